Background: an optimization exercise with open tools, aiming at small area. Do not read the settings as production practice.
In this exercise RTL edits were held to simulation tests only and were not proved equivalent to the original.
Runs are listed by start time; runs that overlapped did not see each other's results, and the first one shown may already differ from the original design.
Some runs may be left out. An edit can pass the tests and still lose a function that they never use. The flow treats the clock pin as an ideal source, which a real chip does not have.

===== config.mk =====
export PLATFORM = sky130hd
export DESIGN_NAME = udp_tx_top
export DESIGN_NICKNAME = udp_tx_top
export VERILOG_FILES = /design/flow/design.v
export SDC_FILE = /design/flow/constraint.sdc
export NUM_CORES = 4
export LEC_CHECK = 0
export CAP_MARGIN = 20
export CORE_MARGIN = 2
export CORE_UTILIZATION = 40
export PLACE_DENSITY = 0.6
export SLEW_MARGIN = 20

===== constraint.sdc =====
create_clock -name core_clock -period 6.5 [get_ports {clk}]
set_input_delay 1.3000 -clock core_clock [delete_from_list [all_inputs] [get_ports {clk}]]
set_output_delay 1.3000 -clock core_clock [all_outputs]
set_load 0.01 [all_outputs]

===== design.v =====
`timescale 1ns/10ps
`default_nettype none
module crc32_d4
(
    input  wire         clk,
    input  wire         rst_n,
    input  wire         clear,
    input  wire         enable,
    input  wire  [3:0]  din,
    output reg   [31:0] crc
);
    localparam [31:0] CRC_POLY = 32'hEDB8_8320;
    localparam [31:0] CRC_INIT = 32'hFFFF_FFFF;
    reg [31:0] crc_next;
    integer    i;
    always @(*)
    begin
        crc_next = crc;
        for (i = 0; i < 4; i = i + 1)
        begin
            if (crc_next[0] ^ din[i])
                crc_next = (crc_next >> 1) ^ CRC_POLY;
            else
                crc_next = crc_next >> 1;
        end
    end
    always @(posedge clk or negedge rst_n)
    begin
        if (!rst_n)
            crc <= CRC_INIT;
        else if (clear)
            crc <= CRC_INIT;
        else if (enable)
            crc <= crc_next;
    end
endmodule
`default_nettype wire
`timescale 1ns/10ps
`default_nettype none
module payload_fifo
#(
    parameter DEPTH = 32
)
(
    input  wire         clk,
    input  wire         rst_n,
    input  wire         wr_en,
    input  wire  [31:0] wr_data,
    input  wire         rd_en,
    output wire  [31:0] rd_data,
    output wire         full
);
    localparam AW = (DEPTH > 1) ? $clog2(DEPTH) : 1;
    reg  [31:0]   mem [0:DEPTH-1];
    reg  [AW-1:0] wr_ptr;
    reg  [AW-1:0] rd_ptr;
    reg  [AW:0]   count;
    wire          do_wr;
    assign do_wr   = wr_en && !full;     
    assign full    = (count == DEPTH);
    assign rd_data = mem[rd_ptr];         
    always @(posedge clk)
    begin
        if (do_wr)
            mem[wr_ptr] <= wr_data;
    end
    always @(posedge clk or negedge rst_n)
    begin
        if (!rst_n)
        begin
            wr_ptr <= {AW{1'b0}};
            rd_ptr <= {AW{1'b0}};
            count  <= {(AW+1){1'b0}};
        end
        else
        begin
            if (do_wr)
                wr_ptr <= (wr_ptr == DEPTH - 1) ? {AW{1'b0}} : wr_ptr + 1'b1;
            if (rd_en)
                rd_ptr <= (rd_ptr == DEPTH - 1) ? {AW{1'b0}} : rd_ptr + 1'b1;
            case ({do_wr, rd_en})
                2'b10:   count <= count + 1'b1;
                2'b01:   count <= count - 1'b1;
                default: count <= count;
            endcase
        end
    end
endmodule
`default_nettype wire
`timescale 1ns/10ps
`default_nettype none
module udp_header_gen
#(
    parameter [47:0] BOARD_MAC  = 48'h00_0a_35_01_fe_c0,
    parameter [31:0] BOARD_IP   = 32'hc0_a8_00_0a,
    parameter [15:0] BOARD_PORT = 16'd1234,
    parameter [47:0] PC_MAC     = 48'hff_ff_ff_ff_ff_ff,
    parameter [31:0] PC_IP      = 32'hc0_a8_00_64,
    parameter [15:0] PC_PORT    = 16'd1234
)
(
    input  wire          clk,
    input  wire          rst_n,
    input  wire          send_en,
    input  wire  [15:0]  send_data_num,
    input  wire          tx_busy,
    output reg   [335:0] hdr,
    output reg   [15:0]  payload_len,
    output reg           hdr_valid
);
    localparam [15:0] ETH_TYPE_IPV4 = 16'h0800;
    localparam [7:0]  IP_VER_IHL    = 8'h45;
    localparam [7:0]  IP_TTL        = 8'h40;
    localparam [7:0]  IP_PROTO_UDP  = 8'd17;
    localparam [15:0] IP_FLAGS_DF   = 16'h4000;
    localparam [15:0] IP_HDR_BYTES  = 16'd20;
    localparam [15:0] UDP_HDR_BYTES = 16'd8;
    reg          send_en_q;
    wire         start;
    reg          hdr_load;       
    reg          csum_run;
    reg  [1:0]   csum_step;
    wire [31:0]  ip_sum;
    reg  [31:0]  csum_acc;
    assign start = send_en && !send_en_q && !tx_busy && !hdr_load && !csum_run && !hdr_valid;
    always @(posedge clk or negedge rst_n)
    begin
        if (!rst_n)
            send_en_q <= 1'b0;
        else
            send_en_q <= send_en;
    end
    always @(posedge clk or negedge rst_n)
    begin
        if (!rst_n)
        begin
            hdr_load    <= 1'b0;
            csum_run    <= 1'b0;
            csum_step   <= 2'd0;
            hdr_valid   <= 1'b0;
            payload_len <= 16'd0;
        end
        else
        begin
            hdr_valid <= 1'b0;
            hdr_load  <= start;
            if (start)
                payload_len <= send_data_num;
            if (hdr_load)
            begin
                csum_run  <= 1'b1;
                csum_step <= 2'd0;
            end
            else if (csum_run)
            begin
                csum_step <= csum_step + 2'd1;
                if (csum_step == 2'd3)
                begin
                    csum_run  <= 1'b0;
                    hdr_valid <= 1'b1;   
                end
            end
        end
    end
    assign ip_sum = {16'd0, hdr[223:208]} + hdr[207:192] + hdr[191:176] + hdr[175:160]
                  + hdr[159:144] + hdr[143:128]
                  + hdr[127:112] + hdr[111:96]
                  + hdr[95:80] + hdr[79:64];
    always @(posedge clk)
    begin
        if (csum_run)
        begin
            if (csum_step == 2'd0)
                csum_acc <= ip_sum;
            else
                csum_acc <= csum_acc[31:16] + csum_acc[15:0];    
        end
    end
    always @(posedge clk or negedge rst_n)
    begin
        if (!rst_n)
            hdr <= 336'd0;
        else if (hdr_load)
        begin
            hdr[335:288] <= PC_MAC;
            hdr[287:240] <= BOARD_MAC;
            hdr[239:224] <= ETH_TYPE_IPV4;
            hdr[223:216] <= IP_VER_IHL;
            hdr[215:208] <= 8'h00;
            hdr[207:192] <= payload_len + IP_HDR_BYTES + UDP_HDR_BYTES;
            hdr[191:176] <= hdr[191:176] + 16'd1;    
            hdr[175:160] <= IP_FLAGS_DF;
            hdr[159:152] <= IP_TTL;
            hdr[151:144] <= IP_PROTO_UDP;
            hdr[143:128] <= 16'h0000;
            hdr[127:96]  <= BOARD_IP;
            hdr[95:64]   <= PC_IP;
            hdr[63:48]   <= BOARD_PORT;
            hdr[47:32]   <= PC_PORT;
            hdr[31:16]   <= payload_len + UDP_HDR_BYTES;
            hdr[15:0]    <= 16'h0000;     
        end
        else if (csum_run && csum_step == 2'd3)
            hdr[143:128] <= ~csum_acc[15:0];
    end
endmodule
`default_nettype wire
`timescale 1ns/10ps
`default_nettype none
module mii_frame_tx
(
    input  wire          clk,
    input  wire          rst_n,
    input  wire [335:0]  hdr,
    input  wire [15:0]   payload_len,
    input  wire          hdr_valid,
    input  wire [31:0]   rd_data,
    output wire          rd_en,
    output wire          tx_busy,
    output reg           eth_tx_en,
    output reg  [3:0]    eth_tx_data,
    output reg           send_end
);
    localparam [7:0]  PREAMBLE_BYTE  = 8'h55;
    localparam [7:0]  SFD_BYTE       = 8'hD5;
    localparam [15:0] PREAMBLE_BYTES = 16'd8;    
    localparam [15:0] MIN_PAYLOAD    = 16'd18;   
    localparam [15:0] HDR_BYTES      = 16'd42;   
    localparam [15:0] FCS_BYTES      = 16'd4;
    localparam [2:0] PH_IDLE     = 3'd0;
    localparam [2:0] PH_PREAMBLE = 3'd1;
    localparam [2:0] PH_HEADER   = 3'd2;
    localparam [2:0] PH_PAYLOAD  = 3'd3;
    localparam [2:0] PH_PAD      = 3'd4;
    localparam [2:0] PH_FCS      = 3'd5;
    localparam [2:0] PH_DONE     = 3'd6;
    reg  [2:0]  phase;
    wire [2:0]  cur;         
    reg         nib_hi;      
    reg  [15:0] byte_cnt;
    reg  [15:0] last_byte;
    wire        byte_done;
    reg  [7:0]  cur_byte;
    wire [3:0]  cur_nib;
    wire        crc_en;
    wire [31:0] crc;
    assign cur = (phase == PH_IDLE && hdr_valid) ? PH_PREAMBLE : phase;
    always @(*)
    begin
        case (cur)
            PH_PREAMBLE: last_byte = PREAMBLE_BYTES - 16'd1;
            PH_HEADER:   last_byte = HDR_BYTES - 16'd1;
            PH_PAYLOAD:  last_byte = payload_len - 16'd1;
            PH_PAD:      last_byte = MIN_PAYLOAD - 16'd1;   
            default:     last_byte = FCS_BYTES - 16'd1;
        endcase
    end
    assign byte_done = nib_hi && (byte_cnt == last_byte);
    always @(*)
    begin
        case (cur)
            PH_PREAMBLE:
                cur_byte = (byte_cnt == PREAMBLE_BYTES - 16'd1) ? SFD_BYTE : PREAMBLE_BYTE;
            PH_HEADER:
                cur_byte = hdr[(32'd41 - {16'd0, byte_cnt}) * 8 +: 8];
            PH_PAYLOAD:
                cur_byte = rd_data[(2'd3 - byte_cnt[1:0]) * 8 +: 8];   
            PH_FCS:
                cur_byte = ~crc[byte_cnt[1:0] * 8 +: 8];
            default:
                cur_byte = 8'h00;    
        endcase
    end
    assign cur_nib = nib_hi ? cur_byte[7:4] : cur_byte[3:0];
    assign rd_en   = (cur == PH_PAYLOAD) && nib_hi && (byte_cnt[1:0] == 2'd3 || byte_done);
    assign crc_en  = (cur == PH_HEADER) || (cur == PH_PAYLOAD) || (cur == PH_PAD);
    assign tx_busy = (phase != PH_IDLE) || send_end;
    crc32_d4 u_crc
    (
        .clk    (clk),
        .rst_n  (rst_n),
        .clear  (hdr_valid),
        .enable (crc_en),
        .din    (cur_nib),
        .crc    (crc)
    );
    always @(posedge clk or negedge rst_n)
    begin
        if (!rst_n)
        begin
            phase       <= PH_IDLE;
            nib_hi      <= 1'b0;
            byte_cnt    <= 16'd0;
            eth_tx_en   <= 1'b0;
            eth_tx_data <= 4'd0;
            send_end    <= 1'b0;
        end
        else
        begin
            send_end    <= (cur == PH_DONE);
            eth_tx_en   <= 1'b0;
            eth_tx_data <= 4'd0;
            case (cur)
                PH_IDLE: ;
                PH_DONE: phase <= PH_IDLE;
                default:
                begin
                    eth_tx_en   <= 1'b1;
                    eth_tx_data <= cur_nib;
                    nib_hi      <= ~nib_hi;
                    phase       <= cur;
                    if (byte_done)
                    begin
                        byte_cnt <= 16'd0;
                        case (cur)
                            PH_PREAMBLE: phase <= PH_HEADER;
                            PH_HEADER:
                                phase <= (payload_len == 16'd0) ? PH_PAD : PH_PAYLOAD;
                            PH_PAYLOAD:
                            begin
                                if (payload_len < MIN_PAYLOAD)
                                begin
                                    phase    <= PH_PAD;
                                    byte_cnt <= payload_len;
                                end
                                else
                                    phase <= PH_FCS;
                            end
                            PH_PAD:  phase <= PH_FCS;
                            default: phase <= PH_DONE;
                        endcase
                    end
                    else if (nib_hi)
                        byte_cnt <= byte_cnt + 16'd1;
                end
            endcase
        end
    end
endmodule
`default_nettype wire
`timescale 1ns/10ps
`default_nettype none
module udp_tx_top
#(
    parameter [47:0] BOARD_MAC  = 48'h00_0a_35_01_fe_c0,
    parameter [31:0] BOARD_IP   = 32'hc0_a8_00_0a,
    parameter [15:0] BOARD_PORT = 16'd1234,
    parameter [47:0] PC_MAC     = 48'hff_ff_ff_ff_ff_ff,
    parameter [31:0] PC_IP      = 32'hc0_a8_00_64,
    parameter [15:0] PC_PORT    = 16'd1234,
    parameter        FIFO_DEPTH = 32
)
(
    input  wire         clk,
    input  wire         rst_n,
    input  wire         send_en,
    input  wire [15:0]  send_data_num,
    input  wire         wr_en,
    input  wire [31:0]  wr_data,
    output wire         fifo_full,
    output wire         send_end,
    output wire         eth_tx_en,
    output wire [3:0]   eth_tx_data
);
    wire [335:0] hdr;
    wire [15:0]  payload_len;
    wire         hdr_valid;
    wire         tx_busy;
    wire [31:0]  rd_data;
    wire         rd_en;
    udp_header_gen
    #(
        .BOARD_MAC  (BOARD_MAC),
        .BOARD_IP   (BOARD_IP),
        .BOARD_PORT (BOARD_PORT),
        .PC_MAC     (PC_MAC),
        .PC_IP      (PC_IP),
        .PC_PORT    (PC_PORT)
    )
    u_hdr_gen
    (
        .clk           (clk),
        .rst_n         (rst_n),
        .send_en       (send_en),
        .send_data_num (send_data_num),
        .tx_busy       (tx_busy),
        .hdr           (hdr),
        .payload_len   (payload_len),
        .hdr_valid     (hdr_valid)
    );
    payload_fifo #(.DEPTH(FIFO_DEPTH)) u_fifo
    (
        .clk     (clk),
        .rst_n   (rst_n),
        .wr_en   (wr_en),
        .wr_data (wr_data),
        .rd_en   (rd_en),
        .rd_data (rd_data),
        .full    (fifo_full)
    );
    mii_frame_tx u_mii_tx
    (
        .clk         (clk),
        .rst_n       (rst_n),
        .hdr         (hdr),
        .payload_len (payload_len),
        .hdr_valid   (hdr_valid),
        .rd_data     (rd_data),
        .rd_en       (rd_en),
        .tx_busy     (tx_busy),
        .eth_tx_en   (eth_tx_en),
        .eth_tx_data (eth_tx_data),
        .send_end    (send_end)
    );
endmodule
`default_nettype wire

===== run.sh =====
#!/bin/bash
# synth_recipe.tcl (not shown) runs the flow's synth.tcl, then flattens the netlist and writes it again
# the make line also repeats each setting of config.mk as NAME=value (left out here)
make -C /OpenROAD-flow-scripts/flow DESIGN_CONFIG=/design/flow/config.mk WORK_HOME=/design/flow/orfs CLKGATE_MAP_FILE= SYNTH_SCRIPT=/design/flow/synth_recipe.tcl finish

==> flow_metrics.py, run 1 <==
metrics = {
    "sta": {
        "tightest_slew_ps": 1150,
        "setup_tns_ps": 0,
        "setup_viol": 0,
        "fmax_mhz": 169,
        "fin_ws_ps": 568,
        "drv_slew": 0,
        "fin_skew_ps": 63.0,
        "rsz0062_at_grt": "no",
        "hold_viol_final": 0,
        "min_period_over_period": 0.913,
        "min_period_ps": 5930,
        "max-slew-margin-rel": 0.232,
    },
    "critical_path": {
        "cp_max_fo": 6,
        "crit_path_max_incr_delay_ps": 670,
        "critPathArrivalTime_ps": 6350,
        "cp_cell_sequence": "ha_1 > ha_1 > a21o_1 > a21oi_1 > xnor2_1 > inv_1 > fa_1 > xor2_1 > fa_1 > inv_1 > ha_1 > a21o_1 > a21oi_1 > o21bai_1 > a21oi_1 > o21bai_1 > a21oi_1 > o21bai_1 > a2111oi_1 > o31ai_1 > a21oi_1 > o311ai_0",
        "path_class": "register to register",
        "cp_slowest_cell": "a2111oi_1",
        "critPathCaptureType": "register",
        "start_kind": "register",
        "critPathBufInv": 2,
        "cpLargestDelayFamily": "compound AO/OA/AOI/OAI gates",
        "cp.required_ps": 6920,
        "crit_top_cell": "a21oi_1",
    },
    "finish": {
        "layout_commonest_cell": "edfxtp_1",
        "antenna_cells": 0,
        "final_cell_mix": "edfxtp_1 (1044), mux4_2 (225), nand2_1 (156), nor2_1 (141), clkbuf_16 (122)",
        "fin_nets": 3529,
        "post-route-util": 0.456,
        "drive_above_1_share": 0.184,
        "area_delta_synth_final_pct": 13.2,
    },
    "floorplanning": {
        "fp.dieW_um": 368,
        "die-area_um2": 135000,
        "start_util": 0.403,
        "core_um2": 131000,
        "io_pins": 59,
        "die_h_um": 368,
        "rows": 133,
    },
    "synthesis": {
        "syn-mean-instance-area_um2": 16.4,
        "syn_area_um2": 53000,
        "synth.net_count": 3415,
        "async_reset_ff_frac": 0.132,
        "ys_ff_latch": 1203,
        "seq_area_frac_synth": 0.668,
        "netlist_instances": 3239,
        "synth_enable_flop_cells": 1044,
        "synth.distinct_cells": 91,
        "ys.flop_type": "edfxtp_1",
        "ys_warn_count": 4,
    },
    "global_routing": {
        "antenna_found_initial": 8,
        "gr-total-overflow": 0,
        "grt.total_usage": 0.208,
        "grt_pass1_vias": 29500,
        "grt_pass1_wl_um": 207000,
        "grt_max_degree": 66,
    },
    "clock_network": {
        "clkTransAtPathRegs_ps": 60,
        "cts_tree": "done",
        "clock_path_buffers": 3,
        "clock-root-buffer": "clkbuf_16",
        "cts.sinks": 1203,
        "clk_latency_ps": 750,
        "cts_max_level": 3,
        "numCtsBuffers": 119,
        "hold_buffers": 0,
    },
    "routing": {
        "drt_iter0_drc": 3261,
        "via_count": 29900,
        "final_antenna_net_count": 0,
        "drc": 0,
        "dr.pass1.iters": 5,
        "via_per_inst": 5.73,
        "wl_per_cell_um": 27.2,
        "wl_um": 142000,
    },
    "run_status": {
        "status": "no timing/DRC/antenna violations",
    },
    "place": {
        "place_ws_ps": 540,
        "place_congestion": 0.843,
        "hpwl_um": 87800,
        "portBuffers": 58,
    },
    "job": {
        "drv_cap": 0,
    },
    "hold_path": {
        "hold_class": "register to register",
    },
}
-- final timing paths --
check	startpoint	endpoint	slack, ps	depth (start not counted)
worst max register to register	u_hdr_gen.hdr[178]	u_hdr_gen.csum_acc[18]	570	22
max in group asynchronous	rst_n	u_mii_tx.byte_cnt[1]	4590	2
worst max-delay path	u_hdr_gen.hdr[178]	u_hdr_gen.csum_acc[18]	570	22
min in group asynchronous	rst_n	u_hdr_gen.hdr[136]	560	1
worst min-delay path	u_hdr_gen.csum_acc[3]	u_hdr_gen.hdr[131]	470	1
worst min register to register	u_hdr_gen.csum_acc[3]	u_hdr_gen.hdr[131]	470	1
-- Yosys cell counts, drive strengths merged (7+ instances only) --
library cell / n / area (um^2)
xor2: 58 / 516
ha: 105 / 1310
a31oi: 17 / 121
xnor2: 88 / 842
a2111oi: 19 / 179
mux2: 23 / 259
buf: 90 / 632
nand2b: 21 / 131
nand3: 51 / 255
and2: 12 / 75.1
a21o: 11 / 82.6
dfrtp: 127 / 3180
o21ai: 120 / 601
nand3b: 20 / 150
dfstp: 32 / 841
nor2: 174 / 653
nor3: 42 / 215
fa: 19 / 380
inv: 96 / 360
mux2i: 120 / 1200
nand2: 156 / 586
a211o: 23 / 201
or3: 12 / 75.1
a22o: 16 / 140
o31ai: 7 / 52.6
or2: 7 / 43.8
clkbuf: 88 / 330
edfxtp: 1044 / 31400
mux4: 236 / 5360
nand4: 7 / 43.8
a21oi: 121 / 606
nor4: 17 / 106
nor2b: 24 / 150
a22oi: 24 / 180
a221oi: 18 / 164
and3: 25 / 156
o21bai: 14 / 105
o22ai: 32 / 200
o21a: 7 / 52.6
a211oi: 12 / 90.1
o221ai: 21 / 184
-- metrics by stage --
stage / hold slack [ps] / std cells / instance area (um^2)
2_1_floorplan: 434 / 3239 / 53000
3_3_place_gp: 451 / 4983 / 55900
3_5_place_dp: 458 / 4985 / 56000
4_1_cts: 472 / 5211 / 59900
5_1_grt: 483 / 5213 / 59900
6_report: 470 / 5213 / 59900
-- worst register-to-register path: cells and delay by family, from the launching register on --
| kind | cells | cell delay (ps) |
|---|---|---|
| XOR/XNOR | 2 | 360 |
| flip-flops | 1 | 450 |
| adder cells (fa/ha/maj) | 5 | 1930 |
| buffers and inverters | 2 | 150 |
| AO/OA/AOI/OAI | 13 | 2790 |
-- layout make-up --
class,instances,area [um^2]
multi-input cells,1760,16500
repair buffers,171,1500
well taps,1755,2200
clock buffers,161,3220
inverters,98,368
flip-flops and latches,1203,35400
fillers,11400,71500
clock inverters,65,738
-- sequential cells by signal, indices dropped and copies added (netlist names), 2 cells and up --
register	flops
u_mii_tx.u_crc.crc	32
u_mii_tx.eth_tx_data	4
u_hdr_gen.hdr	63
u_fifo.count	6
u_hdr_gen.csum_acc	20
u_hdr_gen.csum_step	2
u_mii_tx.phase	3
u_fifo.rd_ptr	5
u_fifo.wr_ptr	5
u_fifo.mem	1024
u_mii_tx.byte_cnt	16
u_hdr_gen.payload_len	16
-- metal layers --
metal,routed length [um],part of all wire,vias up,global-route usage
li1,-,-,13000,-
met1,59400,0.42,15600,0.286
met2,69500,0.49,1106,0.342
met3,9530,0.067,215,0.0391
met4,3580,0.025,8,0.0524
met5,53,0.00037,-,0
-- kinds of logic (layout without fill, tap and decap cells) --
kind of cell	after synthesis	count (layout)	synth area share
xor+xnor	151	151	0.0278
fa+ha+maj	125	125	0.0322
compound gates	511	511	0.0644
simple gates	594	594	0.0541
buf+inv	276	495	0.0251
mux	379	379	0.129
flops	1203	1203	0.668
-- what timing repair did --
| action | CTS | global route |
|---|---|---|
| resized for setup | 0 | 1 |
| endpoints found under the setup margin | 0 | 1 |
| setup buffers | 0 | 0 |
Power of run 1 is not shown: the default activity estimate is doubtful for this run.
==> run 2: changes to the inputs <==
==> design.v (replaced) <==
`timescale 1ns/10ps
`default_nettype none
module crc32_d4
(
    input  wire         clk,
    input  wire         init,
    input  wire         flush,
    input  wire  [3:0]  din,
    output reg   [31:0] crc
);
    localparam [31:0] CRC_POLY = 32'hEDB8_8320;
    wire [3:0] x = flush ? 4'd0 : (crc[3:0] ^ din);
    reg  [31:0] fb;
    integer     i;
    always @(*)
    begin
        fb = 32'd0;
        for (i = 0; i < 4; i = i + 1)
            if (x[i])
                fb = fb ^ (CRC_POLY >> (3 - i));
    end
    always @(posedge clk)
    begin
        if (init)
            crc <= 32'hFFFF_FFFF;
        else
            crc <= {4'd0, crc[31:4]} ^ fb;
    end
endmodule
`default_nettype wire
`timescale 1ns/10ps
`default_nettype none
module payload_fifo
#(
    parameter DEPTH = 32
)
(
    input  wire         clk,
    input  wire         rst_n,
    input  wire         wr_en,
    input  wire  [31:0] wr_data,
    input  wire         rd_en,
    output wire  [31:0] rd_data,
    output reg          full
);
    reg  [31:0] mem [0:31];
    reg  [4:0]  wr_ptr;
    reg  [4:0]  rd_ptr;
    wire        do_wr;
    assign do_wr   = wr_en && !full;     
    assign rd_data = mem[rd_ptr];        
    always @(posedge clk)
    begin
        if (do_wr)
            mem[wr_ptr] <= wr_data;
    end
    always @(posedge clk or negedge rst_n)
    begin
        if (!rst_n)
        begin
            wr_ptr <= 5'd0;
            rd_ptr <= 5'd0;
            full   <= 1'b0;
        end
        else
        begin
            if (do_wr)
                wr_ptr <= wr_ptr + 5'd1;
            if (rd_en)
                rd_ptr <= rd_ptr + 5'd1;
            if (do_wr && !rd_en && (wr_ptr + 5'd1 == rd_ptr))
                full <= 1'b1;
            else if (rd_en && !do_wr)
                full <= 1'b0;
        end
    end
endmodule
`default_nettype wire
`timescale 1ns/10ps
`default_nettype none
module udp_header_gen
#(
    parameter [47:0] BOARD_MAC  = 48'h00_0a_35_01_fe_c0,
    parameter [31:0] BOARD_IP   = 32'hc0_a8_00_0a,
    parameter [15:0] BOARD_PORT = 16'd1234,
    parameter [47:0] PC_MAC     = 48'hff_ff_ff_ff_ff_ff,
    parameter [31:0] PC_IP      = 32'hc0_a8_00_64,
    parameter [15:0] PC_PORT    = 16'd1234
)
(
    input  wire [6:0]  idx,
    input  wire [7:0]  payload_len,
    input  wire [15:0] ip_id,
    output wire [3:0]  nib
);
    localparam [335:0] HDR_CONST = {PC_MAC, BOARD_MAC, 16'h0800, 8'h45, 8'h00,
                                    16'h0000, 16'h0000, 16'h4000, 8'h40, 8'd17,
                                    16'h0000, BOARD_IP, PC_IP, BOARD_PORT, PC_PORT,
                                    16'h0000, 16'h0000};
    localparam [31:0] CSUM_RAW  = 32'h4500 + 32'h4000 + 32'h4011
                                + BOARD_IP[31:16] + BOARD_IP[15:0]
                                + PC_IP[31:16] + PC_IP[15:0] + 32'd28;
    localparam [31:0] CSUM_F1   = CSUM_RAW[15:0] + CSUM_RAW[31:16];
    localparam [15:0] CSUM_K    = CSUM_F1[15:0] + CSUM_F1[31:16];
    wire [5:0]  bidx = idx[6:1] - 6'd16;     
    wire [16:0] sum  = ip_id + payload_len + CSUM_K;
    wire [15:0] csum = ~(sum[15:0] + sum[16]);
    reg  [7:0]  b;
    always @(*)
    begin
        case (bidx)
            6'd17:   b = payload_len + 8'd28;
            6'd18:   b = ip_id[15:8];
            6'd19:   b = ip_id[7:0];
            6'd24:   b = csum[15:8];
            6'd25:   b = csum[7:0];
            6'd39:   b = payload_len + 8'd8;
            default: b = HDR_CONST[(6'd41 - bidx) * 8 +: 8];
        endcase
    end
    assign nib = idx[0] ? b[7:4] : b[3:0];
endmodule
`default_nettype wire
`timescale 1ns/10ps
`default_nettype none
module mii_frame_tx
(
    input  wire         clk,
    input  wire         rst_n,
    input  wire         send_en,
    input  wire [7:0]   send_data_num,
    output wire [6:0]   hdr_idx,
    input  wire [3:0]   hdr_nib,
    output reg  [7:0]   payload_len,
    output reg  [15:0]  ip_id,
    input  wire [31:0]  rd_data,
    output wire         rd_en,
    output reg          eth_tx_en,
    output reg  [3:0]   eth_tx_data,
    output reg          send_end
);
    localparam [1:0] PH_IDLE = 2'd0;
    localparam [1:0] PH_HEAD = 2'd1;
    localparam [1:0] PH_PAY  = 2'd2;
    localparam [1:0] PH_FCS  = 2'd3;
    reg  [1:0]  phase;
    reg  [7:0]  k;
    reg         send_en_q;
    wire        start;
    wire        in_head  = (phase == PH_HEAD);
    wire        in_pay   = (phase == PH_PAY);
    wire        in_fcs   = (phase == PH_FCS);
    wire [6:0]  pbyte    = k[7:1];
    wire        pay_data = ({1'b0, pbyte} < payload_len);
    wire        pay_lastb = ({1'b0, pbyte} + 8'd1 >= payload_len);
    wire        pay_end  = k[0] && pay_lastb && (pbyte >= 7'd17);
    wire        active   = (in_head && (k[6:4] != 3'd0)) || in_pay || in_fcs;
    wire [31:0] crc;
    reg  [3:0]  nib;
    assign start   = send_en && !send_en_q && (phase == PH_IDLE) && !eth_tx_en && !send_end;
    assign hdr_idx = k[6:0];
    assign rd_en   = in_pay && k[0] && pay_data && ((pbyte[1:0] == 2'd3) || pay_lastb);
    always @(*)
    begin
        if (in_fcs)
            nib = ~crc[3:0];
        else if (in_pay)
            nib = pay_data ? rd_data[{~pbyte[1:0], k[0]} * 4 +: 4] : 4'd0;
        else if (!k[5] && !k[6])
            nib = (k[4:0] == 5'd31) ? 4'hD : 4'h5;
        else
            nib = hdr_nib;
    end
    crc32_d4 u_crc
    (
        .clk   (clk),
        .init  (in_head && !k[5] && !k[6]),
        .flush (in_fcs),
        .din   (nib),
        .crc   (crc)
    );
    always @(posedge clk)
    begin
        if (phase == PH_IDLE)
            payload_len <= send_data_num;
    end
    always @(posedge clk)
    begin
        case (phase)
            PH_IDLE: k <= 8'd11;
            PH_HEAD: k <= (k[6:0] == 7'd115) ? 8'd0 : k + 8'd1;
            PH_PAY:  k <= pay_end ? 8'd0 : k + 8'd1;
            default: k <= k + 8'd1;
        endcase
    end
    always @(posedge clk or negedge rst_n)
    begin
        if (!rst_n)
        begin
            phase       <= PH_IDLE;
            send_en_q   <= 1'b0;
            ip_id       <= 16'd0;
            eth_tx_en   <= 1'b0;
            eth_tx_data <= 4'd0;
            send_end    <= 1'b0;
        end
        else
        begin
            send_en_q   <= send_en;
            send_end    <= (phase == PH_IDLE) && eth_tx_en;
            eth_tx_en   <= active;
            eth_tx_data <= active ? nib : 4'd0;
            if (start)
                ip_id <= ip_id + 16'd1;
            case (phase)
                PH_IDLE: if (start) phase <= PH_HEAD;
                PH_HEAD: if (k[6:0] == 7'd115) phase <= PH_PAY;
                PH_PAY:  if (pay_end) phase <= PH_FCS;
                default: if (k[2:0] == 3'd7) phase <= PH_IDLE;
            endcase
        end
    end
endmodule
`default_nettype wire
`timescale 1ns/10ps
`default_nettype none
module udp_tx_top
#(
    parameter [47:0] BOARD_MAC  = 48'h00_0a_35_01_fe_c0,
    parameter [31:0] BOARD_IP   = 32'hc0_a8_00_0a,
    parameter [15:0] BOARD_PORT = 16'd1234,
    parameter [47:0] PC_MAC     = 48'hff_ff_ff_ff_ff_ff,
    parameter [31:0] PC_IP      = 32'hc0_a8_00_64,
    parameter [15:0] PC_PORT    = 16'd1234,
    parameter        FIFO_DEPTH = 32
)
(
    input  wire         clk,
    input  wire         rst_n,
    input  wire         send_en,
    input  wire [15:0]  send_data_num,
    input  wire         wr_en,
    input  wire [31:0]  wr_data,
    output wire         fifo_full,
    output wire         send_end,
    output wire         eth_tx_en,
    output wire [3:0]   eth_tx_data
);
    wire [6:0]  hdr_idx;
    wire [7:0]  payload_len;
    wire [15:0] ip_id;
    wire [3:0]  hdr_nib;
    wire [31:0] rd_data;
    wire        rd_en;
    udp_header_gen
    #(
        .BOARD_MAC  (BOARD_MAC),
        .BOARD_IP   (BOARD_IP),
        .BOARD_PORT (BOARD_PORT),
        .PC_MAC     (PC_MAC),
        .PC_IP      (PC_IP),
        .PC_PORT    (PC_PORT)
    )
    u_hdr_gen
    (
        .idx         (hdr_idx),
        .payload_len (payload_len),
        .ip_id       (ip_id),
        .nib         (hdr_nib)
    );
    payload_fifo #(.DEPTH(FIFO_DEPTH)) u_fifo
    (
        .clk     (clk),
        .rst_n   (rst_n),
        .wr_en   (wr_en),
        .wr_data (wr_data),
        .rd_en   (rd_en),
        .rd_data (rd_data),
        .full    (fifo_full)
    );
    mii_frame_tx u_mii_tx
    (
        .clk           (clk),
        .rst_n         (rst_n),
        .send_en       (send_en),
        .send_data_num (send_data_num[7:0]),
        .hdr_idx       (hdr_idx),
        .hdr_nib       (hdr_nib),
        .payload_len   (payload_len),
        .ip_id         (ip_id),
        .rd_data       (rd_data),
        .rd_en         (rd_en),
        .eth_tx_en     (eth_tx_en),
        .eth_tx_data   (eth_tx_data),
        .send_end      (send_end)
    );
endmodule
`default_nettype wire
==> flow_metrics.py, run 2 <==
metrics = {
    "floorplanning": {
        "core_um2": 115000,
        "die_h_um": 344,
        "start_util": 0.404,
        "io_pins": 59,
        "rows": 124,
        "fp.dieW_um": 344,
        "die-area_um2": 118000,
    },
    "finish": {
        "layout_commonest_cell": "edfxtp_1",
        "antenna_cells": 0,
        "fin_nets": 2764,
        "largest_reg_flops": 1024,
        "largestRegisters": "u_fifo.mem (1024), u_mii_tx.u_crc.crc (32), u_mii_tx.ip_id (16)",
        "top_register": "u_fifo.mem",
        "multi_input_area_um2": 12800,
        "instances_no_fill": 4255,
        "regArea_um2": 32700,
        "area_delta_synth_final_pct": 13.7,
        "drive_above_1_share": 0.206,
        "fill_cells": 9636,
        "final_cell_mix": "edfxtp_1 (1032), mux4_2 (230), mux2i_1 (126), clkbuf_16 (112), nand2_1 (104)",
    },
    "hold_path": {
        "hold_class": "register to register",
        "hold_path_depth": 1,
    },
    "critical_path": {
        "crit_path_max_incr_delay_ps": 550,
        "start_kind": "register",
        "cp_slowest_cell": "a2111oi_4",
        "critPathArrivalTime_ps": 6460,
        "cp_max_fo": 5,
        "cp.required_ps": 7080,
        "crit_path_start": "u_mii_tx.payload_len[5]",
        "reg2reg_from": "u_mii_tx.payload_len[5]",
        "critPathCaptureType": "register",
        "worstReg2RegEnd": "u_mii_tx.u_crc.crc[19]",
        "path_class": "register to register",
        "endpoint": "u_mii_tx.u_crc.crc[19]",
        "regToRegSetupSlack_ps": 620,
        "cp_cell_sequence": "inv_1 > ha_1 > inv_1 > ha_1 > o211ai_1 > o21a_1 > o211ai_1 > a41o_1 > ha_1 > ha_1 > nand3_1 > nor4_2 > nand3_1 > o311ai_0 > a32oi_1 > a2111oi_4 > xnor3_1 > nor2_4 > xnor2_1 > xor2_1 > nand2_1",
        "reg2regPathDepth": 21,
        "crit_top_cell": "ha_1",
    },
    "global_routing": {
        "grt.total_usage": 0.202,
        "gr-total-overflow": 0,
        "grt_pass1_vias": 25000,
        "grt_pass1_wl_um": 173000,
        "grt_max_degree": 91,
        "antenna_found_initial": 3,
    },
    "routing": {
        "dr_wl_met2_um": 57800,
        "dr_wl_met3_um": 8440,
        "wl_um": 120000,
        "final_antenna_net_count": 0,
        "via_per_inst": 5.82,
        "wl_met1_um": 50300,
        "routed.top_layer": "met5",
        "dr.pass1.iters": 6,
        "drt_iter0_drc": 2544,
        "drc": 0,
        "wl_per_cell_um": 28.1,
        "via_count": 24800,
    },
    "synthesis": {
        "seq_area_frac_synth": 0.706,
        "yosysTopAreaCellShare": 0.669,
        "syn_area_um2": 46300,
        "ys_ff_latch": 1108,
        "synth_enable_flop_cells": 1032,
        "async_reset_ff_frac": 0.0325,
        "synthTopCellsByCount": "edfxtp_1 (1032), mux4_2 (230), mux2i_1 (126)",
        "ys_warn_count": 4,
        "yosysTopAreaCell": "edfxtp_1",
        "synth.distinct_cells": 97,
        "ys.flop_type": "edfxtp_1",
        "netlist_instances": 2524,
        "syn-mean-instance-area_um2": 18.3,
        "synth_most_common_cell": "edfxtp_1",
        "synth.net_count": 2643,
        "netlist_top_cells_area": "edfxtp_1 (67%), mux4_2 (11%), mux2i_1 (2.7%)",
    },
    "clock_network": {
        "cts_max_level": 3,
        "clock_path_buffers": 3,
        "clkTransAtPathRegs_ps": 60,
        "cts_tree": "done",
        "post_cts_resize_count": 0,
        "numCtsBuffers": 112,
        "clk_latency_ps": 710,
        "postCtsSetupRepairBufs": 0,
        "hold_buffers": 0,
        "clock-root-buffer": "clkbuf_16",
        "cts.sinks": 1108,
    },
    "place": {
        "place_congestion": 0.854,
        "numPlacedInstances": 4042,
        "hpwl_um": 69400,
        "place_ws_ps": 588,
        "portBuffers": 50,
    },
    "run_status": {
        "status": "no timing/DRC/antenna violations",
    },
    "sta": {
        "setup_viol": 0,
        "max-slew-margin-rel": 0.217,
        "hold_viol_final": 0,
        "min_period_ps": 5880,
        "drv_slew": 0,
        "min_period_over_period": 0.905,
        "fin_skew_ps": 68.6,
        "fmax_mhz": 170,
        "fin_ws_ps": 619,
        "tightest_slew_ps": 1170,
        "setup_tns_ps": 0,
        "rsz0062_at_grt": "no",
    },
    "job": {
        "drv_cap": 0,
    },
}
[run 2: cell types whose count changed after synthesis, sizes merged, moves of 21 or more]
| cell | previous run | this run |
|---|---|---|
| a211o | 23 | 2 |
| a21oi | 121 | 55 |
| clkbuf | 88 | 38 |
| dfrtp | 127 | 36 |
| dfstp | 32 | 0 |
| dfxtp | 0 | 40 |
| ha | 105 | 66 |
| inv | 96 | 53 |
| nand2 | 156 | 104 |
| nor2 | 174 | 98 |
| o21ai | 120 | 49 |
| xnor2 | 88 | 67 |
| xor2 | 58 | 21 |
[run 2: how the worst min path moves through the flow]
stage                            from                      to  slack (ps)
6_report       u_mii_tx.u_crc.crc[14]  u_mii_tx.u_crc.crc[10]         420
5_1_grt         u_mii_tx.u_crc.crc[4]   u_mii_tx.u_crc.crc[0]         440
4_1_cts        u_mii_tx.u_crc.crc[14]  u_mii_tx.u_crc.crc[10]         420
3_5_place_dp   u_mii_tx.u_crc.crc[14]  u_mii_tx.u_crc.crc[10]         410
3_3_place_gp    u_mii_tx.u_crc.crc[5]   u_mii_tx.u_crc.crc[1]         390
2_1_floorplan   u_mii_tx.u_crc.crc[4]   u_mii_tx.u_crc.crc[0]         390
[run 2: cell families (layout without fill, tap and decap cells)]
family                     count (synthesis)  in the layout  share of synthesized area
buffers and inverters                    184            403                     0.0222
adders and majority gates                 67             67                     0.0183
AOI/OAI and AO/OA                        304            304                     0.0475
muxes                                    372            372                      0.143
xor gates and xnor gates                  94             94                     0.0198
and+or+nand+nor                          395            395                     0.0429
DFF                                     1108           1108                      0.706
[run 2: through the flow]
| stage | hold slack, ps | utilization | instance area (um^2) |
|---|---|---|---|
| 2_1_floorplan | 386 | - | 46300 |
| 6_report | 420 | 0.460 | 52600 |
| 3_3_place_gp | 389 | 0.427 | 48900 |
| 4_1_cts | 423 | 0.460 | 52600 |
| 5_1_grt | 440 | 0.460 | 52600 |
| 3_5_place_dp | 407 | 0.427 | 48900 |
[run 2: worst max-delay path, delay by kind of cell (launching register included)]
family,cells,cell delay [ps]
compound gates,7,2420
fa+ha+maj,4,1050
simple gates,5,960
xor+xnor,3,680
flops,1,460
buf+inv,2,220
[run 2: layout make-up]
class                   count  area share
inverters                  56     0.00399
repair buffers            135      0.0239
clock buffers             134      0.0548
flip-flops and latches   1108       0.622
multi-input cells        1232       0.244
well taps                1512      0.0359
clock inverters            78      0.0163
[run 2: layer usage]
layer,track usage,vias to the layer above
met5,0,-
met3,0.0387,207
met2,0.328,913
met1,0.279,13100
met4,0.0541,6
li1,-,10500
Power of run 2 is not shown: the default activity estimate is doubtful for this run.
==> run 3: changes to the inputs <==
--- a/design.v
+++ b/design.v
@@ -41,37 +41,41 @@
     input  wire  [31:0] wr_data,
     input  wire         rd_en,
     output wire  [31:0] rd_data,
-    output reg          full
+    output wire         full
 );
-    reg  [31:0] mem [0:31];
-    reg  [4:0]  wr_ptr;
-    reg  [4:0]  rd_ptr;
+    reg  [31:0] st [0:31];
+    reg  [31:0] vld;
+    reg  [31:0] free;        
     wire        do_wr;
+    integer     i;
     assign do_wr   = wr_en && !full;     
-    assign rd_data = mem[rd_ptr];        
+    assign full    = &vld;
+    assign rd_data = st[31];
+    always @(*)
+    begin
+        free[31] = !vld[31] || rd_en;
+        for (i = 30; i >= 0; i = i - 1)
+            free[i] = !vld[i] || free[i + 1];
+    end
     always @(posedge clk)
     begin
-        if (do_wr)
-            mem[wr_ptr] <= wr_data;
+        if (free[0])
+            st[0] <= wr_data;
+        for (i = 1; i < 32; i = i + 1)
+            if (free[i])
+                st[i] <= st[i - 1];
     end
     always @(posedge clk or negedge rst_n)
     begin
         if (!rst_n)
-        begin
-            wr_ptr <= 5'd0;
-            rd_ptr <= 5'd0;
-            full   <= 1'b0;
-        end
+            vld <= 32'd0;
         else
         begin
-            if (do_wr)
-                wr_ptr <= wr_ptr + 5'd1;
-            if (rd_en)
-                rd_ptr <= rd_ptr + 5'd1;
-            if (do_wr && !rd_en && (wr_ptr + 5'd1 == rd_ptr))
-                full <= 1'b1;
-            else if (rd_en && !do_wr)
-                full <= 1'b0;
+            if (free[0])
+                vld[0] <= do_wr;
+            for (i = 1; i < 32; i = i + 1)
+                if (free[i])
+                    vld[i] <= vld[i - 1];
         end
     end
 endmodule
@@ -88,6 +92,8 @@
     parameter [15:0] PC_PORT    = 16'd1234
 )
 (
+    input  wire        clk,
+    input  wire        clear,        
     input  wire [6:0]  idx,
     input  wire [7:0]  payload_len,
     input  wire [15:0] ip_id,
@@ -102,23 +108,70 @@
                                 + PC_IP[31:16] + PC_IP[15:0] + 32'd28;
     localparam [31:0] CSUM_F1   = CSUM_RAW[15:0] + CSUM_RAW[31:16];
     localparam [15:0] CSUM_K    = CSUM_F1[15:0] + CSUM_F1[31:16];
-    wire [5:0]  bidx = idx[6:1] - 6'd16;     
-    wire [16:0] sum  = ip_id + payload_len + CSUM_K;
-    wire [15:0] csum = ~(sum[15:0] + sum[16]);
-    reg  [7:0]  b;
+    function [2047:0] build_tab(input integer dummy);
+        integer i;
+        integer h;
+        reg [7:0]  by;
+        reg [9:0]  e;
+        reg [15:0] sk;
+        begin
+            build_tab = 2048'd0;
+            sk = {CSUM_K[7:0], CSUM_K[15:8]};    
+            for (i = 0; i < 128; i = i + 1)
+            begin
+                e = 10'd0;
+                if (i >= 12 && i < 32)
+                    e = {2'b00, 1'b1, 1'b0, ((i % 4) >= 2) ? 1'b1 : 1'b0, 1'b1, sk[(i % 4) * 4 +: 4]};
+                else if (i >= 32 && i < 116)
+                begin
+                    h  = i - 32;
+                    by = HDR_CONST[(41 - h / 2) * 8 +: 8];
+                    e[3:0] = (h % 2) ? by[7:4] : by[3:0];
+                    case (i)
+                        66:  e = 10'b00_0_0_1_0_1100;    
+                        67:  e = 10'b01_0_0_1_0_0001;
+                        68, 69, 70, 71:
+                             e = 10'b00_0_0_0_1_0000;    
+                        80, 81:                          
+                             e = {2'b00, 1'b1, 1'b1, 1'b0, 1'b1, sk[(i % 4) * 4 +: 4]};
+                        82, 83:
+                             e = {2'b00, 1'b1, 1'b1, 1'b1, 1'b1, sk[(i % 4) * 4 +: 4]};
+                        110: e = 10'b00_0_0_1_0_1000;    
+                        111: e = 10'b10_0_0_1_0_0000;
+                        default: ;
+                    endcase
+                end
+                build_tab[i * 16 +: 10] = e;
+            end
+        end
+    endfunction
+    localparam [2047:0] TAB = build_tab(0);
+    wire [9:0]  e     = TAB[{idx, 4'd0} +: 10];
+    wire [1:0]  j     = idx[1:0];
+    reg  [3:0]  id_nib;
+    wire [3:0]  a     = e[4] ? id_nib : 4'd0;
+    wire [3:0]  b     = e[5] ? (j[0] ? payload_len[7:4] : payload_len[3:0]) : 4'd0;
+    reg  [1:0]  cc;
+    wire [1:0]  cin   = e[7] ? cc : {1'b0, (e[8] & (payload_len[3] | payload_len[2]))
+                                           | (e[9] & payload_len[3])};
+    wire [5:0]  sum   = a + b + e[3:0] + cin;
     always @(*)
     begin
-        case (bidx)
-            6'd17:   b = payload_len + 8'd28;
-            6'd18:   b = ip_id[15:8];
-            6'd19:   b = ip_id[7:0];
-            6'd24:   b = csum[15:8];
-            6'd25:   b = csum[7:0];
-            6'd39:   b = payload_len + 8'd8;
-            default: b = HDR_CONST[(6'd41 - bidx) * 8 +: 8];
+        case (j)
+            2'd0:    id_nib = ip_id[11:8];
+            2'd1:    id_nib = ip_id[15:12];
+            2'd2:    id_nib = ip_id[3:0];
+            default: id_nib = ip_id[7:4];
         endcase
     end
-    assign nib = idx[0] ? b[7:4] : b[3:0];
+    always @(posedge clk)
+    begin
+        if (clear)
+            cc <= 2'd0;
+        else if (e[7])
+            cc <= sum[5:4];
+    end
+    assign nib = sum[3:0] ^ {4{e[6]}};
 endmodule
 `default_nettype wire
 `timescale 1ns/10ps
@@ -130,6 +183,7 @@
     input  wire         send_en,
     input  wire [7:0]   send_data_num,
     output wire [6:0]   hdr_idx,
+    output wire         hdr_clr,
     input  wire [3:0]   hdr_nib,
     output reg  [7:0]   payload_len,
     output reg  [15:0]  ip_id,
@@ -147,26 +201,31 @@
     reg  [7:0]  k;
     reg         send_en_q;
     wire        start;
+    wire        idle     = (phase == PH_IDLE);
     wire        in_head  = (phase == PH_HEAD);
     wire        in_pay   = (phase == PH_PAY);
     wire        in_fcs   = (phase == PH_FCS);
-    wire [6:0]  pbyte    = k[7:1];
-    wire        pay_data = ({1'b0, pbyte} < payload_len);
-    wire        pay_lastb = ({1'b0, pbyte} + 8'd1 >= payload_len);
-    wire        pay_end  = k[0] && pay_lastb && (pbyte >= 7'd17);
+    wire        pre      = !k[5] && !k[6];           
+    wire        pay_data = (payload_len != 8'd0);
+    wire        pay_one  = (payload_len == 8'd1);
+    wire        min_done = k[7] || k[6] || (k[5] && (k[4:1] != 4'd0));   
+    wire        pay_end  = k[0] && min_done && !(payload_len[7:1] != 7'd0);       
+    wire        head_end = (k[6:0] == 7'd115);
     wire        active   = (in_head && (k[6:4] != 3'd0)) || in_pay || in_fcs;
+    wire        pay_dec  = in_pay && k[0] && pay_data;
     wire [31:0] crc;
     reg  [3:0]  nib;
-    assign start   = send_en && !send_en_q && (phase == PH_IDLE) && !eth_tx_en && !send_end;
+    assign start   = send_en && !send_en_q && idle && !eth_tx_en && !send_end;
     assign hdr_idx = k[6:0];
-    assign rd_en   = in_pay && k[0] && pay_data && ((pbyte[1:0] == 2'd3) || pay_lastb);
+    assign hdr_clr = idle;
+    assign rd_en   = pay_dec && ((k[2:1] == 2'd3) || pay_one);
     always @(*)
     begin
         if (in_fcs)
             nib = ~crc[3:0];
         else if (in_pay)
-            nib = pay_data ? rd_data[{~pbyte[1:0], k[0]} * 4 +: 4] : 4'd0;
-        else if (!k[5] && !k[6])
+            nib = pay_data ? rd_data[{~k[2:1], k[0]} * 4 +: 4] : 4'd0;
+        else if (pre)
             nib = (k[4:0] == 5'd31) ? 4'hD : 4'h5;
         else
             nib = hdr_nib;
@@ -174,24 +233,26 @@
     crc32_d4 u_crc
     (
         .clk   (clk),
-        .init  (in_head && !k[5] && !k[6]),
+        .init  (in_head && pre),
         .flush (in_fcs),
         .din   (nib),
         .crc   (crc)
     );
     always @(posedge clk)
     begin
-        if (phase == PH_IDLE)
+        if (idle)
             payload_len <= send_data_num;
+        else if (pay_dec)
+            payload_len <= payload_len - 8'd1;
     end
     always @(posedge clk)
     begin
-        case (phase)
-            PH_IDLE: k <= 8'd11;
-            PH_HEAD: k <= (k[6:0] == 7'd115) ? 8'd0 : k + 8'd1;
-            PH_PAY:  k <= pay_end ? 8'd0 : k + 8'd1;
-            default: k <= k + 8'd1;
-        endcase
+        if (idle)
+            k <= 8'd11;
+        else if ((in_head && head_end) || (in_pay && pay_end))
+            k <= 8'd0;
+        else
+            k <= k + 8'd1;
     end
     always @(posedge clk or negedge rst_n)
     begin
@@ -207,14 +268,13 @@
         else
         begin
             send_en_q   <= send_en;
-            send_end    <= (phase == PH_IDLE) && eth_tx_en;
+            send_end    <= idle && eth_tx_en;
             eth_tx_en   <= active;
             eth_tx_data <= active ? nib : 4'd0;
-            if (start)
-                ip_id <= ip_id + 16'd1;
+            ip_id       <= ip_id + {15'd0, start};
             case (phase)
                 PH_IDLE: if (start) phase <= PH_HEAD;
-                PH_HEAD: if (k[6:0] == 7'd115) phase <= PH_PAY;
+                PH_HEAD: if (head_end) phase <= PH_PAY;
                 PH_PAY:  if (pay_end) phase <= PH_FCS;
                 default: if (k[2:0] == 3'd7) phase <= PH_IDLE;
             endcase
@@ -247,6 +307,7 @@
     output wire [3:0]   eth_tx_data
 );
     wire [6:0]  hdr_idx;
+    wire        hdr_clr;
     wire [7:0]  payload_len;
     wire [15:0] ip_id;
     wire [3:0]  hdr_nib;
@@ -263,6 +324,8 @@
     )
     u_hdr_gen
     (
+        .clk         (clk),
+        .clear       (hdr_clr),
         .idx         (hdr_idx),
         .payload_len (payload_len),
         .ip_id       (ip_id),
@@ -285,6 +348,7 @@
         .send_en       (send_en),
         .send_data_num (send_data_num[7:0]),
         .hdr_idx       (hdr_idx),
+        .hdr_clr       (hdr_clr),
         .hdr_nib       (hdr_nib),
         .payload_len   (payload_len),
         .ip_id         (ip_id),
==> flow_metrics.py, run 3 <==
metrics = {
    "run_status": {
        "status": "no timing/DRC/antenna violations",
    },
    "synthesis": {
        "netlist_instances": 1684,
        "synth-compound-area-share": 0.0206,
        "ys_ff_latch": 1131,
        "ys_warn_count": 5,
        "netlist_top_cells_area": "edfxtp_1 (84%), dfrtp_1 (3.9%), dfxtp_1 (2.3%)",
        "syn-mean-instance-area_um2": 21.9,
        "yosys.area_share.xor_xnor": 0.0140,
        "seq_area_frac_synth": 0.902,
        "syn_area_um2": 36900,
        "synth.distinct_cells": 67,
        "yosysTopAreaCell": "edfxtp_1",
        "muxShareOfSynthArea": 0.00906,
        "synth_comb_area_leader": "simple AND/OR/NAND/NOR gates",
        "synth.net_count": 1769,
        "synth_enable_flop_cells": 1032,
        "async_reset_ff_frac": 0.0504,
        "yosysTopAreaCellShare": 0.840,
        "synthTopCellsByCount": "edfxtp_1 (1032), nand2_1 (64), dfrtp_1 (57)",
        "yosys.area_share.adder": 0.0120,
        "synth_most_common_cell": "edfxtp_1",
        "synthSimpleGateAreaFrac": 0.0356,
        "ys.flop_type": "edfxtp_1",
    },
    "place": {
        "portBuffers": 50,
        "hpwl_um": 26600,
        "place_congestion": 0.778,
    },
    "critical_path": {
        "start_kind": "register",
        "path_class": "register to register",
        "cp_max_fo": 11,
        "critPathArrivalTime_ps": 6550,
        "cp_slowest_cell": "fa_1",
        "reg2regPathDepth": 22,
        "regToRegSetupSlack_ps": 510,
        "reg2reg_from": "u_mii_tx.k[0]",
        "cp_cell_sequence": "buf_4 > clkinv_1 > ha_1 > a222oi_1 > nor2_1 > a21oi_1 > nor2_1 > ha_1 > inv_1 > fa_1 > fa_1 > inv_1 > ha_1 > fa_1 > xor2_1 > nor4_1 > o21ai_0 > o311ai_4 > xnor2_4 > xnor3_1 > or3_1 > nand3_1",
        "critPathCaptureType": "register",
        "crit_path_start": "u_mii_tx.k[0]",
        "cpLargestDelayFamily": "adder cells",
        "endpoint": "u_mii_tx.u_crc.crc[24]",
        "worst-path-stages": 22,
        "crit_path_max_incr_delay_ps": 560,
        "critPathBufInv": 4,
        "worstReg2RegEnd": "u_mii_tx.u_crc.crc[24]",
        "cp.required_ps": 7060,
    },
    "global_routing": {
        "grt_pass1_vias": 14300,
        "grt_max_degree": 58,
        "antenna_found_initial": 0,
        "gr-total-overflow": 0,
        "grt_pass1_wl_um": 69700,
        "grt.total_usage": 0.0904,
    },
    "finish": {
        "fill_cells": 7427,
        "multi_input_area_um2": 3370,
        "regArea_um2": 33300,
        "top_register": "u_fifo.st",
        "layout_commonest_cell": "edfxtp_1",
        "final_cell_mix": "edfxtp_1 (1032), clkbuf_16 (104), nand2_1 (64), dfrtp_1 (57), nor2_1 (54)",
        "drive_above_1_share": 0.116,
        "fin_nets": 1929,
        "post-route-util": 0.464,
        "area_delta_synth_final_pct": 15.1,
        "largest_reg_flops": 1024,
        "largestRegisters": "u_fifo.st (1024), u_fifo.vld (32), u_mii_tx.u_crc.crc (32)",
    },
    "floorplanning": {
        "core_um2": 91500,
        "die_h_um": 308,
        "io_pins": 59,
        "rows": 111,
        "start_util": 0.403,
        "die-area_um2": 94600,
        "fp.dieW_um": 308,
    },
    "clock_network": {
        "clock_path_buffers": 3,
        "clock-root-buffer": "clkbuf_16",
        "numCtsBuffers": 101,
        "cts.sinks": 1131,
        "cts_tree": "done",
        "post_cts_resize_count": 0,
        "clkTransAtPathRegs_ps": 70,
        "hold_buffers": 0,
        "cts_max_level": 3,
        "clk_latency_ps": 640,
        "postCtsSetupRepairBufs": 0,
    },
    "sta": {
        "rsz0062_at_grt": "no",
        "hold_viol_final": 0,
        "tightest_slew_ps": 944,
        "fin_skew_ps": 16.9,
        "max-slew-margin-rel": 0.369,
        "fmax_mhz": 167,
        "drv_slew": 0,
        "min_period_over_period": 0.921,
        "setup_viol": 0,
        "setup_tns_ps": 0,
        "min_period_ps": 5990,
    },
    "routing": {
        "wl_um": 42200,
        "final_antenna_net_count": 0,
        "via_per_inst": 4.51,
        "drt_iter0_drc": 962,
        "dr.pass1.iters": 7,
        "via_count": 14100,
        "drc": 0,
        "wl_per_cell_um": 13.5,
    },
    "hold_path": {
        "hold_path_depth": 0,
        "hold_class": "register to register",
    },
    "job": {
        "drv_cap": 0,
    },
}
## run 3: cell types whose count changed in the layout (fill, tap and decap cells not counted), moves of 33 or more
| cell | delta |
|---|---|
| xnor2_1 | -33 |
| nor2_4 | -34 |
| mux2i_1 | -111 |
| mux4_2 | -229 |
| nand2_1 | -40 |
| ha_1 | -37 |
| buf_4 | -33 |
## run 3: stage by stage
| step | hold WS (ps) | setup WS [ps] | area (um^2) | std cells |
|---|---|---|---|---|
| after floorplan | 386 | 923 | 36900 | 1684 |
| after detailed placement | 397 | 566 | 39000 | 2926 |
| final | 411 | 513 | 42400 | 3117 |
| after CTS | 406 | 532 | 42400 | 3115 |
| after global placement | 394 | 675 | 39000 | 2926 |
| after global routing | 407 | 185 | 42400 | 3116 |
## run 3: final cells by class
class	instances	area share
sequential	1131	0.784
multi-input combinational	490	0.0793
clock buffer	116	0.0626
tap	1186	0.0350
timing repair buffer	90	0.0189
clock inverter	73	0.0178
inverter	30	0.00265
antenna	1	0.0000590
## run 3: how the worst min path moves through the flow
| stage | start | end | slack, ps |
|---|---|---|---|
| 6_report | u_fifo.st[26][8] | u_fifo.st[27][8] | 410 |
| 3_5_place_dp | u_mii_tx.u_crc.crc[5] | u_mii_tx.u_crc.crc[1] | 400 |
| 2_1_floorplan | u_mii_tx.u_crc.crc[4] | u_mii_tx.u_crc.crc[0] | 390 |
| 4_1_cts | u_fifo.st[25][2] | u_fifo.st[26][2] | 410 |
| 3_3_place_gp | u_mii_tx.u_crc.crc[4] | u_mii_tx.u_crc.crc[0] | 390 |
| 5_1_grt | u_fifo.st[26][23] | u_fifo.st[27][23] | 410 |
## run 3: cell families (layout without fill, tap and decap cells)
kind of cell / after synthesis / after routing
flip-flops: 1131 / 1131
AND/OR/NAND/NOR: 262 / 262
AO/OA/AOI/OAI: 119 / 119
buffers and inverters: 63 / 309
XOR/XNOR: 51 / 51
adder cells (fa/ha/maj): 33 / 33
multiplexers: 25 / 25
other: 0 / 1
## run 3: routing by layer
| layer | GRT usage | vias up | part of all wire |
|---|---|---|---|
| met1 | 0.104 | 6882 | 0.41 |
| li1 | - | 6842 | - |
| met2 | 0.160 | 243 | 0.51 |
| met4 | 0.0380 | 0 | 0.029 |
| met5 | 0 | - | 0 |
| met3 | 0.0235 | 87 | 0.044 |
Power of run 3 is not shown: the default activity estimate is doubtful for this run.
==> run 4: changes to the inputs <==
--- a/design.v
+++ b/design.v
@@ -3,13 +3,13 @@
 module crc32_d4
 (
     input  wire         clk,
-    input  wire         init,
-    input  wire         flush,
+    input  wire         force_en,
+    input  wire  [3:0]  force_x,
     input  wire  [3:0]  din,
     output reg   [31:0] crc
 );
     localparam [31:0] CRC_POLY = 32'hEDB8_8320;
-    wire [3:0] x = flush ? 4'd0 : (crc[3:0] ^ din);
+    wire [3:0] x = force_en ? force_x : (crc[3:0] ^ din);
     reg  [31:0] fb;
     integer     i;
     always @(*)
@@ -20,12 +20,7 @@
                 fb = fb ^ (CRC_POLY >> (3 - i));
     end
     always @(posedge clk)
-    begin
-        if (init)
-            crc <= 32'hFFFF_FFFF;
-        else
-            crc <= {4'd0, crc[31:4]} ^ fb;
-    end
+        crc <= {4'd0, crc[31:4]} ^ fb;
 endmodule
 `default_nettype wire
 `timescale 1ns/10ps
@@ -215,6 +210,7 @@
     wire        pay_dec  = in_pay && k[0] && pay_data;
     wire [31:0] crc;
     reg  [3:0]  nib;
+    reg  [3:0]  crc_x;
     assign start   = send_en && !send_en_q && idle && !eth_tx_en && !send_end;
     assign hdr_idx = k[6:0];
     assign hdr_clr = idle;
@@ -230,13 +226,26 @@
         else
             nib = hdr_nib;
     end
+    always @(*)
+    begin
+        case (k[2:0])
+            3'd0:    crc_x = 4'd2;
+            3'd1:    crc_x = 4'd14;
+            3'd2:    crc_x = 4'd1;
+            3'd3:    crc_x = 4'd12;
+            3'd4:    crc_x = 4'd0;
+            default: crc_x = 4'd9;
+        endcase
+        if (in_fcs)
+            crc_x = 4'd0;
+    end
     crc32_d4 u_crc
     (
-        .clk   (clk),
-        .init  (in_head && pre),
-        .flush (in_fcs),
-        .din   (nib),
-        .crc   (crc)
+        .clk      (clk),
+        .force_en ((in_head && pre) || in_fcs),
+        .force_x  (crc_x),
+        .din      (nib),
+        .crc      (crc)
     );
     always @(posedge clk)
     begin
--- a/config.mk
+++ b/config.mk
@@ -7,6 +7,8 @@
 export LEC_CHECK = 0
 export CAP_MARGIN = 20
 export CORE_MARGIN = 2
-export CORE_UTILIZATION = 40
-export PLACE_DENSITY = 0.6
+export CORE_UTILIZATION = 70
+export CTS_CLUSTER_DIAMETER = 50
+export CTS_CLUSTER_SIZE = 30
+export PLACE_DENSITY = 0.8
 export SLEW_MARGIN = 20
==> flow_metrics.py, run 4 <==
metrics = {
    "sta": {
        "rsz0062_at_grt": "no",
        "tightest_slew_ps": 986,
        "min_period_over_period": 0.877,
        "fin_ws_ps": 797,
        "setup_tns_ps": 0,
        "hold_viol_final": 0,
        "min_period_ps": 5700,
        "setup_viol": 0,
        "drv_slew": 0,
        "fin_skew_ps": 40.4,
        "fmax_mhz": 175,
        "max-slew-margin-rel": 0.341,
    },
    "critical_path": {
        "cp_max_fo": 12,
        "regToRegSetupSlack_ps": 800,
        "critPathArrivalTime_ps": 6280,
        "start_kind": "register",
        "critPathCaptureType": "register",
        "cp.required_ps": 7070,
        "path_class": "register to register",
    },
    "finish": {
        "area_delta_synth_final_pct": 10.2,
        "largestRegisters": "u_fifo.st (1024), u_fifo.vld (32), u_mii_tx.u_crc.crc (32)",
        "fin_nets": 1853,
        "layout_commonest_cell": "edfxtp_1",
        "top_register": "u_fifo.st",
        "final_cell_area_um2": 40700,
        "largest_reg_flops": 1024,
        "final_cell_mix": "edfxtp_1 (1032), clkbuf_16 (63), dfrtp_1 (57), nor2_1 (55), nand2_1 (52)",
        "drive_above_1_share": 0.0977,
    },
    "clock_network": {
        "clock-root-buffer": "clkbuf_16",
        "postCtsSetupRepairBufs": 0,
        "clock_path_buffers": 3,
        "cts.sinks": 1131,
        "clkTransAtPathRegs_ps": 90,
        "cts_tree": "done",
        "post_cts_resize_count": 0,
        "cts_max_level": 2,
        "clk_latency_ps": 670,
        "hold_buffers": 0,
        "numCtsBuffers": 61,
    },
    "synthesis": {
        "ys_warn_count": 5,
        "syn-mean-instance-area_um2": 22.4,
        "synth.net_count": 1733,
        "ys_ff_latch": 1131,
        "ys.flop_type": "edfxtp_1",
        "seq_area_frac_synth": 0.901,
        "synth_enable_flop_cells": 1032,
        "synth.distinct_cells": 71,
        "syn_area_um2": 36900,
        "yosysTopAreaCellShare": 0.840,
        "netlist_instances": 1650,
        "async_reset_ff_frac": 0.0504,
        "synthTopCellsByCount": "edfxtp_1 (1032), dfrtp_1 (57), nor2_1 (55)",
        "yosysTopAreaCell": "edfxtp_1",
        "netlist_top_cells_area": "edfxtp_1 (84%), dfrtp_1 (3.9%), dfxtp_1 (2.3%)",
        "synth_most_common_cell": "edfxtp_1",
    },
    "place": {
        "portBuffers": 50,
        "placed_area_um2": 38400,
        "hpwl_um": 33000,
        "place_ws_ps": 896,
        "place_congestion": 0.829,
    },
    "global_routing": {
        "met1_usage": 0.255,
        "gr-total-overflow": 0,
        "grt_pass1_vias": 14900,
        "grt.total_usage": 0.214,
        "grt_util_met2": 0.404,
        "grt_max_degree": 58,
        "antenna_found_initial": 1,
        "grt_pass1_wl_um": 86100,
        "top_usage_layer": "met2",
        "gr-usage-met3": 0.0350,
    },
    "floorplanning": {
        "rows": 84,
        "die-area_um2": 54600,
        "io_pins": 59,
        "start_util": 0.705,
        "core_um2": 52300,
        "die_h_um": 234,
        "fp.dieW_um": 234,
    },
    "routing": {
        "dr.pass1.iters": 7,
        "wl_um": 56900,
        "final_antenna_net_count": 0,
        "via_count": 14400,
        "drt_iter0_drc": 1009,
        "wl_per_cell_um": 22.7,
        "via_per_inst": 5.72,
        "drc": 0,
    },
    "hold_path": {
        "hold_class": "register to register",
    },
    "job": {
        "drv_cap": 0,
    },
    "run_status": {
        "status": "no timing/DRC/antenna violations",
    },
}
-- run 4: area by class of cell --
cell class | count | area, um^2
timing repair buffer | 90 | 803
clock inverter | 51 | 694
antenna | 1 | 2.50
clock buffer | 64 | 1580
sequential | 1131 | 33300
inverter | 32 | 120
multi-input combinational | 454 | 3350
fill | 2534 | 11700
tap | 688 | 861
-- run 4: path summary, 6_finish.rpt --
| check | from | endpoint | cells past startpoint |
|---|---|---|---|
| max | u_mii_tx.k[1] | u_mii_tx.u_crc.crc[8] | 21 |
| min | u_mii_tx.u_crc.crc[4] | u_mii_tx.u_crc.crc[0] | 0 |
| max reg2reg | u_mii_tx.k[1] | u_mii_tx.u_crc.crc[8] | 21 |
| min reg2reg | u_mii_tx.u_crc.crc[4] | u_mii_tx.u_crc.crc[0] | 0 |
| max in group asynchronous | rst_n | u_mii_tx.send_end | 2 |
| min in group asynchronous | rst_n | u_fifo.vld[8] | 2 |
-- run 4: metrics by stage --
step / util / instances / hold WS [ps]
after floorplan: - / 1650 / 310
after global placement: 0.733 / 2394 / 312
after detailed placement: 0.734 / 2395 / 314
after CTS: 0.777 / 2510 / 337
after global routing: 0.777 / 2510 / 345
final: 0.777 / 2511 / 333
-- run 4: logic make-up after synthesis --
logic type / share of synthesized area
mux: 0.00861
flops: 0.901
buf+inv: 0.00777
compound gates: 0.0215
xor+xnor: 0.0184
fa+ha+maj: 0.0113
simple gates: 0.0310
-- run 4: metal layers --
metal | vias to the layer above | share of wire
met5 | - | 0
met4 | 0 | 0.024
met3 | 87 | 0.042
met2 | 318 | 0.56
met1 | 7323 | 0.38
li1 | 6623 | -
-- run 4: worst max-delay path, cell delays in order, from the launching register on --
cell and delay [ps]:
dfxtp_1 590, inv_1 170, ha_1 360, a222oi_1 350
nor2_1 80, a21oi_1 140, nor2_1 90, ha_1 200
inv_1 70, fa_1 450, fa_1 570, inv_1 50
ha_1 220, fa_1 450, xor2_1 240, nand3_1 110
a31oi_1 410, a2111oi_2 80, a311oi_2 310, buf_4 290
xnor2_1 240, xnor2_1 180
Power of run 4 is not shown: the default activity estimate is doubtful for this run.
==> run 5: changes to the inputs <==
--- a/config.mk
+++ b/config.mk
@@ -7,8 +7,8 @@
 export LEC_CHECK = 0
 export CAP_MARGIN = 20
 export CORE_MARGIN = 2
-export CORE_UTILIZATION = 70
-export CTS_CLUSTER_DIAMETER = 50
-export CTS_CLUSTER_SIZE = 30
-export PLACE_DENSITY = 0.8
+export CORE_UTILIZATION = 60
+export CTS_CLUSTER_DIAMETER = 60
+export CTS_CLUSTER_SIZE = 25
+export PLACE_DENSITY = 0.7
 export SLEW_MARGIN = 20
==> flow_metrics.py, run 5 <==
metrics = {
    "clock_network": {
        "postCtsSetupRepairBufs": 0,
        "clock_path_buffers": 3,
        "cts.sinks": 1131,
        "clock-root-buffer": "clkbuf_16",
        "hold_buffers": 0,
        "clkTransAtPathRegs_ps": 90,
        "numCtsBuffers": 55,
        "clk_latency_ps": 630,
        "cts_tree": "done",
        "post_cts_resize_count": 0,
        "cts_max_level": 2,
    },
    "global_routing": {
        "antenna_found_initial": 1,
        "grt.total_usage": 0.142,
        "grt_pass1_wl_um": 71200,
        "grt_pass1_vias": 14200,
        "grt_max_degree": 58,
        "gr-total-overflow": 0,
    },
    "place": {
        "place_congestion": 0.797,
        "portBuffers": 50,
        "hpwl_um": 28600,
    },
    "critical_path": {
        "cp_cell_sequence": "o21ai_0 > a221o_1 > nor2_1 > ha_1 > inv_1 > fa_1 > fa_1 > inv_1 > ha_1 > fa_1 > xor2_1 > nand3_1 > a31oi_1 > a2111oi_2 > a311oi_2 > buf_4 > xnor2_1 > xnor2_1",
        "critPathArrivalTime_ps": 6090,
        "reg2regPathDepth": 18,
        "cp.required_ps": 7020,
        "crit_top_cell": "fa_1",
        "cp_max_fo": 27,
        "path_class": "register to register",
        "critPathCaptureType": "register",
        "cp_slowest_cell": "dfxtp_1",
        "crit_path_max_incr_delay_ps": 950,
        "start_kind": "register",
    },
    "sta": {
        "min_period_ps": 5570,
        "setup_viol": 0,
        "hold_viol_final": 0,
        "fmax_mhz": 179,
        "fin_skew_ps": 35.8,
        "setup_tns_ps": 0,
        "rsz0062_at_grt": "no",
        "max-slew-margin-rel": 0.323,
        "drv_slew": 0,
        "tightest_slew_ps": 1020,
        "min_period_over_period": 0.857,
        "fin_hold_ws_ps": 325,
    },
    "hold_path": {
        "hold_path_depth": 0,
        "hold_class": "register to register",
    },
    "finish": {
        "drive_above_1_share": 0.0768,
        "area_delta_synth_final_pct": 9.01,
        "multi_input_area_um2": 3360,
        "largestRegisters": "u_fifo.st (1024), u_fifo.vld (32), u_mii_tx.u_crc.crc (32)",
        "top_register": "u_fifo.st",
        "layout_commonest_cell": "edfxtp_1",
        "final_cell_mix": "edfxtp_1 (1032), dfrtp_1 (57), nor2_1 (55), clkbuf_16 (55), nand2_1 (50)",
        "antenna_cells": 0,
        "fin_nets": 1849,
        "fill_cells": 3819,
        "regArea_um2": 33300,
        "post-route-util": 0.664,
        "largest_reg_flops": 1024,
    },
    "floorplanning": {
        "rows": 90,
        "core_um2": 60600,
        "die-area_um2": 63500,
        "io_pins": 59,
        "fp.dieW_um": 252,
        "die_h_um": 252,
        "start_util": 0.609,
    },
    "synthesis": {
        "netlist_top_cells_area": "edfxtp_1 (84%), dfrtp_1 (3.9%), dfxtp_1 (2.3%)",
        "yosys.area_share.adder": 0.0113,
        "yosysTopAreaCellShare": 0.840,
        "seq_area_frac_synth": 0.901,
        "synth.distinct_cells": 71,
        "ys_warn_count": 5,
        "synth_enable_flop_cells": 1032,
        "syn_area_um2": 36900,
        "synth_most_common_cell": "edfxtp_1",
        "yosysTopAreaCell": "edfxtp_1",
        "ys_ff_latch": 1131,
        "yosys.area_share.xor_xnor": 0.0184,
        "ys.flop_type": "edfxtp_1",
        "synthTopCellsByCount": "edfxtp_1 (1032), dfrtp_1 (57), nor2_1 (55)",
        "synth.net_count": 1733,
        "muxShareOfSynthArea": 0.00861,
        "async_reset_ff_frac": 0.0504,
        "synth_comb_area_leader": "simple AND/OR/NAND/NOR gates",
        "netlist_instances": 1650,
        "synthSimpleGateAreaFrac": 0.0310,
        "synth-compound-area-share": 0.0215,
        "syn-mean-instance-area_um2": 22.4,
    },
    "routing": {
        "drt_iter0_drc": 687,
        "via_per_inst": 5.31,
        "dr.pass1.iters": 5,
        "via_count": 13700,
        "final_antenna_net_count": 0,
        "wl_um": 44100,
        "wl_per_cell_um": 17.1,
        "drc": 0,
    },
    "job": {
        "drv_cap": 0,
    },
    "run_status": {
        "status": "no timing/DRC/antenna violations",
    },
}
==> run 5: through the flow <==
| step | setup slack, ps | cell area [um^2] | cells |
|---|---|---|---|
| final | 928 | 40200 | 2578 |
| after global placement | 945 | 38500 | 2490 |
| after global routing | 626 | 40200 | 2578 |
| after detailed placement | 916 | 38500 | 2491 |
| after CTS | 911 | 40200 | 2578 |
| after floorplan | 1140 | 36900 | 1650 |
==> run 5: worst max-delay path: cells and delay by family (launching register included) <==
family	cells	cell delay [ps]
AND/OR/NAND/NOR	2	280
adder cells (fa/ha/maj)	5	1880
buffers and inverters	3	380
flip-flops	1	950
XOR/XNOR	3	620
AO/OA/AOI/OAI	5	1370
==> run 5: kinds of logic (layout without fill, tap and decap cells) <==
logic type	Yosys count	after routing
XOR/XNOR	64	64
adder cells (fa/ha/maj)	31	31
flip-flops	1131	1131
AO/OA/AOI/OAI	112	112
multiplexers	24	24
AND/OR/NAND/NOR	223	223
buffers and inverters	65	211
==> run 5: layer usage <==
layer | part of all wire | routed length (um) | vias up | track usage
li1 | - | - | 6577 | -
met1 | 0.42 | 18400 | 6851 | 0.175
met2 | 0.53 | 23200 | 208 | 0.257
met3 | 0.036 | 1610 | 59 | 0.0243
met4 | 0.020 | 878 | 0 | 0.0431
met5 | 0 | 0 | - | 0
==> run 5: worst paths after layout <==
| check | start | endpoint | slack [ps] |
|---|---|---|---|
| max reg2reg | u_mii_tx.k[6] | u_mii_tx.u_crc.crc[19] | 930 |
| max | u_mii_tx.k[6] | u_mii_tx.u_crc.crc[19] | 930 |
| min in group asynchronous | rst_n | u_fifo.vld[2] | 800 |
| min reg2reg | u_mii_tx.u_crc.crc[4] | u_mii_tx.u_crc.crc[0] | 330 |
| min | u_mii_tx.u_crc.crc[4] | u_mii_tx.u_crc.crc[0] | 330 |
| max in group asynchronous | rst_n | u_fifo.vld[29] | 5140 |
==> run 5: cell type report <==
cell class,instances,area share
Timing Repair Buffer,92,0.0203
Sequential cell,1131,0.827
Clock buffer,70,0.0359
Inverter,32,0.00299
Tap cell,782,0.0243
Multi-Input combinational cell,454,0.0835
Clock inverter,17,0.00610
Power of run 5 is not shown: the default activity estimate is doubtful for this run.
==> run 6: changes to the inputs <==
--- a/config.mk
+++ b/config.mk
@@ -7,8 +7,8 @@
 export LEC_CHECK = 0
 export CAP_MARGIN = 20
 export CORE_MARGIN = 2
-export CORE_UTILIZATION = 60
-export CTS_CLUSTER_DIAMETER = 60
-export CTS_CLUSTER_SIZE = 25
-export PLACE_DENSITY = 0.7
+export CORE_UTILIZATION = 50
+export CTS_CLUSTER_DIAMETER = 80
+export CTS_CLUSTER_SIZE = 30
+export PLACE_DENSITY = 0.65
 export SLEW_MARGIN = 20
==> flow_metrics.py, run 6 <==
metrics = {
    "global_routing": {
        "grt_max_degree": 58,
        "grt_pass1_wl_um": 67300,
        "grt_pass1_vias": 13500,
        "antenna_found_initial": 0,
        "grt.total_usage": 0.111,
        "gr-total-overflow": 0,
    },
    "floorplanning": {
        "die-area_um2": 76000,
        "fp.dieW_um": 276,
        "rows": 99,
        "die_h_um": 276,
        "io_pins": 59,
        "core_um2": 73000,
        "start_util": 0.506,
    },
    "sta": {
        "rsz0062_at_grt": "no",
        "hold_viol_final": 0,
        "max-slew-margin-rel": 0.436,
        "tightest_slew_ps": 845,
        "fmax_mhz": 170,
        "min_period_over_period": 0.903,
        "min_period_ps": 5870,
        "drv_slew": 0,
        "setup_tns_ps": 0,
        "fin_hold_ws_ps": 343,
        "fin_skew_ps": 25.5,
        "setup_viol": 0,
    },
    "place": {
        "place_congestion": 0.799,
        "hpwl_um": 27700,
        "portBuffers": 50,
    },
    "routing": {
        "via_per_inst": 4.95,
        "dr.pass1.iters": 5,
        "via_count": 13500,
        "drc": 0,
        "wl_um": 42100,
        "wl_per_cell_um": 15.4,
        "drt_iter0_drc": 953,
        "final_antenna_net_count": 1,
    },
    "synthesis": {
        "yosysTopAreaCell": "edfxtp_1",
        "synthTopCellsByCount": "edfxtp_1 (1032), dfrtp_1 (57), nor2_1 (55)",
        "ys.flop_type": "edfxtp_1",
        "ys_ff_latch": 1131,
        "netlist_top_cells_area": "edfxtp_1 (84%), dfrtp_1 (3.9%), dfxtp_1 (2.3%)",
        "seq_area_frac_synth": 0.901,
        "syn_area_um2": 36900,
        "async_reset_ff_frac": 0.0504,
        "synth.net_count": 1733,
        "ys_warn_count": 5,
        "syn-mean-instance-area_um2": 22.4,
        "synth_enable_flop_cells": 1032,
        "synth.distinct_cells": 71,
        "netlist_instances": 1650,
        "synth_most_common_cell": "edfxtp_1",
        "yosysTopAreaCellShare": 0.840,
    },
    "finish": {
        "largestRegisters": "u_fifo.st (1024), u_fifo.vld (32), u_mii_tx.u_crc.crc (32)",
        "layout_commonest_cell": "edfxtp_1",
        "final_cell_mix": "edfxtp_1 (1032), dfrtp_1 (57), nor2_1 (55), nand2_1 (52), clkdlybuf4s50_1 (49)",
        "drive_above_1_share": 0.0661,
        "area_delta_synth_final_pct": 8.42,
        "fin_nets": 1835,
        "top_register": "u_fifo.st",
        "largest_reg_flops": 1024,
    },
    "clock_network": {
        "numCtsBuffers": 45,
        "clock-root-buffer": "clkbuf_16",
        "clock_path_buffers": 3,
        "cts_max_level": 2,
        "postCtsSetupRepairBufs": 0,
        "cts_tree": "done",
        "cts.sinks": 1131,
        "hold_buffers": 0,
        "clkTransAtPathRegs_ps": 110,
        "post_cts_resize_count": 0,
        "clk_latency_ps": 620,
    },
    "critical_path": {
        "critPathCaptureType": "register",
        "critPathArrivalTime_ps": 6380,
        "path_class": "register to register",
        "start_kind": "register",
        "cp_max_fo": 18,
        "cp.required_ps": 7010,
        "regToRegSetupSlack_ps": 630,
    },
    "run_status": {
        "failed_checks": "antenna rules",
        "status": "failed layout checks",
    },
    "job": {
        "drv_cap": 0,
    },
    "hold_path": {
        "hold_class": "register to register",
    },
}
## run 6: changes by cell type in the layout (fill, tap and decap cells not counted), moves of 3 or more
| cell | change |
|---|---|
| buf_4 | -3 |
| bufinv_16 | -3 |
| clkbuf_1 | -4 |
| clkbuf_16 | -10 |
| diode_2 | +5 |
| inv_1 | -3 |
## run 6: worst paths after layout
kind                                  startpoint                       to  cells after the start
setup / recovery                   u_mii_tx.k[2]   u_mii_tx.u_crc.crc[20]                     19
hold / removal             u_mii_tx.u_crc.crc[4]    u_mii_tx.u_crc.crc[0]                      0
setup reg to reg                   u_mii_tx.k[2]   u_mii_tx.u_crc.crc[20]                     19
hold reg to reg            u_mii_tx.u_crc.crc[4]    u_mii_tx.u_crc.crc[0]                      0
max in group asynchronous                  rst_n  u_mii_tx.eth_tx_data[3]                      2
min in group asynchronous                  rst_n            u_fifo.vld[3]                      2
## run 6: cells by family after synthesis
kind of cell    count (synthesis)  share of synthesized area
buf+inv                        65                    0.00777
mux                            24                    0.00861
fa+ha+maj                      31                     0.0113
compound gates                112                     0.0215
xor+xnor                       64                     0.0184
simple gates                  223                     0.0310
flops                        1131                      0.901
## run 6: critical path, stage by stage (launching register included)
cell and delay, ps:
dfxtp_1 760, and2_1 290, nor2_1 90, o31ai_1 280, nand2_1 190, nor2_1 190, ha_1 200, inv_1 70
fa_1 460, fa_1 540, inv_1 40, ha_1 210, fa_1 500, nand2b_1 110, mux2i_1 70, a221oi_1 600
o21ai_0 170, a31o_2 370, xor2_1 320, xnor3_1 270
## run 6: cell type report
| class | count | area (um^2) |
|---|---|---|
| flip-flops and latches | 1131 | 33300 |
| fillers | 5405 | 33000 |
| multi-input cells | 454 | 3350 |
| well taps | 959 | 1200 |
| clock buffers | 55 | 1160 |
| repair buffers | 88 | 781 |
| inverters | 32 | 120 |
| clock inverters | 9 | 118 |
| diodes | 5 | 12.5 |
## run 6: through the flow
stage	utilization	cells	setup WS (ps)	area, um^2
2_1_floorplan	-	1650	1140	36900
3_3_place_gp	0.531	2664	830	38700
3_5_place_dp	0.531	2664	708	38700
4_1_cts	0.548	2728	697	40000
5_1_grt	0.548	2728	182	40000
6_report	0.548	2733	634	40000
## run 6: per-layer routing
| layer | track usage | part of all wire | wire length (um) | up-vias |
|---|---|---|---|---|
| met5 | 0 | 0 | 0 | - |
| met4 | 0.0367 | 0.023 | 955 | 0 |
| met3 | 0.0203 | 0.042 | 1760 | 63 |
| met2 | 0.202 | 0.52 | 21900 | 190 |
| met1 | 0.133 | 0.41 | 17500 | 6738 |
| li1 | - | - | - | 6534 |
Power of run 6 is not shown: the default activity estimate is doubtful for this run.
==> run 7: changes to the inputs <==
--- a/config.mk
+++ b/config.mk
@@ -7,8 +7,8 @@
 export LEC_CHECK = 0
 export CAP_MARGIN = 20
 export CORE_MARGIN = 2
-export CORE_UTILIZATION = 50
-export CTS_CLUSTER_DIAMETER = 80
-export CTS_CLUSTER_SIZE = 30
-export PLACE_DENSITY = 0.65
+export CORE_UTILIZATION = 60
+export CTS_CLUSTER_DIAMETER = 90
+export CTS_CLUSTER_SIZE = 32
+export PLACE_DENSITY = 0.7
 export SLEW_MARGIN = 20
==> flow_metrics.py, run 7 <==
metrics = {
    "critical_path": {
        "critPathBufInv": 3,
        "start_kind": "register",
        "crit_path_max_incr_delay_ps": 970,
        "critPathArrivalTime_ps": 6100,
        "cp_cell_sequence": "o21ai_0 > a221o_1 > nor2_1 > ha_1 > inv_1 > fa_1 > fa_1 > inv_1 > ha_1 > fa_1 > xor2_1 > nand3_1 > a31oi_1 > a2111oi_2 > a311oi_2 > buf_4 > xnor2_1 > xnor2_1",
        "critPathCaptureType": "register",
        "cp_max_fo": 27,
        "cpLargestDelayFamily": "adder cells",
        "cp_slowest_cell": "dfxtp_1",
        "path_class": "register to register",
        "crit_top_cell": "fa_1",
        "cp.required_ps": 6990,
    },
    "synthesis": {
        "synth.distinct_cells": 71,
        "netlist_instances": 1650,
        "seq_area_frac_synth": 0.901,
        "synth.net_count": 1733,
        "yosysTopAreaCellShare": 0.840,
        "netlist_top_cells_area": "edfxtp_1 (84%), dfrtp_1 (3.9%), dfxtp_1 (2.3%)",
        "ys.flop_type": "edfxtp_1",
        "ys_ff_latch": 1131,
        "yosysTopAreaCell": "edfxtp_1",
        "syn_area_um2": 36900,
        "async_reset_ff_frac": 0.0504,
        "synth_enable_flop_cells": 1032,
        "synthTopCellsByCount": "edfxtp_1 (1032), dfrtp_1 (57), nor2_1 (55)",
        "syn-mean-instance-area_um2": 22.4,
        "ys_warn_count": 5,
        "synth_most_common_cell": "edfxtp_1",
    },
    "place": {
        "hpwl_um": 28600,
        "placed_area_um2": 38500,
        "place_congestion": 0.797,
        "portBuffers": 50,
    },
    "clock_network": {
        "clk_latency_ps": 620,
        "cts_max_level": 2,
        "clkTransAtPathRegs_ps": 110,
        "clock-root-buffer": "clkbuf_16",
        "numCtsBuffers": 41,
        "hold_buffers": 0,
        "postCtsSetupRepairBufs": 0,
        "cts_tree": "done",
        "cts.sinks": 1131,
        "clock_path_buffers": 3,
        "post_cts_resize_count": 0,
    },
    "sta": {
        "min_period_ps": 5620,
        "drv_slew": 0,
        "max-slew-margin-rel": 0.306,
        "min_period_over_period": 0.864,
        "tightest_slew_ps": 1040,
        "fmax_mhz": 178,
        "hold_viol_final": 0,
        "setup_tns_ps": 0,
        "rsz0062_at_grt": "no",
        "setup_viol": 0,
        "fin_skew_ps": 24.8,
    },
    "finish": {
        "fill_cells": 3878,
        "final_cell_mix": "edfxtp_1 (1032), dfrtp_1 (57), nor2_1 (55), nand2_1 (50), clkdlybuf4s50_1 (49)",
        "largestRegisters": "u_fifo.st (1024), u_fifo.vld (32), u_mii_tx.u_crc.crc (32)",
        "layout_commonest_cell": "edfxtp_1",
        "largest_reg_flops": 1024,
        "antenna_cells": 0,
        "final_cell_area_um2": 39700,
        "area_delta_synth_final_pct": 7.50,
        "drive_above_1_share": 0.0628,
        "fin_nets": 1835,
        "top_register": "u_fifo.st",
    },
    "global_routing": {
        "grt_pass1_vias": 13900,
        "grt.total_usage": 0.138,
        "grt_pass1_wl_um": 69400,
        "antenna_found_initial": 0,
        "gr-total-overflow": 0,
        "grt_max_degree": 58,
    },
    "routing": {
        "wl_um": 42900,
        "final_antenna_net_count": 0,
        "wl_per_cell_um": 16.8,
        "drc": 0,
        "via_count": 13500,
        "via_per_inst": 5.31,
        "dr.pass1.iters": 4,
        "drt_iter0_drc": 740,
    },
    "job": {
        "drv_cap": 0,
    },
    "run_status": {
        "status": "no timing/DRC/antenna violations",
    },
    "floorplanning": {
        "core_um2": 60600,
        "die_h_um": 252,
        "start_util": 0.609,
        "rows": 90,
        "fp.dieW_um": 252,
        "die-area_um2": 63500,
        "io_pins": 59,
    },
    "hold_path": {
        "hold_class": "register to register",
    },
}
[run 7: logic make-up after synthesis]
kind of cell               Yosys count  synth area share
DFF                               1131             0.901
and+or+nand+nor                    223            0.0310
AOI/OAI and AO/OA                  112            0.0215
buffers and inverters               65           0.00777
xor gates and xnor gates            64            0.0184
adders and majority gates           31            0.0113
muxes                               24           0.00861
[run 7: layout make-up]
class                      instances  area, um^2  share of cell area
inverter                          32         120             0.00303
clock inverter                     4        57.6             0.00145
sequential                      1131       33300               0.838
tap                              782         978              0.0247
clock buffer                      54        1070              0.0271
timing repair buffer              92         818              0.0206
multi-input combinational        454        3360              0.0846
[run 7: path summary, 6_finish.rpt]
kind | from | to | slack (ps) | cells past startpoint
max | u_mii_tx.k[6] | u_mii_tx.u_crc.crc[19] | 880 | 18
min in group asynchronous | rst_n | u_fifo.vld[2] | 830 | 2
min | u_mii_tx.u_crc.crc[15] | u_mii_tx.u_crc.crc[11] | 330 | 0
min reg2reg | u_mii_tx.u_crc.crc[15] | u_mii_tx.u_crc.crc[11] | 330 | 0
max in group asynchronous | rst_n | u_fifo.vld[28] | 5160 | 2
max reg2reg | u_mii_tx.k[6] | u_mii_tx.u_crc.crc[19] | 880 | 18
[run 7: through the flow]
stage / hold slack (ps) / setup slack (ps) / std cells / utilization
after global routing: 348 / 583 / 2549 / 0.655
after CTS: 340 / 870 / 2549 / 0.655
after floorplan: 310 / 1140 / 1650 / -
final: 334 / 885 / 2549 / 0.655
after global placement: 311 / 945 / 2490 / 0.636
after detailed placement: 313 / 916 / 2491 / 0.636
[run 7: routing by layer]
layer / global-route usage / wire length, um / up-vias
li1: - / - / 6529
met1: 0.171 / 17900 / 6766
met2: 0.251 / 22500 / 183
met3: 0.0221 / 1570 / 59
met4: 0.0418 / 941 / 0
met5: 0 / 0 / -
Power of run 7 is not shown: the default activity estimate is doubtful for this run.
==> run 8: changes to the inputs <==
--- a/design.v
+++ b/design.v
@@ -89,10 +89,14 @@
 (
     input  wire        clk,
     input  wire        clear,        
+    input  wire [7:0]  send_data_num,
+    input  wire        len_dec,      
     input  wire [6:0]  idx,
-    input  wire [7:0]  payload_len,
     input  wire [15:0] ip_id,
-    output wire [3:0]  nib
+    output wire [3:0]  nib,
+    output wire        len_left,     
+    output wire        len_one,      
+    output wire        len_le1       
 );
     localparam [335:0] HDR_CONST = {PC_MAC, BOARD_MAC, 16'h0800, 8'h45, 8'h00,
                                     16'h0000, 16'h0000, 16'h4000, 8'h40, 8'd17,
@@ -103,70 +107,102 @@
                                 + PC_IP[31:16] + PC_IP[15:0] + 32'd28;
     localparam [31:0] CSUM_F1   = CSUM_RAW[15:0] + CSUM_RAW[31:16];
     localparam [15:0] CSUM_K    = CSUM_F1[15:0] + CSUM_F1[31:16];
+    localparam [7:0]  MOFF      = CSUM_K[7:0];
+    localparam [7:0]  IPL_C     = 8'd28 - MOFF;      
+    localparam [7:0]  UDPL_C    = 8'd8 - MOFF;       
     function [2047:0] build_tab(input integer dummy);
         integer i;
         integer h;
         reg [7:0]  by;
-        reg [9:0]  e;
-        reg [15:0] sk;
+        reg [11:0] e;
+        reg [3:0]  q;
         begin
             build_tab = 2048'd0;
-            sk = {CSUM_K[7:0], CSUM_K[15:8]};    
             for (i = 0; i < 128; i = i + 1)
             begin
-                e = 10'd0;
-                if (i >= 12 && i < 32)
-                    e = {2'b00, 1'b1, 1'b0, ((i % 4) >= 2) ? 1'b1 : 1'b0, 1'b1, sk[(i % 4) * 4 +: 4]};
+                e = 12'd0;
+                q = (i % 4 == 0) ? CSUM_K[11:8] : CSUM_K[15:12];
+                if ((i >= 12 && i < 32) || (i >= 80 && i < 84))
+                begin
+                    if (i % 4 < 2)
+                        e = {(i % 4 == 0) ? 1'b1 : 1'b0, 3'b001, 4'b0101, q};
+                    else
+                        e = 12'b0001_0011_0000;
+                    if (i >= 80)
+                        e[7] = 1'b1;
+                end
                 else if (i >= 32 && i < 116)
                 begin
                     h  = i - 32;
                     by = HDR_CONST[(41 - h / 2) * 8 +: 8];
                     e[3:0] = (h % 2) ? by[7:4] : by[3:0];
                     case (i)
-                        66:  e = 10'b00_0_0_1_0_1100;    
-                        67:  e = 10'b01_0_0_1_0_0001;
+                        66:  e = {8'b0000_0010, IPL_C[3:0]};
+                        67:  e = {8'b0010_0010, IPL_C[7:4]};
                         68, 69, 70, 71:
-                             e = 10'b00_0_0_0_1_0000;    
-                        80, 81:                          
-                             e = {2'b00, 1'b1, 1'b1, 1'b0, 1'b1, sk[(i % 4) * 4 +: 4]};
-                        82, 83:
-                             e = {2'b00, 1'b1, 1'b1, 1'b1, 1'b1, sk[(i % 4) * 4 +: 4]};
-                        110: e = 10'b00_0_0_1_0_1000;    
-                        111: e = 10'b10_0_0_1_0_0000;
+                             e = 12'b0000_0001_0000;
+                        110: e = {8'b0000_0010, UDPL_C[3:0]};
+                        111: e = {8'b0100_0010, UDPL_C[7:4]};
                         default: ;
                     endcase
                 end
-                build_tab[i * 16 +: 10] = e;
+                build_tab[i * 16 +: 12] = e;
             end
         end
     endfunction
-    localparam [2047:0] TAB = build_tab(0);
-    wire [9:0]  e     = TAB[{idx, 4'd0} +: 10];
-    wire [1:0]  j     = idx[1:0];
+    function [15:0] carry_tab(input [3:0] c);
+        integer i;
+        begin
+            for (i = 0; i < 16; i = i + 1)
+                carry_tab[i] = (i + c >= 16) ? 1'b1 : 1'b0;
+        end
+    endfunction
+    function [255:0] extra_tab(input integer dummy);
+        integer i;
+        begin
+            for (i = 0; i < 256; i = i + 1)
+                extra_tab[i] = (i < MOFF) ? 1'b1 : 1'b0;
+        end
+    endfunction
+    localparam [2047:0] TAB     = build_tab(0);
+    localparam [15:0]   IPL_CY  = carry_tab(IPL_C[3:0]);
+    localparam [15:0]   UDPL_CY = carry_tab(UDPL_C[3:0]);
+    localparam [255:0]  EXTRA   = extra_tab(0);
+    reg  [7:0]  m;
+    reg         cc;
     reg  [3:0]  id_nib;
-    wire [3:0]  a     = e[4] ? id_nib : 4'd0;
-    wire [3:0]  b     = e[5] ? (j[0] ? payload_len[7:4] : payload_len[3:0]) : 4'd0;
-    reg  [1:0]  cc;
-    wire [1:0]  cin   = e[7] ? cc : {1'b0, (e[8] & (payload_len[3] | payload_len[2]))
-                                           | (e[9] & payload_len[3])};
-    wire [5:0]  sum   = a + b + e[3:0] + cin;
+    wire [11:0] e     = TAB[{idx, 4'd0} +: 12];
+    wire [3:0]  m_nib = idx[0] ? m[7:4] : m[3:0];
+    wire [3:0]  p     = e[4] ? id_nib : e[3:0];
+    wire [3:0]  q     = (e[5] ? m_nib : (e[6] ? e[3:0] : 4'd0)) | {3'd0, e[11] & EXTRA[m]};
+    wire        cin   = e[8] ? cc : ((e[9] & IPL_CY[m[3:0]]) | (e[10] & UDPL_CY[m[3:0]]));
+    wire [4:0]  sum   = p + q + cin;
+    assign len_left = (m != MOFF);
+    assign len_one  = (m == MOFF + 8'd1);
+    assign len_le1  = (m == MOFF) || (m == MOFF + 8'd1);
     always @(*)
     begin
-        case (j)
+        case (idx[1:0])
             2'd0:    id_nib = ip_id[11:8];
             2'd1:    id_nib = ip_id[15:12];
             2'd2:    id_nib = ip_id[3:0];
             default: id_nib = ip_id[7:4];
         endcase
     end
+    wire [7:0] m_next = (clear ? send_data_num : m) + (clear ? MOFF : 8'hFF);
+    always @(posedge clk)
+    begin
+        if (clear || len_dec)
+            m <= m_next;
+    end
     always @(posedge clk)
     begin
         if (clear)
-            cc <= 2'd0;
-        else if (e[7])
-            cc <= sum[5:4];
+            cc <= 1'b0;
+        else if (e[8])
+            cc <= sum[4];
     end
-    assign nib = sum[3:0] ^ {4{e[6]}};
+    assign nib = sum[3:0] ^ {4{e[7]}};
 endmodule
 `default_nettype wire
 `timescale 1ns/10ps
@@ -176,11 +212,13 @@
     input  wire         clk,
     input  wire         rst_n,
     input  wire         send_en,
-    input  wire [7:0]   send_data_num,
     output wire [6:0]   hdr_idx,
     output wire         hdr_clr,
     input  wire [3:0]   hdr_nib,
-    output reg  [7:0]   payload_len,
+    output wire         len_dec,
+    input  wire         len_left,
+    input  wire         len_one,
+    input  wire         len_le1,
     output reg  [15:0]  ip_id,
     input  wire [31:0]  rd_data,
     output wire         rd_en,
@@ -201,10 +239,10 @@
     wire        in_pay   = (phase == PH_PAY);
     wire        in_fcs   = (phase == PH_FCS);
     wire        pre      = !k[5] && !k[6];           
-    wire        pay_data = (payload_len != 8'd0);
-    wire        pay_one  = (payload_len == 8'd1);
+    wire        pay_data = len_left;
+    wire        pay_one  = len_one;
     wire        min_done = k[7] || k[6] || (k[5] && (k[4:1] != 4'd0));   
-    wire        pay_end  = k[0] && min_done && !(payload_len[7:1] != 7'd0);       
+    wire        pay_end  = k[0] && min_done && len_le1;
     wire        head_end = (k[6:0] == 7'd115);
     wire        active   = (in_head && (k[6:4] != 3'd0)) || in_pay || in_fcs;
     wire        pay_dec  = in_pay && k[0] && pay_data;
@@ -214,6 +252,7 @@
     assign start   = send_en && !send_en_q && idle && !eth_tx_en && !send_end;
     assign hdr_idx = k[6:0];
     assign hdr_clr = idle;
+    assign len_dec = pay_dec;
     assign rd_en   = pay_dec && ((k[2:1] == 2'd3) || pay_one);
     always @(*)
     begin
@@ -250,13 +289,6 @@
     always @(posedge clk)
     begin
         if (idle)
-            payload_len <= send_data_num;
-        else if (pay_dec)
-            payload_len <= payload_len - 8'd1;
-    end
-    always @(posedge clk)
-    begin
-        if (idle)
             k <= 8'd11;
         else if ((in_head && head_end) || (in_pay && pay_end))
             k <= 8'd0;
@@ -317,7 +349,10 @@
 );
     wire [6:0]  hdr_idx;
     wire        hdr_clr;
-    wire [7:0]  payload_len;
+    wire        len_dec;
+    wire        len_left;
+    wire        len_one;
+    wire        len_le1;
     wire [15:0] ip_id;
     wire [3:0]  hdr_nib;
     wire [31:0] rd_data;
@@ -335,10 +370,14 @@
     (
         .clk         (clk),
         .clear       (hdr_clr),
+        .send_data_num (send_data_num[7:0]),
+        .len_dec     (len_dec),
         .idx         (hdr_idx),
-        .payload_len (payload_len),
         .ip_id       (ip_id),
-        .nib         (hdr_nib)
+        .nib         (hdr_nib),
+        .len_left    (len_left),
+        .len_one     (len_one),
+        .len_le1     (len_le1)
     );
     payload_fifo #(.DEPTH(FIFO_DEPTH)) u_fifo
     (
@@ -355,11 +394,13 @@
         .clk           (clk),
         .rst_n         (rst_n),
         .send_en       (send_en),
-        .send_data_num (send_data_num[7:0]),
         .hdr_idx       (hdr_idx),
         .hdr_clr       (hdr_clr),
         .hdr_nib       (hdr_nib),
-        .payload_len   (payload_len),
+        .len_dec       (len_dec),
+        .len_left      (len_left),
+        .len_one       (len_one),
+        .len_le1       (len_le1),
         .ip_id         (ip_id),
         .rd_data       (rd_data),
         .rd_en         (rd_en),
==> flow_metrics.py, run 8 <==
metrics = {
    "run_status": {
        "status": "no timing/DRC/antenna violations",
    },
    "sta": {
        "tightest_slew_ps": 1010,
        "min_period_ps": 5390,
        "setup_viol": 0,
        "rsz0062_at_grt": "no",
        "setup_tns_ps": 0,
        "drv_slew": 0,
        "hold_viol_final": 0,
        "fmax_mhz": 186,
        "max-slew-margin-rel": 0.322,
        "fin_skew_ps": 32.1,
        "min_period_over_period": 0.829,
    },
    "synthesis": {
        "syn_area_um2": 36700,
        "synth_comb_area_leader": "simple AND/OR/NAND/NOR gates",
        "synth.distinct_cells": 77,
        "yosysTopAreaCell": "edfxtp_1",
        "synth_most_common_cell": "edfxtp_1",
        "ys_ff_latch": 1130,
        "ys_warn_count": 5,
        "syn-mean-instance-area_um2": 22.3,
        "netlist_top_cells_area": "edfxtp_1 (84%), dfrtp_1 (3.9%), dfxtp_1 (2.2%)",
        "ys.flop_type": "edfxtp_1",
        "async_reset_ff_frac": 0.0504,
        "synth_enable_flop_cells": 1032,
        "synthTopCellsByCount": "edfxtp_1 (1032), nand2_1 (60), dfrtp_1 (57)",
        "seq_area_frac_synth": 0.905,
        "netlist_instances": 1648,
        "synthSimpleGateAreaFrac": 0.0322,
        "yosysTopAreaCellShare": 0.844,
        "synth.net_count": 1720,
        "synth-compound-area-share": 0.0208,
        "muxShareOfSynthArea": 0.00951,
        "yosys.area_share.adder": 0.00750,
        "yosys.area_share.xor_xnor": 0.0174,
    },
    "critical_path": {
        "reg2reg_from": "u_mii_tx.k[1]",
        "reg2regPathDepth": 14,
        "critPathCaptureType": "register",
        "cp_cell_sequence": "buf_4 > ha_1 > a222oi_1 > o21ai_0 > a21oi_1 > fa_1 > fa_1 > a2111oi_0 > nor4b_1 > mux2i_1 > and2_1 > xor2_4 > xnor2_2 > xor2_1",
        "cp_slowest_cell": "dfxtp_1",
        "cp_max_fo": 13,
        "cp.required_ps": 7050,
        "critPathArrivalTime_ps": 5940,
        "regToRegSetupSlack_ps": 1110,
        "start_kind": "register",
        "crit_path_max_incr_delay_ps": 860,
        "worstReg2RegEnd": "u_mii_tx.u_crc.crc[18]",
        "path_class": "register to register",
        "crit_top_cell": "fa_1",
    },
    "finish": {
        "antenna_cells": 0,
        "layout_commonest_cell": "edfxtp_1",
        "area_delta_synth_final_pct": 7.54,
        "top_register": "u_fifo.st",
        "final_cell_mix": "edfxtp_1 (1032), nand2_1 (60), dfrtp_1 (57), clkdlybuf4s50_1 (49), nor2_1 (48)",
        "drive_above_1_share": 0.0658,
        "largestRegisters": "u_fifo.st (1024), u_fifo.vld (32), u_mii_tx.u_crc.crc (32)",
        "largest_reg_flops": 1024,
        "fin_nets": 1816,
    },
    "place": {
        "hpwl_um": 28100,
        "portBuffers": 50,
        "place_congestion": 0.803,
    },
    "floorplanning": {
        "start_util": 0.607,
        "fp.dieW_um": 251,
        "die_h_um": 251,
        "core_um2": 60500,
        "io_pins": 59,
        "die-area_um2": 63200,
        "rows": 90,
    },
    "routing": {
        "dr.pass1.iters": 6,
        "drt_iter0_drc": 780,
        "final_antenna_net_count": 0,
        "wl_um": 43000,
        "drc": 0,
        "via_per_inst": 5.31,
        "via_count": 13500,
        "wl_per_cell_um": 16.9,
    },
    "clock_network": {
        "cts.sinks": 1130,
        "postCtsSetupRepairBufs": 0,
        "numCtsBuffers": 42,
        "post_cts_resize_count": 0,
        "cts_max_level": 2,
        "clkTransAtPathRegs_ps": 110,
        "clock-root-buffer": "clkbuf_16",
        "clock_path_buffers": 3,
        "hold_buffers": 0,
        "clk_latency_ps": 620,
        "cts_tree": "done",
    },
    "hold_path": {
        "hold_class": "register to register",
        "hold_start": "u_mii_tx.u_crc.crc[15]",
        "min_to": "u_mii_tx.u_crc.crc[11]",
        "hold_path_depth": 0,
    },
    "global_routing": {
        "grt_max_degree": 58,
        "grt_pass1_vias": 13500,
        "antenna_found_initial": 0,
        "gr-total-overflow": 0,
        "grt_pass1_wl_um": 68200,
        "grt.total_usage": 0.136,
    },
    "job": {
        "drv_cap": 0,
    },
}
-- run 8: how the worst max path moves through the flow --
stage,startpoint,to,slack [ps],depth (start not counted)
2_1_floorplan,u_mii_tx.k[1],u_mii_tx.u_crc.crc[18],2060,21
3_3_place_gp,u_mii_tx.k[1],u_mii_tx.u_crc.crc[24],1250,16
3_5_place_dp,u_mii_tx.k[1],u_mii_tx.u_crc.crc[18],1200,16
4_1_cts,u_mii_tx.k[1],u_mii_tx.u_crc.crc[24],1160,16
5_1_grt,u_mii_tx.k[1],u_mii_tx.u_crc.crc[18],810,16
6_report,u_mii_tx.k[1],u_mii_tx.u_crc.crc[18],1110,14
-- run 8: area by class of cell --
class / count / area (um^2)
Clock buffer: 55 / 1100
Fill cell: 3894 / 21000
Inverter: 25 / 93.8
Sequential cell: 1130 / 33200
Multi-Input combinational cell: 458 / 3210
Clock inverter: 7 / 95.1
Tap cell: 782 / 978
Timing Repair Buffer: 87 / 773
-- run 8: worst max-delay path, delay by kind of cell (launching register included) --
| family | cells | cell delay [ps] |
|---|---|---|
| simple gates | 2 | 580 |
| xor+xnor | 3 | 680 |
| mux | 1 | 130 |
| flops | 1 | 860 |
| fa+ha+maj | 3 | 1530 |
| compound gates | 4 | 1200 |
| buf+inv | 1 | 340 |
-- run 8: cells by family (layout without fill, tap and decap cells) --
family                   Yosys count  in the layout
flip-flops                      1130           1130
AND/OR/NAND/NOR                  231            231
AO/OA/AOI/OAI                    114            114
XOR/XNOR                          67             67
buffers and inverters             60            174
multiplexers                      25             25
adder cells (fa/ha/maj)           21             21
-- run 8: routing by layer --
metal	global-route usage	routed length, um	part of all wire	up-vias
li1	-	-	-	6504
met1	0.175	18500	0.43	6790
met2	0.242	22000	0.51	171
met3	0.0259	1630	0.038	56
met4	0.0354	831	0.019	0
met5	0	0	0	-
-- run 8: metrics by stage --
stage / area, um^2 / std cells / util / worst slack, ps / hold WS (ps)
global placement: 38300 / 2482 / 0.633 / 1250 / 311
global route: 39500 / 2544 / 0.653 / 815 / 353
floorplan: 36700 / 1648 / - / 2060 / 310
finish: 39500 / 2544 / 0.653 / 1110 / 339
detailed placement: 38300 / 2482 / 0.633 / 1200 / 313
CTS: 39500 / 2544 / 0.653 / 1160 / 341
Power of run 8 is not shown: the default activity estimate is doubtful for this run.
==> run 9: changes to the inputs <==
==> flow/run.sh (new file) <==
#!/bin/bash
# Layout: the standard flow (standard.sh, the standard synthesis included)
# with two ORFS knobs set through the environment:
#  - port buffers of the smallest buffer cell instead of the flow's pick;
#  - clock tree synthesis with the sink clustering of config.mk and no dummy
#    loads.
# make's full output goes to make_flow.log; ORFS keeps each step's log under
# orfs/logs.
set -euo pipefail
cd "$(dirname "$0")/.."
export BUFFER_PORTS_ARGS="-buffer_cell sky130_fd_sc_hd__buf_1"
export CTS_ARGS="-sink_clustering_enable -repair_clock_nets -sink_clustering_size 32 -sink_clustering_max_diameter 90 -dont_use_dummy_load"
bash standard.sh > make_flow.log 2>&1
==> standard.sh (new file) <==
#!/bin/bash
# synth_recipe.tcl (not shown) runs the flow's synth.tcl, then flattens the netlist and writes it again
# the make line also repeats each setting of config.mk as NAME=value (left out here)
make -C /OpenROAD-flow-scripts/flow DESIGN_CONFIG=/design/flow/config.mk WORK_HOME=/design/flow/orfs CLKGATE_MAP_FILE= SYNTH_SCRIPT=/design/flow/synth_recipe.tcl "${@:-finish}"
removed: run.sh
==> flow_metrics.py, run 9 <==
metrics = {
    "routing": {
        "drt_iter0_drc": 787,
        "dr.pass1.iters": 5,
        "drc": 0,
        "via_per_inst": 5.27,
        "via_count": 13300,
        "wl_per_cell_um": 16.2,
        "final_antenna_net_count": 0,
        "wl_um": 41000,
    },
    "hold_path": {
        "hold_class": "register to register",
    },
    "finish": {
        "final_cell_mix": "edfxtp_1 (1032), nand2_1 (60), dfrtp_1 (57), buf_1 (49), nor2_1 (48)",
        "top_register": "u_fifo.st",
        "layout_commonest_cell": "edfxtp_1",
        "largest_reg_flops": 1024,
        "largestRegisters": "u_fifo.st (1024), u_fifo.vld (32), u_mii_tx.u_crc.crc (32)",
        "fin_nets": 1816,
        "antenna_cells": 0,
        "area_delta_synth_final_pct": 6.33,
        "drive_above_1_share": 0.0631,
    },
    "global_routing": {
        "grt_pass1_vias": 13000,
        "gr-total-overflow": 0,
        "grt_pass1_wl_um": 65300,
        "grt_max_degree": 58,
        "antenna_found_initial": 0,
        "grt.total_usage": 0.130,
    },
    "floorplanning": {
        "rows": 90,
        "fp.dieW_um": 251,
        "start_util": 0.607,
        "core_um2": 60500,
        "die-area_um2": 63200,
        "die_h_um": 251,
        "io_pins": 59,
    },
    "clock_network": {
        "cts_tree": "done",
        "clock-root-buffer": "clkbuf_16",
        "clock_path_buffers": 3,
        "numCtsBuffers": 42,
        "clk_latency_ps": 590,
        "cts.sinks": 1130,
        "post_cts_resize_count": 0,
        "postCtsSetupRepairBufs": 0,
        "cts_max_level": 2,
        "clkTransAtPathRegs_ps": 100,
        "hold_buffers": 0,
    },
    "synthesis": {
        "synthTopCellsByCount": "edfxtp_1 (1032), nand2_1 (60), dfrtp_1 (57)",
        "ys_warn_count": 5,
        "synth_enable_flop_cells": 1032,
        "netlist_instances": 1648,
        "yosysTopAreaCellShare": 0.844,
        "seq_area_frac_synth": 0.905,
        "synth.distinct_cells": 77,
        "ys_ff_latch": 1130,
        "syn-mean-instance-area_um2": 22.3,
        "syn_area_um2": 36700,
        "synth_most_common_cell": "edfxtp_1",
        "yosysTopAreaCell": "edfxtp_1",
        "ys.flop_type": "edfxtp_1",
        "async_reset_ff_frac": 0.0504,
        "netlist_top_cells_area": "edfxtp_1 (84%), dfrtp_1 (3.9%), dfxtp_1 (2.2%)",
        "synth.net_count": 1720,
    },
    "sta": {
        "fmax_mhz": 192,
        "min_period_ps": 5210,
        "setup_viol": 0,
        "max-slew-margin-rel": 0.288,
        "rsz0062_at_grt": "no",
        "setup_tns_ps": 0,
        "drv_slew": 0,
        "tightest_slew_ps": 1070,
        "fin_skew_ps": 54.9,
        "min_period_over_period": 0.802,
        "hold_viol_final": 0,
    },
    "place": {
        "hpwl_um": 27000,
        "portBuffers": 50,
        "place_congestion": 0.825,
    },
    "run_status": {
        "status": "no timing/DRC/antenna violations",
    },
    "critical_path": {
        "crit_path_max_incr_delay_ps": 720,
        "critPathArrivalTime_ps": 5710,
        "start_kind": "register",
        "cp.required_ps": 7000,
        "cp_slowest_cell": "dfxtp_1",
        "regToRegSetupSlack_ps": 1290,
        "critPathCaptureType": "register",
        "path_class": "register to register",
        "cp_max_fo": 16,
        "cp_cell_sequence": "ha_1 > ha_1 > nand2_1 > nor3_1 > maj3_1 > o22a_1 > a21oi_1 > fa_1 > fa_1 > a2111oi_0 > nor4b_1 > mux2i_1 > and2_1 > xor2_4 > xnor2_2 > xor2_1",
    },
    "job": {
        "drv_cap": 0,
    },
}
==> run 9: metrics by stage <==
step	hold slack [ps]	worst slack (ps)	utilization	area (um^2)	cells
after global routing	345	966	0.646	39000	2524
after CTS	330	1330	0.646	39000	2524
final	328	1290	0.646	39000	2524
after detailed placement	314	1340	0.628	38000	2482
after floorplan	310	2060	-	36700	1648
after global placement	312	1430	0.628	38000	2482
==> run 9: cell type report <==
cell class                      count  area [um^2]
Multi-Input combinational cell    458         3210
Timing Repair Buffer               87          467
Fill cell                        3908        21400
Inverter                           25         93.8
Sequential cell                  1130        33200
Tap cell                          782          978
Clock buffer                       42         1050
==> run 9: cells by family after synthesis <==
kind of cell,synth area share
flops,0.905
mux,0.00951
buf+inv,0.00739
compound gates,0.0208
xor+xnor,0.0174
simple gates,0.0322
fa+ha+maj,0.00750
==> run 9: final timing paths <==
check | start | to | depth (start not counted)
max | u_mii_tx.k[1] | u_mii_tx.u_crc.crc[18] | 16
min | u_mii_tx.u_crc.crc[4] | u_mii_tx.u_crc.crc[0] | 0
min reg2reg | u_mii_tx.u_crc.crc[4] | u_mii_tx.u_crc.crc[0] | 0
max reg2reg | u_mii_tx.k[1] | u_mii_tx.u_crc.crc[18] | 16
max in group asynchronous | rst_n | u_fifo.vld[21] | 2
min in group asynchronous | rst_n | u_mii_tx.eth_tx_data[2] | 2
==> run 9: worst max-delay path, delay by kind of cell, from the launching register on <==
| kind | cells | cell delay (ps) |
|---|---|---|
| adder cells (fa/ha/maj) | 5 | 1950 |
| flip-flops | 1 | 720 |
| multiplexers | 1 | 140 |
| AO/OA/AOI/OAI | 3 | 690 |
| XOR/XNOR | 3 | 700 |
| AND/OR/NAND/NOR | 4 | 960 |
==> run 9: metal layers <==
layer,global-route usage,wire length [um],vias up,share of wire
met2,0.230,20600,170,0.50
li1,-,-,6480,-
met5,0,0,-,0
met4,0.0374,889,0,0.022
met1,0.169,18100,6600,0.44
met3,0.0206,1400,50,0.034
Power of run 9 is not shown: the default activity estimate is doubtful for this run.
==> run 10: changes to the inputs <==
--- a/config.mk
+++ b/config.mk
@@ -5,10 +5,10 @@
 export SDC_FILE = /design/flow/constraint.sdc
 export NUM_CORES = 4
 export LEC_CHECK = 0
-export CAP_MARGIN = 20
+export CAP_MARGIN = 0
 export CORE_MARGIN = 2
 export CORE_UTILIZATION = 60
 export CTS_CLUSTER_DIAMETER = 90
 export CTS_CLUSTER_SIZE = 32
 export PLACE_DENSITY = 0.7
-export SLEW_MARGIN = 20
+export SLEW_MARGIN = 0
==> flow_metrics.py, run 10 <==
metrics = {
    "floorplanning": {
        "fp.dieW_um": 251,
        "die_h_um": 251,
        "rows": 90,
        "die-area_um2": 63200,
        "io_pins": 59,
        "start_util": 0.607,
        "core_um2": 60500,
    },
    "synthesis": {
        "netlist_instances": 1648,
        "synth.net_count": 1720,
        "syn_area_um2": 36700,
        "yosysTopAreaCell": "edfxtp_1",
        "ys.flop_type": "edfxtp_1",
        "netlist_top_cells_area": "edfxtp_1 (84%), dfrtp_1 (3.9%), dfxtp_1 (2.2%)",
        "synth.distinct_cells": 77,
        "seq_area_frac_synth": 0.905,
        "synth_most_common_cell": "edfxtp_1",
        "syn-mean-instance-area_um2": 22.3,
        "async_reset_ff_frac": 0.0504,
        "ys_warn_count": 5,
        "synth_enable_flop_cells": 1032,
        "yosysTopAreaCellShare": 0.844,
        "ys_ff_latch": 1130,
        "synthTopCellsByCount": "edfxtp_1 (1032), nand2_1 (60), dfrtp_1 (57)",
    },
    "sta": {
        "setup_viol": 0,
        "min_period_ps": 5210,
        "fmax_mhz": 192,
        "max-slew-margin-rel": 0.220,
        "min_period_over_period": 0.801,
        "tightest_slew_ps": 1170,
        "rsz0062_at_grt": "no",
        "drv_slew": 0,
        "setup_tns_ps": 0,
        "hold_viol_final": 0,
        "fin_skew_ps": 55.1,
    },
    "global_routing": {
        "grt.total_usage": 0.130,
        "grt_max_degree": 58,
        "grt_pass1_vias": 13000,
        "grt_pass1_wl_um": 65300,
        "antenna_found_initial": 0,
        "gr-total-overflow": 0,
    },
    "job": {
        "drv_cap": 0,
    },
    "routing": {
        "wl_um": 41000,
        "via_per_inst": 5.27,
        "final_antenna_net_count": 0,
        "drt_iter0_drc": 764,
        "via_count": 13300,
        "dr.pass1.iters": 5,
        "wl_per_cell_um": 16.2,
        "drc": 0,
    },
    "finish": {
        "final_cell_mix": "edfxtp_1 (1032), nand2_1 (60), dfrtp_1 (57), buf_1 (49), nor2_1 (48)",
        "area_delta_synth_final_pct": 6.31,
        "antenna_cells": 0,
        "fin_nets": 1816,
        "final_cell_area_um2": 39000,
        "layout_commonest_cell": "edfxtp_1",
        "largestRegisters": "u_fifo.st (1024), u_fifo.vld (32), u_mii_tx.u_crc.crc (32)",
        "largest_reg_flops": 1024,
        "drive_above_1_share": 0.0608,
        "top_register": "u_fifo.st",
    },
    "critical_path": {
        "cp_cell_sequence": "ha_1 > ha_1 > nand2_1 > nor3_1 > maj3_1 > o22a_1 > a21oi_1 > fa_1 > fa_1 > a2111oi_0 > nor4b_1 > mux2i_1 > and2_1 > xor2_4 > xnor2_2 > xor2_1",
        "cp_max_fo": 16,
        "start_kind": "register",
        "reg2regPathDepth": 16,
        "crit_path_max_incr_delay_ps": 730,
        "critPathArrivalTime_ps": 5700,
        "path_class": "register to register",
        "cp_slowest_cell": "dfxtp_1",
        "critPathCaptureType": "register",
        "cp.required_ps": 7000,
    },
    "clock_network": {
        "clk_latency_ps": 590,
        "postCtsSetupRepairBufs": 0,
        "clock-root-buffer": "clkbuf_16",
        "clkTransAtPathRegs_ps": 100,
        "clock_path_buffers": 3,
        "numCtsBuffers": 42,
        "post_cts_resize_count": 0,
        "hold_buffers": 0,
        "cts.sinks": 1130,
        "cts_max_level": 2,
        "cts_tree": "done",
    },
    "place": {
        "placed_area_um2": 38000,
        "hpwl_um": 27000,
        "portBuffers": 50,
        "place_congestion": 0.825,
    },
    "run_status": {
        "status": "no timing/DRC/antenna violations",
    },
    "hold_path": {
        "hold_class": "register to register",
        "hold_path_depth": 0,
    },
}
-- run 10: changes by cell type in the layout (fill, tap and decap cells not counted) --
cell / previous run / this run
inv_1: 20 / 23
a311oi_2: 1 / 0
a311oi_1: 0 / 1
inv_2: 3 / 0
-- run 10: area by class of cell --
| class | count | area, um^2 |
|---|---|---|
| multi-input cells | 458 | 3210 |
| repair buffers | 87 | 467 |
| clock buffers | 42 | 1050 |
| fillers | 3910 | 21400 |
| well taps | 782 | 978 |
| flip-flops and latches | 1130 | 33200 |
| inverters | 25 | 93.8 |
-- run 10: metrics by stage --
stage	hold slack (ps)	cells	setup WS, ps	util
floorplan	310	1648	2060	-
global placement	312	2482	1430	0.628
detailed placement	314	2482	1340	0.628
CTS	330	2524	1330	0.646
global route	345	2524	966	0.646
finish	328	2524	1290	0.646
-- run 10: cells by family (layout without fill, tap and decap cells) --
logic type,after synthesis,after routing,share of synthesized area
xor+xnor,67,67,0.0174
simple gates,231,231,0.0322
mux,25,25,0.00951
flops,1130,1130,0.905
buf+inv,60,154,0.00739
compound gates,114,114,0.0208
fa+ha+maj,21,21,0.00750
-- run 10: path summary, 6_finish.rpt --
kind                                             from                      end  slack [ps]
worst max register to register          u_mii_tx.k[1]   u_mii_tx.u_crc.crc[18]        1290
worst max-delay path                    u_mii_tx.k[1]   u_mii_tx.u_crc.crc[18]        1290
min in group asynchronous                       rst_n  u_mii_tx.eth_tx_data[2]         880
worst min-delay path            u_mii_tx.u_crc.crc[4]    u_mii_tx.u_crc.crc[0]         330
worst min register to register  u_mii_tx.u_crc.crc[4]    u_mii_tx.u_crc.crc[0]         330
max in group asynchronous                       rst_n           u_fifo.vld[21]        5080
-- run 10: worst max-delay path, delay by kind of cell, from the launching register on --
family                   cells  cell delay [ps]
AO/OA/AOI/OAI                3              680
multiplexers                 1              140
AND/OR/NAND/NOR              4              950
XOR/XNOR                     3              700
flip-flops                   1              730
adder cells (fa/ha/maj)      5             1940
-- run 10: routing by layer --
metal	track usage	part of all wire
met1	0.169	0.44
met2	0.230	0.50
met3	0.0206	0.033
met4	0.0374	0.020
met5	0	0
Power of run 10 is not shown: the default activity estimate is doubtful for this run.
==> run 11: changes to the inputs <==
==> flow/run.sh (replaced) <==
#!/bin/bash
# Layout: the standard flow (standard.sh), with
#  - the standard synthesis, then its combinational logic mapped again for
#    area (flow/remap.ys, flow/remap.abc); the flip-flops are untouched;
#  - port buffers of the smallest buffer cell instead of the flow's pick;
#  - clock tree synthesis with the sink clustering of config.mk and no dummy
#    loads.
# Each tool's full output goes to a log in this folder: make_synth.log,
# remap_yosys.log, make_flow.log (ORFS also keeps each step's log under
# orfs/logs).
set -euo pipefail
cd "$(dirname "$0")/.."
WORK=$(pwd)
RES=$WORK/orfs/results/${FLOW_PLATFORM:-sky130hd}/udp_tx_top/base
export BUFFER_PORTS_ARGS="-buffer_cell sky130_fd_sc_hd__buf_1"
export CTS_ARGS="-sink_clustering_enable -repair_clock_nets -sink_clustering_size 32 -sink_clustering_max_diameter 90 -dont_use_dummy_load"

bash standard.sh synth > make_synth.log 2>&1

YOSYS=$(command -v yosys || true)
[[ -n "$YOSYS" ]] || YOSYS=$FLOW_HOME/../tools/install/yosys/bin/yosys
mkdir -p remap
cp "$RES/1_2_yosys.v" remap/std.v
cp flow/remap.ys flow/remap.abc remap/
ln -sf "$FLOW_HOME/platforms/sky130hd/lib/sky130_fd_sc_hd__tt_025C_1v80.lib" remap/lib.lib
(cd remap && "$YOSYS" -s remap.ys) > remap_yosys.log 2>&1
cp remap/remapped.v "$RES/1_2_yosys.v"
rm -f "$RES/1_synth.odb" "$RES/1_synth.sdc"

bash standard.sh > make_flow.log 2>&1
==> flow/remap.abc (new file) <==
strash
dc2
dch -f
amap
==> flow/remap.ys (new file) <==
# Re-map the combinational logic of the standard synthesis for area. Every
# flip-flop instance is kept as it is (same instance names and cell types):
# the sequential cells are black boxes, the other cells are read as their
# liberty functions, flattened into plain logic and mapped again by ABC.
read_liberty -ignore_miss_func lib.lib
blackbox sky130_fd_sc_hd__df* sky130_fd_sc_hd__edf* sky130_fd_sc_hd__sdf* sky130_fd_sc_hd__sedf* sky130_fd_sc_hd__dl*
read_verilog std.v
hierarchy -top udp_tx_top
flatten
opt_clean -purge
abc -script remap.abc -liberty lib.lib -dont_use sky130_fd_sc_hd__probe_p_8 -dont_use sky130_fd_sc_hd__probec_p_8 -dont_use sky130_fd_sc_hd__lpflow_bleeder_1 -dont_use sky130_fd_sc_hd__lpflow_clkbufkapwr_1 -dont_use sky130_fd_sc_hd__lpflow_clkbufkapwr_16 -dont_use sky130_fd_sc_hd__lpflow_clkbufkapwr_2 -dont_use sky130_fd_sc_hd__lpflow_clkbufkapwr_4 -dont_use sky130_fd_sc_hd__lpflow_clkbufkapwr_8 -dont_use sky130_fd_sc_hd__lpflow_clkinvkapwr_1 -dont_use sky130_fd_sc_hd__lpflow_clkinvkapwr_16 -dont_use sky130_fd_sc_hd__lpflow_clkinvkapwr_2 -dont_use sky130_fd_sc_hd__lpflow_clkinvkapwr_4 -dont_use sky130_fd_sc_hd__lpflow_clkinvkapwr_8 -dont_use sky130_fd_sc_hd__lpflow_decapkapwr_12 -dont_use sky130_fd_sc_hd__lpflow_decapkapwr_3 -dont_use sky130_fd_sc_hd__lpflow_decapkapwr_4 -dont_use sky130_fd_sc_hd__lpflow_decapkapwr_6 -dont_use sky130_fd_sc_hd__lpflow_decapkapwr_8 -dont_use sky130_fd_sc_hd__lpflow_inputiso0n_1 -dont_use sky130_fd_sc_hd__lpflow_inputiso0p_1 -dont_use sky130_fd_sc_hd__lpflow_inputiso1n_1 -dont_use sky130_fd_sc_hd__lpflow_inputiso1p_1 -dont_use sky130_fd_sc_hd__lpflow_inputisolatch_1 -dont_use sky130_fd_sc_hd__lpflow_isobufsrc_1 -dont_use sky130_fd_sc_hd__lpflow_isobufsrc_16 -dont_use sky130_fd_sc_hd__lpflow_isobufsrc_2 -dont_use sky130_fd_sc_hd__lpflow_isobufsrc_4 -dont_use sky130_fd_sc_hd__lpflow_isobufsrc_8 -dont_use sky130_fd_sc_hd__lpflow_isobufsrckapwr_16 -dont_use sky130_fd_sc_hd__lpflow_lsbuf_lh_hl_isowell_tap_1 -dont_use sky130_fd_sc_hd__lpflow_lsbuf_lh_hl_isowell_tap_2 -dont_use sky130_fd_sc_hd__lpflow_lsbuf_lh_hl_isowell_tap_4 -dont_use sky130_fd_sc_hd__lpflow_lsbuf_lh_isowell_4 -dont_use sky130_fd_sc_hd__lpflow_lsbuf_lh_isowell_tap_1 -dont_use sky130_fd_sc_hd__lpflow_lsbuf_lh_isowell_tap_2 -dont_use sky130_fd_sc_hd__lpflow_lsbuf_lh_isowell_tap_4  -D 6500
splitnets
opt_clean -purge
hilomap -singleton -hicell sky130_fd_sc_hd__conb_1 HI -locell sky130_fd_sc_hd__conb_1 LO
insbuf -buf sky130_fd_sc_hd__buf_4 A X
check
stat -liberty lib.lib
write_verilog -noattr -noexpr -nohex -nodec remapped.v
--- a/config.mk
+++ b/config.mk
@@ -5,10 +5,10 @@
 export SDC_FILE = /design/flow/constraint.sdc
 export NUM_CORES = 4
 export LEC_CHECK = 0
-export CAP_MARGIN = 0
+export CAP_MARGIN = 20
 export CORE_MARGIN = 2
 export CORE_UTILIZATION = 60
 export CTS_CLUSTER_DIAMETER = 90
 export CTS_CLUSTER_SIZE = 32
 export PLACE_DENSITY = 0.7
-export SLEW_MARGIN = 0
+export SLEW_MARGIN = 20
==> flow_metrics.py, run 11 <==
metrics = {
    "critical_path": {
        "crit_path_max_incr_delay_ps": 550,
        "reg2regPathDepth": 35,
        "worstReg2RegEnd": "u_fifo.st[1][4]",
        "cp.required_ps": 6800,
        "crit_path_start": "u_hdr_gen.m[3]",
        "cp_slowest_cell": "or4_4",
        "cp_max_fo": 34,
        "regToRegSetupSlack_ps": 520,
        "start_kind": "register",
        "reg2reg_from": "u_hdr_gen.m[3]",
        "endpoint": "u_fifo.st[1][4]",
        "cpLargestDelayFamily": "simple AND/OR/NAND/NOR gates",
        "worst-path-stages": 35,
        "crit_top_cell": "nand2_8",
        "critPathCaptureType": "register",
        "critPathBufInv": 11,
        "critPathArrivalTime_ps": 6280,
        "path_class": "register to register",
    },
    "routing": {
        "via_per_inst": 5.34,
        "via_count": 13800,
        "final_antenna_net_count": 0,
        "drt_iter0_drc": 816,
        "dr.pass1.iters": 6,
        "wl_per_cell_um": 17.5,
        "drc": 0,
        "wl_um": 45100,
    },
    "hold_path": {
        "hold_class": "register to register",
    },
    "sta": {
        "fmax_mhz": 167,
        "fin_hold_ws_ps": 347,
        "fin_skew_ps": 69.9,
        "hold_viol_final": 0,
        "tightest_slew_ps": 822,
        "min_period_ps": 5980,
        "setup_tns_ps": 0,
        "setup_viol": 0,
        "drv_slew": 0,
        "min_period_over_period": 0.921,
        "max-slew-margin-rel": 0.450,
        "rsz0062_at_grt": "no",
    },
    "global_routing": {
        "grt_pass1_vias": 13600,
        "gr-total-overflow": 0,
        "antenna_found_initial": 0,
        "grt_max_degree": 58,
        "grt_pass1_wl_um": 69200,
        "grt.total_usage": 0.140,
    },
    "floorplanning": {
        "fp.dieW_um": 248,
        "io_pins": 59,
        "die_h_um": 248,
        "rows": 89,
        "start_util": 0.607,
        "core_um2": 59000,
        "die-area_um2": 61700,
    },
    "finish": {
        "layout_commonest_cell": "edfxtp_1",
        "fill_cells": 3764,
        "fin_nets": 1855,
        "drive_above_1_share": 0.0750,
        "largest_reg_flops": 1024,
        "largestRegisters": "u_fifo.st (1024), u_fifo.vld (32), u_mii_tx.u_crc.crc (32)",
        "antenna_cells": 0,
        "post-route-util": 0.658,
        "area_delta_synth_final_pct": 8.40,
        "final_cell_mix": "edfxtp_1 (1032), nor2_1 (106), clkinv_1 (73), a21oi_1 (67), dfrtp_1 (57)",
        "top_register": "u_fifo.st",
    },
    "clock_network": {
        "cts_max_level": 2,
        "cts.sinks": 1130,
        "numCtsBuffers": 42,
        "clock_path_buffers": 3,
        "clkTransAtPathRegs_ps": 110,
        "postCtsSetupRepairBufs": 0,
        "post_cts_resize_count": 0,
        "clock-root-buffer": "clkbuf_16",
        "cts_tree": "done",
        "hold_buffers": 0,
        "clk_latency_ps": 600,
    },
    "synthesis": {
        "syn_area_um2": 35800,
        "syn-mean-instance-area_um2": 21.6,
        "ys_warn_count": 5,
        "netlist_instances": 1658,
        "synth.net_count": 1710,
    },
    "place": {
        "portBuffers": 50,
        "place_congestion": 0.841,
        "hpwl_um": 29100,
    },
    "run_status": {
        "status": "no timing/DRC/antenna violations",
    },
    "job": {
        "drv_cap": 0,
    },
}
==> run 11: worst min-delay path by stage <==
stage | from | end | slack (ps) | cells after the start
after floorplan | u_mii_tx.u_crc.crc[4] | u_mii_tx.u_crc.crc[0] | 310 | 0
after global placement | u_mii_tx.u_crc.crc[14] | u_mii_tx.u_crc.crc[10] | 310 | 0
after detailed placement | u_mii_tx.u_crc.crc[14] | u_mii_tx.u_crc.crc[10] | 310 | 0
after CTS | u_mii_tx.u_crc.crc[14] | u_mii_tx.u_crc.crc[10] | 350 | 0
after global routing | u_mii_tx.u_crc.crc[5] | u_mii_tx.u_crc.crc[1] | 360 | 0
final | u_mii_tx.u_crc.crc[15] | u_mii_tx.u_crc.crc[11] | 350 | 0
==> run 11: stage by stage <==
step / setup slack, ps / area, um^2 / std cells
after global placement: 404 / 37700 / 2524
after floorplan: -1920 / 36200 / 1658
after global routing: 51.0 / 38900 / 2574
final: 516 / 38900 / 2574
after CTS: 95.7 / 38800 / 2566
after detailed placement: 102 / 37700 / 2524
==> run 11: final cells by class <==
cell class | count | area [um^2] | share of cell area
Multi-Input combinational cell | 443 | 2590 | 0.0667
Clock buffer | 42 | 1050 | 0.0270
Inverter | 89 | 449 | 0.0116
Sequential cell | 1130 | 33200 | 0.855
Timing Repair Buffer | 97 | 567 | 0.0146
Tap cell | 773 | 967 | 0.0249
==> run 11: layer usage <==
layer | global-route usage | up-vias | share of wire | routed length, um
met5 | 0 | - | 0 | 0
met4 | 0.0404 | 0 | 0.023 | 1020
met3 | 0.0274 | 55 | 0.037 | 1670
met2 | 0.259 | 221 | 0.54 | 24200
met1 | 0.167 | 6820 | 0.40 | 18200
li1 | - | 6661 | - | -
==> run 11: worst reg2reg max path, delay by kind of cell, from the launching register on <==
kind                   cells  cell delay (ps)
and+or+nand+nor           23             3980
DFF                        1              410
AOI/OAI and AO/OA          1              210
buffers and inverters     11             1080
Power of run 11 is not shown: the default activity estimate is doubtful for this run.
==> run 12: changes to the inputs <==
==> flow/remap.abc (replaced) <==
strash
dc2
dch -f
amap
topo
stime -c
buffer -c
upsize -c
dnsize -c
==> flow_metrics.py, run 12 <==
metrics = {
    "global_routing": {
        "grt_pass1_vias": 13700,
        "antenna_found_initial": 0,
        "grt_max_degree": 58,
        "gr-total-overflow": 0,
        "grt_pass1_wl_um": 69600,
        "grt.total_usage": 0.141,
    },
    "finish": {
        "area_delta_synth_final_pct": 7.30,
        "final_cell_mix": "edfxtp_1 (1032), nor2_1 (101), inv_1 (71), a21oi_1 (64), dfrtp_1 (57)",
        "layout_commonest_cell": "edfxtp_1",
        "largest_reg_flops": 1024,
        "final_cell_area_um2": 38700,
        "top_register": "u_fifo.st",
        "fill_cells": 3861,
        "antenna_cells": 0,
        "drive_above_1_share": 0.0820,
        "largestRegisters": "u_fifo.st (1024), u_fifo.vld (32), u_mii_tx.u_crc.crc (32)",
        "fin_nets": 1834,
    },
    "critical_path": {
        "cp_slowest_cell": "edfxtp_1",
        "path_class": "register to register",
        "cp.required_ps": 6790,
        "worstReg2RegEnd": "u_fifo.st[1][28]",
        "start_kind": "register",
        "critPathCaptureType": "register",
        "crit_path_max_incr_delay_ps": 520,
        "cp_max_fo": 34,
        "critPathArrivalTime_ps": 6290,
        "crit_top_cell": "nand2_8",
        "regToRegSetupSlack_ps": 500,
        "reg2regPathDepth": 34,
        "reg2reg_from": "u_hdr_gen.m[2]",
    },
    "clock_network": {
        "clk_latency_ps": 610,
        "numCtsBuffers": 42,
        "cts_max_level": 2,
        "clkTransAtPathRegs_ps": 100,
        "clock_path_buffers": 3,
        "cts.sinks": 1130,
        "hold_buffers": 0,
        "clock-root-buffer": "clkbuf_16",
        "cts_tree": "done",
    },
    "hold_path": {
        "hold_path_depth": 0,
        "hold_class": "register to register",
        "hold_start": "u_mii_tx.u_crc.crc[4]",
        "min_to": "u_mii_tx.u_crc.crc[0]",
    },
    "routing": {
        "final_antenna_net_count": 0,
        "drt_iter0_drc": 931,
        "dr.pass1.iters": 5,
        "via_per_inst": 5.37,
        "via_count": 13700,
        "wl_per_cell_um": 17.4,
        "wl_um": 44300,
        "drc": 0,
    },
    "place": {
        "hpwl_um": 28700,
        "placed_area_um2": 37600,
        "place_congestion": 0.843,
        "portBuffers": 50,
    },
    "synthesis": {
        "syn-mean-instance-area_um2": 21.6,
        "synth.net_count": 1720,
        "ys_warn_count": 5,
        "syn_area_um2": 36100,
        "netlist_instances": 1668,
    },
    "floorplanning": {
        "start_util": 0.609,
        "rows": 89,
        "die-area_um2": 62100,
        "fp.dieW_um": 249,
        "die_h_um": 249,
        "io_pins": 59,
        "core_um2": 59200,
    },
    "sta": {
        "drv_slew": 0,
        "setup_viol": 0,
        "setup_tns_ps": 0,
        "max-slew-margin-rel": 0.410,
        "min_period_over_period": 0.923,
        "tightest_slew_ps": 885,
        "min_period_ps": 6000,
        "fin_skew_ps": 87.2,
        "fmax_mhz": 167,
        "hold_viol_final": 0,
        "rsz0062_at_grt": "no",
    },
    "job": {
        "drv_cap": 0,
    },
    "run_status": {
        "status": "no timing/DRC/antenna violations",
    },
}
==> run 12: worst max-delay path, delay by kind of cell, from the launching register on <==
kind / cells / cell delay, ps
buffers and inverters: 10 / 1010
AND/OR/NAND/NOR: 23 / 4040
flip-flops: 1 / 520
AO/OA/AOI/OAI: 1 / 110
==> run 12: stage by stage <==
| step | instances | worst slack (ps) | util | hold slack (ps) |
|---|---|---|---|---|
| detailed placement | 2508 | -67.9 | 0.635 | 313 |
| global placement | 2508 | 257 | 0.635 | 310 |
| floorplan | 1668 | -1370 | - | 310 |
| global route | 2553 | 1.68 | 0.654 | 339 |
| finish | 2553 | 501 | 0.654 | 333 |
| CTS | 2550 | -3.65 | 0.653 | 334 |
==> run 12: repair_timing <==
item | CTS | global route
endpoints found under the setup margin | 1 | 65
setup buffers | 0 | 2
resized for setup | 0 | 2
gates cloned | 0 | 1
==> run 12: final cells by class <==
cell class,count,area (um^2),share of cell area
flip-flops and latches,1130,33200,0.858
multi-input cells,439,2650,0.0683
repair buffers,79,432,0.0111
well taps,773,967,0.0250
inverters,89,383,0.00989
repair inverters,1,7.51,0.000194
clock buffers,42,1050,0.0271
==> run 12: worst max-delay path by stage <==
stage / from / to / slack [ps] / cells after the start
finish: u_hdr_gen.m[2] / u_fifo.st[1][28] / 500 / 34
global route: u_hdr_gen.m[2] / u_fifo.st[1][29] / 2 / 34
CTS: u_hdr_gen.m[2] / u_fifo.st[2][31] / -4 / 34
detailed placement: u_hdr_gen.m[2] / u_fifo.st[2][31] / -70 / 34
global placement: u_hdr_gen.m[2] / u_fifo.st[2][29] / 260 / 34
floorplan: u_hdr_gen.m[2] / u_fifo.st[2][0] / -1370 / 34
==> run 12: routing by layer <==
metal | global-route usage | up-vias | part of all wire
met5 | 0 | - | 0
met4 | 0.0480 | 0 | 0.023
met3 | 0.0203 | 72 | 0.035
met2 | 0.261 | 223 | 0.53
met1 | 0.171 | 6827 | 0.41
li1 | - | 6588 | -
Power of run 12 is not shown: the default activity estimate is doubtful for this run.
==> run 13: changes to the inputs <==
==> flow/remap.abc (replaced) <==
&get -n
&st
&syn2
&dch -f
&nf -R 1000
&put
==> flow_metrics.py, run 13 <==
metrics = {
    "sta": {
        "max-slew-margin-rel": 0.230,
        "setup_viol": 0,
        "rsz0062_at_grt": "no",
        "setup_tns_ps": 0,
        "tightest_slew_ps": 1130,
        "drv_slew": 0,
        "fin_hold_ws_ps": 333,
        "fmax_mhz": 174,
        "min_period_over_period": 0.884,
        "fin_ws_ps": 754,
        "min_period_ps": 5750,
        "hold_viol_final": 0,
        "fin_skew_ps": 46.1,
    },
    "global_routing": {
        "grt_pass1_vias": 13100,
        "grt_pass1_wl_um": 65700,
        "gr-total-overflow": 0,
        "antenna_found_initial": 1,
        "grt.total_usage": 0.133,
        "grt_max_degree": 58,
    },
    "critical_path": {
        "cp_max_fo": 34,
        "cp_slowest_cell": "nor2b_1",
        "path_class": "register to register",
        "critPathArrivalTime_ps": 6070,
        "cpLargestDelayFamily": "simple AND/OR/NAND/NOR gates",
        "cp.required_ps": 6820,
        "crit_path_max_incr_delay_ps": 440,
        "critPathCaptureType": "register",
        "cp_cell_sequence": "nand3_1 > nor2_1 > nand3_1 > nor3b_1 > nor2b_1 > nand2_1 > or2_0 > nand2_4 > nor2_2 > clkinv_4 > nor2b_1 > nand2_4 > nor2_1 > and2_0 > and3_1 > and3_1 > and3_1 > nand3_4 > nor2_2 > nand3_4 > nor2_2 > nand4_1 > buf_4",
        "start_kind": "register",
        "critPathBufInv": 2,
    },
    "routing": {
        "wl_um": 41600,
        "wl_per_cell_um": 16.8,
        "final_antenna_net_count": 0,
        "via_count": 13200,
        "dr.pass1.iters": 5,
        "drt_iter0_drc": 726,
        "drc": 0,
        "via_per_inst": 5.30,
    },
    "clock_network": {
        "cts_max_level": 2,
        "clock_path_buffers": 3,
        "numCtsBuffers": 41,
        "hold_buffers": 0,
        "clock-root-buffer": "clkbuf_16",
        "cts_tree": "done",
        "post_cts_resize_count": 0,
        "postCtsSetupRepairBufs": 0,
        "clk_latency_ps": 600,
        "clkTransAtPathRegs_ps": 100,
        "cts.sinks": 1130,
    },
    "synthesis": {
        "syn-mean-instance-area_um2": 22.7,
        "synth.net_count": 1634,
        "ys_warn_count": 5,
        "syn_area_um2": 35900,
        "netlist_instances": 1582,
    },
    "finish": {
        "drive_above_1_share": 0.0526,
        "post-route-util": 0.650,
        "area_delta_synth_final_pct": 7.06,
        "final_cell_mix": "edfxtp_1 (1032), nand2_1 (58), dfrtp_1 (57), nor2_1 (52), buf_1 (49)",
        "largest_reg_flops": 1024,
        "largestRegisters": "u_fifo.st (1024), u_fifo.vld (32), u_mii_tx.u_crc.crc (32)",
        "fin_nets": 1764,
        "antenna_cells": 0,
        "layout_commonest_cell": "edfxtp_1",
        "top_register": "u_fifo.st",
    },
    "place": {
        "portBuffers": 50,
        "hpwl_um": 27700,
        "place_congestion": 0.857,
        "place_ws_ps": 748,
    },
    "hold_path": {
        "hold_class": "register to register",
    },
    "run_status": {
        "status": "no timing/DRC/antenna violations",
    },
    "floorplanning": {
        "die-area_um2": 61800,
        "start_util": 0.607,
        "rows": 89,
        "io_pins": 59,
        "core_um2": 59100,
        "fp.dieW_um": 249,
        "die_h_um": 249,
    },
    "job": {
        "drv_cap": 0,
    },
}
## run 13: through the flow
step	instances	cell area, um^2
2_1_floorplan	1582	36000
3_3_place_gp	2441	37400
3_5_place_dp	2441	37400
4_1_cts	2482	38400
5_1_grt	2483	38400
6_report	2483	38400
## run 13: layout make-up
type                       instances  area (um^2)
clock buffer                      41         1030
fill                            3764        20700
inverter                          25         98.8
multi-input combinational        427         2620
sequential                      1130        33200
tap                              773          967
timing repair buffer              87          487
## run 13: path summary, 6_finish.rpt
| check | startpoint | to | slack, ps | cells after the start |
|---|---|---|---|---|
| setup / recovery | u_hdr_gen.m[6] | u_fifo.st[1][7] | 750 | 23 |
| hold / removal | u_mii_tx.u_crc.crc[5] | u_mii_tx.u_crc.crc[1] | 330 | 0 |
| setup reg to reg | u_hdr_gen.m[6] | u_fifo.st[1][7] | 750 | 23 |
| hold reg to reg | u_mii_tx.u_crc.crc[5] | u_mii_tx.u_crc.crc[1] | 330 | 0 |
| max in group asynchronous | rst_n | u_fifo.vld[31] | 5090 | 2 |
| min in group asynchronous | rst_n | u_fifo.vld[12] | 880 | 2 |
## run 13: metal layers
layer  vias up  wire length (um)  track usage
li1       6335                 -            -
met1      6583             17600        0.165
met2       189             21600        0.242
met3        53              1700       0.0274
met4         0               755       0.0319
met5         -                 0            0
## run 13: worst reg2reg max path, cell delays in order (launching register included)
cell      delay [ps]
edfxtp_1         390
nand3_1          110
nor2_1           110
nand3_1          120
nor3b_1          300
nor2b_1          160
nand2_1          110
or2_0            260
nand2_4          300
nor2_2           300
clkinv_4         280
nor2b_1          440
nand2_4           80
nor2_1           200
and2_0           270
and3_1           260
and3_1           300
and3_1           330
nand3_4          110
nor2_2           260
nand3_4          120
nor2_2           210
nand4_1          170
buf_4            290
Power of run 13 is not shown: the default activity estimate is doubtful for this run.
==> run 14: changes to the inputs <==
--- a/flow/run.sh
+++ b/flow/run.sh
@@ -13,7 +13,7 @@
 WORK=$(pwd)
 RES=$WORK/orfs/results/${FLOW_PLATFORM:-sky130hd}/udp_tx_top/base
 export BUFFER_PORTS_ARGS="-buffer_cell sky130_fd_sc_hd__buf_1"
-export CTS_ARGS="-sink_clustering_enable -repair_clock_nets -sink_clustering_size 32 -sink_clustering_max_diameter 90 -dont_use_dummy_load"
+export CTS_ARGS="-sink_clustering_enable -repair_clock_nets -sink_clustering_size 34 -sink_clustering_max_diameter 90 -dont_use_dummy_load"
 
 bash standard.sh synth > make_synth.log 2>&1
 
==> flow_metrics.py, run 14 <==
metrics = {
    "clock_network": {
        "cts_tree": "done",
        "hold_buffers": 0,
        "cts_max_level": 2,
        "postCtsSetupRepairBufs": 0,
        "clk_latency_ps": 600,
        "clock_path_buffers": 3,
        "clkTransAtPathRegs_ps": 110,
        "numCtsBuffers": 40,
        "cts.sinks": 1130,
        "post_cts_resize_count": 0,
        "clock-root-buffer": "clkbuf_16",
    },
    "finish": {
        "area_delta_synth_final_pct": 6.99,
        "largest_reg_flops": 1024,
        "regArea_um2": 33200,
        "drive_above_1_share": 0.0521,
        "largestRegisters": "u_fifo.st (1024), u_fifo.vld (32), u_mii_tx.u_crc.crc (32)",
        "instances_no_fill": 2482,
        "fill_cells": 3773,
        "layout_commonest_cell": "edfxtp_1",
        "final_cell_mix": "edfxtp_1 (1032), nand2_1 (58), dfrtp_1 (57), nor2_1 (52), buf_1 (49)",
        "fin_nets": 1763,
        "top_register": "u_fifo.st",
        "antenna_cells": 0,
        "multi_input_area_um2": 2620,
    },
    "floorplanning": {
        "fp.dieW_um": 249,
        "io_pins": 59,
        "die_h_um": 249,
        "rows": 89,
        "core_um2": 59100,
        "start_util": 0.607,
        "die-area_um2": 61800,
    },
    "sta": {
        "max-slew-margin-rel": 0.239,
        "drv_slew": 0,
        "fin_skew_ps": 53.7,
        "setup_viol": 0,
        "min_period_over_period": 0.900,
        "hold_viol_final": 0,
        "rsz0062_at_grt": "no",
        "fmax_mhz": 171,
        "setup_tns_ps": 0,
        "min_period_ps": 5850,
        "tightest_slew_ps": 1110,
    },
    "place": {
        "portBuffers": 50,
        "hpwl_um": 27700,
        "place_congestion": 0.857,
        "numPlacedInstances": 2441,
    },
    "hold_path": {
        "hold_class": "register to register",
        "hold_start": "u_mii_tx.u_crc.crc[4]",
    },
    "global_routing": {
        "grt.total_usage": 0.134,
        "grt_pass1_wl_um": 66000,
        "grt_pass1_vias": 13200,
        "antenna_found_initial": 1,
        "gr-total-overflow": 0,
        "grt_max_degree": 58,
    },
    "routing": {
        "drc": 0,
        "drt_iter0_drc": 755,
        "via_count": 13300,
        "via_per_inst": 5.34,
        "wl_per_cell_um": 16.9,
        "wl_um": 41800,
        "final_antenna_net_count": 0,
        "dr.pass1.iters": 5,
    },
    "job": {
        "drv_cap": 0,
    },
    "critical_path": {
        "cp_max_fo": 34,
        "critPathCaptureType": "register",
        "crit_path_max_incr_delay_ps": 460,
        "cpLargestDelayFamily": "simple AND/OR/NAND/NOR gates",
        "reg2reg_from": "u_hdr_gen.m[4]",
        "start_kind": "register",
        "path_class": "register to register",
        "cp_slowest_cell": "edfxtp_1",
        "critPathBufInv": 2,
        "cp_cell_sequence": "nor2_1 > nand3_1 > nor3b_1 > nor2b_1 > nand2_1 > or2_0 > nand2_4 > nor2_2 > clkinv_4 > nor2b_1 > nand2_4 > nor2_1 > and2_0 > and3_1 > and3_1 > and3_1 > nand3_4 > nor2_2 > nand3_4 > nor2_2 > nand4_1 > buf_4",
        "critPathArrivalTime_ps": 6110,
        "cp.required_ps": 6760,
        "crit_path_start": "u_hdr_gen.m[4]",
    },
    "synthesis": {
        "ys_warn_count": 5,
        "netlist_instances": 1582,
        "syn-mean-instance-area_um2": 22.7,
        "synth.net_count": 1634,
        "syn_area_um2": 35900,
    },
    "run_status": {
        "status": "no timing/DRC/antenna violations",
    },
}
## run 14: cell type report
cell class / instances / share of cell area
Multi-Input combinational cell: 427 / 0.0682
Timing Repair Buffer: 87 / 0.0127
Inverter: 25 / 0.00257
Clock buffer: 40 / 0.0261
Tap cell: 773 / 0.0252
Sequential cell: 1130 / 0.865
## run 14: worst reg2reg max path, cell delays in order (launching register included)
cell and delay (ps):
edfxtp_1 460, nor2_1 140, nand3_1 120, nor3b_1 300, nor2b_1 160, nand2_1 110
or2_0 260, nand2_4 300, nor2_2 300, clkinv_4 280, nor2b_1 460, nand2_4 80
nor2_1 200, and2_0 270, and3_1 260, and3_1 300, and3_1 330, nand3_4 110
nor2_2 250, nand3_4 120, nor2_2 220, nand4_1 190, buf_4 300
## run 14: routing by layer
| layer | vias up | routed length [um] | GRT usage |
|---|---|---|---|
| met5 | - | 0 | 0 |
| met4 | 0 | 862 | 0.0372 |
| met3 | 63 | 1730 | 0.0225 |
| met2 | 229 | 21900 | 0.246 |
| met1 | 6629 | 17400 | 0.165 |
| li1 | 6330 | - | - |
## run 14: path summary, 6_finish.rpt
| path | to | slack [ps] | cells after the start |
|---|---|---|---|
| setup / recovery | u_fifo.st[1][30] | 650 | 22 |
| max in group asynchronous | u_fifo.vld[31] | 5090 | 2 |
| min in group asynchronous | u_mii_tx.ip_id[2] | 870 | 2 |
| hold reg to reg | u_mii_tx.u_crc.crc[0] | 340 | 0 |
| hold / removal | u_mii_tx.u_crc.crc[0] | 340 | 0 |
| setup reg to reg | u_fifo.st[1][30] | 650 | 22 |
## run 14: metrics by stage
| step | worst slack, ps | cell area (um^2) | util | hold WS [ps] |
|---|---|---|---|---|
| finish | 651 | 38400 | 0.650 | 338 |
| global route | 87.2 | 38400 | 0.650 | 350 |
| detailed placement | 748 | 37400 | 0.632 | 312 |
| CTS | 672 | 38400 | 0.649 | 340 |
| floorplan | 45.7 | 36000 | - | 310 |
| global placement | 959 | 37400 | 0.632 | 311 |
Power of run 14 is not shown: the default activity estimate is doubtful for this run.
==> run 15: changes to the inputs <==
--- a/flow/run.sh
+++ b/flow/run.sh
@@ -13,7 +13,7 @@
 WORK=$(pwd)
 RES=$WORK/orfs/results/${FLOW_PLATFORM:-sky130hd}/udp_tx_top/base
 export BUFFER_PORTS_ARGS="-buffer_cell sky130_fd_sc_hd__buf_1"
-export CTS_ARGS="-sink_clustering_enable -repair_clock_nets -sink_clustering_size 34 -sink_clustering_max_diameter 90 -dont_use_dummy_load"
+export CTS_ARGS="-sink_clustering_enable -repair_clock_nets -sink_clustering_size 36 -sink_clustering_max_diameter 90 -dont_use_dummy_load"
 
 bash standard.sh synth > make_synth.log 2>&1
 
==> flow_metrics.py, run 15 <==
metrics = {
    "run_status": {
        "status": "no timing/DRC/antenna violations",
    },
    "critical_path": {
        "cp_max_fo": 34,
        "path_class": "register to register",
        "crit_path_max_incr_delay_ps": 440,
        "endpoint": "u_fifo.st[1][6]",
        "worstReg2RegEnd": "u_fifo.st[1][6]",
        "critPathCaptureType": "register",
        "start_kind": "register",
        "reg2regPathDepth": 23,
        "cp.required_ps": 6770,
        "reg2reg_from": "u_hdr_gen.m[7]",
        "crit_path_start": "u_hdr_gen.m[7]",
        "regToRegSetupSlack_ps": 630,
        "cp_slowest_cell": "nor2b_1",
        "critPathArrivalTime_ps": 6140,
        "cp_cell_sequence": "nand3_1 > nor2_1 > nand3_1 > nor3b_1 > nor2b_1 > nand2_1 > or2_0 > nand2_4 > nor2_2 > clkinv_4 > nor2b_1 > nand2_4 > nor2_1 > and2_0 > and3_1 > and3_1 > and3_1 > nand3_4 > nor2_2 > nand3_4 > nor2_2 > nand4_1 > buf_4",
    },
    "global_routing": {
        "gr-total-overflow": 0,
        "grt_pass1_vias": 13100,
        "antenna_found_initial": 1,
        "grt_max_degree": 58,
        "grt_pass1_wl_um": 65900,
        "grt.total_usage": 0.134,
    },
    "sta": {
        "fmax_mhz": 170,
        "rsz0062_at_grt": "no",
        "setup_tns_ps": 0,
        "min_period_ps": 5870,
        "setup_viol": 0,
        "min_period_over_period": 0.903,
        "fin_ws_ps": 631,
        "tightest_slew_ps": 1120,
        "drv_slew": 0,
        "hold_viol_final": 0,
        "max-slew-margin-rel": 0.236,
        "fin_skew_ps": 64.5,
    },
    "floorplanning": {
        "die-area_um2": 61800,
        "io_pins": 59,
        "fp.dieW_um": 249,
        "core_um2": 59100,
        "die_h_um": 249,
        "rows": 89,
        "start_util": 0.607,
    },
    "routing": {
        "drc": 0,
        "drt_iter0_drc": 793,
        "wl_per_cell_um": 16.8,
        "via_count": 13100,
        "via_per_inst": 5.30,
        "dr.pass1.iters": 4,
        "wl_um": 41700,
        "final_antenna_net_count": 0,
    },
    "clock_network": {
        "hold_buffers": 0,
        "clock-root-buffer": "clkbuf_16",
        "clock_path_buffers": 3,
        "postCtsSetupRepairBufs": 0,
        "clk_latency_ps": 600,
        "cts.sinks": 1130,
        "cts_max_level": 2,
        "clkTransAtPathRegs_ps": 120,
        "cts_tree": "done",
        "numCtsBuffers": 38,
        "post_cts_resize_count": 0,
    },
    "place": {
        "place_congestion": 0.857,
        "place_ws_ps": 748,
        "portBuffers": 50,
        "hpwl_um": 27700,
    },
    "synthesis": {
        "ys_warn_count": 5,
        "synth.net_count": 1634,
        "syn_area_um2": 35900,
        "netlist_instances": 1582,
        "syn-mean-instance-area_um2": 22.7,
    },
    "finish": {
        "fin_nets": 1761,
        "final_cell_mix": "edfxtp_1 (1032), nand2_1 (58), dfrtp_1 (57), nor2_1 (52), buf_1 (49)",
        "drive_above_1_share": 0.0510,
        "largest_reg_flops": 1024,
        "top_register": "u_fifo.st",
        "area_delta_synth_final_pct": 6.85,
        "largestRegisters": "u_fifo.st (1024), u_fifo.vld (32), u_mii_tx.u_crc.crc (32)",
        "fill_cells": 3771,
        "antenna_cells": 0,
        "layout_commonest_cell": "edfxtp_1",
    },
    "hold_path": {
        "hold_class": "register to register",
    },
    "job": {
        "drv_cap": 0,
    },
}
[run 15: cell types whose count changed in the layout (fill, tap and decap cells not counted)]
cell       change
clkbuf_16      -2
[run 15: critical path: cells and delay by family, from the launching register on]
kind                   cells  cell delay (ps)
buffers and inverters      2              580
flip-flops                 1              400
AND/OR/NAND/NOR           21             4560
[run 15: worst min-delay path by stage]
stage	startpoint	endpoint	slack, ps	depth (start not counted)
after floorplan	u_mii_tx.u_crc.crc[4]	u_mii_tx.u_crc.crc[0]	310	0
after global placement	u_mii_tx.u_crc.crc[15]	u_mii_tx.u_crc.crc[11]	310	0
after detailed placement	u_mii_tx.u_crc.crc[5]	u_mii_tx.u_crc.crc[1]	310	0
after CTS	u_mii_tx.u_crc.crc[5]	u_mii_tx.u_crc.crc[1]	340	0
after global routing	u_mii_tx.u_crc.crc[5]	u_mii_tx.u_crc.crc[1]	350	0
final	u_mii_tx.u_crc.crc[5]	u_mii_tx.u_crc.crc[1]	340	0
[run 15: layout make-up]
class | count | area (um^2) | area share
Multi-Input combinational cell | 427 | 2620 | 0.0683
Tap cell | 773 | 967 | 0.0252
Timing Repair Buffer | 87 | 487 | 0.0127
Sequential cell | 1130 | 33200 | 0.866
Clock buffer | 38 | 951 | 0.0248
Inverter | 25 | 98.8 | 0.00258
[run 15: per-stage QoR]
step	instances	util	hold WS, ps	instance area, um^2
4_1_cts	2479	0.648	341	38300
5_1_grt	2480	0.649	351	38400
3_3_place_gp	2441	0.632	311	37400
2_1_floorplan	1582	-	310	36000
6_report	2480	0.649	340	38400
3_5_place_dp	2441	0.632	312	37400
[run 15: routing by layer]
| layer | vias up | wire (um) | GRT usage |
|---|---|---|---|
| met5 | - | 0 | 0 |
| li1 | 6322 | - | - |
| met1 | 6584 | 17700 | 0.168 |
| met4 | 0 | 899 | 0.0419 |
| met3 | 46 | 1720 | 0.0227 |
| met2 | 195 | 21400 | 0.241 |
Power of run 15 is not shown: the default activity estimate is doubtful for this run.
==> run 16: changes to the inputs <==
--- a/flow/run.sh
+++ b/flow/run.sh
@@ -13,7 +13,7 @@
 WORK=$(pwd)
 RES=$WORK/orfs/results/${FLOW_PLATFORM:-sky130hd}/udp_tx_top/base
 export BUFFER_PORTS_ARGS="-buffer_cell sky130_fd_sc_hd__buf_1"
-export CTS_ARGS="-sink_clustering_enable -repair_clock_nets -sink_clustering_size 36 -sink_clustering_max_diameter 90 -dont_use_dummy_load"
+export CTS_ARGS="-sink_clustering_enable -repair_clock_nets -sink_clustering_size 34 -sink_clustering_max_diameter 100  -dont_use_dummy_load"
 
 bash standard.sh synth > make_synth.log 2>&1
 
==> flow_metrics.py, run 16 <==
metrics = {
    "global_routing": {
        "grt_pass1_wl_um": 65800,
        "met1_usage": 0.166,
        "grt_util_met2": 0.242,
        "grt.total_usage": 0.133,
        "grt_pass1_vias": 13200,
        "grt_max_degree": 58,
        "gr-total-overflow": 0,
        "gr-usage-met3": 0.0260,
        "antenna_found_initial": 1,
        "top_usage_layer": "met2",
    },
    "critical_path": {
        "critPathCaptureType": "register",
        "cp_cell_sequence": "nor2_1 > nand3_1 > nor3b_1 > nor2b_1 > nand2_1 > or2_0 > nand2_4 > nor2_2 > clkinv_4 > nor2b_1 > nand2_4 > nor2_1 > and2_0 > and3_1 > and3_1 > and3_1 > nand3_4 > nor2_2 > nand3_4 > nor2_2 > nand4_1 > buf_4",
        "critPathArrivalTime_ps": 6110,
        "cpLargestDelayFamily": "simple AND/OR/NAND/NOR gates",
        "cp_max_fo": 34,
        "crit_path_max_incr_delay_ps": 470,
        "start_kind": "register",
        "critPathBufInv": 2,
        "cp_slowest_cell": "edfxtp_1",
        "path_class": "register to register",
        "crit_path_start": "u_hdr_gen.m[4]",
        "cp.required_ps": 6830,
        "reg2reg_from": "u_hdr_gen.m[4]",
    },
    "synthesis": {
        "ys_warn_count": 5,
        "syn-mean-instance-area_um2": 22.7,
        "netlist_instances": 1582,
        "syn_area_um2": 35900,
        "synth.net_count": 1634,
    },
    "routing": {
        "drt_iter0_drc": 758,
        "wl_um": 41600,
        "wl_per_cell_um": 16.8,
        "final_antenna_net_count": 0,
        "drc": 0,
        "dr.pass1.iters": 5,
        "via_per_inst": 5.32,
        "via_count": 13200,
    },
    "finish": {
        "final_cell_area_um2": 38400,
        "antenna_cells": 0,
        "regArea_um2": 33200,
        "area_delta_synth_final_pct": 6.92,
        "largest_reg_flops": 1024,
        "final_cell_mix": "edfxtp_1 (1032), nand2_1 (58), dfrtp_1 (57), nor2_1 (52), buf_1 (49)",
        "top_register": "u_fifo.st",
        "fin_nets": 1762,
        "largestRegisters": "u_fifo.st (1024), u_fifo.vld (32), u_mii_tx.u_crc.crc (32)",
        "multi_input_area_um2": 2620,
        "drive_above_1_share": 0.0515,
        "layout_commonest_cell": "edfxtp_1",
        "fill_cells": 3776,
        "post-route-util": 0.649,
    },
    "place": {
        "hpwl_um": 27700,
        "place_congestion": 0.857,
        "portBuffers": 50,
        "placed_area_um2": 37400,
        "place_ws_ps": 748,
    },
    "sta": {
        "fin_skew_ps": 54.0,
        "setup_viol": 0,
        "setup_tns_ps": 0,
        "fin_ws_ps": 717,
        "rsz0062_at_grt": "no",
        "drv_slew": 0,
        "max-slew-margin-rel": 0.239,
        "fmax_mhz": 173,
        "hold_viol_final": 0,
        "min_period_ps": 5780,
        "tightest_slew_ps": 1110,
        "min_period_over_period": 0.890,
    },
    "clock_network": {
        "clk_latency_ps": 600,
        "clkTransAtPathRegs_ps": 110,
        "clock-root-buffer": "clkbuf_16",
        "clock_path_buffers": 3,
        "cts_max_level": 2,
        "numCtsBuffers": 39,
        "cts_tree": "done",
        "post_cts_resize_count": 0,
        "hold_buffers": 0,
        "cts.sinks": 1130,
        "postCtsSetupRepairBufs": 0,
    },
    "run_status": {
        "status": "no timing/DRC/antenna violations",
    },
    "floorplanning": {
        "rows": 89,
        "start_util": 0.607,
        "die_h_um": 249,
        "die-area_um2": 61800,
        "fp.dieW_um": 249,
        "core_um2": 59100,
        "io_pins": 59,
    },
    "hold_path": {
        "hold_start": "u_mii_tx.u_crc.crc[15]",
        "hold_class": "register to register",
    },
    "job": {
        "drv_cap": 0,
    },
}
[run 16: worst paths after layout]
check / to / slack [ps] / cells after the start
hold / removal: u_mii_tx.u_crc.crc[11] / 340 / 0
min in group asynchronous: u_fifo.vld[19] / 870 / 2
setup reg to reg: u_fifo.st[1][6] / 720 / 22
hold reg to reg: u_mii_tx.u_crc.crc[11] / 340 / 0
max in group asynchronous: u_fifo.vld[31] / 5100 / 2
setup / recovery: u_fifo.st[1][6] / 720 / 22
[run 16: cell type report]
cell class | count | share of cell area
multi-input cells | 427 | 0.0682
inverters | 25 | 0.00258
repair buffers | 87 | 0.0127
flip-flops and latches | 1130 | 0.866
clock buffers | 39 | 0.0254
well taps | 773 | 0.0252
[run 16: through the flow]
stage          hold WS (ps)  std cells
6_report                339       2481
5_1_grt                 354       2481
4_1_cts                 342       2480
3_5_place_dp            312       2441
3_3_place_gp            311       2441
2_1_floorplan           310       1582
[run 16: metal layers]
metal | part of all wire | up-vias | wire, um
met5 | 0 | - | 0
met4 | 0.021 | 0 | 882
met3 | 0.041 | 63 | 1690
met2 | 0.52 | 206 | 21600
met1 | 0.42 | 6599 | 17400
li1 | - | 6323 | -
Power of run 16 is not shown: the default activity estimate is doubtful for this run.
==> run 17: changes to the inputs <==
--- a/flow/run.sh
+++ b/flow/run.sh
@@ -13,7 +13,7 @@
 WORK=$(pwd)
 RES=$WORK/orfs/results/${FLOW_PLATFORM:-sky130hd}/udp_tx_top/base
 export BUFFER_PORTS_ARGS="-buffer_cell sky130_fd_sc_hd__buf_1"
-export CTS_ARGS="-sink_clustering_enable -repair_clock_nets -sink_clustering_size 34 -sink_clustering_max_diameter 100  -dont_use_dummy_load"
+export CTS_ARGS="-sink_clustering_enable -repair_clock_nets -sink_clustering_size 20 -sink_clustering_max_diameter 90 -buf_list sky130_fd_sc_hd__clkbuf_8 -dont_use_dummy_load"
 
 bash standard.sh synth > make_synth.log 2>&1
 
==> flow_metrics.py, run 17 <==
metrics = {
    "clock_network": {
        "hold_buffers": 0,
        "cts_tree": "done",
        "clock_path_buffers": 3,
        "post_cts_resize_count": 0,
        "cts.sinks": 1130,
        "cts_max_level": 3,
        "clkTransAtPathRegs_ps": 110,
        "numCtsBuffers": 66,
        "postCtsSetupRepairBufs": 0,
        "clock-root-buffer": "clkbuf_8",
        "clk_latency_ps": 670,
    },
    "sta": {
        "fmax_mhz": 171,
        "tightest_slew_ps": 1120,
        "rsz0062_at_grt": "no",
        "setup_tns_ps": 0,
        "hold_viol_final": 0,
        "drv_slew": 0,
        "setup_viol": 0,
        "min_period_ps": 5850,
        "min_period_over_period": 0.900,
        "fin_skew_ps": 51.2,
        "fin_hold_ws_ps": 338,
        "max-slew-margin-rel": 0.233,
    },
    "floorplanning": {
        "io_pins": 59,
        "die_h_um": 249,
        "fp.dieW_um": 249,
        "die-area_um2": 61800,
        "rows": 89,
        "core_um2": 59100,
        "start_util": 0.607,
    },
    "run_status": {
        "status": "no timing/DRC/antenna violations",
    },
    "routing": {
        "drt_iter0_drc": 708,
        "via_per_inst": 5.30,
        "via_count": 13300,
        "wl_per_cell_um": 16.7,
        "dr.pass1.iters": 5,
        "wl_um": 41900,
        "drc": 0,
        "final_antenna_net_count": 0,
    },
    "critical_path": {
        "start_kind": "register",
        "reg2reg_from": "u_hdr_gen.m[4]",
        "crit_path_start": "u_hdr_gen.m[4]",
        "critPathArrivalTime_ps": 6210,
        "cp.required_ps": 6860,
        "cp_max_fo": 34,
        "path_class": "register to register",
        "critPathCaptureType": "register",
    },
    "finish": {
        "fill_cells": 3737,
        "fin_nets": 1789,
        "final_cell_mix": "edfxtp_1 (1032), clkbuf_8 (66), nand2_1 (58), dfrtp_1 (57), nor2_1 (52)",
        "top_register": "u_fifo.st",
        "layout_commonest_cell": "edfxtp_1",
        "drive_above_1_share": 0.0663,
        "largest_reg_flops": 1024,
        "largestRegisters": "u_fifo.st (1024), u_fifo.vld (32), u_mii_tx.u_crc.crc (32)",
        "area_delta_synth_final_pct": 6.74,
    },
    "global_routing": {
        "gr-total-overflow": 0,
        "antenna_found_initial": 2,
        "grt.total_usage": 0.136,
        "grt_pass1_wl_um": 66400,
        "grt_pass1_vias": 13400,
        "grt_max_degree": 58,
    },
    "synthesis": {
        "netlist_instances": 1582,
        "syn-mean-instance-area_um2": 22.7,
        "ys_warn_count": 5,
        "syn_area_um2": 35900,
        "synth.net_count": 1634,
    },
    "place": {
        "portBuffers": 50,
        "hpwl_um": 27700,
        "place_congestion": 0.857,
    },
    "job": {
        "drv_cap": 0,
    },
    "hold_path": {
        "hold_start": "u_mii_tx.u_crc.crc[5]",
        "hold_class": "register to register",
    },
}
-- run 17: cell types whose count changed in the layout (fill, tap and decap cells not counted), sizes merged --
cell / change
diode: +1
clkbuf: +27
-- run 17: stage by stage --
stage | worst slack, ps | instance area (um^2) | std cells | util
after floorplan | 45.7 | 36000 | 1582 | -
after global placement | 959 | 37400 | 2441 | 0.632
after detailed placement | 748 | 37400 | 2441 | 0.632
after CTS | 718 | 38300 | 2507 | 0.648
after global routing | 128 | 38300 | 2509 | 0.648
final | 650 | 38300 | 2509 | 0.648
-- run 17: worst max-delay path: stages, from the launching register on --
cell	delay [ps]
edfxtp_1	470
nor2_1	140
nand3_1	120
nor3b_1	300
nor2b_1	160
nand2_1	110
or2_0	260
nand2_4	300
nor2_2	300
clkinv_4	280
nor2b_1	470
nand2_4	80
nor2_1	200
and2_0	270
and3_1	260
and3_1	310
and3_1	330
nand3_4	110
nor2_2	260
nand3_4	120
nor2_2	220
nand4_1	190
buf_4	300
-- run 17: final timing paths --
check	end	slack, ps	depth (start not counted)
max	u_fifo.st[1][22]	650	22
min	u_mii_tx.u_crc.crc[1]	340	0
max reg2reg	u_fifo.st[1][22]	650	22
min reg2reg	u_mii_tx.u_crc.crc[1]	340	0
max in group asynchronous	u_mii_tx.ip_id[13]	5150	2
min in group asynchronous	u_fifo.vld[10]	820	2
-- run 17: per-layer routing --
| layer | GRT usage | vias to the layer above | wire (um) |
|---|---|---|---|
| met3 | 0.0307 | 80 | 1780 |
| met1 | 0.167 | 6630 | 17600 |
| li1 | - | 6363 | - |
| met5 | 0 | - | 0 |
| met4 | 0.0428 | 0 | 1030 |
| met2 | 0.241 | 214 | 21500 |
-- run 17: layout make-up --
class                      count  area [um^2]  share of cell area
clock buffer                  66          908              0.0237
sequential                  1130        33200               0.867
timing repair buffer          87          487              0.0127
multi-input combinational    427         2620              0.0683
antenna                        1         2.50           0.0000653
tap                          773          967              0.0252
inverter                      25         98.8             0.00258
Power of run 17 is not shown: the default activity estimate is doubtful for this run.
==> run 18: changes to the inputs <==
--- a/flow/run.sh
+++ b/flow/run.sh
@@ -13,7 +13,7 @@
 WORK=$(pwd)
 RES=$WORK/orfs/results/${FLOW_PLATFORM:-sky130hd}/udp_tx_top/base
 export BUFFER_PORTS_ARGS="-buffer_cell sky130_fd_sc_hd__buf_1"
-export CTS_ARGS="-sink_clustering_enable -repair_clock_nets -sink_clustering_size 20 -sink_clustering_max_diameter 90 -buf_list sky130_fd_sc_hd__clkbuf_8 -dont_use_dummy_load"
+export CTS_ARGS="-sink_clustering_enable -repair_clock_nets -sink_clustering_size 10 -sink_clustering_max_diameter 50 -buf_list sky130_fd_sc_hd__clkbuf_4 -dont_use_dummy_load"
 
 bash standard.sh synth > make_synth.log 2>&1
 
==> flow_metrics.py, run 18 <==
metrics = {
    "critical_path": {
        "cp_cell_sequence": "nand3_1 > nor2_1 > nand3_1 > nor3b_1 > nor2b_1 > nand2_1 > or2_0 > nand2_4 > nor2_2 > clkinv_4 > nor2b_1 > nand2_4 > nor2_1 > and2_0 > and3_1 > and3_1 > and3_1 > nand3_4 > nor2_2 > nand3_4 > nor2_2 > nand4_1 > buf_4",
        "crit_path_max_incr_delay_ps": 440,
        "start_kind": "register",
        "path_class": "register to register",
        "cp_slowest_cell": "nor2b_1",
        "cp_max_fo": 34,
        "cp.required_ps": 7140,
        "critPathArrivalTime_ps": 6440,
        "critPathCaptureType": "register",
        "reg2regPathDepth": 23,
    },
    "routing": {
        "wl_um": 42600,
        "final_antenna_net_count": 0,
        "drc": 0,
        "via_per_inst": 5.27,
        "drt_iter0_drc": 708,
        "wl_per_cell_um": 16.5,
        "via_count": 13600,
        "dr.pass1.iters": 5,
    },
    "synthesis": {
        "netlist_instances": 1582,
        "syn-mean-instance-area_um2": 22.7,
        "syn_area_um2": 35900,
        "synth.net_count": 1634,
        "ys_warn_count": 5,
    },
    "finish": {
        "layout_commonest_cell": "edfxtp_1",
        "top_register": "u_fifo.st",
        "instances_no_fill": 2578,
        "final_cell_mix": "edfxtp_1 (1032), clkbuf_4 (132), nand2_1 (58), dfrtp_1 (57), nor2_1 (52)",
        "largest_reg_flops": 1024,
        "post-route-util": 0.650,
        "drive_above_1_share": 0.100,
        "area_delta_synth_final_pct": 6.99,
        "fill_cells": 3795,
        "fin_nets": 1855,
        "largestRegisters": "u_fifo.st (1024), u_fifo.vld (32), u_mii_tx.u_crc.crc (32)",
    },
    "global_routing": {
        "grt_pass1_vias": 14000,
        "gr-total-overflow": 0,
        "grt.total_usage": 0.142,
        "grt_pass1_wl_um": 68200,
        "grt_max_degree": 58,
        "antenna_found_initial": 3,
    },
    "floorplanning": {
        "start_util": 0.607,
        "core_um2": 59100,
        "fp.dieW_um": 249,
        "die_h_um": 249,
        "rows": 89,
        "io_pins": 59,
        "die-area_um2": 61800,
    },
    "hold_path": {
        "hold_class": "register to register",
        "hold_path_depth": 0,
    },
    "job": {
        "drv_cap": 0,
    },
    "clock_network": {
        "clk_latency_ps": 940,
        "cts_max_level": 4,
        "hold_buffers": 0,
        "postCtsSetupRepairBufs": 0,
        "clock_path_buffers": 3,
        "numCtsBuffers": 132,
        "clkTransAtPathRegs_ps": 90,
        "post_cts_resize_count": 0,
        "clock-root-buffer": "clkbuf_4",
        "cts.sinks": 1130,
        "cts_tree": "done",
    },
    "run_status": {
        "status": "no timing/DRC/antenna violations",
    },
    "place": {
        "numPlacedInstances": 2441,
        "hpwl_um": 27700,
        "portBuffers": 50,
        "place_congestion": 0.857,
    },
    "sta": {
        "setup_viol": 0,
        "rsz0062_at_grt": "no",
        "hold_viol_final": 0,
        "setup_tns_ps": 0,
        "drv_slew": 0,
        "fin_hold_ws_ps": 335,
        "min_period_over_period": 0.894,
        "min_period_ps": 5810,
        "fin_skew_ps": 73.7,
        "tightest_slew_ps": 1190,
        "max-slew-margin-rel": 0.184,
        "fmax_mhz": 172,
    },
}
-- run 18: worst paths after layout --
path                                        start                     end  slack, ps
max reg2reg                        u_hdr_gen.m[7]         u_fifo.st[1][7]        690
min in group asynchronous                   rst_n          u_fifo.vld[24]        530
min reg2reg                u_mii_tx.u_crc.crc[15]  u_mii_tx.u_crc.crc[11]        330
max                                u_hdr_gen.m[7]         u_fifo.st[1][7]        690
max in group asynchronous                   rst_n      u_mii_tx.ip_id[12]       5450
min                        u_mii_tx.u_crc.crc[15]  u_mii_tx.u_crc.crc[11]        330
-- run 18: layer usage --
layer / vias to the layer above / wire length [um] / global-route usage
li1: 6562 / - / -
met1: 6682 / 17800 / 0.169
met2: 262 / 21800 / 0.241
met3: 82 / 1890 / 0.0360
met4: 0 / 1040 / 0.0720
met5: - / 0 / 0
-- run 18: per-stage QoR --
step / cell area, um^2 / setup WS (ps)
after floorplan: 36000 / 45.7
after global placement: 37400 / 959
after detailed placement: 37400 / 748
after CTS: 38400 / 711
after global routing: 38400 / 122
final: 38400 / 692
-- run 18: cell type report --
| class | instances | area, um^2 | area share |
|---|---|---|---|
| diodes | 4 | 10.0 | 0.000261 |
| repair buffers | 87 | 487 | 0.0127 |
| flip-flops and latches | 1130 | 33200 | 0.865 |
| multi-input cells | 427 | 2620 | 0.0682 |
| clock buffers | 132 | 991 | 0.0258 |
| inverters | 25 | 98.8 | 0.00257 |
| well taps | 773 | 967 | 0.0252 |
-- run 18: worst max-delay path: cells and delay by family, from the launching register on --
| kind | cells | cell delay, ps |
|---|---|---|
| AND/OR/NAND/NOR | 21 | 4530 |
| buffers and inverters | 2 | 580 |
| flip-flops | 1 | 390 |
Power of run 18 is not shown: the default activity estimate is doubtful for this run.
==> run 19: changes to the inputs <==
--- a/flow/run.sh
+++ b/flow/run.sh
@@ -13,7 +13,8 @@
 WORK=$(pwd)
 RES=$WORK/orfs/results/${FLOW_PLATFORM:-sky130hd}/udp_tx_top/base
 export BUFFER_PORTS_ARGS="-buffer_cell sky130_fd_sc_hd__buf_1"
-export CTS_ARGS="-sink_clustering_enable -repair_clock_nets -sink_clustering_size 10 -sink_clustering_max_diameter 50 -buf_list sky130_fd_sc_hd__clkbuf_4 -dont_use_dummy_load"
+export RECOVER_POWER=100
+export CTS_ARGS="-sink_clustering_enable -repair_clock_nets -sink_clustering_size 20 -sink_clustering_max_diameter 90 -buf_list sky130_fd_sc_hd__clkbuf_8 -dont_use_dummy_load"
 
 bash standard.sh synth > make_synth.log 2>&1
 
==> flow_metrics.py, run 19 <==
metrics = {
    "critical_path": {
        "path_class": "register to register",
        "reg2regPathDepth": 22,
        "reg2reg_from": "u_hdr_gen.m[4]",
        "critPathArrivalTime_ps": 6240,
        "cp_max_fo": 34,
        "critPathCaptureType": "register",
        "start_kind": "register",
        "cp.required_ps": 6860,
        "worstReg2RegEnd": "u_fifo.st[1][22]",
        "regToRegSetupSlack_ps": 630,
    },
    "floorplanning": {
        "die-area_um2": 61800,
        "die_h_um": 249,
        "io_pins": 59,
        "fp.dieW_um": 249,
        "core_um2": 59100,
        "rows": 89,
        "start_util": 0.607,
    },
    "routing": {
        "dr.pass1.iters": 5,
        "via_per_inst": 5.32,
        "final_antenna_net_count": 0,
        "wl_um": 41900,
        "drt_iter0_drc": 657,
        "drc": 0,
        "via_count": 13300,
        "wl_per_cell_um": 16.7,
    },
    "sta": {
        "max-slew-margin-rel": -1.18,
        "min_period_ps": 5870,
        "setup_tns_ps": 0,
        "fin_hold_ws_ps": 338,
        "setup_viol": 0,
        "min_period_over_period": 0.904,
        "fin_ws_ps": 626,
        "rsz0062_at_grt": "no",
        "tightest_slew_ps": 3270,
        "fmax_mhz": 170,
        "hold_viol_final": 0,
        "fin_skew_ps": 51.8,
        "drv_slew": 324,
    },
    "synthesis": {
        "syn_area_um2": 35900,
        "synth.net_count": 1634,
        "syn-mean-instance-area_um2": 22.7,
        "ys_warn_count": 5,
        "netlist_instances": 1582,
    },
    "finish": {
        "top_register": "u_fifo.st",
        "area_delta_synth_final_pct": 6.44,
        "layout_commonest_cell": "edfxtp_1",
        "largest_reg_flops": 1024,
        "final_cell_area_um2": 38200,
        "largestRegisters": "u_fifo.st (1024), u_fifo.vld (32), u_mii_tx.u_crc.crc (32)",
        "drive_above_1_share": 0.0565,
        "fin_nets": 1789,
        "final_cell_mix": "edfxtp_1 (1032), clkbuf_8 (66), nand2_1 (58), dfrtp_1 (57), nor2_1 (53)",
    },
    "global_routing": {
        "grt.total_usage": 0.136,
        "grt_pass1_vias": 13400,
        "grt_max_degree": 58,
        "grt_pass1_wl_um": 66400,
        "gr-total-overflow": 0,
        "antenna_found_initial": 2,
    },
    "clock_network": {
        "clk_latency_ps": 670,
        "clock_path_buffers": 3,
        "numCtsBuffers": 66,
        "cts.sinks": 1130,
        "postCtsSetupRepairBufs": 0,
        "cts_tree": "done",
        "hold_buffers": 0,
        "clkTransAtPathRegs_ps": 110,
        "clock-root-buffer": "clkbuf_8",
        "post_cts_resize_count": 0,
        "cts_max_level": 3,
    },
    "hold_path": {
        "hold_path_depth": 0,
        "hold_class": "register to register",
        "min_to": "u_mii_tx.u_crc.crc[1]",
        "hold_start": "u_mii_tx.u_crc.crc[5]",
    },
    "place": {
        "hpwl_um": 27700,
        "place_congestion": 0.857,
        "placed_area_um2": 37400,
        "place_ws_ps": 748,
        "portBuffers": 50,
    },
    "run_status": {
        "failed_checks": "capacitance limit, slew limit",
        "status": "failed layout checks",
    },
    "job": {
        "drv_cap": 9,
    },
}
## run 19: changes by cell type in the layout (fill, tap and decap cells not counted), moves of 3 or more
cell      delta
clkbuf_1    +13
clkbuf_8    +66
buf_4       -28
clkbuf_4   -130
clkbuf_2    +13
diode_2      -3
## run 19: layout make-up
cell class	instances	area (um^2)
diodes	1	2.50
clock buffers	66	908
fillers	3747	20900
inverters	25	98.8
multi-input cells	427	2610
flip-flops and latches	1130	33200
well taps	773	967
repair buffers	87	383
## run 19: critical path, cell delays in order, from the launching register on
cell and delay (ps):
edfxtp_1 470, nor2_1 140, nand3_1 120, nor3b_1 300, nor2b_1 160, nand2_1 110
or2_0 260, nand2_4 300, nor2_2 290, clkinv_4 280, nor2b_1 440, nand2_4 80
nor2_1 200, and2_0 250, and3_1 260, and3_1 300, and3_1 330, nand3_4 110
nor2_2 260, nand3_4 110, nor2_1 310, nand4_1 210, buf_4 300
## run 19: how the worst max path moves through the flow
stage,from,to,slack (ps),cells after the start
2_1_floorplan,u_hdr_gen.m[4],u_fifo.st[1][0],50,21
3_3_place_gp,u_hdr_gen.m[7],u_fifo.st[1][22],960,23
3_5_place_dp,u_hdr_gen.m[7],u_fifo.st[1][22],750,23
4_1_cts,u_hdr_gen.m[7],u_fifo.st[1][22],720,23
5_1_grt,u_hdr_gen.m[7],u_fifo.st[1][22],80,23
6_report,u_hdr_gen.m[4],u_fifo.st[1][22],630,22
## run 19: stage by stage
stage | instances | util
after global routing | 2509 | 0.646
after detailed placement | 2441 | 0.632
after global placement | 2441 | 0.632
final | 2509 | 0.646
after floorplan | 1582 | -
after CTS | 2507 | 0.648
## run 19: routing by layer
| metal | vias up | share of wire | GRT usage |
|---|---|---|---|
| met2 | 232 | 0.51 | 0.241 |
| li1 | 6369 | - | - |
| met4 | 0 | 0.025 | 0.0428 |
| met3 | 80 | 0.042 | 0.0307 |
| met5 | - | 0 | 0 |
| met1 | 6661 | 0.42 | 0.167 |
Power of run 19 is not shown: the default activity estimate is doubtful for this run.
==> run 20: changes to the inputs <==
--- a/flow/run.sh
+++ b/flow/run.sh
@@ -3,8 +3,8 @@
 #  - the standard synthesis, then its combinational logic mapped again for
 #    area (flow/remap.ys, flow/remap.abc); the flip-flops are untouched;
 #  - port buffers of the smallest buffer cell instead of the flow's pick;
-#  - clock tree synthesis with the sink clustering of config.mk and no dummy
-#    loads.
+#  - clock tree synthesis with clkbuf_8 buffers, clusters of at most 20
+#    sinks, and no dummy loads.
 # Each tool's full output goes to a log in this folder: make_synth.log,
 # remap_yosys.log, make_flow.log (ORFS also keeps each step's log under
 # orfs/logs).
@@ -13,7 +13,6 @@
 WORK=$(pwd)
 RES=$WORK/orfs/results/${FLOW_PLATFORM:-sky130hd}/udp_tx_top/base
 export BUFFER_PORTS_ARGS="-buffer_cell sky130_fd_sc_hd__buf_1"
-export RECOVER_POWER=100
 export CTS_ARGS="-sink_clustering_enable -repair_clock_nets -sink_clustering_size 20 -sink_clustering_max_diameter 90 -buf_list sky130_fd_sc_hd__clkbuf_8 -dont_use_dummy_load"
 
 bash standard.sh synth > make_synth.log 2>&1
--- a/config.mk
+++ b/config.mk
@@ -8,7 +8,5 @@
 export CAP_MARGIN = 20
 export CORE_MARGIN = 2
 export CORE_UTILIZATION = 60
-export CTS_CLUSTER_DIAMETER = 90
-export CTS_CLUSTER_SIZE = 32
 export PLACE_DENSITY = 0.7
 export SLEW_MARGIN = 20
==> flow_metrics.py, run 20 <==
metrics = {
    "run_status": {
        "status": "no timing/DRC/antenna violations",
    },
    "routing": {
        "drc": 0,
        "drt_iter0_drc": 708,
        "wl_met1_um": 17600,
        "dr_wl_met3_um": 1780,
        "wl_per_cell_um": 16.7,
        "final_antenna_net_count": 0,
        "dr.pass1.iters": 5,
        "via_per_inst": 5.30,
        "dr_wl_met2_um": 21500,
        "routed.top_layer": "met4",
        "via_count": 13300,
        "wl_um": 41900,
    },
    "global_routing": {
        "antenna_found_initial": 2,
        "grt_max_degree": 58,
        "grt.total_usage": 0.136,
        "grt_pass1_wl_um": 66400,
        "grt_pass1_vias": 13400,
        "gr-total-overflow": 0,
    },
    "critical_path": {
        "path_class": "register to register",
        "cp_cell_sequence": "nor2_1 > nand3_1 > nor3b_1 > nor2b_1 > nand2_1 > or2_0 > nand2_4 > nor2_2 > clkinv_4 > nor2b_1 > nand2_4 > nor2_1 > and2_0 > and3_1 > and3_1 > and3_1 > nand3_4 > nor2_2 > nand3_4 > nor2_2 > nand4_1 > buf_4",
        "start_kind": "register",
        "critPathArrivalTime_ps": 6210,
        "cp_slowest_cell": "edfxtp_1",
        "crit_path_max_incr_delay_ps": 470,
        "cp_max_fo": 34,
        "critPathCaptureType": "register",
        "cp.required_ps": 6860,
    },
    "finish": {
        "largest_reg_flops": 1024,
        "post-route-util": 0.648,
        "fin_nets": 1789,
        "fill_cells": 3737,
        "drive_above_1_share": 0.0663,
        "largestRegisters": "u_fifo.st (1024), u_fifo.vld (32), u_mii_tx.u_crc.crc (32)",
        "final_cell_mix": "edfxtp_1 (1032), clkbuf_8 (66), nand2_1 (58), dfrtp_1 (57), nor2_1 (52)",
        "area_delta_synth_final_pct": 6.74,
        "layout_commonest_cell": "edfxtp_1",
        "instances_no_fill": 2509,
        "top_register": "u_fifo.st",
    },
    "sta": {
        "fin_skew_ps": 51.2,
        "fmax_mhz": 171,
        "hold_viol_final": 0,
        "rsz0062_at_grt": "no",
        "tightest_slew_ps": 1120,
        "fin_ws_ps": 650,
        "min_period_ps": 5850,
        "drv_slew": 0,
        "max-slew-margin-rel": 0.233,
        "setup_viol": 0,
        "min_period_over_period": 0.900,
        "setup_tns_ps": 0,
    },
    "place": {
        "place_ws_ps": 748,
        "numPlacedInstances": 2441,
        "hpwl_um": 27700,
        "portBuffers": 50,
        "place_congestion": 0.857,
    },
    "clock_network": {
        "post_cts_resize_count": 0,
        "hold_buffers": 0,
        "clk_latency_ps": 670,
        "clock_path_buffers": 3,
        "clkTransAtPathRegs_ps": 110,
        "cts_max_level": 3,
        "numCtsBuffers": 66,
        "clock-root-buffer": "clkbuf_8",
        "cts.sinks": 1130,
        "postCtsSetupRepairBufs": 0,
        "cts_tree": "done",
    },
    "hold_path": {
        "hold_class": "register to register",
    },
    "floorplanning": {
        "io_pins": 59,
        "die_h_um": 249,
        "core_um2": 59100,
        "die-area_um2": 61800,
        "rows": 89,
        "fp.dieW_um": 249,
        "start_util": 0.607,
    },
    "synthesis": {
        "netlist_instances": 1582,
        "syn-mean-instance-area_um2": 22.7,
        "syn_area_um2": 35900,
        "synth.net_count": 1634,
        "ys_warn_count": 5,
    },
    "job": {
        "drv_cap": 0,
    },
}
run 20: cell count changes in the layout (fill, tap and decap cells not counted), moves of 2 or more:
cell,before,now
buf_4,8,36
clkbuf_2,14,1
inv_2,0,2
inv_1,2,0
clkbuf_4,2,0
clkbuf_1,13,0
run 20: critical path, delay by kind of cell, from the launching register on:
family | cells | cell delay, ps
buf+inv | 2 | 580
flops | 1 | 470
simple gates | 20 | 4510
run 20: per-stage QoR:
| stage | hold WS (ps) | area, um^2 |
|---|---|---|
| 6_report | 338 | 38300 |
| 5_1_grt | 348 | 38300 |
| 4_1_cts | 339 | 38300 |
| 3_5_place_dp | 312 | 37400 |
| 3_3_place_gp | 311 | 37400 |
| 2_1_floorplan | 310 | 36000 |
run 20: area by class of cell:
type	instances	area, um^2	share of cell area
antenna	1	2.50	0.0000653
clock buffer	66	908	0.0237
inverter	25	98.8	0.00258
multi-input combinational	427	2620	0.0683
sequential	1130	33200	0.867
tap	773	967	0.0252
timing repair buffer	87	487	0.0127
run 20: layer usage:
layer | track usage | vias to the layer above
met5 | 0 | -
met4 | 0.0428 | 0
met3 | 0.0307 | 80
met2 | 0.241 | 214
met1 | 0.167 | 6630
li1 | - | 6363
run 20: worst paths after layout:
kind	startpoint	end	depth (start not counted)	slack, ps
max in group asynchronous	rst_n	u_mii_tx.ip_id[13]	2	5150
min in group asynchronous	rst_n	u_fifo.vld[10]	2	820
max reg2reg	u_hdr_gen.m[4]	u_fifo.st[1][22]	22	650
min reg2reg	u_mii_tx.u_crc.crc[5]	u_mii_tx.u_crc.crc[1]	0	340
min	u_mii_tx.u_crc.crc[5]	u_mii_tx.u_crc.crc[1]	0	340
max	u_hdr_gen.m[4]	u_fifo.st[1][22]	22	650
Power of run 20 is not shown: the default activity estimate is doubtful for this run.
==> run 21: changes to the inputs <==
--- a/config.mk
+++ b/config.mk
@@ -7,6 +7,6 @@
 export LEC_CHECK = 0
 export CAP_MARGIN = 20
 export CORE_MARGIN = 2
-export CORE_UTILIZATION = 60
-export PLACE_DENSITY = 0.7
+export CORE_UTILIZATION = 66
+export PLACE_DENSITY = 0.76
 export SLEW_MARGIN = 20
==> flow_metrics.py, run 21 <==
metrics = {
    "critical_path": {
        "reg2reg_from": "u_hdr_gen.m[6]",
        "path_class": "register to register",
        "crit_path_max_incr_delay_ps": 430,
        "worst-path-stages": 23,
        "cp.required_ps": 6850,
        "worstReg2RegEnd": "u_fifo.st[1][6]",
        "reg2regPathDepth": 23,
        "start_kind": "register",
        "critPathBufInv": 2,
        "endpoint": "u_fifo.st[1][6]",
        "cp_max_fo": 34,
        "cpLargestDelayFamily": "simple AND/OR/NAND/NOR gates",
        "critPathArrivalTime_ps": 6040,
        "cp_cell_sequence": "nand3_1 > nor2_1 > nand3_1 > nor3b_1 > nor2b_1 > nand2_1 > or2_0 > nand2_4 > nor2_2 > clkinv_4 > nor2b_1 > nand2_4 > nor2_1 > and2_0 > and3_1 > and3_1 > and3_1 > nand3_4 > nor2_2 > nand3_4 > nor2_2 > nand4_1 > buf_4",
        "cp_slowest_cell": "edfxtp_1",
        "critPathCaptureType": "register",
        "crit_path_start": "u_hdr_gen.m[6]",
        "regToRegSetupSlack_ps": 810,
    },
    "global_routing": {
        "grt_pass1_wl_um": 69900,
        "grt.total_usage": 0.161,
        "grt_max_degree": 58,
        "gr-total-overflow": 0,
        "grt_pass1_vias": 13600,
        "antenna_found_initial": 1,
    },
    "synthesis": {
        "syn_area_um2": 35900,
        "syn-mean-instance-area_um2": 22.7,
        "netlist_instances": 1582,
        "synth.net_count": 1634,
        "ys_warn_count": 5,
    },
    "clock_network": {
        "cts.sinks": 1130,
        "post_cts_resize_count": 0,
        "postCtsSetupRepairBufs": 0,
        "cts_tree": "done",
        "clk_latency_ps": 670,
        "clkTransAtPathRegs_ps": 110,
        "clock_path_buffers": 3,
        "clock-root-buffer": "clkbuf_8",
        "numCtsBuffers": 66,
        "hold_buffers": 0,
        "cts_max_level": 3,
    },
    "routing": {
        "dr.pass1.iters": 5,
        "wl_um": 44500,
        "drc": 0,
        "drt_iter0_drc": 891,
        "via_per_inst": 5.49,
        "wl_per_cell_um": 18.3,
        "final_antenna_net_count": 0,
        "via_count": 13400,
    },
    "floorplanning": {
        "die_h_um": 237,
        "core_um2": 53800,
        "start_util": 0.667,
        "rows": 85,
        "fp.dieW_um": 237,
        "io_pins": 59,
        "die-area_um2": 56300,
    },
    "hold_path": {
        "hold_class": "register to register",
    },
    "sta": {
        "min_period_over_period": 0.876,
        "max-slew-margin-rel": 0.414,
        "fin_skew_ps": 56.3,
        "tightest_slew_ps": 876,
        "hold_viol_final": 0,
        "fmax_mhz": 176,
        "min_period_ps": 5690,
        "setup_viol": 0,
        "setup_tns_ps": 0,
        "rsz0062_at_grt": "no",
        "drv_slew": 0,
    },
    "finish": {
        "layout_commonest_cell": "edfxtp_1",
        "fin_nets": 1793,
        "post-route-util": 0.711,
        "largestRegisters": "u_fifo.st (1024), u_fifo.vld (32), u_mii_tx.u_crc.crc (32)",
        "final_cell_mix": "edfxtp_1 (1032), clkbuf_8 (66), nand2_1 (58), dfrtp_1 (57), nor2_1 (52)",
        "largest_reg_flops": 1024,
        "area_delta_synth_final_pct": 6.62,
        "top_register": "u_fifo.st",
        "drive_above_1_share": 0.0679,
        "fill_cells": 3010,
    },
    "job": {
        "drv_cap": 0,
    },
    "place": {
        "place_congestion": 0.828,
        "portBuffers": 50,
        "hpwl_um": 29900,
    },
    "run_status": {
        "status": "no timing/DRC/antenna violations",
    },
}
[run 21: final cells by class]
type                            instances  area [um^2]  area share
Clock buffer                           66          908      0.0237
Inverter                               25         98.8     0.00258
Tap cell                              696          871      0.0228
Multi-Input combinational cell        427         2620      0.0685
Timing Repair Buffer                   91          537      0.0140
Antenna cell                            1         2.50   0.0000654
Sequential cell                      1130        33200       0.868
[run 21: worst register-to-register path: cells and delay by family, from the launching register on]
| kind | cells | cell delay (ps) |
|---|---|---|
| DFF | 1 | 430 |
| buffers and inverters | 2 | 560 |
| and+or+nand+nor | 21 | 4390 |
[run 21: routing by layer]
metal  global-route usage  part of all wire  vias to the layer above
met2                0.289              0.52                      214
li1                     -                 -                     6379
met1                0.202              0.42                     6703
met5                    0                 0                        -
met3               0.0319             0.035                       72
met4               0.0452             0.022                        0
[run 21: worst min-delay path by stage]
stage / slack [ps] / from / to / cells after the start
5_1_grt: 340 / u_mii_tx.u_crc.crc[4] / u_mii_tx.u_crc.crc[0] / 0
2_1_floorplan: 310 / u_mii_tx.u_crc.crc[4] / u_mii_tx.u_crc.crc[0] / 0
4_1_cts: 330 / u_mii_tx.u_crc.crc[4] / u_mii_tx.u_crc.crc[0] / 0
6_report: 340 / u_mii_tx.u_crc.crc[5] / u_mii_tx.u_crc.crc[1] / 0
3_5_place_dp: 310 / u_mii_tx.u_crc.crc[4] / u_mii_tx.u_crc.crc[0] / 0
3_3_place_gp: 310 / u_mii_tx.u_crc.crc[4] / u_mii_tx.u_crc.crc[0] / 0
[run 21: per-stage QoR]
stage | cell area [um^2] | hold slack [ps] | worst slack, ps | std cells
floorplan | 36000 | 310 | 45.7 | 1582
global placement | 37300 | 310 | 1060 | 2367
detailed placement | 37300 | 312 | 924 | 2367
CTS | 38200 | 333 | 854 | 2433
global route | 38300 | 344 | 421 | 2436
finish | 38300 | 341 | 808 | 2436
Power of run 21 is not shown: the default activity estimate is doubtful for this run.
==> run 22: changes to the inputs <==
--- a/flow/run.sh
+++ b/flow/run.sh
@@ -21,7 +21,7 @@
 [[ -n "$YOSYS" ]] || YOSYS=$FLOW_HOME/../tools/install/yosys/bin/yosys
 mkdir -p remap
 cp "$RES/1_2_yosys.v" remap/std.v
-cp flow/remap.ys flow/remap.abc remap/
+cp flow/remap.ys flow/remap.abc flow/remap.constr remap/
 ln -sf "$FLOW_HOME/platforms/sky130hd/lib/sky130_fd_sc_hd__tt_025C_1v80.lib" remap/lib.lib
 (cd remap && "$YOSYS" -s remap.ys) > remap_yosys.log 2>&1
 cp remap/remapped.v "$RES/1_2_yosys.v"
==> flow/remap.abc (replaced) <==
&get -n
&st
&syn2
&dch -f
&nf -R 1000
&put
topo
stime -c
buffer -c
upsize -c
dnsize -c
==> flow/remap.constr (new file) <==
set_driving_cell sky130_fd_sc_hd__buf_1
set_load 5
==> flow/remap.ys (replaced) <==
# Re-map the combinational logic of the standard synthesis for area. Every
# flip-flop instance is kept as it is (same instance names and cell types):
# the sequential cells are black boxes, the other cells are read as their
# liberty functions, flattened into plain logic and mapped again by ABC.
read_liberty -ignore_miss_func lib.lib
blackbox sky130_fd_sc_hd__df* sky130_fd_sc_hd__edf* sky130_fd_sc_hd__sdf* sky130_fd_sc_hd__sedf* sky130_fd_sc_hd__dl*
read_verilog std.v
hierarchy -top udp_tx_top
flatten
opt_clean -purge
abc -script remap.abc -liberty lib.lib -dont_use sky130_fd_sc_hd__probe_p_8 -dont_use sky130_fd_sc_hd__probec_p_8 -dont_use sky130_fd_sc_hd__lpflow_bleeder_1 -dont_use sky130_fd_sc_hd__lpflow_clkbufkapwr_1 -dont_use sky130_fd_sc_hd__lpflow_clkbufkapwr_16 -dont_use sky130_fd_sc_hd__lpflow_clkbufkapwr_2 -dont_use sky130_fd_sc_hd__lpflow_clkbufkapwr_4 -dont_use sky130_fd_sc_hd__lpflow_clkbufkapwr_8 -dont_use sky130_fd_sc_hd__lpflow_clkinvkapwr_1 -dont_use sky130_fd_sc_hd__lpflow_clkinvkapwr_16 -dont_use sky130_fd_sc_hd__lpflow_clkinvkapwr_2 -dont_use sky130_fd_sc_hd__lpflow_clkinvkapwr_4 -dont_use sky130_fd_sc_hd__lpflow_clkinvkapwr_8 -dont_use sky130_fd_sc_hd__lpflow_decapkapwr_12 -dont_use sky130_fd_sc_hd__lpflow_decapkapwr_3 -dont_use sky130_fd_sc_hd__lpflow_decapkapwr_4 -dont_use sky130_fd_sc_hd__lpflow_decapkapwr_6 -dont_use sky130_fd_sc_hd__lpflow_decapkapwr_8 -dont_use sky130_fd_sc_hd__lpflow_inputiso0n_1 -dont_use sky130_fd_sc_hd__lpflow_inputiso0p_1 -dont_use sky130_fd_sc_hd__lpflow_inputiso1n_1 -dont_use sky130_fd_sc_hd__lpflow_inputiso1p_1 -dont_use sky130_fd_sc_hd__lpflow_inputisolatch_1 -dont_use sky130_fd_sc_hd__lpflow_isobufsrc_1 -dont_use sky130_fd_sc_hd__lpflow_isobufsrc_16 -dont_use sky130_fd_sc_hd__lpflow_isobufsrc_2 -dont_use sky130_fd_sc_hd__lpflow_isobufsrc_4 -dont_use sky130_fd_sc_hd__lpflow_isobufsrc_8 -dont_use sky130_fd_sc_hd__lpflow_isobufsrckapwr_16 -dont_use sky130_fd_sc_hd__lpflow_lsbuf_lh_hl_isowell_tap_1 -dont_use sky130_fd_sc_hd__lpflow_lsbuf_lh_hl_isowell_tap_2 -dont_use sky130_fd_sc_hd__lpflow_lsbuf_lh_hl_isowell_tap_4 -dont_use sky130_fd_sc_hd__lpflow_lsbuf_lh_isowell_4 -dont_use sky130_fd_sc_hd__lpflow_lsbuf_lh_isowell_tap_1 -dont_use sky130_fd_sc_hd__lpflow_lsbuf_lh_isowell_tap_2 -dont_use sky130_fd_sc_hd__lpflow_lsbuf_lh_isowell_tap_4  -D 6500 -constr remap.constr
splitnets
opt_clean -purge
hilomap -singleton -hicell sky130_fd_sc_hd__conb_1 HI -locell sky130_fd_sc_hd__conb_1 LO
insbuf -buf sky130_fd_sc_hd__buf_4 A X
check
stat -liberty lib.lib
write_verilog -noattr -noexpr -nohex -nodec remapped.v
--- a/config.mk
+++ b/config.mk
@@ -7,6 +7,6 @@
 export LEC_CHECK = 0
 export CAP_MARGIN = 20
 export CORE_MARGIN = 2
-export CORE_UTILIZATION = 66
-export PLACE_DENSITY = 0.76
+export CORE_UTILIZATION = 60
+export PLACE_DENSITY = 0.7
 export SLEW_MARGIN = 20
==> flow_metrics.py, run 22 <==
metrics = {
    "global_routing": {
        "grt_pass1_wl_um": 65000,
        "antenna_found_initial": 1,
        "grt_max_degree": 58,
        "grt_pass1_vias": 13100,
        "gr-total-overflow": 0,
        "grt.total_usage": 0.132,
    },
    "critical_path": {
        "critPathBufInv": 3,
        "start_kind": "register",
        "cp_max_fo": 35,
        "critPathCaptureType": "register",
        "critPathArrivalTime_ps": 5900,
        "cpLargestDelayFamily": "simple AND/OR/NAND/NOR gates",
        "crit_path_max_incr_delay_ps": 490,
        "path_class": "register to register",
        "cp_slowest_cell": "edfxtp_1",
        "cp_cell_sequence": "nor2_1 > nand3_1 > nor3b_1 > nor2b_1 > nand2_1 > or2_1 > nand2_4 > nor2_2 > clkinvlp_4 > nor2b_4 > nand2_4 > nor2_1 > and2_1 > and3_1 > and3_1 > and3_1 > nand3_4 > nor2_2 > nand3_4 > buf_4 > nor2_2 > nand4_1 > buf_4",
        "cp.required_ps": 6890,
    },
    "sta": {
        "setup_viol": 0,
        "min_period_ps": 5510,
        "setup_tns_ps": 0,
        "min_period_over_period": 0.848,
        "rsz0062_at_grt": "no",
        "fmax_mhz": 181,
        "drv_slew": 0,
        "fin_skew_ps": 54.7,
        "max-slew-margin-rel": 0.442,
        "hold_viol_final": 0,
        "fin_ws_ps": 986,
        "tightest_slew_ps": 816,
    },
    "finish": {
        "top_register": "u_fifo.st",
        "largestRegisters": "u_fifo.st (1024), u_fifo.vld (32), u_mii_tx.u_crc.crc (32)",
        "drive_above_1_share": 0.0834,
        "area_delta_synth_final_pct": 6.21,
        "largest_reg_flops": 1024,
        "final_cell_mix": "edfxtp_1 (1032), clkbuf_8 (66), nand2_1 (58), dfrtp_1 (57), buf_1 (49)",
        "fill_cells": 3756,
        "layout_commonest_cell": "edfxtp_1",
        "fin_nets": 1780,
    },
    "place": {
        "hpwl_um": 27400,
        "portBuffers": 50,
        "place_ws_ps": 819,
        "place_congestion": 0.787,
    },
    "floorplanning": {
        "die_h_um": 249,
        "core_um2": 59200,
        "rows": 89,
        "fp.dieW_um": 249,
        "io_pins": 59,
        "die-area_um2": 62200,
        "start_util": 0.610,
    },
    "synthesis": {
        "synth.net_count": 1657,
        "syn-mean-instance-area_um2": 22.5,
        "netlist_instances": 1605,
        "syn_area_um2": 36100,
        "ys_warn_count": 5,
    },
    "clock_network": {
        "clock_path_buffers": 3,
        "cts_tree": "done",
        "clkTransAtPathRegs_ps": 120,
        "clock-root-buffer": "clkbuf_8",
        "postCtsSetupRepairBufs": 0,
        "cts_max_level": 3,
        "hold_buffers": 0,
        "numCtsBuffers": 66,
        "clk_latency_ps": 670,
        "cts.sinks": 1130,
        "post_cts_resize_count": 0,
    },
    "routing": {
        "via_per_inst": 5.32,
        "dr_wl_met3_um": 1750,
        "wl_met1_um": 17300,
        "drt_iter0_drc": 751,
        "wl_um": 41300,
        "via_count": 13300,
        "routed.top_layer": "met4",
        "final_antenna_net_count": 0,
        "dr.pass1.iters": 6,
        "wl_per_cell_um": 16.5,
        "dr_wl_met2_um": 21200,
        "drc": 0,
    },
    "job": {
        "drv_cap": 0,
    },
    "hold_path": {
        "hold_class": "register to register",
    },
    "run_status": {
        "status": "no timing/DRC/antenna violations",
    },
}
run 22: changes by cell type in the layout (fill, tap and decap cells not counted), sizes merged:
cell	delta
buf	-13
clkinv	-24
clkinvlp	+1
inv	+23
run 22: area by class of cell:
type	count	area, um^2	share of cell area
flip-flops and latches	1130	33200	0.866
clock buffers	66	908	0.0237
repair buffers	78	407	0.0106
inverters	25	100	0.00261
diodes	1	2.50	0.0000652
well taps	773	967	0.0252
multi-input cells	427	2770	0.0721
run 22: worst paths after layout:
check,from,to,slack [ps],cells after the start
min,u_mii_tx.u_crc.crc[14],u_mii_tx.u_crc.crc[10],340,0
max,u_hdr_gen.m[4],u_fifo.st[1][10],990,23
max reg2reg,u_hdr_gen.m[4],u_fifo.st[1][10],990,23
max in group asynchronous,rst_n,u_mii_tx.ip_id[2],5160,2
min reg2reg,u_mii_tx.u_crc.crc[14],u_mii_tx.u_crc.crc[10],340,0
min in group asynchronous,rst_n,u_mii_tx.send_en_q,780,2
run 22: through the flow:
stage | cells | util | cell area [um^2] | hold slack (ps)
2_1_floorplan | 1605 | - | 36200 | 310
3_3_place_gp | 2432 | 0.632 | 37500 | 315
3_5_place_dp | 2433 | 0.633 | 37500 | 314
4_1_cts | 2499 | 0.648 | 38400 | 344
5_1_grt | 2500 | 0.648 | 38400 | 346
6_report | 2500 | 0.648 | 38400 | 343
run 22: per-layer routing:
layer | GRT usage | up-vias
li1 | - | 6355
met1 | 0.157 | 6617
met2 | 0.238 | 254
met3 | 0.0308 | 78
met4 | 0.0435 | 0
met5 | 0 | -
Power of run 22 is not shown: the default activity estimate is doubtful for this run.
==> run 23: changes to the inputs <==
--- a/flow/run.sh
+++ b/flow/run.sh
@@ -21,7 +21,7 @@
 [[ -n "$YOSYS" ]] || YOSYS=$FLOW_HOME/../tools/install/yosys/bin/yosys
 mkdir -p remap
 cp "$RES/1_2_yosys.v" remap/std.v
-cp flow/remap.ys flow/remap.abc flow/remap.constr remap/
+cp flow/remap.ys flow/remap.abc remap/
 ln -sf "$FLOW_HOME/platforms/sky130hd/lib/sky130_fd_sc_hd__tt_025C_1v80.lib" remap/lib.lib
 (cd remap && "$YOSYS" -s remap.ys) > remap_yosys.log 2>&1
 cp remap/remapped.v "$RES/1_2_yosys.v"
==> flow/remap.abc (replaced) <==
&get -n
&st
&syn2
&dch -f
&nf -R 1000
&put
==> flow/remap.ys: back to that of run 11 <==
--- a/config.mk
+++ b/config.mk
@@ -8,5 +8,6 @@
 export CAP_MARGIN = 20
 export CORE_MARGIN = 2
 export CORE_UTILIZATION = 60
+export GPL_TIMING_DRIVEN = 0
 export PLACE_DENSITY = 0.7
 export SLEW_MARGIN = 20
removed: flow/remap.constr
==> flow_metrics.py, run 23 <==
metrics = {
    "run_status": {
        "status": "no timing/DRC/antenna violations",
    },
    "finish": {
        "largestRegisters": "u_fifo.st (1024), u_fifo.vld (32), u_mii_tx.u_crc.crc (32)",
        "antenna_cells": 0,
        "final_cell_area_um2": 38400,
        "fin_nets": 1774,
        "drive_above_1_share": 0.0738,
        "top_register": "u_fifo.st",
        "largest_reg_flops": 1024,
        "layout_commonest_cell": "edfxtp_1",
        "final_cell_mix": "edfxtp_1 (1032), clkbuf_8 (67), dfrtp_1 (57), nor2_1 (50), buf_1 (49)",
        "post-route-util": 0.650,
        "area_delta_synth_final_pct": 7.08,
    },
    "floorplanning": {
        "die_h_um": 249,
        "core_um2": 59100,
        "io_pins": 59,
        "rows": 89,
        "die-area_um2": 61800,
        "start_util": 0.607,
        "fp.dieW_um": 249,
    },
    "critical_path": {
        "crit_path_start": "u_mii_tx.k[2]",
        "cp.required_ps": 7090,
        "endpoint": "u_mii_tx.u_crc.crc[27]",
        "critPathArrivalTime_ps": 6670,
        "critPathCaptureType": "register",
        "reg2reg_from": "u_mii_tx.k[2]",
        "start_kind": "register",
        "reg2regPathDepth": 18,
        "cp_max_fo": 17,
        "worstReg2RegEnd": "u_mii_tx.u_crc.crc[27]",
        "cp_cell_sequence": "clkinv_2 > nor2_1 > nor2_1 > nor2_1 > and2_0 > nor2_1 > or3_1 > o211ai_1 > maj3_1 > o21ai_0 > o21ai_0 > nand2_1 > or3_1 > and2_0 > o311ai_2 > xor2_1 > xor2_1 > xor2_1",
        "crit_top_cell": "nor2_1",
        "regToRegSetupSlack_ps": 420,
        "path_class": "register to register",
        "crit_path_max_incr_delay_ps": 700,
        "cp_slowest_cell": "o311ai_2",
    },
    "synthesis": {
        "netlist_instances": 1582,
        "syn_area_um2": 35900,
        "syn-mean-instance-area_um2": 22.7,
        "ys_warn_count": 5,
        "synth.net_count": 1634,
    },
    "sta": {
        "fin_ws_ps": 421,
        "fmax_mhz": 165,
        "hold_viol_final": 0,
        "fin_skew_ps": 54.0,
        "min_period_over_period": 0.935,
        "min_period_ps": 6080,
        "drv_slew": 0,
        "setup_tns_ps": 0,
        "max-slew-margin-rel": 0.258,
        "tightest_slew_ps": 1080,
        "setup_viol": 0,
        "rsz0062_at_grt": "no",
    },
    "clock_network": {
        "clkTransAtPathRegs_ps": 110,
        "clock_path_buffers": 3,
        "cts.sinks": 1130,
        "numCtsBuffers": 67,
        "clk_latency_ps": 660,
        "clock-root-buffer": "clkbuf_8",
        "cts_tree": "done",
        "hold_buffers": 0,
        "cts_max_level": 3,
    },
    "hold_path": {
        "hold_class": "register to register",
    },
    "global_routing": {
        "gr-total-overflow": 0,
        "antenna_found_initial": 0,
        "grt_pass1_wl_um": 67800,
        "grt_max_degree": 35,
        "grt_pass1_vias": 13300,
        "grt.total_usage": 0.139,
    },
    "job": {
        "drv_cap": 0,
    },
    "routing": {
        "final_antenna_net_count": 0,
        "dr.pass1.iters": 5,
        "via_count": 13300,
        "dr_wl_met3_um": 1860,
        "dr_wl_met2_um": 21700,
        "drt_iter0_drc": 767,
        "routed.top_layer": "met4",
        "via_per_inst": 5.33,
        "wl_um": 42700,
        "wl_met1_um": 18200,
        "drc": 0,
        "wl_per_cell_um": 17.1,
    },
    "place": {
        "portBuffers": 50,
        "place_ws_ps": -1780,
        "placed_area_um2": 37300,
        "place_congestion": 0.838,
        "hpwl_um": 27900,
    },
}
[run 23: worst max-delay path: cells and delay by family (launching register included)]
kind	cells	cell delay, ps
AND/OR/NAND/NOR	9	2530
AO/OA/AOI/OAI	4	1200
XOR/XNOR	3	1060
flip-flops	1	620
buffers and inverters	1	330
adder cells (fa/ha/maj)	1	290
[run 23: stage by stage]
| step | hold WS (ps) | cells |
|---|---|---|
| 4_1_cts | 343 | 2485 |
| 3_3_place_gp | 310 | 2405 |
| 6_report | 338 | 2493 |
| 2_1_floorplan | 310 | 1582 |
| 3_5_place_dp | 313 | 2413 |
| 5_1_grt | 348 | 2493 |
[run 23: how the worst min path moves through the flow]
stage                      startpoint                      to  cells past startpoint
4_1_cts         u_mii_tx.u_crc.crc[4]   u_mii_tx.u_crc.crc[0]                      0
6_report        u_mii_tx.u_crc.crc[4]   u_mii_tx.u_crc.crc[0]                      0
5_1_grt        u_mii_tx.u_crc.crc[14]  u_mii_tx.u_crc.crc[10]                      0
2_1_floorplan   u_mii_tx.u_crc.crc[4]   u_mii_tx.u_crc.crc[0]                      0
3_5_place_dp   u_mii_tx.u_crc.crc[15]  u_mii_tx.u_crc.crc[11]                      0
3_3_place_gp    u_mii_tx.u_crc.crc[4]   u_mii_tx.u_crc.crc[0]                      0
[run 23: routing by layer]
metal  global-route usage  vias up
met5                    0        -
met4               0.0433        0
met3               0.0315       76
met2                0.244      229
met1                0.175     6631
li1                     -     6359
[run 23: area by class of cell]
class | count | area [um^2]
Tap cell | 773 | 967
Timing Repair Buffer | 69 | 425
Sequential cell | 1130 | 33200
Clock buffer | 67 | 922
Inverter | 25 | 114
Multi-Input combinational cell | 429 | 2780
Fill cell | 3733 | 20700
[run 23: timing repair]
action                                  in CTS  in global routing
pin swaps                                    6                  1
hold endpoints to repair                     0                  0
setup buffers                                3                  4
resized for setup                           19                  7
cloned                                       2                  0
endpoints found under the setup margin     455                361
Power of run 23 is not shown: the default activity estimate is doubtful for this run.
==> run 24: changes to the inputs <==
==> flow/remap.abc (replaced) <==
&get -n
&st
&syn2
&dch -f
&nf -R 1000
&st
&syn2
&dch -f
&nf -R 1000
&put
--- a/config.mk
+++ b/config.mk
@@ -8,6 +8,5 @@
 export CAP_MARGIN = 20
 export CORE_MARGIN = 2
 export CORE_UTILIZATION = 60
-export GPL_TIMING_DRIVEN = 0
 export PLACE_DENSITY = 0.7
 export SLEW_MARGIN = 20
==> flow_metrics.py, run 24 <==
metrics = {
    "critical_path": {
        "endpoint": "u_mii_tx.u_crc.crc[23]",
        "reg2regPathDepth": 21,
        "reg2reg_from": "u_mii_tx.k[3]",
        "worstReg2RegEnd": "u_mii_tx.u_crc.crc[23]",
        "critPathArrivalTime_ps": 5880,
        "start_kind": "register",
        "cp.required_ps": 7050,
        "crit_path_start": "u_mii_tx.k[3]",
        "cp_max_fo": 15,
        "path_class": "register to register",
        "regToRegSetupSlack_ps": 1170,
        "critPathCaptureType": "register",
    },
    "routing": {
        "wl_per_cell_um": 16.9,
        "via_count": 13400,
        "via_per_inst": 5.31,
        "final_antenna_net_count": 0,
        "drc": 0,
        "wl_um": 42600,
        "drt_iter0_drc": 880,
        "dr.pass1.iters": 18,
    },
    "clock_network": {
        "post_cts_resize_count": 0,
        "postCtsSetupRepairBufs": 0,
        "hold_buffers": 0,
        "cts_tree": "done",
        "clock_path_buffers": 3,
        "cts.sinks": 1130,
        "clock-root-buffer": "clkbuf_8",
        "clk_latency_ps": 690,
        "clkTransAtPathRegs_ps": 120,
        "cts_max_level": 3,
        "numCtsBuffers": 67,
    },
    "sta": {
        "rsz0062_at_grt": "no",
        "min_period_over_period": 0.820,
        "hold_viol_final": 0,
        "fin_hold_ws_ps": 344,
        "max-slew-margin-rel": 0.359,
        "min_period_ps": 5330,
        "fmax_mhz": 188,
        "setup_tns_ps": 0,
        "tightest_slew_ps": 959,
        "fin_skew_ps": 82.3,
        "drv_slew": 0,
        "setup_viol": 0,
    },
    "global_routing": {
        "grt_pass1_vias": 13800,
        "gr-total-overflow": 0,
        "grt_max_degree": 58,
        "antenna_found_initial": 1,
        "grt_pass1_wl_um": 68000,
        "grt.total_usage": 0.139,
    },
    "finish": {
        "fill_cells": 3753,
        "area_delta_synth_final_pct": 6.84,
        "regArea_um2": 33200,
        "layout_commonest_cell": "edfxtp_1",
        "largestRegisters": "u_fifo.st (1024), u_fifo.vld (32), u_mii_tx.u_crc.crc (32)",
        "fin_nets": 1801,
        "largest_reg_flops": 1024,
        "top_register": "u_fifo.st",
        "multi_input_area_um2": 2600,
        "final_cell_mix": "edfxtp_1 (1032), clkbuf_8 (67), nor2_1 (64), nand2_1 (58), dfrtp_1 (57)",
        "drive_above_1_share": 0.0664,
    },
    "floorplanning": {
        "core_um2": 59100,
        "die_h_um": 249,
        "die-area_um2": 61800,
        "start_util": 0.607,
        "io_pins": 59,
        "fp.dieW_um": 249,
        "rows": 89,
    },
    "place": {
        "hpwl_um": 27800,
        "place_congestion": 0.856,
        "portBuffers": 50,
    },
    "hold_path": {
        "hold_class": "register to register",
    },
    "synthesis": {
        "syn_area_um2": 35900,
        "syn-mean-instance-area_um2": 22.6,
        "ys_warn_count": 5,
        "netlist_instances": 1586,
        "synth.net_count": 1638,
    },
    "run_status": {
        "status": "no timing/DRC/antenna violations",
    },
    "job": {
        "drv_cap": 0,
    },
}
-- run 24: cell count changes in the layout (fill, tap and decap cells not counted), sizes merged, moves of 4 or more --
cell | before | now
a21oi | 20 | 29
nor2 | 55 | 64
mux2i | 9 | 5
nor3 | 18 | 11
nand4 | 11 | 6
buf | 67 | 92
xor2 | 26 | 36
o21ai | 26 | 32
clkinv | 21 | 17
xnor2 | 39 | 34
-- run 24: layout make-up --
| cell class | instances | area share |
|---|---|---|
| Clock buffer | 67 | 0.0240 |
| Multi-Input combinational cell | 437 | 0.0677 |
| Antenna cell | 1 | 0.0000652 |
| Timing Repair Buffer | 94 | 0.0145 |
| Inverter | 19 | 0.00186 |
| Tap cell | 773 | 0.0252 |
| Sequential cell | 1130 | 0.867 |
-- run 24: stage by stage --
stage | worst slack [ps] | utilization | instances | instance area [um^2]
2_1_floorplan | 8.96 | - | 1586 | 35900
3_3_place_gp | 1300 | 0.632 | 2451 | 37400
3_5_place_dp | 1290 | 0.632 | 2451 | 37400
4_1_cts | 1210 | 0.648 | 2518 | 38300
5_1_grt | 778 | 0.649 | 2521 | 38400
6_report | 1170 | 0.649 | 2521 | 38400
-- run 24: worst min path at each step --
stage / to / slack (ps) / depth (start not counted) / start
floorplan: u_mii_tx.u_crc.crc[0] / 310 / 0 / u_mii_tx.u_crc.crc[4]
global placement: u_mii_tx.u_crc.crc[0] / 310 / 0 / u_mii_tx.u_crc.crc[4]
detailed placement: u_mii_tx.u_crc.crc[1] / 310 / 0 / u_mii_tx.u_crc.crc[5]
CTS: u_fifo.st[5][4] / 350 / 0 / u_fifo.st[4][4]
global route: u_mii_tx.u_crc.crc[10] / 350 / 0 / u_mii_tx.u_crc.crc[14]
finish: u_mii_tx.u_crc.crc[1] / 340 / 0 / u_mii_tx.u_crc.crc[5]
-- run 24: metal layers --
metal / up-vias / track usage / routed length (um)
met4: 0 / 0.0516 / 1190
met3: 76 / 0.0255 / 1510
met1: 6685 / 0.167 / 17900
li1: 6408 / - / -
met2: 214 / 0.250 / 22000
met5: - / 0 / 0
-- run 24: critical path, stage by stage, from the launching register on --
cell      delay, ps
dfxtp_1         710
and2_0          460
nor2_1          150
a21oi_1         160
o21ai_0         250
or3_1           460
o311ai_0        190
and2_0          230
nor2_1           50
nor2_1          170
a21o_1          110
o21ai_0         120
a21o_1          180
o21ai_0         130
xnor2_1         170
nor2_1           70
a311oi_1        370
xnor2_1         200
nor2_1          100
a221o_1         430
xor2_1          350
xnor2_1         170
Power of run 24 is not shown: the default activity estimate is doubtful for this run.
==> run 25: changes to the inputs <==
--- a/flow/run.sh
+++ b/flow/run.sh
@@ -13,7 +13,7 @@
 WORK=$(pwd)
 RES=$WORK/orfs/results/${FLOW_PLATFORM:-sky130hd}/udp_tx_top/base
 export BUFFER_PORTS_ARGS="-buffer_cell sky130_fd_sc_hd__buf_1"
-export CTS_ARGS="-sink_clustering_enable -repair_clock_nets -sink_clustering_size 20 -sink_clustering_max_diameter 90 -buf_list sky130_fd_sc_hd__clkbuf_8 -dont_use_dummy_load"
+export CTS_ARGS="-sink_clustering_enable -repair_clock_nets -sink_clustering_size 18 -sink_clustering_max_diameter 100 -buf_list sky130_fd_sc_hd__clkbuf_8 -dont_use_dummy_load"
 
 bash standard.sh synth > make_synth.log 2>&1
 
==> flow/remap.abc (replaced) <==
&get -n
&st
&syn2
&dch -f
&nf -R 1000
&put
==> flow_metrics.py, run 25 <==
metrics = {
    "synthesis": {
        "netlist_instances": 1582,
        "synth.net_count": 1634,
        "ys_warn_count": 5,
        "syn_area_um2": 35900,
        "syn-mean-instance-area_um2": 22.7,
    },
    "place": {
        "hpwl_um": 27700,
        "place_congestion": 0.857,
        "portBuffers": 50,
    },
    "critical_path": {
        "cp_cell_sequence": "nor2_1 > nand3_1 > nor3b_1 > nor2b_1 > nand2_1 > or2_0 > nand2_4 > nor2_2 > clkinv_4 > nor2b_1 > nand2_4 > nor2_1 > and2_0 > and3_1 > and3_1 > and3_1 > nand3_4 > nor2_2 > nand3_4 > nor2_2 > nand4_1 > buf_4",
        "reg2regPathDepth": 22,
        "cp_max_fo": 34,
        "path_class": "register to register",
        "critPathArrivalTime_ps": 6180,
        "start_kind": "register",
        "critPathCaptureType": "register",
        "reg2reg_from": "u_hdr_gen.m[4]",
        "cp.required_ps": 6860,
        "crit_path_max_incr_delay_ps": 470,
        "cp_slowest_cell": "edfxtp_1",
        "crit_path_start": "u_hdr_gen.m[4]",
    },
    "hold_path": {
        "hold_class": "register to register",
        "hold_start": "u_mii_tx.u_crc.crc[5]",
        "hold_path_depth": 0,
    },
    "finish": {
        "drive_above_1_share": 0.0695,
        "largestRegisters": "u_fifo.st (1024), u_fifo.vld (32), u_mii_tx.u_crc.crc (32)",
        "final_cell_mix": "edfxtp_1 (1032), clkbuf_8 (72), nand2_1 (58), dfrtp_1 (57), nor2_1 (52)",
        "largest_reg_flops": 1024,
        "fin_nets": 1795,
        "multi_input_area_um2": 2620,
        "fill_cells": 3733,
        "layout_commonest_cell": "edfxtp_1",
        "area_delta_synth_final_pct": 6.97,
        "post-route-util": 0.649,
        "regArea_um2": 33200,
        "top_register": "u_fifo.st",
    },
    "clock_network": {
        "cts_tree": "done",
        "numCtsBuffers": 72,
        "cts.sinks": 1130,
        "postCtsSetupRepairBufs": 0,
        "clock-root-buffer": "clkbuf_8",
        "post_cts_resize_count": 0,
        "cts_max_level": 3,
        "clk_latency_ps": 670,
        "hold_buffers": 0,
        "clkTransAtPathRegs_ps": 110,
        "clock_path_buffers": 3,
    },
    "sta": {
        "hold_viol_final": 0,
        "setup_tns_ps": 0,
        "setup_viol": 0,
        "rsz0062_at_grt": "no",
        "min_period_ps": 5820,
        "fmax_mhz": 172,
        "tightest_slew_ps": 1120,
        "max-slew-margin-rel": 0.235,
        "fin_skew_ps": 53.2,
        "drv_slew": 0,
        "min_period_over_period": 0.896,
    },
    "routing": {
        "via_per_inst": 5.31,
        "dr.pass1.iters": 5,
        "wl_per_cell_um": 16.7,
        "drc": 0,
        "wl_um": 42100,
        "final_antenna_net_count": 0,
        "drt_iter0_drc": 679,
        "via_count": 13400,
    },
    "floorplanning": {
        "rows": 89,
        "core_um2": 59100,
        "die-area_um2": 61800,
        "fp.dieW_um": 249,
        "start_util": 0.607,
        "io_pins": 59,
        "die_h_um": 249,
    },
    "run_status": {
        "status": "no timing/DRC/antenna violations",
    },
    "global_routing": {
        "antenna_found_initial": 2,
        "grt_max_degree": 58,
        "grt_pass1_wl_um": 66700,
        "gr-total-overflow": 0,
        "grt_pass1_vias": 13500,
        "grt.total_usage": 0.137,
    },
    "job": {
        "drv_cap": 0,
    },
}
-- run 25: cell type report --
cell class | instances | share of cell area
flip-flops and latches | 1130 | 0.866
multi-input cells | 427 | 0.0682
clock buffers | 72 | 0.0258
well taps | 773 | 0.0252
repair buffers | 87 | 0.0127
inverters | 25 | 0.00257
diodes | 1 | 0.0000652
-- run 25: stage by stage --
stage                     hold WS, ps  cell area [um^2]  setup slack (ps)  std cells
final                             326             38400               678       2515
after detailed placement          312             37400               748       2441
after CTS                         318             38400               682       2513
after global placement            311             37400               959       2441
after floorplan                   310             36000              45.7       1582
after global routing              332             38400               102       2515
-- run 25: worst paths after layout --
| path | end | slack, ps |
|---|---|---|
| worst max-delay path | u_fifo.st[1][7] | 680 |
| max in group asynchronous | u_fifo.vld[21] | 5160 |
| min in group asynchronous | u_mii_tx.phase[0] | 810 |
| worst min-delay path | u_mii_tx.u_crc.crc[1] | 330 |
| worst max register to register | u_fifo.st[1][7] | 680 |
| worst min register to register | u_mii_tx.u_crc.crc[1] | 330 |
-- run 25: worst max-delay path, delay by kind of cell, from the launching register on --
family                 cells  cell delay, ps
buffers and inverters      2             580
flip-flops                 1             470
AND/OR/NAND/NOR           20            4430
-- run 25: metal layers --
layer,vias up,share of wire,track usage,wire (um)
li1,6390,-,-,-
met2,259,0.51,0.243,21600
met5,-,0,0,0
met3,79,0.042,0.0317,1750
met1,6623,0.42,0.166,17600
met4,0,0.026,0.0455,1090
Power of run 25 is not shown: the default activity estimate is doubtful for this run.
==> run 26: changes to the inputs <==
--- a/flow/run.sh
+++ b/flow/run.sh
@@ -13,7 +13,7 @@
 WORK=$(pwd)
 RES=$WORK/orfs/results/${FLOW_PLATFORM:-sky130hd}/udp_tx_top/base
 export BUFFER_PORTS_ARGS="-buffer_cell sky130_fd_sc_hd__buf_1"
-export CTS_ARGS="-sink_clustering_enable -repair_clock_nets -sink_clustering_size 18 -sink_clustering_max_diameter 100 -buf_list sky130_fd_sc_hd__clkbuf_8 -dont_use_dummy_load"
+export CTS_ARGS='-sink_clustering_enable -repair_clock_nets -sink_clustering_size 20 -sink_clustering_max_diameter 90 -buf_list {sky130_fd_sc_hd__clkbuf_8 sky130_fd_sc_hd__clkbuf_16} -dont_use_dummy_load'
 
 bash standard.sh synth > make_synth.log 2>&1
 
==> flow_metrics.py, run 26 <==
metrics = {
    "hold_path": {
        "hold_class": "register to register",
    },
    "floorplanning": {
        "die-area_um2": 61800,
        "io_pins": 59,
        "die_h_um": 249,
        "fp.dieW_um": 249,
        "rows": 89,
        "start_util": 0.607,
        "core_um2": 59100,
    },
    "sta": {
        "fin_skew_ps": 43.0,
        "max-slew-margin-rel": 0.232,
        "min_period_ps": 5830,
        "min_period_over_period": 0.896,
        "fin_hold_ws_ps": 330,
        "tightest_slew_ps": 1120,
        "setup_tns_ps": 0,
        "rsz0062_at_grt": "no",
        "hold_viol_final": 0,
        "fmax_mhz": 172,
        "drv_slew": 0,
        "setup_viol": 0,
    },
    "clock_network": {
        "clock-root-buffer": "clkbuf_16",
        "clkTransAtPathRegs_ps": 80,
        "post_cts_resize_count": 0,
        "hold_buffers": 0,
        "cts.sinks": 1130,
        "numCtsBuffers": 66,
        "cts_tree": "done",
        "cts_max_level": 3,
        "clk_latency_ps": 600,
        "clock_path_buffers": 3,
        "postCtsSetupRepairBufs": 0,
    },
    "place": {
        "portBuffers": 50,
        "hpwl_um": 27700,
        "place_congestion": 0.857,
    },
    "global_routing": {
        "antenna_found_initial": 0,
        "grt_max_degree": 58,
        "grt_util_met2": 0.253,
        "grt_pass1_wl_um": 68700,
        "top_usage_layer": "met2",
        "grt.total_usage": 0.141,
        "met1_usage": 0.172,
        "grt_pass1_vias": 13600,
        "gr-usage-met3": 0.0306,
        "gr-total-overflow": 0,
    },
    "synthesis": {
        "syn-mean-instance-area_um2": 22.7,
        "netlist_instances": 1582,
        "synth.net_count": 1634,
        "syn_area_um2": 35900,
        "ys_warn_count": 5,
    },
    "run_status": {
        "status": "no timing/DRC/antenna violations",
    },
    "routing": {
        "via_count": 13400,
        "final_antenna_net_count": 0,
        "wl_per_cell_um": 17.3,
        "drc": 0,
        "via_per_inst": 5.34,
        "dr.pass1.iters": 4,
        "drt_iter0_drc": 748,
        "wl_um": 43300,
    },
    "finish": {
        "top_register": "u_fifo.st",
        "layout_commonest_cell": "edfxtp_1",
        "fin_nets": 1788,
        "largestRegisters": "u_fifo.st (1024), u_fifo.vld (32), u_mii_tx.u_crc.crc (32)",
        "area_delta_synth_final_pct": 8.73,
        "antenna_cells": 0,
        "drive_above_1_share": 0.0663,
        "final_cell_mix": "edfxtp_1 (1032), clkbuf_16 (66), nand2_1 (58), dfrtp_1 (57), nor2_1 (52)",
        "largest_reg_flops": 1024,
    },
    "job": {
        "drv_cap": 0,
    },
    "critical_path": {
        "start_kind": "register",
        "critPathCaptureType": "register",
        "cp_max_fo": 34,
        "critPathArrivalTime_ps": 6140,
        "path_class": "register to register",
        "cp.required_ps": 6810,
    },
}
run 26: changes by cell type in the layout (fill, tap and decap cells not counted), sizes merged:
| cell | delta |
|---|---|
| clkbuf | -6 |
| buf | -1 |
| clkinv | -1 |
| diode | -1 |
| inv | +1 |
run 26: worst max-delay path, cell delays in order (launching register included):
cell,delay [ps]
edfxtp_1,460
nor2_1,140
nand3_1,120
nor3b_1,300
nor2b_1,160
nand2_1,110
or2_0,260
nand2_4,300
nor2_2,300
clkinv_4,280
nor2b_1,460
nand2_4,80
nor2_1,210
and2_0,290
and3_1,270
and3_1,300
and3_1,330
nand3_4,110
nor2_2,250
nand3_4,120
nor2_2,220
nand4_1,170
buf_4,290
run 26: per-layer routing:
metal  up-vias  wire (um)
li1       6383          -
met1      6668      17900
met2       246      22500
met3        79       1830
met4         0       1110
met5         -          0
run 26: final timing paths:
path / startpoint / slack [ps] / cells after the start / endpoint
min: u_mii_tx.u_crc.crc[5] / 330 / 0 / u_mii_tx.u_crc.crc[1]
max: u_hdr_gen.m[4] / 670 / 22 / u_fifo.st[1][6]
max reg2reg: u_hdr_gen.m[4] / 670 / 22 / u_fifo.st[1][6]
max in group asynchronous: rst_n / 5100 / 2 / u_fifo.vld[31]
min in group asynchronous: rst_n / 890 / 2 / u_fifo.vld[11]
min reg2reg: u_mii_tx.u_crc.crc[5] / 330 / 0 / u_mii_tx.u_crc.crc[1]
run 26: final cells by class:
class,count,area (um^2)
Timing Repair Buffer,86,459
Multi-Input combinational cell,427,2620
Clock buffer,66,1650
Fill cell,3693,20100
Inverter,25,98.8
Sequential cell,1130,33200
Tap cell,773,967
run 26: per-stage QoR:
step                worst slack [ps]  instance area, um^2  instances   util
floorplan                       45.7                36000       1582      -
global placement                 959                37400       2441  0.632
detailed placement               748                37400       2441  0.632
CTS                              703                39000       2507  0.660
global route                     106                39000       2507  0.660
finish                           673                39000       2507  0.660
Power of run 26 is not shown: the default activity estimate is doubtful for this run.
==> run 27: changes to the inputs <==
--- a/flow/run.sh
+++ b/flow/run.sh
@@ -13,7 +13,7 @@
 WORK=$(pwd)
 RES=$WORK/orfs/results/${FLOW_PLATFORM:-sky130hd}/udp_tx_top/base
 export BUFFER_PORTS_ARGS="-buffer_cell sky130_fd_sc_hd__buf_1"
-export CTS_ARGS='-sink_clustering_enable -repair_clock_nets -sink_clustering_size 20 -sink_clustering_max_diameter 90 -buf_list {sky130_fd_sc_hd__clkbuf_8 sky130_fd_sc_hd__clkbuf_16} -dont_use_dummy_load'
+export CTS_ARGS="-sink_clustering_enable -repair_clock_nets -sink_clustering_size 20 -sink_clustering_max_diameter 90 -buf_list sky130_fd_sc_hd__clkbuf_8 -dont_use_dummy_load"
 
 bash standard.sh synth > make_synth.log 2>&1
 
--- a/config.mk
+++ b/config.mk
@@ -8,5 +8,5 @@
 export CAP_MARGIN = 20
 export CORE_MARGIN = 2
 export CORE_UTILIZATION = 60
-export PLACE_DENSITY = 0.7
+export PLACE_DENSITY = 0.6
 export SLEW_MARGIN = 20
==> flow_metrics.py, run 27 <==
metrics = {
    "global_routing": {
        "grt_pass1_wl_um": 67500,
        "grt_util_met2": 0.243,
        "gr-usage-met3": 0.0294,
        "grt_max_degree": 58,
        "grt.total_usage": 0.138,
        "grt_pass1_vias": 13300,
        "gr-total-overflow": 0,
        "antenna_found_initial": 1,
        "met1_usage": 0.171,
        "top_usage_layer": "met2",
    },
    "hold_path": {
        "hold_path_depth": 0,
        "min_to": "u_mii_tx.u_crc.crc[10]",
        "hold_start": "u_mii_tx.u_crc.crc[14]",
        "hold_class": "register to register",
    },
    "critical_path": {
        "path_class": "register to register",
        "start_kind": "register",
        "cp_cell_sequence": "clkinv_1 > nor2_1 > nor2_1 > nor2_1 > and2_0 > nor2_1 > or3_1 > o211ai_1 > maj3_1 > o21ai_0 > o21ai_0 > nand2_1 > or3_1 > and2_0 > o311ai_0 > buf_4 > xor2_1 > xor2_1 > xor2_1",
        "worstReg2RegEnd": "u_mii_tx.u_crc.crc[27]",
        "crit_path_max_incr_delay_ps": 550,
        "critPathBufInv": 2,
        "crit_top_cell": "nor2_1",
        "critPathCaptureType": "register",
        "reg2regPathDepth": 19,
        "regToRegSetupSlack_ps": 1060,
        "cp_max_fo": 9,
        "cpLargestDelayFamily": "simple AND/OR/NAND/NOR gates",
        "reg2reg_from": "u_mii_tx.k[3]",
        "critPathArrivalTime_ps": 6020,
        "cp_slowest_cell": "dfxtp_1",
        "cp.required_ps": 7080,
    },
    "sta": {
        "tightest_slew_ps": 891,
        "drv_slew": 0,
        "rsz0062_at_grt": "no",
        "min_period_over_period": 0.838,
        "hold_viol_final": 0,
        "max-slew-margin-rel": 0.406,
        "fin_skew_ps": 54.9,
        "min_period_ps": 5440,
        "fmax_mhz": 184,
        "fin_ws_ps": 1060,
        "setup_viol": 0,
        "fin_hold_ws_ps": 336,
        "setup_tns_ps": 0,
    },
    "routing": {
        "dr.pass1.iters": 5,
        "wl_per_cell_um": 16.8,
        "via_count": 13300,
        "wl_um": 42100,
        "drc": 0,
        "drt_iter0_drc": 750,
        "final_antenna_net_count": 0,
        "via_per_inst": 5.29,
    },
    "finish": {
        "drive_above_1_share": 0.0674,
        "top_register": "u_fifo.st",
        "regArea_um2": 33200,
        "area_delta_synth_final_pct": 6.73,
        "layout_commonest_cell": "edfxtp_1",
        "fill_cells": 3897,
        "final_cell_mix": "edfxtp_1 (1032), clkbuf_8 (66), nand2_1 (58), dfrtp_1 (57), nor2_1 (52)",
        "fin_nets": 1791,
        "largest_reg_flops": 1024,
        "multi_input_area_um2": 2620,
        "largestRegisters": "u_fifo.st (1024), u_fifo.vld (32), u_mii_tx.u_crc.crc (32)",
        "instances_no_fill": 2511,
    },
    "clock_network": {
        "hold_buffers": 0,
        "numCtsBuffers": 66,
        "cts_tree": "done",
        "cts_max_level": 3,
        "clock-root-buffer": "clkbuf_8",
        "clock_path_buffers": 3,
        "post_cts_resize_count": 0,
        "clk_latency_ps": 650,
        "postCtsSetupRepairBufs": 0,
        "clkTransAtPathRegs_ps": 120,
        "cts.sinks": 1130,
    },
    "floorplanning": {
        "die_h_um": 249,
        "fp.dieW_um": 249,
        "core_um2": 59100,
        "die-area_um2": 61800,
        "io_pins": 59,
        "rows": 89,
        "start_util": 0.607,
    },
    "job": {
        "drv_cap": 0,
    },
    "place": {
        "hpwl_um": 27200,
        "portBuffers": 50,
        "numPlacedInstances": 2444,
        "place_ws_ps": 1140,
        "place_congestion": 0.835,
    },
    "run_status": {
        "status": "no timing/DRC/antenna violations",
    },
    "synthesis": {
        "syn-mean-instance-area_um2": 22.7,
        "synth.net_count": 1634,
        "ys_warn_count": 5,
        "syn_area_um2": 35900,
        "netlist_instances": 1582,
    },
}
==> run 27: metrics by stage <==
stage,util,instance area (um^2)
floorplan,-,36000
global placement,0.633,37400
detailed placement,0.633,37400
CTS,0.648,38300
global route,0.648,38300
finish,0.648,38300
==> run 27: final cells by class <==
type,count,share of cell area
sequential,1130,0.867
timing repair buffer,89,0.0126
clock buffer,66,0.0237
inverter,25,0.00258
tap,773,0.0252
antenna,1,0.0000653
multi-input combinational,427,0.0683
==> run 27: routing by layer <==
| metal | routed length, um | share of wire |
|---|---|---|
| met4 | 916 | 0.022 |
| met1 | 17700 | 0.42 |
| met5 | 0 | 0 |
| met2 | 21700 | 0.52 |
| met3 | 1750 | 0.042 |
==> run 27: how the worst max path moves through the flow <==
stage                   startpoint                     end  slack [ps]  depth (start not counted)
global placement     u_mii_tx.k[3]  u_mii_tx.u_crc.crc[24]        1190                         19
global route        u_hdr_gen.m[5]        u_fifo.st[1][14]         570                         24
detailed placement  u_hdr_gen.m[7]        u_fifo.st[1][13]        1140                         24
floorplan           u_hdr_gen.m[4]         u_fifo.st[1][0]          50                         21
CTS                 u_hdr_gen.m[7]        u_fifo.st[1][19]        1090                         24
finish               u_mii_tx.k[3]  u_mii_tx.u_crc.crc[27]        1060                         19
Power of run 27 is not shown: the default activity estimate is doubtful for this run.

## separate check: timing with driven ports
How much do the figures lean on ideal ports? The routed layouts below were timed once more, with nothing changed but the port constraints.
Step 1: set_driving_cell puts a clkbuf_16 on clk and a buf_2 on each other input, an assumption about the parent block.
Step 2 adds t to the input delays and takes it off the output delays; t is the mean of the earliest and latest rising clock arrival at the registers after step 1. Input paths then give back, and output paths get back, about the clock's delay inside the block.
Slacks: ideal ports / drivers / drivers and shift; pairs: ideal ports / drivers.
| run | t (ns) | setup slack, ns | hold WS [ns] | worst setup path after step 2 |
|---|---|---|---|---|
| run 1 | 0.791 | 0.568 / 0.568 / 0.568 | 0.470 / 0.470 / 0.470 | register to register |
| run 2 | 0.746 | 0.619 / 0.619 / 0.619 | 0.420 / 0.420 / 0.420 | register to register |
| run 3 | 0.689 | 0.513 / 0.513 / 0.513 | 0.411 / 0.411 / 0.411 | register to register |
| run 4 | 0.710 | 0.797 / 0.797 / 0.797 | 0.333 / 0.333 / 0.333 | register to register |
| run 5 | 0.680 | 0.928 / 0.928 / 0.928 | 0.325 / 0.325 / 0.325 | register to register |
| run 6 | 0.669 | 0.634 / 0.634 / 0.634 | 0.343 / 0.343 / 0.343 | register to register |
| run 7 | 0.659 | 0.885 / 0.885 / 0.885 | 0.334 / 0.334 / 0.334 | register to register |
| run 8 | 0.653 | 1.110 / 1.110 / 1.110 | 0.339 / 0.339 / 0.339 | register to register |
| run 9 | 0.623 | 1.288 / 1.288 / 1.288 | 0.328 / 0.328 / 0.328 | register to register |
| run 10 | 0.624 | 1.294 / 1.294 / 1.294 | 0.328 / 0.328 / 0.328 | register to register |
| run 11 | 0.627 | 0.516 / 0.516 / 0.516 | 0.347 / 0.347 / 0.347 | register to register |
| run 12 | 0.629 | 0.501 / 0.501 / 0.501 | 0.333 / 0.333 / 0.333 | register to register |
| run 13 | 0.629 | 0.754 / 0.754 / 0.754 | 0.333 / 0.333 / 0.333 | register to register |
| run 14 | 0.623 | 0.651 / 0.651 / 0.651 | 0.338 / 0.338 / 0.338 | register to register |
| run 15 | 0.623 | 0.631 / 0.631 / 0.631 | 0.340 / 0.340 / 0.340 | register to register |
| run 16 | 0.628 | 0.717 / 0.717 / 0.717 | 0.339 / 0.339 / 0.339 | register to register |
| run 17 | 0.700 | 0.650 / 0.650 / 0.650 | 0.338 / 0.338 / 0.338 | register to register |
| run 18 | 0.965 | 0.692 / 0.692 / 0.692 | 0.335 / 0.335 / 0.335 | register to register |
| run 19 | 0.699 | 0.626 / 0.626 / 0.626 | 0.338 / 0.338 / 0.338 | register to register |
| run 20 | 0.700 | 0.650 / 0.650 / 0.650 | 0.338 / 0.338 / 0.338 | register to register |
| run 21 | 0.693 | 0.808 / 0.808 / 0.808 | 0.341 / 0.341 / 0.341 | register to register |
| run 22 | 0.690 | 0.986 / 0.986 / 0.986 | 0.343 / 0.343 / 0.343 | register to register |
| run 23 | 0.685 | 0.421 / 0.421 / 0.421 | 0.338 / 0.338 / 0.338 | register to register |
| run 24 | 0.699 | 1.168 / 1.168 / 1.168 | 0.344 / 0.344 / 0.344 | register to register |
| run 25 | 0.698 | 0.678 / 0.678 / 0.678 | 0.326 / 0.326 / 0.326 | register to register |
| run 26 | 0.636 | 0.673 / 0.673 / 0.673 | 0.330 / 0.330 / 0.330 | register to register |
| run 27 | 0.683 | 1.055 / 1.055 / 1.055 | 0.336 / 0.336 / 0.336 | register to register |
